From an optimization exercise on the open Yosys and OpenROAD flow, aimed at small area; shortcuts taken in it are not production practice.
RTL that was checked went through simulation tests only; none was proved equivalent to the original.
Runs are listed by start time; runs that overlapped did not see each other's results, and the first one shown may already differ from the original design.
The series may have gaps, and a smaller design here may also do less where the tests do not look.
Only the layout flow was run in runs 3, 4 and 11; the RTL was not checked for function there.
No activity file was given, so power comes from the tool's default toggle rates.

**flow/design.v**
```verilog
package typing_pkg;
	typedef logic [7:0] ascii_t;
	typedef logic [11:0] coord_t;
	typedef logic [2:0] speed_t;
	typedef logic [2:0] slot_idx_t;
	typedef logic [11:0] bcd3_t;
	typedef enum logic [1:0] {
		ST_START  = 2'd0,  
		ST_RUN    = 2'd1,
		ST_STOP   = 2'd2,  
		ST_FINISH = 2'd3   
	} game_state_e;
	typedef enum logic [1:0] {
		CLR_WHITE = 2'd0,  
		CLR_RED   = 2'd1,  
		CLR_GREEN = 2'd2   
	} char_color_e;
endpackage
module key_filter (
	input  logic               clk,
	input  logic               arst_n,
	input  typing_pkg::ascii_t ascii,
	input  logic               ctrl,
	output logic               key_press,
	output typing_pkg::ascii_t key_code,
	output logic               is_enter,
	output logic               is_pause,
	output logic               letter_press
);
	typing_pkg::ascii_t last_code;  
	logic   ctrl_q;
	logic   is_t;
	always_ff @(posedge clk or negedge arst_n) begin
		if (!arst_n) begin
			last_code <= '0;
			key_press <= 1'b0;
		end else begin
			last_code <= ascii;
			key_press <= (ascii != '0) && (ascii != last_code);
		end
	end
	always_ff @(posedge clk) begin
		key_code <= ascii;  
		ctrl_q   <= ctrl;
	end
	assign is_t = (key_code == 8'h54) || (key_code == 8'h74);
	assign is_enter     = key_press && (key_code == 8'h0d);
	assign is_pause     = key_press && ctrl_q && is_t;
	assign letter_press = key_press && !is_enter && !is_pause;  
endmodule
module game_fsm (
	input  logic                    clk,
	input  logic                    arst_n,
	input  logic                    is_enter,
	input  logic                    is_pause,
	input  typing_pkg::bcd3_t       time_bcd,
	output typing_pkg::game_state_e state,
	output logic                    frame_tick,
	output logic                    spawn_tick,
	output logic                    second_tick,
	output logic                    clear_all,
	output logic                    enter_finish
);
	localparam typing_pkg::bcd3_t GAME_BCD = {4'(60 / 100), 4'((60 / 10) % 10),
		4'(60 % 10)};
	localparam int TICK_NUM = 3;
	localparam int CNT_W = $clog2(200);  
	localparam logic [TICK_NUM*CNT_W-1:0] TICK_LAST = {
		CNT_W'(60 - 1),
		CNT_W'(4 - 1),
		CNT_W'(200 - 1)
	};
	typing_pkg::game_state_e state_next;
	logic                time_done;
	logic [TICK_NUM*CNT_W-1:0] tick_cnt;
	logic [TICK_NUM-1:0] tick_hit;
	assign time_done = (time_bcd == GAME_BCD);
	always_comb begin
		state_next = state;
		case (state)
			typing_pkg::ST_RUN: begin
				if (time_done)
					state_next = typing_pkg::ST_FINISH;
				else if (is_pause)
					state_next = typing_pkg::ST_STOP;
			end
			default: begin
				if (is_enter)
					state_next = typing_pkg::ST_RUN;  
			end
		endcase
	end
	always_ff @(posedge clk or negedge arst_n) begin
		if (!arst_n)
			state <= typing_pkg::ST_START;
		else
			state <= state_next;
	end
	assign enter_finish = (state == typing_pkg::ST_RUN) && time_done;
	assign clear_all    = (state == typing_pkg::ST_FINISH) && is_enter;
	always_comb begin
		for (int i = 0; i < TICK_NUM; i++)
			tick_hit[i] = (state == typing_pkg::ST_RUN) && (tick_cnt[i*CNT_W +: CNT_W] == TICK_LAST[i*CNT_W +: CNT_W]);
	end
	always_ff @(posedge clk or negedge arst_n) begin
		if (!arst_n) begin
			tick_cnt <= '0;
		end else if (state == typing_pkg::ST_RUN) begin
			for (int i = 0; i < TICK_NUM; i++)
				tick_cnt[i*CNT_W +: CNT_W] <= tick_hit[i] ? '0 : tick_cnt[i*CNT_W +: CNT_W] + 1'b1;
		end
	end
	assign second_tick = tick_hit[0];
	assign frame_tick  = tick_hit[1];
	assign spawn_tick  = tick_hit[2];
endmodule
module char_pool (
	input  logic                    clk,
	input  logic                    arst_n,
	input  typing_pkg::game_state_e state,
	input  logic                    frame_tick,
	input  logic                    spawn_tick,
	input  logic                    letter_press,
	input  typing_pkg::ascii_t      key_code,
	input  logic                    enter_finish,
	input  typing_pkg::slot_idx_t   slot_sel,
	output logic                    slot_valid,
	output typing_pkg::coord_t      slot_x,
	output typing_pkg::coord_t      slot_y,
	output typing_pkg::ascii_t      slot_text,
	output typing_pkg::char_color_e slot_color,
	output logic                    hit_pulse,
	output logic                    miss_pulse
);
	localparam int FADE_W = $clog2(40);
	localparam int SCAN_W = $clog2(8 + 1);
	localparam logic [SCAN_W-1:0] JUDGE_STEP = SCAN_W'(8);  
	logic [8-1:0] valid;
	typing_pkg::coord_t               pos_x [8];
	typing_pkg::coord_t               pos_y [8];
	typing_pkg::speed_t               speed [8];
	typing_pkg::ascii_t               text [8];
	typing_pkg::char_color_e          color [8];
	logic [FADE_W-1:0]    fade_cnt [8];
	logic [31:0] lfsr [3];
	typing_pkg::ascii_t      rand_text;
	typing_pkg::coord_t      rand_x;
	typing_pkg::speed_t      rand_speed;
	logic        free_found;
	typing_pkg::slot_idx_t   free_idx;
	logic              run;
	logic [SCAN_W-1:0] scan_step;
	typing_pkg::slot_idx_t         scan_idx;
	logic              judge_step;
	logic              pend_valid;  
	typing_pkg::ascii_t            pend_code;
	logic              cur_valid;  
	typing_pkg::ascii_t            cur_code;
	logic              best_found;
	typing_pkg::slot_idx_t         best_idx;
	typing_pkg::coord_t            best_y;
	logic              cand;
	logic              bound_hit;
	logic              in_band;
	logic              judge;
	function automatic logic [31:0] lfsr_next(input logic [31:0] r);
		lfsr_next = {r[22] ^ r[2] ^ r[1] ^ r[0], r[31:1]};
	endfunction
	function automatic typing_pkg::coord_t fall_y(input typing_pkg::coord_t y, input typing_pkg::speed_t v);
		typing_pkg::coord_t n;
		n = y + typing_pkg::coord_t'(v);
		fall_y = (n > typing_pkg::coord_t'(472)) ? typing_pkg::coord_t'(472) : n;
	endfunction
	assign rand_text  = typing_pkg::ascii_t'(8'h41 + lfsr[0][4:0] % 26);
	assign rand_x     = typing_pkg::coord_t'((lfsr[1][7:0] % 64 + 15) * 8);
	assign rand_speed = typing_pkg::speed_t'(lfsr[2][1:0]) + typing_pkg::speed_t'(1);
	always_comb begin
		free_found = 1'b0;
		free_idx   = '0;
		for (int i = 8 - 1; i >= 0; i--) begin
			if (!valid[i]) begin
				free_found = 1'b1;
				free_idx   = typing_pkg::slot_idx_t'(i);
			end
		end
	end
	assign run        = (state == typing_pkg::ST_RUN);
	assign scan_idx   = typing_pkg::slot_idx_t'(scan_step);
	assign judge_step = (scan_step == JUDGE_STEP);
	assign cand = run && !judge_step && cur_valid && valid[scan_idx] &&
		(color[scan_idx] == typing_pkg::CLR_WHITE) && (text[scan_idx] == cur_code) &&
		(pos_y[scan_idx] < typing_pkg::coord_t'(400)) &&
		(!best_found || (pos_y[scan_idx] > best_y));
	assign bound_hit = run && !judge_step && valid[scan_idx] &&
		(color[scan_idx] == typing_pkg::CLR_WHITE) && (pos_y[scan_idx] >= typing_pkg::coord_t'(400));
	assign in_band = (pos_y[best_idx] >= typing_pkg::coord_t'(320)) &&
		(pos_y[best_idx] < typing_pkg::coord_t'(400));
	assign judge   = run && judge_step && cur_valid && best_found;
	assign hit_pulse  = judge && in_band;
	assign miss_pulse = bound_hit || (judge && !in_band);  
	always_ff @(posedge clk or negedge arst_n) begin
		if (!arst_n) begin
			valid <= '0;
			for (int i = 0; i < 8; i++) begin
				color[i]    <= typing_pkg::CLR_WHITE;
				fade_cnt[i] <= '0;
			end
			lfsr[0]    <= 32'h938ab4e1;
			lfsr[1]    <= 32'h2a912bdf;
			lfsr[2]    <= 32'hea57d2ac;
			scan_step  <= '0;
			pend_valid <= 1'b0;
			pend_code  <= '0;
			cur_valid  <= 1'b0;
			cur_code   <= '0;
			best_found <= 1'b0;
			best_idx   <= '0;
			best_y     <= '0;
		end else if (enter_finish) begin
			valid      <= '0;  
			scan_step  <= '0;
			pend_valid <= 1'b0;
			cur_valid  <= 1'b0;
			best_found <= 1'b0;
		end else if (run) begin
			if (spawn_tick) begin
				for (int k = 0; k < 3; k++)
					lfsr[k] <= lfsr_next(lfsr[k]);
				if (free_found) begin
					valid[free_idx] <= 1'b1;
					color[free_idx] <= typing_pkg::CLR_WHITE;
				end
			end
			for (int i = 0; i < 8; i++) begin
				if (valid[i] && (color[i] != typing_pkg::CLR_WHITE)) begin
					if (fade_cnt[i] == FADE_W'(40 - 1))
						valid[i] <= 1'b0;
					else
						fade_cnt[i] <= fade_cnt[i] + 1'b1;
				end
			end
			if (letter_press) begin
				pend_valid <= 1'b1;  
				pend_code  <= key_code;
			end
			if (bound_hit) begin
				color[scan_idx]    <= typing_pkg::CLR_RED;
				fade_cnt[scan_idx] <= '0;
			end
			if (cand) begin
				best_found <= 1'b1;
				best_idx   <= scan_idx;
				best_y     <= pos_y[scan_idx];
			end
			if (judge_step) begin
				if (judge) begin
					color[best_idx]    <= in_band ? typing_pkg::CLR_GREEN : typing_pkg::CLR_RED;
					fade_cnt[best_idx] <= '0;
				end
				cur_valid  <= pend_valid || letter_press;
				cur_code   <= letter_press ? key_code : pend_code;
				pend_valid <= 1'b0;
				best_found <= 1'b0;
				scan_step  <= '0;
			end else begin
				scan_step <= scan_step + 1'b1;
			end
		end
	end
	always_ff @(posedge clk) begin
		if (spawn_tick && free_found) begin
			pos_x[free_idx] <= rand_x;
			pos_y[free_idx] <= '0;
			speed[free_idx] <= rand_speed;
			text[free_idx]  <= rand_text;
		end
		if (frame_tick) begin
			for (int i = 0; i < 8; i++) begin
				if (valid[i] && (color[i] == typing_pkg::CLR_WHITE))
					pos_y[i] <= fall_y(pos_y[i], speed[i]);
			end
		end
	end
	assign slot_valid = valid[slot_sel];
	assign slot_x     = pos_x[slot_sel];
	assign slot_y     = pos_y[slot_sel];
	assign slot_text  = text[slot_sel];
	assign slot_color = color[slot_sel];
endmodule
module score_board (
	input  logic              clk,
	input  logic              arst_n,
	input  logic              second_tick,
	input  logic              hit_pulse,
	input  logic              miss_pulse,
	input  logic              clear_all,
	output typing_pkg::bcd3_t time_bcd,
	output typing_pkg::bcd3_t hit_bcd,
	output typing_pkg::bcd3_t miss_bcd
);
	function automatic typing_pkg::bcd3_t bcd_inc(input typing_pkg::bcd3_t v);
		typing_pkg::bcd3_t r;
		logic  carry;
		r     = v;
		carry = 1'b1;
		for (int d = 0; d < 3; d++) begin
			if (carry) begin
				if (r[d*4 +: 4] == 4'd9) begin
					r[d*4 +: 4] = 4'd0;
				end else begin
					r[d*4 +: 4] = r[d*4 +: 4] + 4'd1;
					carry       = 1'b0;
				end
			end
		end
		bcd_inc = r;
	endfunction
	always_ff @(posedge clk or negedge arst_n) begin
		if (!arst_n) begin
			time_bcd <= '0;
			hit_bcd  <= '0;
			miss_bcd <= '0;
		end else if (clear_all) begin
			time_bcd <= '0;  
			hit_bcd  <= '0;
			miss_bcd <= '0;
		end else begin
			if (second_tick)
				time_bcd <= bcd_inc(time_bcd);
			if (hit_pulse)
				hit_bcd <= bcd_inc(hit_bcd);
			if (miss_pulse)
				miss_bcd <= bcd_inc(miss_bcd);
		end
	end
endmodule
module typing_game (
	input  logic                    clk,
	input  logic                    arst_n,
	input  typing_pkg::ascii_t      ascii,
	input  logic                    ctrl,
	input  typing_pkg::slot_idx_t   slot_sel,
	output typing_pkg::game_state_e state,
	output typing_pkg::bcd3_t       time_bcd,
	output typing_pkg::bcd3_t       hit_bcd,
	output typing_pkg::bcd3_t       miss_bcd,
	output logic                    slot_valid,
	output typing_pkg::coord_t      slot_x,
	output typing_pkg::coord_t      slot_y,
	output typing_pkg::ascii_t      slot_text,
	output typing_pkg::char_color_e slot_color
);
	typing_pkg::ascii_t key_code;
	logic   is_enter;
	logic   is_pause;
	logic   letter_press;
	logic   frame_tick;
	logic   spawn_tick;
	logic   second_tick;
	logic   clear_all;
	logic   enter_finish;
	logic   hit_pulse;
	logic   miss_pulse;
	key_filter key_filter_inst (
		.clk          (clk),
		.arst_n       (arst_n),
		.ascii        (ascii),
		.ctrl         (ctrl),
		.key_press    (),  
		.key_code     (key_code),
		.is_enter     (is_enter),
		.is_pause     (is_pause),
		.letter_press (letter_press)
	);
	game_fsm game_fsm_inst (
		.clk          (clk),
		.arst_n       (arst_n),
		.is_enter     (is_enter),
		.is_pause     (is_pause),
		.time_bcd     (time_bcd),
		.state        (state),
		.frame_tick   (frame_tick),
		.spawn_tick   (spawn_tick),
		.second_tick  (second_tick),
		.clear_all    (clear_all),
		.enter_finish (enter_finish)
	);
	char_pool char_pool_inst (
		.clk          (clk),
		.arst_n       (arst_n),
		.state        (state),
		.frame_tick   (frame_tick),
		.spawn_tick   (spawn_tick),
		.letter_press (letter_press),
		.key_code     (key_code),
		.enter_finish (enter_finish),
		.slot_sel     (slot_sel),
		.slot_valid   (slot_valid),
		.slot_x       (slot_x),
		.slot_y       (slot_y),
		.slot_text    (slot_text),
		.slot_color   (slot_color),
		.hit_pulse    (hit_pulse),
		.miss_pulse   (miss_pulse)
	);
	score_board score_board_inst (
		.clk         (clk),
		.arst_n      (arst_n),
		.second_tick (second_tick),
		.hit_pulse   (hit_pulse),
		.miss_pulse  (miss_pulse),
		.clear_all   (clear_all),
		.time_bcd    (time_bcd),
		.hit_bcd     (hit_bcd),
		.miss_bcd    (miss_bcd)
	);
endmodule
```
**flow/run.sh**
```bash
#!/bin/bash
# synth_recipe.tcl (not shown) runs the flow's synth.tcl, then flattens the netlist and writes it again
# the make line also repeats each setting of config.mk as NAME=value (left out here)
make -C /OpenROAD-flow-scripts/flow DESIGN_CONFIG=/design/flow/config.mk WORK_HOME=/design/flow/orfs CLKGATE_MAP_FILE= SYNTH_SCRIPT=/design/flow/synth_recipe.tcl finish
```
**flow/constraint.sdc**
```tcl
create_clock -name core_clock -period 10.0 [get_ports {clk}]
set_input_delay 2.0000 -clock core_clock [delete_from_list [all_inputs] [get_ports {clk}]]
set_output_delay 2.0000 -clock core_clock [all_outputs]
set_load 0.01 [all_outputs]
```
**flow/config.mk**
```make
export PLATFORM = sky130hd
export DESIGN_NAME = typing_game
export DESIGN_NICKNAME = typing_game
export VERILOG_FILES = /design/flow/design.v
export SDC_FILE = /design/flow/constraint.sdc
export NUM_CORES = 4
export LEC_CHECK = 0
export CAP_MARGIN = 20
export CORE_MARGIN = 2
export CORE_UTILIZATION = 40
export SLEW_MARGIN = 20
```
==> impl_metrics.ini, run 1 <==
[outcome]
status = no timing/DRC/antenna violations

[place]
place_ws_ns = 3.44
dpl.hpwl_microns = 50200
place.gp.congestion = 0.914
portBuffers = 81

[global_route]
overflow = 0
grt_use_total = 0.202
grt_pass1_wl_microns = 113000
grt_max_degree = 92
antenna_found_initial = 0
first_global_vias = 19200

[cts]
numCtsBuffers = 59
tritoncts = built
clk_pin_slew_ns = 0.06
clock-root-buffer = clkbuf_16
cts_sinks = 526
clockBufferDepth = 3
cts_resized = 0
cts.htree.levels = 2
cts_hold_buf = 0
cts_setup_buffers = 0
clk_latency_ns = 0.62

[synth]
ys_seq_area_frac = 0.513
ys_seq_elements = 526
synth_top_area_share = 0.257
synthTopCellsByArea = edfxtp_1, dfrtp_1, mux4_2, mux2_2, dfstp_2
yosys_warnings = 7
synth_flop_cell = edfxtp_1
netlist_area_sq_um = 28000
post-synth-top-area-cell = edfxtp_1
synth_edf_count = 240
synth-async-reset-ratio = 0.527
syn_inst = 2365
synth.distinct_cells = 82
syn-mean-instance-area_sq_um = 11.8

[power]
power.density_nw_per_um2 = 160
power_mw = 5.08
switching_share = 0.261
peakVddDrop_v = 0.000140
combPwrFrac = 0.112
internal_power_mw = 3.76
p_switching_mw = 1.32
seq_power_share = 0.468
pwr-share-clk = 0.419
p_leak_nw = 12.1

[setup_path]
worstPathArrival_ns = 4.51
r2r-start = char_pool_inst.scan_step[1]$_DFFE_PN0P_
worstReg2RegEnd = char_pool_inst.fade_cnt[2][1]$_DFFE_PN0P_
r2r_cells = 9
worstPathMaxFanout = 42
required_ns = 8.00
cp-end-kind = primary output
critical_path_class = input pin to primary output
reg2reg_slack_ns = 5.40
startpoint_type = input pin

[die]
ioPinCount = 87
rows = 97
die_x_microns = 269
dieArea_sq_um = 72200
coreArea_sq_um = 69700
die_y_microns = 269
start_util = 0.402

[min_path]
hold_path_class = flip-flop to flip-flop
min_path_cells = 1
holdCritStartpoint = game_fsm_inst.tick_cnt[23]$_DFFE_PN0P_
hold_end = game_fsm_inst.tick_cnt[23]$_DFFE_PN0P_

[sta]
grt_setup_unrepaired = false
fin_tns_setup_ns = 0
min_period_ns = 6.51
period_share = 0.651
fin_worst_skew_ns = 0.0183
whs_ns = 0.470
tightestPinTransition_ns = 1.34
slew_viol_final = 0
hold_viol_final = 0
setup_ws_ns = 3.49
finalSetupViolations = 0
slew_headroom = 0.0946
fmax_mhz = 154

[detailed_routing]
detail_route.drc_violations = 0
drt-total-wl_microns = 72600
drt_first_pass_iters = 6
ant_nets = 0
drtIter0Drc = 1670
routed_via_density = 5.69
vias = 19500
wl_per_cell_microns = 21.1

[layout]
antenna-diode-count = 0
fin_util = 0.457
drive_above_1_share = 0.189
fillers = 6327
multi_input_comb_area_sq_um = 13000
nNetsFinal = 2553
syn2layout_area_growth_pct = 13.5
regArea_sq_um = 14400

[job]
maxCapViolations = 0
-- layout make-up --
| cell class | count | area share |
|---|---|---|
| clock buffers | 81 | 0.0529 |
| clock inverters | 30 | 0.00712 |
| inverters | 73 | 0.00861 |
| multi-input cells | 1671 | 0.409 |
| flip-flops and latches | 526 | 0.452 |
| well taps | 940 | 0.0370 |
| repair buffers | 116 | 0.0336 |
-- metal layers --
layer,vias to the layer above,track usage,wire [microns]
li1,8958,-,-
met1,9842,0.280,31700
met2,626,0.327,34700
met3,120,0.0309,4080
met4,0,0.0629,2030
met5,-,0,0
-- worst max-delay path: stages --
cell	delay (ns)
buf_4	0.34
buf_4	0.73
mux4_2	0.59
mux2_2	0.30
clkdlybuf4s50_1	0.48
-- per-stage QoR --
step | area (sq um) | instances
floorplan | 28100 | 2393
global placement | 29900 | 3326
detailed placement | 29900 | 3326
CTS | 31800 | 3437
global route | 31800 | 3437
finish | 31800 | 3437
-- state kept, by name (all words and copies together) (netlist names), 2 cells and up --
name,flops
game_fsm_inst.state,2
char_pool_inst.scan_step,4
char_pool_inst.fade_cnt,48
char_pool_inst.best_y,12
char_pool_inst.color,16
char_pool_inst.pos_y,96
game_fsm_inst.tick_cnt,24
char_pool_inst.cur_code,8
char_pool_inst.valid,8
key_filter_inst.last_code,8
char_pool_inst.speed,24
char_pool_inst.text,64
char_pool_inst.best_idx,3
score_board_inst.time_bcd,12
score_board_inst.miss_bcd,12
score_board_inst.hit_bcd,12
key_filter_inst.key_code,8
char_pool_inst.pend_code,8
char_pool_inst.lfsr,96
char_pool_inst.pos_x,56
-- synthesized netlist by cell type, types with 11 or more instances --
| cell type | number |
|---|---|
| mux4_2 | 107 |
| nand3_1 | 81 |
| nor4_1 | 16 |
| xor2_1 | 50 |
| dfrtp_1 | 227 |
| buf_2 | 16 |
| o21ai_0 | 110 |
| nor3_1 | 57 |
| and3_1 | 41 |
| or3_1 | 16 |
| nor3b_1 | 19 |
| nor2_1 | 166 |
| o21a_1 | 11 |
| mux2_2 | 138 |
| mux2i_1 | 34 |
| dfstp_2 | 50 |
| inv_1 | 71 |
| a22o_1 | 14 |
| nand2_1 | 204 |
| o31ai_1 | 12 |
| xnor2_1 | 57 |
| nand4_1 | 34 |
| a21o_1 | 31 |
| buf_1 | 18 |
| edfxtp_1 | 240 |
| a21oi_1 | 130 |
| ha_1 | 84 |
| clkbuf_1 | 77 |
| nand2b_1 | 13 |
| nor2b_1 | 26 |
| a31oi_1 | 24 |
| and2_1 | 23 |
-- worst max-delay path by stage --
| stage | from | endpoint | depth (start not counted) |
|---|---|---|---|
| after floorplan | slot_sel[1] | slot_y[11] | 4 |
| after global placement | slot_sel[0] | slot_color[1] | 5 |
| after detailed placement | slot_sel[0] | slot_y[9] | 5 |
| after CTS | slot_sel[0] | slot_y[9] | 5 |
| after global routing | slot_sel[0] | slot_y[0] | 5 |
| final | slot_sel[0] | slot_y[9] | 5 |
-- placed cells by master, fill, tap and decap left out, drive strengths merged, types with 16 or more instances in the layout --
| master | Yosys | layout |
|---|---|---|
| clkdlybuf4s50 | 0 | 77 |
| and2 | 23 | 23 |
| inv | 72 | 75 |
| ha | 84 | 84 |
| a21o | 31 | 31 |
| dfstp | 50 | 50 |
| a21oi | 130 | 130 |
| nand4 | 34 | 34 |
| nand3 | 81 | 81 |
| nand2 | 204 | 204 |
| mux2 | 144 | 144 |
| a31oi | 25 | 25 |
| nor3b | 19 | 19 |
| edfxtp | 240 | 240 |
| xor2 | 50 | 50 |
| xnor2 | 57 | 57 |
| clkinv | 1 | 22 |
| o21ai | 112 | 112 |
| nor2b | 26 | 26 |
| and3 | 41 | 41 |
| nor3 | 57 | 57 |
| mux4 | 107 | 107 |
| clkbuf | 77 | 81 |
| nor2 | 166 | 166 |
| dfrtp | 227 | 227 |
| conb | 1 | 29 |
| buf | 46 | 39 |
| nor4 | 17 | 17 |
| or3 | 16 | 16 |
| mux2i | 34 | 34 |
-- cell families after synthesis --
family | Yosys count | synth area share
compound gates | 428 | 0.0966
flops | 526 | 0.513
xor+xnor | 107 | 0.0334
mux | 285 | 0.157
buf+inv | 196 | 0.0290
other cells | 1 | 0.000134
fa+ha+maj | 94 | 0.0439
simple gates | 728 | 0.127
-- power by group through the flow --
stage	logic, mW	clock network [mW]	registers (mW)
after global routing	0.622	2.27	2.39
after global placement	0.561	0	2.42
after detailed placement	0.569	0	2.42
after floorplan	0.410	0	2.39
final	0.571	2.13	2.38
after CTS	0.573	2.18	2.38
==> run 2: changes to the inputs <==
==> flow/design.v (replaced) <==
package typing_pkg;
	typedef logic [7:0] ascii_t;
	typedef logic [11:0] coord_t;
	typedef logic [2:0] speed_t;
	typedef logic [2:0] slot_idx_t;
	typedef logic [11:0] bcd3_t;
	typedef enum logic [1:0] {
		ST_START  = 2'd0,  
		ST_RUN    = 2'd1,
		ST_STOP   = 2'd2,  
		ST_FINISH = 2'd3   
	} game_state_e;
	typedef enum logic [1:0] {
		CLR_WHITE = 2'd0,  
		CLR_RED   = 2'd1,  
		CLR_GREEN = 2'd2   
	} char_color_e;
endpackage
module key_filter (
	input  logic       clk,
	input  logic       arst_n,
	input  logic [7:0] ascii,
	input  logic       ctrl,
	output logic       is_enter,
	output logic       is_pause,
	output logic       letter_press,
	output logic [4:0] letter_code   
);
	logic [7:0] last_code;
	logic       key_press;
	logic       ctrl_q;
	logic       is_t;
	always_ff @(posedge clk or negedge arst_n) begin
		if (!arst_n) begin
			last_code <= '0;
			key_press <= 1'b0;
		end else begin
			last_code <= ascii;
			key_press <= (ascii != '0) && (ascii != last_code);
		end
	end
	always_ff @(posedge clk)
		ctrl_q <= ctrl;
	assign is_t = (last_code == 8'h54) || (last_code == 8'h74);
	assign is_enter     = key_press && (last_code == 8'h0d);
	assign is_pause     = key_press && ctrl_q && is_t;
	assign letter_press = key_press && !is_enter && !is_pause;
	assign letter_code  = (last_code[7:5] == 3'b010) ? last_code[4:0] : 5'd0;
endmodule
module game_fsm (
	input  logic       clk,
	input  logic       arst_n,
	input  logic       is_enter,
	input  logic       is_pause,
	input  logic       time_done,
	output logic [1:0] state,
	output logic       run,
	output logic       frame_tick,
	output logic       spawn_tick,
	output logic       second_tick,
	output logic       clear_all,
	output logic       enter_finish
);
	logic [1:0] cnt4;
	logic [2:0] cnt5;
	logic [3:0] cnt10;
	logic [1:0] cnt3;
	logic       c5_last;
	assign run = (state == 2'd1);
	always_ff @(posedge clk or negedge arst_n) begin
		if (!arst_n)
			state <= 2'd0;
		else if (run) begin
			if (time_done)
				state <= 2'd3;
			else if (is_pause)
				state <= 2'd2;
		end else if (is_enter)
			state <= 2'd1;
	end
	assign enter_finish = run && time_done;
	assign clear_all    = (state == 2'd3) && is_enter;
	assign frame_tick  = run && (cnt4 == 2'd3);
	assign c5_last     = frame_tick && (cnt5 == 3'd4);
	assign second_tick = c5_last && (cnt10 == 4'd9);
	assign spawn_tick  = c5_last && (cnt3 == 2'd2);
	always_ff @(posedge clk or negedge arst_n) begin
		if (!arst_n) begin
			cnt4  <= '0;
			cnt5  <= '0;
			cnt10 <= '0;
			cnt3  <= '0;
		end else if (run) begin
			cnt4 <= cnt4 + 1'b1;
			if (frame_tick)
				cnt5 <= (cnt5 == 3'd4) ? 3'd0 : cnt5 + 1'b1;
			if (c5_last) begin
				cnt10 <= (cnt10 == 4'd9) ? 4'd0 : cnt10 + 1'b1;
				cnt3  <= (cnt3 == 2'd2) ? 2'd0 : cnt3 + 1'b1;
			end
		end
	end
endmodule
module char_pool (
	input  logic       clk,
	input  logic       arst_n,
	input  logic       run,
	input  logic       frame_tick,
	input  logic       spawn_tick,
	input  logic       letter_press,
	input  logic [4:0] letter_code,
	input  logic       enter_finish,
	input  logic [2:0] slot_sel,
	output logic       slot_valid,
	output logic [11:0] slot_x,
	output logic [11:0] slot_y,
	output logic [7:0] slot_text,
	output logic [1:0] slot_color,
	output logic       hit_pulse,
	output logic       miss_pulse
);
	localparam int N = 8;
	logic [1:0] st   [N];
	logic [3:0] f    [N];
	logic [5:0] col  [N];
	logic [4:0] code [N];
	logic [8:0] row  [N];
	logic [31:0] l0;
	logic [5:0]  l1;
	logic [1:0]  l2;
	logic        lfsr_step;
	logic [4:0]  rand_code;
	logic [N-1:0] valid;
	logic         free_found;
	logic [2:0]   free_idx;
	logic [3:0] scan_step;
	logic       judge_step;
	logic [2:0] idx;
	logic [8:0] dec;
	logic [4:0] pend_code;
	logic [4:0] cur_code;
	logic       best_found;
	logic [2:0] best_idx;
	logic [8:0] best_y;
	logic [1:0] m_st;
	logic [8:0] m_row;
	logic [4:0] m_code;
	logic       m_white;
	logic       cand;
	logic       bound_hit;
	logic       in_band;
	logic       judge;
	assign lfsr_step = spawn_tick && !enter_finish;
	assign rand_code = (l0[4:0] < 5'd26) ? l0[4:0] + 5'd1 : l0[4:0] - 5'd25;
	always_ff @(posedge clk or negedge arst_n) begin
		if (!arst_n) begin
			l0 <= 32'h938ab4e1;
			l1 <= 6'(32'h2a912bdf);
			l2 <= 2'(32'hea57d2ac);
		end else if (lfsr_step) begin
			l0 <= {l0[22] ^ l0[2] ^ l0[1] ^ l0[0], l0[31:1]};
			l1 <= {l0[0] ^ l0[2] ^ l0[7] ^ l0[8] ^ l0[10] ^ l0[14] ^ l0[15] ^ l0[26] ^ l0[30] ^ l1[1] ^ l2[0], l1[5:1]};
			l2 <= {l0[2] ^ l0[3] ^ l0[12] ^ l0[13] ^ l0[16] ^ l0[17] ^ l0[18] ^ l0[20] ^ l0[26] ^ l0[27] ^ l0[31] ^ l1[4], l2[1]};
		end
	end
	always_comb begin
		free_found = 1'b0;
		free_idx   = '0;
		for (int i = N - 1; i >= 0; i--) begin
			valid[i] = (st[i] != 2'b00);
			if (!valid[i]) begin
				free_found = 1'b1;
				free_idx   = 3'(i);
			end
		end
	end
	assign judge_step = scan_step[3];
	assign idx        = judge_step ? best_idx : scan_step[2:0];
	always_comb
		for (int k = 0; k < 9; k++)
			dec[k] = (scan_step == 4'(k));
	assign m_st    = st[idx];
	assign m_row   = row[idx];
	assign m_code  = code[idx];
	assign m_white = (m_st == 2'b11);
	assign cand = run && !judge_step && m_white && (m_code == cur_code) &&
		(m_row < 9'(400)) && (!best_found || (m_row > best_y));
	assign bound_hit = run && !judge_step && m_white && (m_row >= 9'(400));
	assign in_band   = (m_row >= 9'(320)) && (m_row < 9'(400));
	assign judge     = run && judge_step && best_found;
	assign hit_pulse  = judge && in_band;
	assign miss_pulse = bound_hit || (judge && !in_band);
	always_ff @(posedge clk or negedge arst_n) begin
		if (!arst_n) begin
			scan_step  <= '0;
			pend_code  <= '0;
			cur_code   <= '0;
			best_found <= 1'b0;
		end else if (enter_finish) begin
			scan_step  <= '0;
			pend_code  <= '0;
			cur_code   <= '0;
			best_found <= 1'b0;
		end else if (run) begin
			if (letter_press)
				pend_code <= letter_code;
			if (cand)
				best_found <= 1'b1;
			if (judge_step) begin
				cur_code   <= letter_press ? letter_code : pend_code;
				pend_code  <= '0;
				best_found <= 1'b0;
				scan_step  <= '0;
			end else begin
				scan_step <= scan_step + 1'b1;
			end
		end
	end
	always_ff @(posedge clk) begin
		if (cand) begin
			best_idx <= idx;
			best_y   <= m_row;
		end
	end
	for (genvar i = 0; i < N; i++) begin : g_slot
		logic sel, spawn_here, mark, fade_ev, colored;
		assign sel        = (idx == 3'(i));
		assign spawn_here = spawn_tick && free_found && (free_idx == 3'(i));
		assign mark       = sel && (bound_hit || judge);
		assign colored    = st[i][0] ^ st[i][1];
		assign fade_ev    = run && colored && (f[i][3] ? dec[3] : dec[(i + 4) % 9]);
		always_ff @(posedge clk or negedge arst_n) begin
			if (!arst_n)
				st[i] <= 2'b00;
			else if (enter_finish)
				st[i] <= 2'b00;
			else if (spawn_here)
				st[i] <= 2'b11;
			else if (mark)
				st[i] <= (judge && in_band) ? 2'b10 : 2'b01;
			else if (fade_ev && (f[i][2:0] == 3'd4))
				st[i] <= 2'b00;
		end
		always_ff @(posedge clk) begin
			if (spawn_here) begin
				col[i]     <= l1;
				code[i]    <= rand_code;
				f[i][1:0]  <= l2;
				row[i]     <= '0;
			end else begin
				if (frame_tick && (st[i] == 2'b11))
					row[i] <= row[i] + 9'(f[i][1:0]) + 9'd1;
				if (mark)
					f[i] <= {judge, 3'd0};
				else if (fade_ev)
					f[i][2:0] <= f[i][2:0] + 1'b1;
			end
		end
	end
	always_comb begin
		slot_valid = valid[slot_sel];
		slot_color = (st[slot_sel] == 2'b11) ? 2'b00 : st[slot_sel];
		slot_x     = {2'b00, 7'(col[slot_sel]) + 7'(15), 3'b000};
		slot_y     = {3'b000, row[slot_sel]};
		slot_text  = {3'b010, code[slot_sel]};
	end
endmodule
module score_board (
	input  logic        clk,
	input  logic        arst_n,
	input  logic        second_tick,
	input  logic        hit_pulse,
	input  logic        miss_pulse,
	input  logic        clear_all,
	output logic        time_done,
	output logic [11:0] time_bcd,
	output logic [11:0] hit_bcd,
	output logic [11:0] miss_bcd
);
	logic [3:0] t0;
	logic [2:0] t1;
	logic [3:0] h0, h1, m0, m1;
	logic [1:0] h2, m2;
	always_ff @(posedge clk or negedge arst_n) begin
		if (!arst_n) begin
			t0 <= '0; t1 <= '0;
			h0 <= '0; h1 <= '0; h2 <= '0;
			m0 <= '0; m1 <= '0; m2 <= '0;
		end else if (clear_all) begin
			t0 <= '0; t1 <= '0;
			h0 <= '0; h1 <= '0; h2 <= '0;
			m0 <= '0; m1 <= '0; m2 <= '0;
		end else begin
			if (second_tick) begin
				t0 <= (t0 == 4'd9) ? 4'd0 : t0 + 1'b1;
				if (t0 == 4'd9)
					t1 <= t1 + 1'b1;
			end
			if (hit_pulse) begin
				h0 <= (h0 == 4'd9) ? 4'd0 : h0 + 1'b1;
				if (h0 == 4'd9) begin
					h1 <= (h1 == 4'd9) ? 4'd0 : h1 + 1'b1;
					if (h1 == 4'd9)
						h2 <= h2 + 1'b1;
				end
			end
			if (miss_pulse) begin
				m0 <= (m0 == 4'd9) ? 4'd0 : m0 + 1'b1;
				if (m0 == 4'd9) begin
					m1 <= (m1 == 4'd9) ? 4'd0 : m1 + 1'b1;
					if (m1 == 4'd9)
						m2 <= m2 + 1'b1;
				end
			end
		end
	end
	assign time_done = (t1 == 3'd6) && (t0 == 4'd0);
	assign time_bcd  = {5'd0, t1, t0};
	assign hit_bcd   = {2'd0, h2, h1, h0};
	assign miss_bcd  = {2'd0, m2, m1, m0};
endmodule
module typing_game (
	input  logic        clk,
	input  logic        arst_n,
	input  logic [7:0]  ascii,
	input  logic        ctrl,
	input  logic [2:0]  slot_sel,
	output logic [1:0]  state,
	output logic [11:0] time_bcd,
	output logic [11:0] hit_bcd,
	output logic [11:0] miss_bcd,
	output logic        slot_valid,
	output logic [11:0] slot_x,
	output logic [11:0] slot_y,
	output logic [7:0]  slot_text,
	output logic [1:0]  slot_color
);
	logic       is_enter;
	logic       is_pause;
	logic       letter_press;
	logic [4:0] letter_code;
	logic       run;
	logic       frame_tick;
	logic       spawn_tick;
	logic       second_tick;
	logic       clear_all;
	logic       enter_finish;
	logic       time_done;
	logic       hit_pulse;
	logic       miss_pulse;
	key_filter key_filter_inst (
		.clk          (clk),
		.arst_n       (arst_n),
		.ascii        (ascii),
		.ctrl         (ctrl),
		.is_enter     (is_enter),
		.is_pause     (is_pause),
		.letter_press (letter_press),
		.letter_code  (letter_code)
	);
	game_fsm game_fsm_inst (
		.clk          (clk),
		.arst_n       (arst_n),
		.is_enter     (is_enter),
		.is_pause     (is_pause),
		.time_done    (time_done),
		.state        (state),
		.run          (run),
		.frame_tick   (frame_tick),
		.spawn_tick   (spawn_tick),
		.second_tick  (second_tick),
		.clear_all    (clear_all),
		.enter_finish (enter_finish)
	);
	char_pool char_pool_inst (
		.clk          (clk),
		.arst_n       (arst_n),
		.run          (run),
		.frame_tick   (frame_tick),
		.spawn_tick   (spawn_tick),
		.letter_press (letter_press),
		.letter_code  (letter_code),
		.enter_finish (enter_finish),
		.slot_sel     (slot_sel),
		.slot_valid   (slot_valid),
		.slot_x       (slot_x),
		.slot_y       (slot_y),
		.slot_text    (slot_text),
		.slot_color   (slot_color),
		.hit_pulse    (hit_pulse),
		.miss_pulse   (miss_pulse)
	);
	score_board score_board_inst (
		.clk         (clk),
		.arst_n      (arst_n),
		.second_tick (second_tick),
		.hit_pulse   (hit_pulse),
		.miss_pulse  (miss_pulse),
		.clear_all   (clear_all),
		.time_done   (time_done),
		.time_bcd    (time_bcd),
		.hit_bcd     (hit_bcd),
		.miss_bcd    (miss_bcd)
	);
endmodule
==> run 2 against run 1 <==
- critical path type unchanged
- worst setup slack got worse by 1.5 ns
- sequential share of layout area decreased by 3.6 points
- final area fell by 36%
- via count fell by 28%
- synthesized cell count decreased by 22%
- critical endpoint is now slot_x[7]
- non-clock buffer count shrank 27
- still clean
- sequential cell count is 201 lower
- synthesized area is 36% lower
- die area decreased by 36%
==> impl_metrics.ini, run 2 <==
[cts]
cts_setup_buffers = 0
clock-root-buffer = clkbuf_16
cts.htree.levels = 2
cts_resized = 0
cts_sinks = 325
clk_latency_ns = 0.56
clockBufferDepth = 3
tritoncts = built
clk_pin_slew_ns = 0.05
cts_hold_buf = 0
numCtsBuffers = 38

[power]
p_switching_mw = 1.18
p_leak_nw = 7.96
power.density_nw_per_um2 = 180
power_mw = 3.65
switching_share = 0.324
peakVddDrop_v = 0.000144
pwr-share-clk = 0.371
internal_power_mw = 2.47
combPwrFrac = 0.227
seq_power_share = 0.401

[setup_path]
required_ns = 8.00
r2r_cells = 18
r2r-start = char_pool_inst.scan_step[3]$_DFFE_PN0P_
worstReg2RegEnd = char_pool_inst.best_y[8]$_DFFE_PP_
cp-end-kind = primary output
startpoint_type = input pin
worstPathArrival_ns = 6.03
reg2reg_slack_ns = 4.63
critical_path_class = input pin to primary output
startpoint = slot_sel[2]
worstPathMaxFanout = 44

[layout]
final_cell_area_sq_um = 20300
largest_reg_flops = 72
largest_register = char_pool_inst.row
final_cell_mix = nand2_1, nor2_1, edfxtp_1
syn2layout_area_growth_pct = 13.2
antenna-diode-count = 0
drive_above_1_share = 0.0950
nNetsFinal = 1979
biggestRegsByFlops = char_pool_inst.row x72, char_pool_inst.col x48, char_pool_inst.code x40

[synth]
netlist_area_sq_um = 17900
synthTopCellsByArea = edfxtp_1, dfrtp_1, dfxtp_1, ha_1, nor2_1
yosys.cell_count.top_type = nor2_1
synth.distinct_cells = 81
synth_top_area_share = 0.221
synth_edf_count = 132
synth_flop_cell = edfxtp_1
ys_seq_area_frac = 0.471
synth-async-reset-ratio = 0.369
synthTopCellsByCount = nor2_1, nand2_1, edfxtp_1
ys_seq_elements = 325
syn_inst = 1835
yosys_warnings = 9
syn-mean-instance-area_sq_um = 9.77
post-synth-top-area-cell = edfxtp_1

[sta]
slew_headroom = 0.271
period_share = 0.803
slew_viol_final = 0
hold_viol_final = 0
finalSetupViolations = 0
min_period_ns = 8.03
tightestPinTransition_ns = 1.08
fin_worst_skew_ns = 0.0225
whs_ns = 0.476
fin_tns_setup_ns = 0
grt_setup_unrepaired = false
fmax_mhz = 124
setup_ws_ns = 1.97

[detailed_routing]
wl_per_cell_microns = 20.8
ant_nets = 0
drt_first_pass_iters = 5
wl_met1_microns = 22700
drtIter0Drc = 1316
maxUsedRoutingLayer = met4
drt-total-wl_microns = 51800
wl_met2_microns = 23600
wl_met3_microns = 3910
routed_via_density = 5.65
detail_route.drc_violations = 0
vias = 14100

[die]
dieArea_sq_um = 46500
ioPinCount = 87
start_util = 0.405
die_x_microns = 216
die_y_microns = 216
rows = 77
coreArea_sq_um = 44200

[place]
portBuffers = 66
dpl.hpwl_microns = 36000
place.gp.congestion = 0.925
place_ws_ns = 1.96
placed_area_sq_um = 19100

[outcome]
status = no timing/DRC/antenna violations

[global_route]
antenna_found_initial = 0
grt_max_degree = 76
grt_use_total = 0.223
grt_pass1_wl_microns = 80700
overflow = 0
first_global_vias = 13800

[min_path]
min_path_cells = 1
hold_path_class = flip-flop to flip-flop
holdCritStartpoint = game_fsm_inst.cnt10[0]$_DFFE_PN0P_
hold_end = game_fsm_inst.cnt10[0]$_DFFE_PN0P_

[job]
maxCapViolations = 0
run 2: cell families after synthesis:
family | Yosys count | share of synthesized area
AO/OA/AOI/OAI | 370 | 0.133
XOR/XNOR | 104 | 0.0508
adder cells (fa/ha/maj) | 89 | 0.0659
buffers and inverters | 211 | 0.0508
flip-flops | 325 | 0.471
multiplexers | 90 | 0.0638
other | 2 | 0.000419
AND/OR/NAND/NOR | 644 | 0.164
run 2: layer usage:
metal,vias up,GRT usage
li1,6603,-
met4,0,0.0731
met1,6874,0.303
met5,-,0
met2,539,0.354
met3,98,0.0459
run 2: cell type report:
cell class / instances / area [sq um]
clock buffer: 63 / 1160
tap: 592 / 741
sequential: 325 / 8450
timing repair buffer: 89 / 845
inverter: 105 / 394
fill: 4180 / 23900
clock inverter: 7 / 37.5
multi-input combinational: 1317 / 8660
run 2: per-stage QoR:
step                      instances   util
after floorplan                1853      -
after global placement         2427  0.431
after detailed placement       2427  0.431
after CTS                      2497  0.458
after global routing           2498  0.459
final                          2498  0.459
run 2: how the worst max path moves through the flow:
stage                      endpoint  slack, ns  cells after the start
after detailed placement  slot_x[7]       1.96                      8
final                     slot_x[7]       1.97                      8
after global routing      slot_x[7]       1.72                      8
after floorplan           slot_x[7]       3.98                      9
after global placement    slot_x[7]       2.13                      8
after CTS                 slot_x[7]       1.97                      8
run 2: critical path, stage by stage:
cell	delay [ns]
buf_2	0.39
inv_1	0.74
nand3_1	0.98
o21ai_0	0.79
ha_1	0.28
nand3_1	0.10
xor2_1	0.18
clkdlybuf4s50_1	0.55
run 2: power groups by stage:
stage	Combinational (mW)	Clock, mW	Sequential, mW
2_1_floorplan	0.538	0	1.47
3_3_place_gp	0.804	0	1.49
3_5_place_dp	0.813	0	1.49
4_1_cts	0.815	1.38	1.47
5_1_grt	0.890	1.44	1.47
6_report	0.831	1.36	1.47
==> run 3: changes to the inputs <==
--- a/flow/design.v
+++ b/flow/design.v
@@ -180,7 +180,14 @@
 		for (int k = 0; k < 9; k++)
 			dec[k] = (scan_step == 4'(k));
-	assign m_st    = st[idx];
-	assign m_row   = row[idx];
-	assign m_code  = code[idx];
+	logic [N-1:0] isel;
+	always_comb begin
+		m_st = '0; m_row = '0; m_code = '0;
+		for (int i = 0; i < N; i++) begin
+			isel[i] = (idx == 3'(i));
+			m_st   = m_st   | (st[i]   & {2{isel[i]}});
+			m_row  = m_row  | (row[i]  & {9{isel[i]}});
+			m_code = m_code | (code[i] & {5{isel[i]}});
+		end
+	end
 	assign m_white = (m_st == 2'b11);
 	assign cand = run && !judge_step && m_white && (m_code == cur_code) &&
@@ -225,5 +232,5 @@
 	for (genvar i = 0; i < N; i++) begin : g_slot
 		logic sel, spawn_here, mark, fade_ev, colored;
-		assign sel        = (idx == 3'(i));
+		assign sel        = isel[i];
 		assign spawn_here = spawn_tick && free_found && (free_idx == 3'(i));
 		assign mark       = sel && (bound_hit || judge);
@@ -258,10 +265,23 @@
 		end
 	end
+	logic [N-1:0] rsel;
+	logic [1:0] r_st;
+	logic [5:0] r_col;
+	logic [8:0] r_row;
+	logic [4:0] r_code;
 	always_comb begin
-		slot_valid = valid[slot_sel];
-		slot_color = (st[slot_sel] == 2'b11) ? 2'b00 : st[slot_sel];
-		slot_x     = {2'b00, 7'(col[slot_sel]) + 7'(15), 3'b000};
-		slot_y     = {3'b000, row[slot_sel]};
-		slot_text  = {3'b010, code[slot_sel]};
+		r_st = '0; r_col = '0; r_row = '0; r_code = '0;
+		for (int i = 0; i < N; i++) begin
+			rsel[i] = (slot_sel == 3'(i));
+			r_st   = r_st   | (st[i]   & {2{rsel[i]}});
+			r_col  = r_col  | (col[i]  & {6{rsel[i]}});
+			r_row  = r_row  | (row[i]  & {9{rsel[i]}});
+			r_code = r_code | (code[i] & {5{rsel[i]}});
+		end
+		slot_valid = |r_st;
+		slot_color = (r_st == 2'b11) ? 2'b00 : r_st;
+		slot_x     = {2'b00, 7'(r_col) + 7'(15), 3'b000};
+		slot_y     = {3'b000, r_row};
+		slot_text  = {3'b010, r_code};
 	end
 endmodule
--- a/flow/config.mk
+++ b/flow/config.mk
@@ -9,3 +9,4 @@
 export CORE_MARGIN = 2
 export CORE_UTILIZATION = 40
+export CTS_BUF_LIST = sky130_fd_sc_hd__clkbuf_4
 export SLEW_MARGIN = 20
==> run 3 against run 2 <==
- clock skew increased by 0.039 ns
- first-iteration DRC count shrank 9.3%
- sequential cell count unchanged
- count of clock-buffer cells in the layout rose by 85
- worst setup slack better by 0.67 ns
- maximum frequency rose by 9.2%
- sequential power hardly changed
- largest cell class is now registers
==> impl_metrics.ini, run 3 <==
[detailed_routing]
wl_per_cell_microns = 20.7
drtIter0Drc = 1193
drt_first_pass_iters = 6
routed_via_density = 5.70
ant_nets = 0
drt-total-wl_microns = 50300
detail_route.drc_violations = 0
vias = 13900

[layout]
largest_register = char_pool_inst.row
layout_commonest_cell = nand2_1
fin_util = 0.463
biggestRegsByFlops = char_pool_inst.row x72, char_pool_inst.col x48, char_pool_inst.code x40
final_cell_mix = nand2_1, clkbuf_4, nor2_1
nNetsFinal = 1911
syn2layout_area_growth_pct = 15.0
drive_above_1_share = 0.152
finalNonFillerCells = 2433
largest_reg_flops = 72
final_cell_area_sq_um = 19800

[cts]
cts_setup_buffers = 0
tritoncts = built
clk_pin_slew_ns = 0.06
cts.htree.levels = 3
numCtsBuffers = 91
cts_resized = 0
cts_sinks = 325
clk_latency_ns = 0.85
cts_hold_buf = 0
clockBufferDepth = 3
clock-root-buffer = clkbuf_4

[power]
power_mw = 3.47
p_leak_nw = 7.81
peakVddDrop_v = 0.0000784
power.density_nw_per_um2 = 175

[synth]
synth_compound_area_frac = 0.149
synthMuxAreaShare = 0.0462
synthTopCellsByArea = edfxtp_1, dfrtp_1, dfxtp_1, ha_1, xnor2_1
ys_seq_elements = 325
synth_edf_count = 132
yosys.area_share.simple = 0.146
synthAdderAreaFrac = 0.0685
yosys.cell_count.top_type = nand2_1
synth_top_area_share = 0.230
synth.distinct_cells = 77
synthTopCellsByCount = nand2_1, nor2_1, edfxtp_1
syn-mean-instance-area_sq_um = 10.2
synth_xor_area_frac = 0.0503
syn_inst = 1689
synth-async-reset-ratio = 0.369
netlist_area_sq_um = 17200
synth_flop_cell = edfxtp_1
yosys_warnings = 9
ys_seq_area_frac = 0.491
synth_comb_area_leader = compound AO/OA/AOI/OAI gates
post-synth-top-area-cell = edfxtp_1

[sta]
fin_worst_skew_ns = 0.0614
min_period_ns = 7.36
finalSetupViolations = 0
slew_headroom = 0.168
whs_ns = 0.484
grt_setup_unrepaired = false
fmax_mhz = 136
period_share = 0.736
fin_tns_setup_ns = 0
setup_ws_ns = 2.64
hold_viol_final = 0
tightestPinTransition_ns = 1.25
slew_viol_final = 0

[setup_path]
worstPathArrival_ns = 5.36
cp-end-kind = primary output
required_ns = 8.00
crit_chain = clkdlybuf4s50_1 -> and3_1 -> a22o_1 -> a221oi_1 -> and3_1 -> ha_1 -> a311oi_1 -> clkdlybuf4s50_1
critical_path_class = input pin to primary output
cpMaxStageDelayCell = and3_1
startpoint_type = input pin
worstPathMaxFanout = 22
slowest_delay_ns = 1.06

[place]
dpl.hpwl_microns = 34300
portBuffers = 66
place_ws_ns = 2.69
place_inst = 2260
placed_area_sq_um = 18500
place.gp.congestion = 0.911

[global_route]
antenna_found_initial = 2
first_global_vias = 13700
grt_use_total = 0.228
grt_pass1_wl_microns = 78400
grt_max_degree = 71
overflow = 0

[min_path]
hold_path_class = flip-flop to flip-flop

[die]
ioPinCount = 87
start_util = 0.403
die_x_microns = 212
die_y_microns = 212
rows = 76
dieArea_sq_um = 44800
coreArea_sq_um = 42800

[job]
maxCapViolations = 0

[outcome]
status = no timing/DRC/antenna violations
==> run 3: cell types whose count changed in the layout (fill, tap and decap cells not counted), moves of 10 or more <==
cell,previous run,this run
a22oi_1,8,86
clkbuf_16,41,0
xor2_1,44,21
nand2_1,209,163
nor2_1,209,136
nand3_1,55,35
xnor2_1,60,78
mux4_2,12,0
clkbuf_4,1,148
mux2i_1,31,21
a21oi_1,120,80
clkbuf_1,16,0
==> run 3: path summary, 6_finish.rpt <==
kind	from	slack (ns)	cells past startpoint	end
setup / recovery	slot_sel[0]	2.64	8	slot_x[9]
setup reg to reg	char_pool_inst.scan_step[3]$_DFFE_PN0P_	4.53	19	char_pool_inst.best_y[4]$_DFFE_PP_
hold reg to reg	game_fsm_inst.cnt4[0]$_DFFE_PN0P_	0.48	1	game_fsm_inst.cnt4[0]$_DFFE_PN0P_
max in group asynchronous	arst_n	7.36	2	char_pool_inst.cur_code[0]$_DFFE_PN0P_
min in group asynchronous	arst_n	1.21	1	char_pool_inst.l0[4]$_DFFE_PN0P_
hold / removal	game_fsm_inst.cnt4[0]$_DFFE_PN0P_	0.48	1	game_fsm_inst.cnt4[0]$_DFFE_PN0P_
==> run 3: worst max-delay path, delay by kind of cell <==
family | cells | cell delay (ns)
AO/OA/AOI/OAI | 3 | 0.56
adder cells (fa/ha/maj) | 1 | 0.26
buffers and inverters | 2 | 1.23
AND/OR/NAND/NOR | 2 | 1.29
==> run 3: cells by family (layout without fill, tap and decap cells) <==
| group | after synthesis | count (layout) |
|---|---|---|
| AND/OR/NAND/NOR | 525 | 525 |
| adder cells (fa/ha/maj) | 89 | 89 |
| flip-flops | 325 | 325 |
| buffers and inverters | 200 | 378 |
| XOR/XNOR | 99 | 99 |
| multiplexers | 73 | 73 |
| other | 2 | 22 |
| AO/OA/AOI/OAI | 376 | 376 |
==> run 3: where the power goes <==
| part | internal (mW) | total, mW | leakage (nW) | switching, mW |
|---|---|---|---|---|
| registers | 1.41 | 1.44 | 3.26 | 0.0336 |
| clock network | 0.724 | 1.32 | 0.754 | 0.598 |
| logic | 0.213 | 0.704 | 3.80 | 0.491 |
==> run 3: layer usage <==
| metal | global-route usage | share of wire | vias to the layer above |
|---|---|---|---|
| li1 | - | - | 6397 |
| met1 | 0.308 | 0.44 | 6797 |
| met2 | 0.360 | 0.45 | 535 |
| met3 | 0.0449 | 0.069 | 127 |
| met4 | 0.0969 | 0.036 | 0 |
| met5 | 0 | 0 | - |
==> run 3: layout make-up <==
| class | count | area [sq um] |
|---|---|---|
| fillers | 3994 | 23000 |
| clock buffers | 148 | 1110 |
| repair buffers | 96 | 895 |
| flip-flops and latches | 325 | 8450 |
| clock inverters | 22 | 160 |
| diodes | 2 | 5.00 |
| multi-input cells | 1182 | 8100 |
| inverters | 112 | 420 |
| well taps | 546 | 683 |
==> run 4: changes to the inputs <==
--- a/flow/config.mk
+++ b/flow/config.mk
@@ -9,4 +9,6 @@
 export CORE_MARGIN = 2
 export CORE_UTILIZATION = 40
-export CTS_BUF_LIST = sky130_fd_sc_hd__clkbuf_4
+export CTS_BUF_LIST = sky130_fd_sc_hd__clkbuf_16
+export CTS_CLUSTER_DIAMETER = 80
+export CTS_CLUSTER_SIZE = 22
 export SLEW_MARGIN = 20
==> run 4 against run 3 <==
- sequential cell count is the same
- final cell count down 5.2%
- synthesized cell count did not move
- maximum frequency up 3.8%
- utilization decreased by 0.97 points
- routed wire length fell by 2.3%
- clock skew decreased by 0.038 ns
- combinational power barely moved
- highest routed layer unchanged
==> impl_metrics.ini, run 4 <==
[sta]
hold_viol_final = 0
fin_tns_setup_ns = 0
slew_headroom = 0.263
fmax_mhz = 141
slew_viol_final = 0
tightestPinTransition_ns = 1.10
period_share = 0.709
fin_worst_skew_ns = 0.0237
grt_setup_unrepaired = false
min_period_ns = 7.09
finalSetupViolations = 0

[cts]
cts_sinks = 325
tritoncts = built
cts_setup_buffers = 0
cts_resized = 0
clk_pin_slew_ns = 0.08
cts.htree.levels = 1
cts_hold_buf = 0
numCtsBuffers = 24
clock-root-buffer = clkbuf_16
clockBufferDepth = 3
clk_latency_ns = 0.57

[layout]
syn2layout_area_growth_pct = 12.6
layout_commonest_cell = nand2_1
antenna-diode-count = 0
final_cell_mix = nand2_1, nor2_1, edfxtp_1
drive_above_1_share = 0.0972
multi_input_comb_area_sq_um = 8100
regArea_sq_um = 8450
fillers = 3979
largest_reg_flops = 72
nNetsFinal = 1845
biggestRegsByFlops = char_pool_inst.row x72, char_pool_inst.col x48, char_pool_inst.code x40
fin_util = 0.454
largest_register = char_pool_inst.row

[setup_path]
r2r-start = char_pool_inst.scan_step[3]$_DFFE_PN0P_
cp-end-kind = primary output
r2r_cells = 19
worstReg2RegEnd = char_pool_inst.best_y[6]$_DFFE_PP_
critical_path_class = input pin to primary output
reg2reg_slack_ns = 4.46
startpoint = slot_sel[0]
startpoint_type = input pin
required_ns = 8.00
worstPathMaxFanout = 14
worstPathArrival_ns = 5.09

[die]
coreArea_sq_um = 42800
start_util = 0.403
dieArea_sq_um = 44800
ioPinCount = 87
rows = 76
die_y_microns = 212
die_x_microns = 212

[synth]
synth.distinct_cells = 77
synthMuxAreaShare = 0.0462
synthAdderAreaFrac = 0.0685
synth-async-reset-ratio = 0.369
synth_compound_area_frac = 0.149
ys_seq_elements = 325
syn_inst = 1689
synth_top_area_share = 0.230
synth_comb_area_leader = compound AO/OA/AOI/OAI gates
syn-mean-instance-area_sq_um = 10.2
yosys.cell_count.top_type = nand2_1
ys_seq_area_frac = 0.491
synth_xor_area_frac = 0.0503
synthTopCellsByCount = nand2_1, nor2_1, edfxtp_1
synth_edf_count = 132
netlist_area_sq_um = 17200
yosys_warnings = 9
synth_flop_cell = edfxtp_1
synthTopCellsByArea = edfxtp_1, dfrtp_1, dfxtp_1, ha_1, xnor2_1
post-synth-top-area-cell = edfxtp_1
yosys.area_share.simple = 0.146

[place]
portBuffers = 66
dpl.hpwl_microns = 34300
place.gp.congestion = 0.911

[global_route]
first_global_vias = 13100
grt.met1_usage = 0.304
gr-usage-met2 = 0.352
grt_use_total = 0.221
top_usage_layer = met2
overflow = 0
grt_pass1_wl_microns = 76800
met3_usage = 0.0344
grt_max_degree = 71
antenna_found_initial = 0

[power]
power.density_nw_per_um2 = 165
p_leak_nw = 7.48
peakVddDrop_v = 0.000124

[outcome]
status = no timing/DRC/antenna violations

[min_path]
hold_end = game_fsm_inst.cnt4[0]$_DFFE_PN0P_
holdCritStartpoint = game_fsm_inst.cnt4[0]$_DFFE_PN0P_
hold_path_class = flip-flop to flip-flop
min_path_cells = 1

[detailed_routing]
drt_first_pass_iters = 8
drtIter0Drc = 1308
routed_via_density = 5.80
drt-total-wl_microns = 49100
detail_route.drc_violations = 0
vias = 13400
wl_per_cell_microns = 21.3
ant_nets = 0

[job]
maxCapViolations = 0
[run 4: report_power, final]
part / internal, mW / switching (mW)
logic: 0.213 / 0.491
registers: 1.40 / 0.0337
clock network: 0.531 / 0.531
[run 4: through the flow]
stage          cell area, sq um  cells  total power [mW]  hold slack [ns]  setup slack, ns
6_report                  19400   2306              3.20            0.489             2.91
5_1_grt                   19400   2306              3.32            0.520             2.82
4_1_cts                   19400   2304              3.21            0.490             2.69
3_5_place_dp              18500   2260              2.15            0.476             2.69
3_3_place_gp              18500   2259              2.15            0.462             2.77
2_1_floorplan             17300   1707              1.86            0.450             4.40
[run 4: how the worst max path moves through the flow]
stage | slack [ns] | depth (start not counted) | endpoint
floorplan | 4.40 | 6 | slot_x[9]
global placement | 2.77 | 8 | slot_x[9]
detailed placement | 2.69 | 8 | slot_x[9]
CTS | 2.69 | 8 | slot_x[9]
global route | 2.82 | 10 | slot_x[7]
finish | 2.91 | 10 | slot_x[7]
[run 4: cells by family after synthesis]
kind of cell / Yosys count
AND/OR/NAND/NOR: 525
flip-flops: 325
adder cells (fa/ha/maj): 89
multiplexers: 73
XOR/XNOR: 99
AO/OA/AOI/OAI: 376
other: 2
buffers and inverters: 200
[run 4: routing by layer]
metal | vias up | part of all wire
li1 | 6181 | -
met1 | 6611 | 0.44
met2 | 475 | 0.45
met3 | 101 | 0.070
met4 | 0 | 0.035
met5 | - | 0
[run 4: cell type report]
class,count,share of cell area
Sequential cell,325,0.436
Multi-Input combinational cell,1182,0.417
Timing Repair Buffer,97,0.0465
Tap cell,546,0.0352
Clock buffer,25,0.0322
Inverter,112,0.0217
Clock inverter,19,0.0117
[run 4: worst max-delay path: stages]
cell             delay, ns
clkdlybuf4s50_1       0.57
and3_1                0.43
buf_6                 0.25
a22o_1                0.23
a221oi_1              0.18
and3_1                0.30
ha_1                  0.24
nand3_1               0.10
xnor2_1               0.20
clkdlybuf4s50_1       0.57
==> run 5: changes to the inputs <==
--- a/flow/design.v
+++ b/flow/design.v
@@ -121,6 +121,6 @@
 );
 	localparam int N = 8;
-	logic [1:0] st   [N];
-	logic [3:0] f    [N];
+	logic [1:0] kind [N];
+	logic [2:0] sub  [N];
 	logic [5:0] col  [N];
 	logic [4:0] code [N];
@@ -143,5 +143,5 @@
 	logic [2:0] best_idx;
 	logic [8:0] best_y;
-	logic [1:0] m_st;
+	logic [2:0] m_st;
 	logic [8:0] m_row;
 	logic [4:0] m_code;
@@ -168,5 +168,5 @@
 		free_idx   = '0;
 		for (int i = N - 1; i >= 0; i--) begin
-			valid[i] = (st[i] != 2'b00);
+			valid[i] = (kind[i] != 2'b00) || sub[i][2];
 			if (!valid[i]) begin
 				free_found = 1'b1;
@@ -185,10 +185,10 @@
 		for (int i = 0; i < N; i++) begin
 			isel[i] = (idx == 3'(i));
-			m_st   = m_st   | (st[i]   & {2{isel[i]}});
+			m_st   = m_st   | ({kind[i], sub[i][2]} & {3{isel[i]}});
 			m_row  = m_row  | (row[i]  & {9{isel[i]}});
 			m_code = m_code | (code[i] & {5{isel[i]}});
 		end
 	end
-	assign m_white = (m_st == 2'b11);
+	assign m_white = (m_st == 3'b001);
 	assign cand = run && !judge_step && m_white && (m_code == cur_code) &&
 		(m_row < 9'(400)) && (!best_found || (m_row > best_y));
@@ -231,40 +231,49 @@
 	end
 	for (genvar i = 0; i < N; i++) begin : g_slot
-		logic sel, spawn_here, mark, fade_ev, colored;
+		logic sel, spawn_here, mark, fade_ev, colored, white;
 		assign sel        = isel[i];
 		assign spawn_here = spawn_tick && free_found && (free_idx == 3'(i));
 		assign mark       = sel && (bound_hit || judge);
-		assign colored    = st[i][0] ^ st[i][1];
-		assign fade_ev    = run && colored && (f[i][3] ? dec[3] : dec[(i + 4) % 9]);
+		assign colored    = (kind[i] != 2'b00);
+		assign white      = !colored && sub[i][2];
+		assign fade_ev    = run && colored && (kind[i][1] ? dec[3] : dec[(i + 4) % 9]);
 		always_ff @(posedge clk or negedge arst_n) begin
-			if (!arst_n)
-				st[i] <= 2'b00;
-			else if (enter_finish)
-				st[i] <= 2'b00;
-			else if (spawn_here)
-				st[i] <= 2'b11;
-			else if (mark)
-				st[i] <= (judge && in_band) ? 2'b10 : 2'b01;
-			else if (fade_ev && (f[i][2:0] == 3'd4))
-				st[i] <= 2'b00;
+			if (!arst_n) begin
+				kind[i]   <= 2'b00;
+				sub[i][2] <= 1'b0;
+			end else if (enter_finish) begin
+				kind[i]   <= 2'b00;
+				sub[i][2] <= 1'b0;
+			end else if (spawn_here) begin
+				sub[i][2] <= 1'b1;
+			end else if (mark) begin
+				kind[i]   <= !judge ? 2'b01 : in_band ? 2'b11 : 2'b10;
+				sub[i][2] <= 1'b0;
+			end else if (fade_ev) begin
+				if (sub[i] == 3'd4) begin
+					kind[i]   <= 2'b00;
+					sub[i][2] <= 1'b0;
+				end else
+					sub[i][2] <= sub[i][1] & sub[i][0];
+			end
 		end
 		always_ff @(posedge clk) begin
 			if (spawn_here) begin
-				col[i]     <= l1;
-				code[i]    <= rand_code;
-				f[i][1:0]  <= l2;
-				row[i]     <= '0;
+				col[i]       <= l1;
+				code[i]      <= rand_code;
+				sub[i][1:0]  <= l2;
+				row[i]       <= '0;
 			end else begin
-				if (frame_tick && (st[i] == 2'b11))
-					row[i] <= row[i] + 9'(f[i][1:0]) + 9'd1;
+				if (frame_tick && white)
+					row[i] <= row[i] + 9'(sub[i][1:0]) + 9'd1;
 				if (mark)
-					f[i] <= {judge, 3'd0};
+					sub[i][1:0] <= 2'd0;
 				else if (fade_ev)
-					f[i][2:0] <= f[i][2:0] + 1'b1;
+					sub[i][1:0] <= sub[i][1:0] + 1'b1;
 			end
 		end
 	end
 	logic [N-1:0] rsel;
-	logic [1:0] r_st;
+	logic [2:0] r_st;
 	logic [5:0] r_col;
 	logic [8:0] r_row;
@@ -274,5 +283,5 @@
 		for (int i = 0; i < N; i++) begin
 			rsel[i] = (slot_sel == 3'(i));
-			r_st   = r_st   | (st[i]   & {2{rsel[i]}});
+			r_st   = r_st   | ({kind[i], sub[i][2]} & {3{rsel[i]}});
 			r_col  = r_col  | (col[i]  & {6{rsel[i]}});
 			r_row  = r_row  | (row[i]  & {9{rsel[i]}});
@@ -280,5 +289,5 @@
 		end
 		slot_valid = |r_st;
-		slot_color = (r_st == 2'b11) ? 2'b00 : r_st;
+		slot_color = {r_st[2] & r_st[1], r_st[2] ^ r_st[1]};
 		slot_x     = {2'b00, 7'(r_col) + 7'(15), 3'b000};
 		slot_y     = {3'b000, r_row};
@@ -302,4 +311,13 @@
 	logic [3:0] h0, h1, m0, m1;
 	logic [1:0] h2, m2;
+	function automatic logic [3:0] tog(input logic [3:0] d);
+		tog = {d[0] & ((d[1] & d[2]) | d[3]), d[0] & d[1], d[0] & !d[3], 1'b1};
+	endfunction
+	logic t0c, h0c, h1c, m0c, m1c;
+	assign t0c = t0[0] & t0[3];
+	assign h0c = h0[0] & h0[3];
+	assign h1c = h1[0] & h1[3];
+	assign m0c = m0[0] & m0[3];
+	assign m1c = m1[0] & m1[3];
 	always_ff @(posedge clk or negedge arst_n) begin
 		if (!arst_n) begin
@@ -307,30 +325,13 @@
 			h0 <= '0; h1 <= '0; h2 <= '0;
 			m0 <= '0; m1 <= '0; m2 <= '0;
-		end else if (clear_all) begin
-			t0 <= '0; t1 <= '0;
-			h0 <= '0; h1 <= '0; h2 <= '0;
-			m0 <= '0; m1 <= '0; m2 <= '0;
 		end else begin
-			if (second_tick) begin
-				t0 <= (t0 == 4'd9) ? 4'd0 : t0 + 1'b1;
-				if (t0 == 4'd9)
-					t1 <= t1 + 1'b1;
-			end
-			if (hit_pulse) begin
-				h0 <= (h0 == 4'd9) ? 4'd0 : h0 + 1'b1;
-				if (h0 == 4'd9) begin
-					h1 <= (h1 == 4'd9) ? 4'd0 : h1 + 1'b1;
-					if (h1 == 4'd9)
-						h2 <= h2 + 1'b1;
-				end
-			end
-			if (miss_pulse) begin
-				m0 <= (m0 == 4'd9) ? 4'd0 : m0 + 1'b1;
-				if (m0 == 4'd9) begin
-					m1 <= (m1 == 4'd9) ? 4'd0 : m1 + 1'b1;
-					if (m1 == 4'd9)
-						m2 <= m2 + 1'b1;
-				end
-			end
+			t0 <= {4{!clear_all}} & (t0 ^ ({4{second_tick}} & tog(t0)));
+			t1 <= {3{!clear_all}} & (t1 ^ ({3{second_tick & t0c}} & {t1[1] & t1[0], t1[0], 1'b1}));
+			h0 <= {4{!clear_all}} & (h0 ^ ({4{hit_pulse}} & tog(h0)));
+			h1 <= {4{!clear_all}} & (h1 ^ ({4{hit_pulse & h0c}} & tog(h1)));
+			h2 <= {2{!clear_all}} & (h2 ^ ({2{hit_pulse & h0c & h1c}} & {h2[0], 1'b1}));
+			m0 <= {4{!clear_all}} & (m0 ^ ({4{miss_pulse}} & tog(m0)));
+			m1 <= {4{!clear_all}} & (m1 ^ ({4{miss_pulse & m0c}} & tog(m1)));
+			m2 <= {2{!clear_all}} & (m2 ^ ({2{miss_pulse & m0c & m1c}} & {m2[0], 1'b1}));
 		end
 	end
==> flow/flow/run.sh (new file) <==
#!/bin/bash
# Standard ORFS layout (standard.sh, standard synthesis) with two changes:
# clock tree without dummy loads and with larger sink clusters, and the
# smallest buffer on the ports. Each ORFS step keeps its own log under orfs/logs;
# make's output goes to standard.log.
export CTS_ARGS="-sink_clustering_enable -repair_clock_nets -sink_clustering_size 28 -sink_clustering_max_diameter 80 -buf_list sky130_fd_sc_hd__clkbuf_16 -dont_use_dummy_load"
export BUFFER_PORTS_ARGS="-buffer_cell sky130_fd_sc_hd__buf_1"
bash standard.sh > standard.log 2>&1
==> flow/standard.sh (new file) <==
#!/bin/bash
# synth_recipe.tcl (not shown) runs the flow's synth.tcl, then flattens the netlist and writes it again
# the make line also repeats each setting of config.mk as NAME=value (left out here)
make -C /OpenROAD-flow-scripts/flow DESIGN_CONFIG=/design/flow/config.mk WORK_HOME=/design/flow/orfs CLKGATE_MAP_FILE= SYNTH_SCRIPT=/design/flow/synth_recipe.tcl "${@:-finish}"
--- a/flow/config.mk
+++ b/flow/config.mk
@@ -9,6 +9,3 @@
 export CORE_MARGIN = 2
 export CORE_UTILIZATION = 40
-export CTS_BUF_LIST = sky130_fd_sc_hd__clkbuf_16
-export CTS_CLUSTER_DIAMETER = 80
-export CTS_CLUSTER_SIZE = 22
 export SLEW_MARGIN = 20
removed: flow/run.sh
==> run 5 against run 4 <==
- worst hold slack worse by 0.0071 ns
- count of clock-buffer cells in the layout down 3
- critical path depth down 1
- synthesized cell count down 4.7%
- first-iteration DRC count up 16%
- sequential cell count down 8
- routed wire length down 5.7%
- worst setup slack better by 0.98 ns
- still clean
==> impl_metrics.ini, run 5 <==
[sta]
min_period_ns = 6.11
grt_setup_unrepaired = false
fin_tns_setup_ns = 0
whs_ns = 0.482
hold_viol_final = 0
finalSetupViolations = 0
period_share = 0.611
tightestPinTransition_ns = 0.982
slew_headroom = 0.345
slew_viol_final = 0
fin_worst_skew_ns = 0.0487
fmax_mhz = 164
setup_ws_ns = 3.89

[detailed_routing]
drt-total-wl_microns = 46400
drt_first_pass_iters = 7
detail_route.drc_violations = 0
wl_per_cell_microns = 21.3
routed_via_density = 5.82
ant_nets = 0
vias = 12700
drtIter0Drc = 1516

[min_path]
hold_end = game_fsm_inst.cnt4[0]$_DFFE_PN0P_
hold_path_class = flip-flop to flip-flop
min_path_cells = 1
holdCritStartpoint = game_fsm_inst.cnt4[0]$_DFFE_PN0P_

[cts]
clockBufferDepth = 3
numCtsBuffers = 22
tritoncts = built
cts_sinks = 317
cts.htree.levels = 1
cts_setup_buffers = 0
cts_hold_buf = 0
clk_pin_slew_ns = 0.06
clk_latency_ns = 0.56
cts_resized = 0
clock-root-buffer = clkbuf_16

[power]
seq_power_share = 0.492
switching_share = 0.320
p_leak_nw = 6.80
power_mw = 2.86
pwr-share-clk = 0.288
internal_power_mw = 1.94
combPwrFrac = 0.220
p_switching_uw = 913
power.density_nw_per_um2 = 160
peakVddDrop_v = 0.0000858

[synth]
post-synth-top-area-cell = edfxtp_1
synthTopCellsByArea = edfxtp_1, dfrtp_1, dfxtp_1, a22oi_1, ha_1
synth.distinct_cells = 81
syn_inst = 1610
yosys_warnings = 9
synth_edf_count = 116
yosys.cell_count.top_type = nand2_1
ys_seq_area_frac = 0.496
synth_flop_cell = edfxtp_1
synth-async-reset-ratio = 0.404
syn-mean-instance-area_sq_um = 10.2
ys_seq_elements = 317
synthTopCellsByCount = nand2_1, nor2_1, edfxtp_1
synth_top_area_share = 0.211
netlist_area_sq_um = 16500

[setup_path]
slowest_delay_ns = 0.38
critical_path_class = input pin to primary output
worstPathArrival_ns = 4.11
reg2reg_slack_ns = 4.79
cp-end-kind = primary output
crit_chain = buf_1 -> nor3b_2 -> buf_4 -> a22oi_1 -> and4_1 -> ha_1 -> and3_1 -> nor3b_1 -> buf_1
worstReg2RegEnd = char_pool_inst.best_y[5]$_DFFE_PP_
r2r-start = char_pool_inst.scan_step[3]$_DFFE_PN0P_
startpoint_type = input pin
cpMaxStageDelayCell = buf_4
worstPathMaxFanout = 23
cpMostUsedCell = buf_1
required_ns = 8.00
r2r_cells = 15

[layout]
drive_above_1_share = 0.0886
layout_commonest_cell = nand2_1
largest_reg_flops = 72
syn2layout_area_growth_pct = 8.22
final_cell_area_sq_um = 17800
nNetsFinal = 1727
final_cell_mix = nand2_1, nor2_1, edfxtp_1
largest_register = char_pool_inst.row
biggestRegsByFlops = char_pool_inst.row x72, char_pool_inst.col x48, char_pool_inst.code x40
antenna-diode-count = 0
fin_util = 0.438
finalNonFillerCells = 2180

[global_route]
grt_use_total = 0.218
antenna_found_initial = 0
grt_pass1_wl_microns = 71700
grt_max_degree = 74
first_global_vias = 12300
overflow = 0

[place]
place_inst = 2158
dpl.hpwl_microns = 31800
portBuffers = 66
place.gp.congestion = 0.959
placed_area_sq_um = 17300
place_ws_ns = 3.93

[die]
die_x_microns = 207
die_y_microns = 207
dieArea_sq_um = 42800
coreArea_sq_um = 40700
start_util = 0.404
rows = 74
ioPinCount = 87

[job]
maxCapViolations = 0

[outcome]
status = no timing/DRC/antenna violations
==> run 5: power by group through the flow <==
| stage | Clock [mW] | Combinational (mW) | Sequential (mW) |
|---|---|---|---|
| after floorplan | 0 | 0.423 | 1.41 |
| after detailed placement | 0 | 0.610 | 1.43 |
| final | 0.822 | 0.629 | 1.40 |
| after global placement | 0 | 0.605 | 1.43 |
| after CTS | 0.843 | 0.612 | 1.40 |
| after global routing | 0.883 | 0.678 | 1.41 |
==> run 5: cell type report <==
type	count	area, sq um
Timing Repair Buffer	95	469
Clock buffer	22	551
Inverter	74	278
Tap cell	532	666
Fill cell	3910	22900
Multi-Input combinational cell	1140	7690
Sequential cell	317	8170
==> run 5: how the worst max path moves through the flow <==
stage	start	end	slack, ns	cells after the start
2_1_floorplan	slot_sel[1]	slot_x[9]	4.48	6
4_1_cts	slot_sel[2]	slot_x[9]	3.93	9
3_3_place_gp	slot_sel[2]	slot_x[9]	3.99	9
5_1_grt	slot_sel[2]	slot_x[9]	3.80	9
6_report	slot_sel[2]	slot_x[9]	3.89	9
3_5_place_dp	slot_sel[2]	slot_x[9]	3.93	9
==> run 5: worst max-delay path, delay by kind of cell <==
kind,cells,cell delay [ns]
and+or+nand+nor,4,0.87
AOI/OAI and AO/OA,1,0.15
adders and majority gates,1,0.23
buffers and inverters,3,0.84
==> run 5: kinds of logic (layout without fill, tap and decap cells) <==
group,after synthesis,count (layout),synth area share
flip-flops,317,317,0.496
XOR/XNOR,107,107,0.0569
multiplexers,68,68,0.0477
other,2,20,0.000456
adder cells (fa/ha/maj),64,64,0.0526
AO/OA/AOI/OAI,332,332,0.142
AND/OR/NAND/NOR,549,549,0.158
buffers and inverters,171,191,0.0464
==> run 5: layer usage <==
layer,vias up,global-route usage,wire [microns]
li1,5850,-,-
met1,6164,0.302,20000
met2,565,0.351,21000
met3,110,0.0418,3810
met4,0,0.0598,1500
met5,-,0,0
==> run 6: changes to the inputs <==
==> flow/flow/run.sh (replaced) <==
#!/bin/bash
# Standard ORFS layout (standard.sh, standard synthesis) with two changes:
# clock tree without dummy loads and with larger sink clusters, and the
# smallest buffer on the ports. Each ORFS step keeps its own log under orfs/logs;
# make's output goes to standard.log.
export CTS_ARGS="-sink_clustering_enable -repair_clock_nets -sink_clustering_size 14 -sink_clustering_max_diameter 60 -buf_list sky130_fd_sc_hd__clkbuf_8 -dont_use_dummy_load"
export BUFFER_PORTS_ARGS="-buffer_cell sky130_fd_sc_hd__buf_1"
bash standard.sh > standard.log 2>&1
==> run 6 against run 5 <==
- final cell count up 0.41%
- sequential power about the same
- count of clock-buffer cells in the layout up 9
- die area unchanged
- sequential share of layout area up 0.32 points
- critical path depth unchanged
- worst setup slack better by 0.0082 ns
- synthesized area unchanged
- sequential cell count unchanged
==> impl_metrics.ini, run 6 <==
[die]
ioPinCount = 87
start_util = 0.404
dieArea_sq_um = 42800
die_y_microns = 207
rows = 74
coreArea_sq_um = 40700
die_x_microns = 207

[setup_path]
critical_path_class = input pin to primary output
cp-end-kind = primary output
required_ns = 8.00
r2r-start = char_pool_inst.scan_step[3]$_DFFE_PN0P_
r2r_cells = 15
worstPathArrival_ns = 4.10
startpoint = slot_sel[2]
worstPathMaxFanout = 23
startpoint_type = input pin

[layout]
multi_input_comb_area_sq_um = 7690
largest_register = char_pool_inst.row
antenna-diode-count = 0
fillers = 3929
syn2layout_area_growth_pct = 7.47
biggestRegsByFlops = char_pool_inst.row x72, char_pool_inst.col x48, char_pool_inst.code x40
drive_above_1_share = 0.0935
layout_commonest_cell = nand2_1
nNetsFinal = 1736
regArea_sq_um = 8170
final_cell_mix = nand2_1, nor2_1, edfxtp_1
largest_reg_flops = 72

[sta]
finalSetupViolations = 0
hold_viol_final = 0
grt_setup_unrepaired = false
fmax_mhz = 164
slew_viol_final = 0
fin_tns_setup_ns = 0
tightestPinTransition_ns = 1.01
fin_worst_skew_ns = 0.0809
period_share = 0.610
min_period_ns = 6.10
slew_headroom = 0.327

[cts]
clk_latency_ns = 0.67
clock-root-buffer = clkbuf_8
cts_hold_buf = 0
cts_resized = 0
clk_pin_slew_ns = 0.09
cts_setup_buffers = 0
clockBufferDepth = 3
cts_sinks = 317
cts.htree.levels = 1
numCtsBuffers = 31
tritoncts = built

[detailed_routing]
wl_per_cell_microns = 21.3
drt_first_pass_iters = 7
detail_route.drc_violations = 0
drt-total-wl_microns = 46700
drtIter0Drc = 1431
routed_via_density = 5.82
ant_nets = 0
vias = 12700

[global_route]
antenna_found_initial = 0
grt_pass1_wl_microns = 72100
overflow = 0
first_global_vias = 12400
grt_use_total = 0.219
grt_max_degree = 74

[min_path]
hold_path_class = flip-flop to flip-flop
min_path_cells = 1
holdCritStartpoint = game_fsm_inst.cnt4[0]$_DFFE_PN0P_

[synth]
syn-mean-instance-area_sq_um = 10.2
synth_flop_cell = edfxtp_1
yosys.cell_count.top_type = nand2_1
synth_top_area_share = 0.211
netlist_area_sq_um = 16500
syn_inst = 1610
ys_seq_area_frac = 0.496
synthTopCellsByCount = nand2_1, nor2_1, edfxtp_1
synth-async-reset-ratio = 0.404
synthTopCellsByArea = edfxtp_1, dfrtp_1, dfxtp_1, a22oi_1, ha_1
yosys_warnings = 9
ys_seq_elements = 317
synth.distinct_cells = 81
synth_edf_count = 116
post-synth-top-area-cell = edfxtp_1

[power]
power.density_nw_per_um2 = 155
power_mw = 2.74
peakVddDrop_v = 0.0000898
p_leak_nw = 6.75

[place]
portBuffers = 66
place.gp.congestion = 0.959
dpl.hpwl_microns = 31800

[job]
maxCapViolations = 0

[outcome]
status = no timing/DRC/antenna violations
==> run 6: layer usage <==
layer	up-vias	global-route usage	part of all wire
met5	-	0	0
met4	0	0.0621	0.031
met3	110	0.0425	0.096
met1	6162	0.302	0.42
met2	612	0.352	0.45
li1	5862	-	-
==> run 6: final cells by class <==
| class | count | share of cell area |
|---|---|---|
| Tap cell | 532 | 0.0376 |
| Multi-Input combinational cell | 1140 | 0.434 |
| Timing Repair Buffer | 95 | 0.0265 |
| Sequential cell | 317 | 0.462 |
| Inverter | 74 | 0.0157 |
| Clock buffer | 31 | 0.0241 |
==> run 6: final timing paths <==
| kind | endpoint | slack, ns |
|---|---|---|
| max | slot_x[9] | 3.90 |
| min | game_fsm_inst.cnt4[0]$_DFFE_PN0P_ | 0.49 |
| max reg2reg | char_pool_inst.best_y[0]$_DFFE_PP_ | 4.79 |
| min reg2reg | game_fsm_inst.cnt4[0]$_DFFE_PN0P_ | 0.49 |
| max in group asynchronous | key_filter_inst.last_code[0]$_DFF_PN0_ | 6.97 |
| min in group asynchronous | char_pool_inst.l0[4]$_DFFE_PN0P_ | 1.46 |
==> run 6: report_power, final <==
| group | total, mW | internal, mW | switching (mW) |
|---|---|---|---|
| clock | 0.706 | 0.274 | 0.432 |
| sequential | 1.40 | 1.37 | 0.0367 |
| combinational | 0.627 | 0.186 | 0.441 |
==> run 6: worst max-delay path, cell delays in order <==
cell and delay (ns):
buf_1 0.29, nor3b_2 0.22, buf_4 0.37, a22oi_1 0.15, and4_1 0.27, ha_1 0.23, and3_1 0.18, nor3b_1 0.21
buf_1 0.17
==> run 6: cell families after synthesis <==
kind of cell,Yosys count,share of synthesized area
buffers and inverters,171,0.0464
other,2,0.000456
XOR/XNOR,107,0.0569
AND/OR/NAND/NOR,549,0.158
adder cells (fa/ha/maj),64,0.0526
multiplexers,68,0.0477
flip-flops,317,0.496
AO/OA/AOI/OAI,332,0.142
==> run 6: stage by stage <==
step | setup slack, ns | hold slack (ns) | util | cell area (sq um) | cells
after detailed placement | 3.93 | 0.473 | 0.424 | 17300 | 2158
after floorplan | 4.48 | 0.448 | - | 16500 | 1628
final | 3.90 | 0.485 | 0.434 | 17700 | 2189
after CTS | 3.93 | 0.488 | 0.434 | 17700 | 2189
after global routing | 3.80 | 0.499 | 0.434 | 17700 | 2189
after global placement | 3.99 | 0.462 | 0.424 | 17300 | 2158
==> run 7: changes to the inputs <==
==> flow/flow/run.sh (replaced) <==
#!/bin/bash
# Standard ORFS layout (standard.sh, standard synthesis) with two changes:
# clock tree without dummy loads and with larger sink clusters, and the
# smallest buffer on the ports. Each ORFS step keeps its own log under orfs/logs;
# make's output goes to standard.log.
export CTS_ARGS="-sink_clustering_enable -repair_clock_nets -sink_clustering_size 8 -sink_clustering_max_diameter 50 -buf_list sky130_fd_sc_hd__clkbuf_4 -dont_use_dummy_load"
export BUFFER_PORTS_ARGS="-buffer_cell sky130_fd_sc_hd__buf_1"
bash standard.sh > standard.log 2>&1
--- a/flow/config.mk
+++ b/flow/config.mk
@@ -6,6 +6,6 @@
 export NUM_CORES = 4
 export LEC_CHECK = 0
-export CAP_MARGIN = 20
+export CAP_MARGIN = 0
 export CORE_MARGIN = 2
 export CORE_UTILIZATION = 40
-export SLEW_MARGIN = 20
+export SLEW_MARGIN = 0
==> run 7 against run 6 <==
- power shrank 1.3%
- worst setup slack worse by 0.0067 ns
- count of clock-buffer cells in the layout is 19 higher
- clock power decreased by 5.0%
- final area down 0.30%
- via count is 1.5% higher
- largest power group unchanged
- sequential power hardly changed
- worst hold slack worse by 0.00053 ns
- register-to-register slack gained 0.15 ns
- combinational power hardly changed
- first-iteration DRC count increased by 8.9%
==> impl_metrics.ini, run 7 <==
[cts]
clockBufferDepth = 3
cts_setup_buffers = 0
tritoncts = built
cts_hold_buf = 0
clock-root-buffer = clkbuf_4
cts_resized = 0
cts_sinks = 317
clk_latency_ns = 0.83
clk_pin_slew_ns = 0.08
cts.htree.levels = 2
numCtsBuffers = 50

[global_route]
grt_use_total = 0.222
first_global_vias = 12600
overflow = 0
antenna_found_initial = 3
grt_max_degree = 74
grt_pass1_wl_microns = 72400

[synth]
synth_comb_area_leader = simple AND/OR/NAND/NOR gates
synth_top_area_share = 0.211
synth_xor_area_frac = 0.0569
post-synth-top-area-cell = edfxtp_1
yosys_warnings = 9
netlist_area_sq_um = 16500
yosys.cell_count.top_type = nand2_1
synthTopCellsByCount = nand2_1, nor2_1, edfxtp_1
ys_seq_area_frac = 0.496
syn-mean-instance-area_sq_um = 10.2
synth_edf_count = 116
synth_compound_area_frac = 0.142
synth_flop_cell = edfxtp_1
synthTopCellsByArea = edfxtp_1, dfrtp_1, dfxtp_1, a22oi_1, ha_1
syn_inst = 1610
synth-async-reset-ratio = 0.404
synthMuxAreaShare = 0.0477
yosys.area_share.simple = 0.158
synthAdderAreaFrac = 0.0526
synth.distinct_cells = 81
ys_seq_elements = 317

[power]
peakVddDrop_v = 0.0000822
p_leak_nw = 6.76
power.density_nw_per_um2 = 153

[sta]
slew_headroom = 0.229
period_share = 0.611
fin_worst_skew_ns = 0.119
fmax_mhz = 164
slew_viol_final = 0
grt_setup_unrepaired = false
hold_viol_final = 0
tightestPinTransition_ns = 1.16
min_period_ns = 6.11
fin_tns_setup_ns = 0
finalSetupViolations = 0

[layout]
drive_above_1_share = 0.104
largest_reg_flops = 72
final_cell_area_sq_um = 17600
largest_register = char_pool_inst.row
layout_commonest_cell = nand2_1
nNetsFinal = 1755
syn2layout_area_growth_pct = 7.15
biggestRegsByFlops = char_pool_inst.row x72, char_pool_inst.col x48, char_pool_inst.code x40
fillers = 3964
fin_util = 0.433
final_cell_mix = nand2_1, nor2_1, edfxtp_1

[min_path]
hold_path_class = flip-flop to flip-flop
min_path_cells = 1
hold_end = game_fsm_inst.cnt4[0]$_DFFE_PN0P_
holdCritStartpoint = game_fsm_inst.cnt4[0]$_DFFE_PN0P_

[place]
portBuffers = 66
placed_area_sq_um = 17300
place.gp.congestion = 0.959
dpl.hpwl_microns = 31800

[detailed_routing]
drtIter0Drc = 1558
detail_route.drc_violations = 0
vias = 12900
ant_nets = 0
drt-total-wl_microns = 46900
drt_first_pass_iters = 7
wl_per_cell_microns = 21.2
routed_via_density = 5.85

[setup_path]
slowest_delay_ns = 0.38
r2r_cells = 15
worstPathMaxFanout = 23
required_ns = 8.00
worstPathArrival_ns = 4.11
path_delay_family = simple AND/OR/NAND/NOR gates
r2r-start = char_pool_inst.scan_step[3]$_DFFE_PN0P_
cpMostUsedCell = buf_1
critical_path_class = input pin to primary output
worstReg2RegEnd = char_pool_inst.best_idx[1]$_DFFE_PP_
crit_buf_inv = 3
crit_chain = buf_1 -> nor3b_2 -> buf_4 -> a22oi_1 -> and4_1 -> ha_1 -> and3_1 -> nor3b_1 -> buf_1
startpoint_type = input pin
cp-end-kind = primary output
reg2reg_slack_ns = 4.94
cpMaxStageDelayCell = buf_4

[job]
maxCapViolations = 0

[die]
die_y_microns = 207
coreArea_sq_um = 40700
dieArea_sq_um = 42800
die_x_microns = 207
rows = 74
ioPinCount = 87
start_util = 0.404

[outcome]
status = no timing/DRC/antenna violations
-- run 7: cell types whose count changed in the layout (fill, tap and decap cells not counted), sizes merged --
cell	change
clkbuf	+19
diode	+4
-- run 7: layer usage --
| layer | GRT usage | vias to the layer above | wire, microns |
|---|---|---|---|
| met5 | 0 | - | 0 |
| met4 | 0.0770 | 0 | 1480 |
| met3 | 0.0527 | 133 | 4310 |
| met2 | 0.349 | 614 | 21300 |
| met1 | 0.300 | 6267 | 19900 |
| li1 | - | 5922 | - |
-- run 7: worst max-delay path by stage --
stage | end | cells after the start | startpoint
2_1_floorplan | slot_x[9] | 6 | slot_sel[1]
3_3_place_gp | slot_x[9] | 9 | slot_sel[2]
3_5_place_dp | slot_x[9] | 9 | slot_sel[2]
4_1_cts | slot_x[9] | 9 | slot_sel[2]
5_1_grt | slot_x[9] | 9 | slot_sel[2]
6_report | slot_x[9] | 9 | slot_sel[2]
-- run 7: kinds of logic (layout without fill, tap and decap cells) --
kind of cell / after synthesis / after routing
AND/OR/NAND/NOR: 549 / 549
AO/OA/AOI/OAI: 332 / 332
flip-flops: 317 / 317
buffers and inverters: 171 / 219
XOR/XNOR: 107 / 107
multiplexers: 68 / 68
adder cells (fa/ha/maj): 64 / 64
other: 2 / 24
-- run 7: power by group --
part | internal [mW] | leakage (nW) | switching (mW)
registers | 1.37 | 3.17 | 0.0367
clock network | 0.228 | 0.230 | 0.443
logic | 0.186 | 3.36 | 0.441
-- run 7: final cells by class --
class,instances,area (sq um),share of cell area
Multi-Input combinational cell,1140,7680,0.435
Antenna cell,4,10.0,0.000567
Inverter,74,278,0.0157
Clock buffer,50,375,0.0213
Sequential cell,317,8170,0.463
Timing Repair Buffer,95,469,0.0266
Tap cell,532,666,0.0377
-- run 7: stage by stage --
stage          instances  worst slack (ns)  power, mW  hold WS [ns]
3_5_place_dp        2158              3.93       2.04         0.473
6_report            2212              3.89       2.70         0.485
3_3_place_gp        2158              3.99       2.03         0.462
5_1_grt             2212              3.80       2.82         0.499
4_1_cts             2208              3.93       2.71         0.488
2_1_floorplan       1628              4.48       1.84         0.448
==> run 8: changes to the inputs <==
==> flow/flow/run.sh (replaced) <==
#!/bin/bash
# The standard layout (standard.sh) with three changes:
#  - synthesis: synth_recipe.tcl as is, but ABC maps for area (flow/area.abc);
#  - clock tree: no dummy loads, small clock buffers in small clusters;
#  - ports: buffered with the smallest buffer.
# Each ORFS step keeps its own log under orfs/logs; make's output goes to
# standard.log.
set -euo pipefail
here=$(pwd)
export FLOW_AREA_ABC=$here/flow/area.abc
export FLOW_SYNTH_TCL=$here/synth_recipe.tcl
export CTS_ARGS="-sink_clustering_enable -repair_clock_nets -sink_clustering_size 8 -sink_clustering_max_diameter 50 -buf_list sky130_fd_sc_hd__clkbuf_4 -dont_use_dummy_load"
export BUFFER_PORTS_ARGS="-buffer_cell sky130_fd_sc_hd__buf_1"
sed "s#SYNTH_SCRIPT=[^ ]*#SYNTH_SCRIPT=$here/flow/synth_area.tcl#" standard.sh > standard_area.sh
grep -q "SYNTH_SCRIPT=$here/flow/synth_area.tcl" standard_area.sh
bash standard_area.sh > standard.log 2>&1
==> flow/flow/area.abc (new file) <==
strash
&get -n
&fraig -x
&put
scorr
dc2
strash
&get -n
&dch -f
&nf -R 1000 -p
&put
==> flow/flow/synth_area.tcl (new file) <==
# The standard synthesis script (synth_recipe.tcl, unchanged), with only the
# ABC script of the technology-mapping step swapped for an area-oriented one.
# Flip-flops are mapped before ABC runs, so the registers are the standard ones.
proc abc {args} {
  set i [lsearch -exact $args -script]
  if { $i >= 0 } { lset args [expr {$i + 1}] $::env(FLOW_AREA_ABC) }
  yosys abc {*}$args
}
source $::env(FLOW_SYNTH_TCL)
--- a/flow/config.mk
+++ b/flow/config.mk
@@ -6,6 +6,6 @@
 export NUM_CORES = 4
 export LEC_CHECK = 0
-export CAP_MARGIN = 0
+export CAP_MARGIN = 20
 export CORE_MARGIN = 2
 export CORE_UTILIZATION = 40
-export SLEW_MARGIN = 0
+export SLEW_MARGIN = 20
==> run 8 against run 7 <==
- still clean on timing, DRC and antenna
- sequential share of layout area rose by 2.4 points
- routed wire length shrank 9.8%
- critical path depth is 1 higher
- synthesized area is 7.1% lower
- via count shrank 7.2%
- final cell count fell by 7.2%
- largest power group unchanged
- highest routed layer unchanged
==> impl_metrics.ini, run 8 <==
[cts]
cts_sinks = 317
clock-root-buffer = clkbuf_4
tritoncts = built
clk_pin_slew_ns = 0.09
clockBufferDepth = 3
cts_resized = 0
cts_hold_buf = 0
numCtsBuffers = 49
cts.htree.levels = 2
clk_latency_ns = 0.79
cts_setup_buffers = 0

[sta]
period_share = 0.614
finalSetupViolations = 0
hold_viol_final = 0
grt_setup_unrepaired = false
fin_tns_setup_ns = 0
slew_viol_final = 0
tightestPinTransition_ns = 0.927
slew_headroom = 0.380
min_period_ns = 6.14
fmax_mhz = 163
fin_worst_skew_ns = 0.0903

[setup_path]
required_ns = 8.00
cpMaxStageDelayCell = a222oi_1
r2r_cells = 18
worstReg2RegEnd = char_pool_inst.kind[0][0]$_DFFE_PN0P_
cp-end-kind = primary output
slowest_delay_ns = 0.35
crit_chain = buf_1 -> and3b_1 -> buf_4 -> a222oi_1 -> and3_1 -> ha_1 -> nand2_1 -> nor2_1 -> xor2_1 -> buf_1
startpoint_type = input pin
path_delay_family = simple AND/OR/NAND/NOR gates
cpMostUsedCell = buf_1
r2r-start = char_pool_inst.scan_step[3]$_DFFE_PN0P_
worstPathMaxFanout = 23
crit_buf_inv = 3
critical_path_class = input pin to primary output
reg2reg_slack_ns = 5.06
worstPathArrival_ns = 4.14

[power]
p_leak_nw = 6.53
power.density_nw_per_um2 = 148
peakVddDrop_v = 0.0000866
power_mw = 2.49

[global_route]
grt_max_degree = 82
grt_pass1_wl_microns = 66800
antenna_found_initial = 2
overflow = 0
first_global_vias = 11700
grt_use_total = 0.219

[layout]
largest_register = char_pool_inst.row
largest_reg_flops = 72
syn2layout_area_growth_pct = 9.60
biggestRegsByFlops = char_pool_inst.row x72, char_pool_inst.col x48, char_pool_inst.code x40
drive_above_1_share = 0.0735
finalNonFillerCells = 2052
final_cell_area_sq_um = 16800
layout_commonest_cell = a21oi_1
final_cell_mix = a21oi_1, nor2_1, edfxtp_1
fin_util = 0.445
nNetsFinal = 1617

[detailed_routing]
routed_via_density = 5.85
wl_met3_microns = 3420
ant_nets = 0
wl_per_cell_microns = 20.6
drt_first_pass_iters = 10
vias = 12000
drtIter0Drc = 1615
wl_met1_microns = 18300
detail_route.drc_violations = 0
wl_met2_microns = 18800
maxUsedRoutingLayer = met4
drt-total-wl_microns = 42300

[die]
start_util = 0.406
die_x_microns = 200
rows = 71
dieArea_sq_um = 39800
ioPinCount = 87
die_y_microns = 200
coreArea_sq_um = 37700

[place]
place.gp.congestion = 0.946
dpl.hpwl_microns = 28300
place_inst = 2000
portBuffers = 66
placed_area_sq_um = 16400

[outcome]
status = no timing/DRC/antenna violations

[synth]
ys_seq_elements = 317
syn_inst = 1395
synthAdderAreaFrac = 0.0559
synth_top_area_share = 0.228
ys_seq_area_frac = 0.534
synth.distinct_cells = 54
post-synth-top-area-cell = edfxtp_1
netlist_area_sq_um = 15300
yosys_warnings = 9
syn-mean-instance-area_sq_um = 11.0
yosys.cell_count.top_type = nor2_1
synthTopCellsByArea = edfxtp_1, dfrtp_1, dfxtp_1, ha_1, a222oi_1
synth_compound_area_frac = 0.165
synth_xor_area_frac = 0.0349
synth_edf_count = 116
yosys.area_share.simple = 0.147
synth_flop_cell = edfxtp_1
synth-async-reset-ratio = 0.404
synthTopCellsByCount = nor2_1, a21oi_1, edfxtp_1
synthMuxAreaShare = 0.0357
synth_comb_area_leader = compound AO/OA/AOI/OAI gates

[min_path]
hold_end = char_pool_inst.l0[28]$_DFFE_PN1P_
holdCritStartpoint = char_pool_inst.l0[29]$_DFFE_PN0P_
min_path_cells = 1
hold_path_class = flip-flop to flip-flop

[job]
maxCapViolations = 0
[run 8: cell types whose count changed after synthesis, sizes merged, moves of 58 or more]
cell	previous run	this run
nand2	169	74
inv	73	0
a21oi	50	120
clkinv	1	65
a222oi	1	63
clkbuf	58	0
[run 8: metal layers]
metal	GRT usage	vias to the layer above
li1	-	5603
met1	0.298	5734
met2	0.339	523
met3	0.0442	142
met4	0.0938	0
met5	0	-
[run 8: cell type report]
class	count	area, sq um
multi-input combinational	1011	6860
clock buffer	49	368
tap	511	639
timing repair buffer	96	480
antenna	3	7.51
fill	3625	20900
inverter	65	244
sequential	317	8170
[run 8: power by group]
part	leakage (nW)	internal, mW	switching, mW
registers	3.21	1.36	0.0198
clock network	0.225	0.224	0.433
logic	3.09	0.135	0.318
[run 8: cells by family after synthesis]
kind of cell | after synthesis
AO/OA/AOI/OAI | 358
XOR/XNOR | 61
adder cells (fa/ha/maj) | 63
buffers and inverters | 85
flip-flops | 317
multiplexers | 50
other | 2
AND/OR/NAND/NOR | 459
[run 8: worst max-delay path by stage]
stage | from | endpoint | slack, ns | cells past startpoint
5_1_grt | slot_sel[0] | slot_x[7] | 3.65 | 10
3_3_place_gp | slot_sel[0] | slot_x[7] | 3.94 | 10
6_report | slot_sel[0] | slot_x[7] | 3.86 | 10
3_5_place_dp | slot_sel[0] | slot_x[7] | 3.86 | 10
2_1_floorplan | slot_sel[1] | slot_x[9] | 3.42 | 7
4_1_cts | slot_sel[0] | slot_x[7] | 3.86 | 10
[run 8: worst register-to-register path, cell delays in order (launching register included)]
cell and delay, ns:
dfrtp_1 0.60, nor2_1 0.25, a21oi_1 0.40, clkinv_1 0.25, nor2_1 0.16, buf_4 0.33
a221oi_1 0.13, and3_1 0.30, clkinv_1 0.13, o311a_1 0.33, clkinv_1 0.27, o21ai_1 0.25
buf_4 0.29, and2_0 0.32, a31oi_1 0.10, nand2b_1 0.19, nor2_1 0.23, nor2_1 0.10
a32o_1 0.21
[run 8: per-stage QoR]
stage                     worst slack, ns  hold slack [ns]
after floorplan                      3.42            0.441
after global placement               3.94            0.455
after detailed placement             3.86            0.467
after CTS                            3.86            0.453
after global routing                 3.65            0.467
final                                3.86            0.446
==> run 9: changes to the inputs <==
--- a/flow/design.v
+++ b/flow/design.v
@@ -132,6 +132,4 @@
 	logic [4:0]  rand_code;
 	logic [N-1:0] valid;
-	logic         free_found;
-	logic [2:0]   free_idx;
 	logic [3:0] scan_step;
 	logic       judge_step;
@@ -164,14 +162,10 @@
 		end
 	end
+	logic [N-1:0] first_free;
 	always_comb begin
-		free_found = 1'b0;
-		free_idx   = '0;
-		for (int i = N - 1; i >= 0; i--) begin
+		for (int i = 0; i < N; i++)
 			valid[i] = (kind[i] != 2'b00) || sub[i][2];
-			if (!valid[i]) begin
-				free_found = 1'b1;
-				free_idx   = 3'(i);
-			end
-		end
+		for (int i = 0; i < N; i++)
+			first_free[i] = !valid[i] && ((valid & ((N)'(1) << i) - 1'b1) == ((N)'(1) << i) - 1'b1);
 	end
 	assign judge_step = scan_step[3];
@@ -233,5 +227,5 @@
 		logic sel, spawn_here, mark, fade_ev, colored, white;
 		assign sel        = isel[i];
-		assign spawn_here = spawn_tick && free_found && (free_idx == 3'(i));
+		assign spawn_here = spawn_tick && first_free[i];
 		assign mark       = sel && (bound_hit || judge);
 		assign colored    = (kind[i] != 2'b00);
@@ -251,9 +245,9 @@
 				sub[i][2] <= 1'b0;
 			end else if (fade_ev) begin
-				if (sub[i] == 3'd4) begin
+				if (sub[i] == 3'b110) begin
 					kind[i]   <= 2'b00;
 					sub[i][2] <= 1'b0;
 				end else
-					sub[i][2] <= sub[i][1] & sub[i][0];
+					sub[i][2] <= sub[i][1];
 			end
 		end
@@ -270,5 +264,5 @@
 					sub[i][1:0] <= 2'd0;
 				else if (fade_ev)
-					sub[i][1:0] <= sub[i][1:0] + 1'b1;
+					sub[i][1:0] <= {sub[i][0], !sub[i][2]};
 			end
 		end
--- a/flow/config.mk
+++ b/flow/config.mk
@@ -8,4 +8,4 @@
 export CAP_MARGIN = 20
 export CORE_MARGIN = 2
-export CORE_UTILIZATION = 40
+export CORE_UTILIZATION = 60
 export SLEW_MARGIN = 20
==> run 9 against run 8 <==
- register-to-register slack about the same
- first-iteration DRC count up 10%
- utilization rose by 21 points
- sequential cell count is the same
- largest cell class unchanged
- highest routed layer unchanged
==> impl_metrics.ini, run 9 <==
[die]
rows = 58
ioPinCount = 87
dieArea_sq_um = 26500
coreArea_sq_um = 25000
die_x_microns = 163
die_y_microns = 163
start_util = 0.605

[cts]
cts.htree.levels = 2
numCtsBuffers = 47
cts_setup_buffers = 0
clk_pin_slew_ns = 0.08
tritoncts = built
clk_latency_ns = 0.70
clock-root-buffer = clkbuf_4
cts_hold_buf = 0
cts_resized = 0
cts_sinks = 317
clockBufferDepth = 3

[synth]
syn-mean-instance-area_sq_um = 10.4
synth_top_area_share = 0.231
synth_edf_count = 116
synthTopCellsByCount = nand2_1, edfxtp_1, a21oi_1
synth_flop_cell = edfxtp_1
synth.distinct_cells = 55
netlist_area_sq_um = 15100
syn_inst = 1450
synthTopCellsByArea = edfxtp_1, dfrtp_1, dfxtp_1, nand2_1, a222oi_1
ys_seq_elements = 317
yosys_warnings = 9
post-synth-top-area-cell = edfxtp_1
ys_seq_area_frac = 0.541
synth-async-reset-ratio = 0.404
yosys.cell_count.top_type = nand2_1

[layout]
largest_reg_flops = 72
final_cell_mix = nand2_1, edfxtp_1, a21oi_1
final_cell_area_sq_um = 16300
layout_commonest_cell = nand2_1
nNetsFinal = 1651
syn2layout_area_growth_pct = 8.00
biggestRegsByFlops = char_pool_inst.row x72, char_pool_inst.col x48, char_pool_inst.code x40
largest_register = char_pool_inst.row
drive_above_1_share = 0.0686

[detailed_routing]
drt-total-wl_microns = 40100
detail_route.drc_violations = 0
routed_via_density = 6.46
wl_per_cell_microns = 20.9
vias = 12400
ant_nets = 0
drtIter0Drc = 1781
drt_first_pass_iters = 9

[global_route]
overflow = 0
grt_pass1_wl_microns = 62500
antenna_found_initial = 2
grt_use_total = 0.303
grt_max_degree = 66
first_global_vias = 11600

[sta]
fin_worst_skew_ns = 0.0774
finalSetupViolations = 0
min_period_ns = 6.04
tightestPinTransition_ns = 1.09
fmax_mhz = 165
grt_setup_unrepaired = false
slew_viol_final = 0
period_share = 0.604
whs_ns = 0.456
slew_headroom = 0.270
fin_tns_setup_ns = 0
hold_viol_final = 0
setup_ws_ns = 3.96

[power]
peakVddDrop_v = 0.000100
p_leak_nw = 6.48
power_mw = 2.49
power.density_nw_per_um2 = 153

[setup_path]
critical_path_class = input pin to primary output
required_ns = 8.00
worstPathArrival_ns = 4.04
startpoint_type = input pin
cp-end-kind = primary output
worstPathMaxFanout = 23

[place]
place_ws_ns = 3.98
dpl.hpwl_microns = 26800
placed_area_sq_um = 15900
place.gp.congestion = 0.915
portBuffers = 66

[min_path]
hold_path_class = flip-flop to flip-flop

[outcome]
status = no timing/DRC/antenna violations

[job]
maxCapViolations = 0
[run 9: changes by cell type after synthesis, sizes merged, moves of 9 or more]
| cell | change |
|---|---|
| nand2 | +119 |
| mux2 | -35 |
| nor2 | -26 |
| ha | -17 |
| nand3 | +13 |
| o21ai | +12 |
| a21oi | -10 |
| xor2 | -10 |
| and2 | +9 |
| or3 | +9 |
[run 9: metal layers]
| metal | track usage | part of all wire |
|---|---|---|
| met5 | 0 | 0 |
| met4 | 0.142 | 0.045 |
| met3 | 0.0547 | 0.099 |
| met2 | 0.471 | 0.45 |
| met1 | 0.416 | 0.41 |
[run 9: area by class of cell]
cell class	count	area, sq um
Antenna cell	2	5.00
Clock buffer	47	353
Fill cell	2068	8650
Inverter	57	214
Multi-Input combinational cell	1074	6690
Sequential cell	317	8170
Tap cell	330	413
Timing Repair Buffer	94	462
[run 9: kinds of logic after synthesis]
group / synth area share
adders and majority gates: 0.0426
other: 0.000497
xor gates and xnor gates: 0.0302
buffers and inverters: 0.0241
AOI/OAI and AO/OA: 0.163
DFF: 0.541
and+or+nand+nor: 0.188
muxes: 0.0108
[run 9: final timing paths]
kind                                                               from                               endpoint  slack [ns]  depth (start not counted)
worst max-delay path                                        slot_sel[1]                              slot_x[7]        3.96                          9
worst min-delay path                  char_pool_inst.l0[24]$_DFFE_PN1P_      char_pool_inst.l0[23]$_DFFE_PN1P_        0.46                          2
worst max register to register  char_pool_inst.scan_step[3]$_DFFE_PN0P_       score_board_inst.h2[0]$_DFF_PN0_        5.07                         17
worst min register to register        char_pool_inst.l0[24]$_DFFE_PN1P_      char_pool_inst.l0[23]$_DFFE_PN1P_        0.46                          2
max in group asynchronous                                        arst_n  char_pool_inst.kind[5][1]$_DFFE_PN0P_        7.10                          2
min in group asynchronous                                        arst_n       char_pool_inst.l0[9]$_DFFE_PN0P_        1.44                          1
[run 9: worst max-delay path, cell delays in order]
cell      delay [ns]
buf_1           0.27
and3b_1         0.22
buf_4           0.24
a222oi_1        0.37
and3_1          0.26
ha_1            0.22
nand3_1         0.13
xnor2_1         0.15
buf_1           0.17
[run 9: stage by stage]
stage | cells | utilization
CTS | 1919 | 0.653
finish | 1921 | 0.653
global placement | 1872 | 0.639
detailed placement | 1872 | 0.639
floorplan | 1468 | -
global route | 1920 | 0.653
[run 9: report_power, final]
part	leakage, nW	switching (mW)	internal (mW)	total (mW)
Clock	0.216	0.423	0.215	0.638
Sequential	3.26	0.0220	1.36	1.38
Combinational	3.01	0.327	0.142	0.469
Total	6.48	0.772	1.72	2.49
==> run 10: changes to the inputs <==
--- a/flow/config.mk
+++ b/flow/config.mk
@@ -8,4 +8,4 @@
 export CAP_MARGIN = 20
 export CORE_MARGIN = 2
-export CORE_UTILIZATION = 60
+export CORE_UTILIZATION = 40
 export SLEW_MARGIN = 20
==> run 10 against run 9 <==
- worst setup slack better by 0.031 ns
- sequential share of layout area decreased by 0.75 points
- register-to-register slack got worse by 0.12 ns
- clock power is 3% higher
- clock skew fell by 0.014 ns
- die area up 49%
- utilization is 21 points lower
- maximum frequency is 0.52% higher
- final cell count increased by 9.6%
- synthesized area did not move
==> impl_metrics.ini, run 10 <==
[synth]
post-synth-top-area-cell = edfxtp_1
synthTopCellsByCount = nand2_1, edfxtp_1, a21oi_1
yosys.cell_count.top_type = nand2_1
synth_edf_count = 116
synth.distinct_cells = 55
syn_inst = 1450
ys_seq_area_frac = 0.541
syn-mean-instance-area_sq_um = 10.4
synth_flop_cell = edfxtp_1
ys_seq_elements = 317
synth_top_area_share = 0.231
synth-async-reset-ratio = 0.404
yosys_warnings = 9
netlist_area_sq_um = 15100
synthTopCellsByArea = edfxtp_1, dfrtp_1, dfxtp_1, nand2_1, a222oi_1

[sta]
whs_ns = 0.460
tightestPinTransition_ns = 1.04
hold_viol_final = 0
slew_viol_final = 0
grt_setup_unrepaired = false
slew_headroom = 0.305
fmax_mhz = 166
setup_ws_ns = 3.99
fin_worst_skew_ns = 0.0631
fin_tns_setup_ns = 0
period_share = 0.601
min_period_ns = 6.01
finalSetupViolations = 0

[die]
ioPinCount = 87
start_util = 0.404
die_y_microns = 198
coreArea_sq_um = 37400
die_x_microns = 198
dieArea_sq_um = 39300
rows = 71

[global_route]
overflow = 0
grt_max_degree = 72
antenna_found_initial = 2
grt_pass1_wl_microns = 66300
grt_use_total = 0.219
first_global_vias = 11800

[layout]
nNetsFinal = 1653
syn2layout_area_growth_pct = 9.64
largest_register = char_pool_inst.row
largest_reg_flops = 72
finalNonFillerCells = 2105
fin_util = 0.443
final_cell_mix = nand2_1, edfxtp_1, a21oi_1
biggestRegsByFlops = char_pool_inst.row x72, char_pool_inst.col x48, char_pool_inst.code x40
layout_commonest_cell = nand2_1
fillers = 3593
drive_above_1_share = 0.0691

[detailed_routing]
drt-total-wl_microns = 42600
vias = 12400
detail_route.drc_violations = 0
routed_via_density = 5.88
drt_first_pass_iters = 9
ant_nets = 0
drtIter0Drc = 1337
wl_per_cell_microns = 20.2

[place]
dpl.hpwl_microns = 28100
place_inst = 2054
portBuffers = 66
place_ws_ns = 4.01
place.gp.congestion = 0.873

[cts]
clk_latency_ns = 0.77
numCtsBuffers = 48
cts.htree.levels = 2
cts_resized = 0
clock-root-buffer = clkbuf_4
cts_hold_buf = 0
cts_setup_buffers = 0
tritoncts = built
cts_sinks = 317
clk_pin_slew_ns = 0.09
clockBufferDepth = 3

[setup_path]
worstPathArrival_ns = 4.01
cp-end-kind = primary output
critical_path_class = input pin to primary output
startpoint_type = input pin
r2r-start = char_pool_inst.scan_step[3]$_DFFE_PN0P_
startpoint = slot_sel[2]
required_ns = 8.00
worstPathMaxFanout = 23

[power]
peakVddDrop_v = 0.0000789
power.density_nw_per_um2 = 151
p_leak_nw = 6.50

[min_path]
holdCritStartpoint = char_pool_inst.l0[24]$_DFFE_PN1P_
hold_path_class = flip-flop to flip-flop

[outcome]
status = no timing/DRC/antenna violations

[job]
maxCapViolations = 0
-- run 10: cell counts after synthesis --
Identical to the previous run, type by type.
-- run 10: logic make-up (layout without fill, tap and decap cells) --
group           Yosys count  count (layout)  share of synthesized area
other cells               2              23                   0.000497
simple gates            587             587                      0.188
compound gates          353             353                      0.163
buf+inv                  77             200                     0.0241
mux                      16              16                     0.0108
flops                   317             317                      0.541
xor+xnor                 52              52                     0.0302
fa+ha+maj                46              46                     0.0426
-- run 10: critical path, cell delays in order --
cell and delay, ns:
buf_1 0.30, nor3b_2 0.24, buf_4 0.36, a222oi_1 0.14, and4_1 0.27, and3_1 0.22, a21oi_1 0.18, xnor2_1 0.14
buf_1 0.16
-- run 10: worst paths after layout --
path,to,slack [ns],cells after the start
max,slot_x[8],3.99,9
min reg2reg,char_pool_inst.l0[23]$_DFFE_PN1P_,0.46,2
min,char_pool_inst.l0[23]$_DFFE_PN1P_,0.46,2
max in group asynchronous,char_pool_inst.l0[14]$_DFFE_PN0P_,7.19,2
max reg2reg,score_board_inst.h2[0]$_DFF_PN0_,4.95,18
min in group asynchronous,char_pool_inst.sub[2][2]$_DFFE_PN0P_,1.37,1
-- run 10: routing by layer --
metal | part of all wire | vias to the layer above | routed length, microns | track usage
met5 | 0 | - | 0 | 0
met4 | 0.039 | 0 | 1650 | 0.0927
met3 | 0.083 | 120 | 3540 | 0.0462
met2 | 0.45 | 576 | 19300 | 0.349
met1 | 0.42 | 5943 | 18000 | 0.290
li1 | - | 5741 | - | -
-- run 10: power by group --
group	leakage [nW]	internal, mW	total [mW]	switching [mW]
Clock	0.221	0.220	0.655	0.436
Sequential	3.26	1.36	1.38	0.0216
Combinational	3.02	0.142	0.473	0.330
-- run 10: area by class of cell --
class / count / area (sq um) / area share
clock buffer: 48 / 360 / 0.0218
inverter: 57 / 214 / 0.0129
multi-input combinational: 1074 / 6700 / 0.404
sequential: 317 / 8170 / 0.494
antenna: 3 / 7.51 / 0.000453
timing repair buffer: 95 / 467 / 0.0282
tap: 511 / 639 / 0.0386
-- run 10: per-stage QoR --
step / power [mW] / instance area (sq um)
floorplan: 1.68 / 15200
global placement: 1.86 / 16200
detailed placement: 1.87 / 16200
CTS: 2.52 / 16600
global route: 2.62 / 16600
finish: 2.51 / 16600
==> run 11: changes to the inputs <==
--- a/flow/design.v
+++ b/flow/design.v
@@ -257,8 +257,5 @@
 				code[i]      <= rand_code;
 				sub[i][1:0]  <= l2;
-				row[i]       <= '0;
 			end else begin
-				if (frame_tick && white)
-					row[i] <= row[i] + 9'(sub[i][1:0]) + 9'd1;
 				if (mark)
 					sub[i][1:0] <= 2'd0;
@@ -268,4 +265,12 @@
 		end
 	end
+	for (genvar i = 0; i < N; i++) begin : g_row
+		always_ff @(posedge clk) begin
+			if (!valid[i])
+				row[i] <= '0;
+			else if (frame_tick && (kind[i] == 2'b00))
+				row[i] <= row[i] + 9'(sub[i][1:0]) + 9'd1;
+		end
+	end
 	logic [N-1:0] rsel;
 	logic [2:0] r_st;
==> run 11 against run 10 <==
- highest routed layer is now met5
- first-iteration DRC count rose by 11%
- final area shrank 1.1%
- critical path depth grew 2
- worst setup slack worse by 0.28 ns
- largest power group unchanged
- final cell count down 5.7%
- global-route usage decreased by 0.87 points
- synthesized area is 0.68% lower
==> impl_metrics.ini, run 11 <==
[cts]
cts.htree.levels = 2
cts_sinks = 317
clk_pin_slew_ns = 0.08
cts_resized = 0
clock-root-buffer = clkbuf_4
tritoncts = built
numCtsBuffers = 49
cts_hold_buf = 0
clockBufferDepth = 3
cts_setup_buffers = 0
clk_latency_ns = 0.78

[power]
p_switching_uw = 733
switching_share = 0.301
seq_power_share = 0.566
peakVddDrop_v = 0.0000738
power_mw = 2.44
p_leak_nw = 6.38
pwr-share-clk = 0.265
power.density_nw_per_um2 = 149
combPwrFrac = 0.169
internal_power_mw = 1.70

[die]
start_util = 0.408
dieArea_sq_um = 39100
ioPinCount = 87
rows = 70
die_x_microns = 198
die_y_microns = 198
coreArea_sq_um = 36800

[synth]
synthTopCellsByArea = edfxtp_1, dfrtp_1, dfxtp_1, a222oi_1, a21oi_1
synth-async-reset-ratio = 0.404
yosys.cell_count.top_type = a21oi_1
synth_edf_count = 116
ys_seq_elements = 317
yosys_warnings = 9
synth_top_area_share = 0.232
syn_inst = 1376
netlist_area_sq_um = 15000
synth_flop_cell = edfxtp_1
ys_seq_area_frac = 0.545
syn-mean-instance-area_sq_um = 10.9
post-synth-top-area-cell = edfxtp_1
synthTopCellsByCount = a21oi_1, edfxtp_1, dfrtp_1
synth.distinct_cells = 51

[layout]
drive_above_1_share = 0.0706
largest_register = char_pool_inst.row
syn2layout_area_growth_pct = 9.13
largest_reg_flops = 72
finalNonFillerCells = 1985
final_cell_mix = a21oi_1, edfxtp_1, dfrtp_1
biggestRegsByFlops = char_pool_inst.row x72, char_pool_inst.col x48, char_pool_inst.code x40
final_cell_area_sq_um = 16400
layout_commonest_cell = a21oi_1
nNetsFinal = 1578
fillers = 3565

[place]
placed_area_sq_um = 16000
portBuffers = 66
place.gp.congestion = 0.924
place_inst = 1935
dpl.hpwl_microns = 27900

[detailed_routing]
drtIter0Drc = 1489
wl_per_cell_microns = 20.5
drt_first_pass_iters = 13
ant_nets = 0
drt-total-wl_microns = 40700
vias = 11900
routed_via_density = 6.00
detail_route.drc_violations = 0

[setup_path]
crit_buf_inv = 3
cpMostUsedCell = buf_1
worstPathMaxFanout = 23
cpMaxStageDelayCell = buf_1
worstPathArrival_ns = 4.29
startpoint_type = input pin
slowest_delay_ns = 0.27
required_ns = 8.00
path_delay_family = simple AND/OR/NAND/NOR gates
cp-end-kind = primary output
critical_path_class = input pin to primary output
crit_chain = buf_1 -> and3b_1 -> buf_4 -> a22o_1 -> a221oi_1 -> and3_1 -> ha_1 -> and2_0 -> nand2_1 -> xnor2_1 -> buf_1

[outcome]
status = no timing/DRC/antenna violations

[global_route]
grt_pass1_wl_microns = 63900
overflow = 0
antenna_found_initial = 2
grt_use_total = 0.211
grt_max_degree = 71
first_global_vias = 11400

[sta]
period_share = 0.629
finalSetupViolations = 0
grt_setup_unrepaired = false
min_period_ns = 6.29
hold_viol_final = 0
fmax_mhz = 159
fin_tns_setup_ns = 0
slew_headroom = 0.315
tightestPinTransition_ns = 1.03
fin_worst_skew_ns = 0.113
slew_viol_final = 0

[job]
maxCapViolations = 0

[min_path]
hold_path_class = flip-flop to flip-flop
## run 11: stage by stage
stage	hold WS, ns	setup slack [ns]	utilization
after detailed placement	0.470	3.73	0.435
after floorplan	0.441	3.43	-
after global placement	0.457	3.83	0.435
final	0.477	3.71	0.445
after global routing	0.503	3.58	0.445
after CTS	0.483	3.72	0.445
## run 11: power groups by stage
stage | Combinational (mW) | Sequential [mW] | Clock, mW
2_1_floorplan | 0.242 | 1.40 | 0
3_3_place_gp | 0.397 | 1.41 | 0
3_5_place_dp | 0.400 | 1.41 | 0
4_1_cts | 0.402 | 1.38 | 0.679
5_1_grt | 0.441 | 1.38 | 0.727
6_report | 0.412 | 1.38 | 0.646
## run 11: worst paths after layout
kind	start	end	slack, ns	cells past startpoint
hold reg to reg	game_fsm_inst.cnt3[1]$_DFFE_PN0P_	game_fsm_inst.cnt3[1]$_DFFE_PN0P_	0.48	1
max in group asynchronous	arst_n	char_pool_inst.kind[3][0]$_DFFE_PN0P_	7.20	2
setup / recovery	slot_sel[0]	slot_x[7]	3.71	11
setup reg to reg	char_pool_inst.scan_step[3]$_DFFE_PN0P_	score_board_inst.h1[3]$_DFF_PN0_	4.87	17
min in group asynchronous	arst_n	score_board_inst.h1[2]$_DFF_PN0_	1.36	1
hold / removal	game_fsm_inst.cnt3[1]$_DFFE_PN0P_	game_fsm_inst.cnt3[1]$_DFFE_PN0P_	0.48	1
## run 11: cell type report
type	instances	area (sq um)	area share
flip-flops and latches	317	8170	0.499
multi-input cells	998	6570	0.401
well taps	468	586	0.0358
repair buffers	93	454	0.0277
clock buffers	49	368	0.0225
inverters	59	221	0.0135
diodes	1	2.50	0.000153
## run 11: routing by layer
| metal | global-route usage | routed length, microns |
|---|---|---|
| met5 | 0 | 7 |
| met1 | 0.278 | 17400 |
| met3 | 0.0401 | 3160 |
| met4 | 0.0950 | 1570 |
| met2 | 0.337 | 18600 |
## run 11: cell families (layout without fill, tap and decap cells)
family,after synthesis,in the layout,share of synthesized area
simple gates,466,466,0.156
compound gates,369,369,0.168
mux,42,42,0.0309
fa+ha+maj,46,46,0.0429
xor+xnor,55,55,0.0321
other cells,2,21,0.000501
flops,317,317,0.545
buf+inv,79,201,0.0248
## run 11: worst register-to-register path, cell delays in order (launching register included)
cell	delay [ns]
dfrtp_1	0.53
nor2_1	0.43
a21oi_1	0.21
clkinv_1	0.17
nor2_2	0.15
buf_4	0.22
a22o_1	0.20
a221oi_1	0.24
and3_1	0.34
clkinv_1	0.12
o311a_1	0.46
a211oi_1	0.65
and2_0	0.41
and3_1	0.27
and2_0	0.27
and3_1	0.21
nor2_1	0.05
nor3_1	0.12
==> run 12: changes to the inputs <==
--- a/flow/design.v
+++ b/flow/design.v
@@ -82,7 +82,7 @@
 	assign clear_all    = (state == 2'd3) && is_enter;
 	assign frame_tick  = run && (cnt4 == 2'd3);
-	assign c5_last     = frame_tick && (cnt5 == 3'd4);
+	assign c5_last     = frame_tick && cnt5[2] && !cnt5[1];
 	assign second_tick = c5_last && (cnt10 == 4'd9);
-	assign spawn_tick  = c5_last && (cnt3 == 2'd2);
+	assign spawn_tick  = c5_last && cnt3[1];
 	always_ff @(posedge clk or negedge arst_n) begin
 		if (!arst_n) begin
@@ -94,8 +94,8 @@
 			cnt4 <= cnt4 + 1'b1;
 			if (frame_tick)
-				cnt5 <= (cnt5 == 3'd4) ? 3'd0 : cnt5 + 1'b1;
+				cnt5 <= {cnt5[1:0], !cnt5[2] && !cnt5[1]};
 			if (c5_last) begin
 				cnt10 <= (cnt10 == 4'd9) ? 4'd0 : cnt10 + 1'b1;
-				cnt3  <= (cnt3 == 2'd2) ? 2'd0 : cnt3 + 1'b1;
+				cnt3  <= {cnt3[0], !cnt3[1] && !cnt3[0]};
 			end
 		end
@@ -266,9 +266,17 @@
 	end
 	for (genvar i = 0; i < N; i++) begin : g_row
+		logic       fall;
+		logic [2:0] lo;
+		logic [8:2] t;
+		assign fall = frame_tick && (kind[i] == 2'b00);
+		assign lo   = 3'(row[i][1:0]) + 3'(sub[i][1:0]) + 3'd1;
+		always_comb begin
+			t[2] = fall & lo[2];
+			for (int k = 3; k <= 8; k++)
+				t[k] = t[k-1] & row[i][k-1];
+		end
 		always_ff @(posedge clk) begin
-			if (!valid[i])
-				row[i] <= '0;
-			else if (frame_tick && (kind[i] == 2'b00))
-				row[i] <= row[i] + 9'(sub[i][1:0]) + 9'd1;
+			row[i][1:0] <= {2{valid[i]}} & (fall ? lo[1:0] : row[i][1:0]);
+			row[i][8:2] <= {7{valid[i]}} & (row[i][8:2] ^ t);
 		end
 	end
--- a/flow/config.mk
+++ b/flow/config.mk
@@ -9,3 +9,4 @@
 export CORE_MARGIN = 2
 export CORE_UTILIZATION = 40
+export PLACE_DENSITY = 0.5
 export SLEW_MARGIN = 20
==> run 12 against run 11 <==
- sequential share of layout area increased by 0.061 points
- highest routed layer is now met4
- synthesized area decreased by 0.57%
- count of clock-buffer cells in the layout decreased by 1
- still clean on timing, DRC and antenna
- routed wire length increased by 2.7%
- critical path type unchanged
- first-iteration DRC count fell by 17%
- synthesized cell count is 5.3% lower
==> impl_metrics.ini, run 12 <==
[setup_path]
critical_path_class = input pin to primary output
cpMaxStageDelayCell = nor3b_2
setup.worst_path.end = slot_x[9]
startpoint_type = input pin
startpoint = slot_sel[1]
r2r-start = char_pool_inst.scan_step[3]$_DFFE_PN0P_
required_ns = 8.00
r2r_cells = 17
crit_buf_inv = 2
path_delay_family = simple AND/OR/NAND/NOR gates
cp-end-kind = primary output
worstReg2RegEnd = char_pool_inst.best_y[8]$_DFFE_PP_
cpMostUsedCell = buf_1
reg2reg_slack_ns = 4.99
slowest_delay_ns = 0.96
crit_cells = 9
worstPathArrival_ns = 4.42
crit_chain = buf_1 -> nor3b_2 -> a222oi_1 -> and3_1 -> ha_1 -> nand2_1 -> nor2_1 -> nor3_1 -> buf_1
worstPathMaxFanout = 12

[global_route]
first_global_vias = 10900
grt.met1_usage = 0.293
grt_pass1_wl_microns = 64400
overflow = 0
gr-usage-met2 = 0.357
met3_usage = 0.0389
grt_max_degree = 75
antenna_found_initial = 1
grt_use_total = 0.217
top_usage_layer = met2

[power]
power_mw = 2.44
pwr-share-clk = 0.267
p_switching_uw = 743
combPwrFrac = 0.167
peakVddDrop_v = 0.000102
switching_share = 0.304
internal_power_mw = 1.70
power.density_nw_per_um2 = 149
p_leak_nw = 6.47
seq_power_share = 0.566

[synth]
ys_seq_area_frac = 0.548
synth.distinct_cells = 51
synth_edf_count = 116
synth_flop_cell = edfxtp_1
yosys_warnings = 9
syn_inst = 1303
synth_top_area_share = 0.234
post-synth-top-area-cell = edfxtp_1
synth-async-reset-ratio = 0.404
yosys.cell_count.top_type = edfxtp_1
syn-mean-instance-area_sq_um = 11.4
synthTopCellsByArea = edfxtp_1, dfrtp_1, dfxtp_1, ha_1, a222oi_1
netlist_area_sq_um = 14900
synthTopCellsByCount = edfxtp_1, dfrtp_1, nand2_1, nor2_1, ha_1
ys_seq_elements = 317

[layout]
largest_register = char_pool_inst.row
biggestRegsByFlops = char_pool_inst.row x72, char_pool_inst.col x48, char_pool_inst.code x40
regArea_sq_um = 8170
largest_reg_flops = 72
multi_input_comb_area_sq_um = 6500
final_cell_mix = edfxtp_1, dfrtp_1, nand2_1
drive_above_1_share = 0.0802
layout_commonest_cell = edfxtp_1
fillers = 3534
fin_util = 0.446
syn2layout_area_growth_pct = 9.62
nNetsFinal = 1547

[cts]
cts_setup_buffers = 0
cts_resized = 0
clk_latency_ns = 0.73
tritoncts = built
cts.htree.levels = 2
clock-root-buffer = clkbuf_4
cts_hold_buf = 0
numCtsBuffers = 48
clk_pin_slew_ns = 0.09
cts_sinks = 317
clockBufferDepth = 3

[min_path]
hold_path_class = flip-flop to flip-flop

[sta]
slew_viol_final = 0
slew_headroom = 0.249
tightestPinTransition_ns = 1.12
min_period_ns = 6.42
whs_ns = 0.471
grt_setup_unrepaired = false
fin_worst_skew_ns = 0.0893
fin_tns_setup_ns = 0
period_share = 0.642
hold_viol_final = 0
fmax_mhz = 156
finalSetupViolations = 0

[die]
rows = 70
start_util = 0.406
dieArea_sq_um = 38800
die_y_microns = 197
die_x_microns = 197
ioPinCount = 87
coreArea_sq_um = 36700

[place]
portBuffers = 66
place.gp.congestion = 0.851
dpl.hpwl_microns = 28200

[detailed_routing]
routed_via_density = 5.78
detail_route.drc_violations = 0
vias = 11100
ant_nets = 0
wl_per_cell_microns = 21.8
drt_first_pass_iters = 10
drtIter0Drc = 1240
drt-total-wl_microns = 41800

[outcome]
status = no timing/DRC/antenna violations

[job]
maxCapViolations = 0
run 12: cell count changes in the layout (fill, tap and decap cells not counted), sizes merged, moves of 7 or more:
cell	change
and2	+16
a22oi	-8
a21o	-8
nor2	+7
and3	-52
nor2b	+29
a21oi	-68
xor2	-12
nor3	-36
ha	+38
o21ai	-9
a22o	+9
xnor2	+13
run 12: power by group through the flow:
stage                     logic (mW)  clock network, mW  registers (mW)
after floorplan                0.229                  0            1.40
after global placement         0.401                  0            1.41
after detailed placement       0.400                  0            1.41
after CTS                      0.401              0.680            1.38
after global routing           0.437              0.727            1.39
final                          0.408              0.651            1.38
run 12: cell type report:
type / count / area share
Tap cell: 468 / 0.0358
Sequential cell: 317 / 0.500
Inverter: 63 / 0.0145
Multi-Input combinational cell: 921 / 0.398
Clock buffer: 48 / 0.0220
Timing Repair Buffer: 98 / 0.0301
Antenna cell: 1 / 0.000153
run 12: metrics by stage:
step	cell area [sq um]	instances	setup WS (ns)
finish	16300	1916	3.58
global route	16300	1916	3.42
CTS	16300	1915	3.57
detailed placement	16000	1867	3.57
global placement	16000	1867	3.66
floorplan	15000	1321	3.51
run 12: worst min path at each step:
stage / startpoint / endpoint / slack (ns) / cells after the start
floorplan: game_fsm_inst.cnt3[0]$_DFFE_PN0P_ / game_fsm_inst.cnt3[0]$_DFFE_PN0P_ / 0.43 / 1
global placement: game_fsm_inst.cnt3[0]$_DFFE_PN0P_ / game_fsm_inst.cnt3[0]$_DFFE_PN0P_ / 0.45 / 1
detailed placement: game_fsm_inst.cnt3[0]$_DFFE_PN0P_ / game_fsm_inst.cnt3[0]$_DFFE_PN0P_ / 0.46 / 1
CTS: game_fsm_inst.cnt3[0]$_DFFE_PN0P_ / game_fsm_inst.cnt3[0]$_DFFE_PN0P_ / 0.47 / 1
global route: game_fsm_inst.cnt3[0]$_DFFE_PN0P_ / game_fsm_inst.cnt3[0]$_DFFE_PN0P_ / 0.50 / 1
finish: game_fsm_inst.cnt3[0]$_DFFE_PN0P_ / game_fsm_inst.cnt3[0]$_DFFE_PN0P_ / 0.47 / 1
run 12: kinds of logic (layout without fill, tap and decap cells):
kind of cell / count (synthesis) / in the layout / share of synthesized area
simple gates: 430 / 430 / 0.143
buf+inv: 83 / 209 / 0.0259
other cells: 2 / 21 / 0.000504
xor+xnor: 56 / 56 / 0.0329
fa+ha+maj: 85 / 85 / 0.0757
mux: 44 / 44 / 0.0326
flops: 317 / 317 / 0.548
compound gates: 286 / 286 / 0.141
run 12: metal layers:
| metal | wire length [microns] | part of all wire | vias up |
|---|---|---|---|
| met5 | 0 | 0 | - |
| met4 | 1050 | 0.025 | 0 |
| met3 | 2920 | 0.070 | 76 |
| met2 | 19500 | 0.47 | 410 |
| met1 | 18300 | 0.44 | 5376 |
| li1 | - | - | 5206 |
==> run 13: changes to the inputs <==
--- a/flow/flow/run.sh
+++ b/flow/flow/run.sh
@@ -10,5 +10,5 @@
 export FLOW_AREA_ABC=$here/flow/area.abc
 export FLOW_SYNTH_TCL=$here/synth_recipe.tcl
-export CTS_ARGS="-sink_clustering_enable -repair_clock_nets -sink_clustering_size 8 -sink_clustering_max_diameter 50 -buf_list sky130_fd_sc_hd__clkbuf_4 -dont_use_dummy_load"
+export CTS_ARGS="-sink_clustering_enable -repair_clock_nets -sink_clustering_size 16 -sink_clustering_max_diameter 80 -buf_list sky130_fd_sc_hd__clkbuf_8 -dont_use_dummy_load"
 export BUFFER_PORTS_ARGS="-buffer_cell sky130_fd_sc_hd__buf_1"
 sed "s#SYNTH_SCRIPT=[^ ]*#SYNTH_SCRIPT=$here/flow/synth_area.tcl#" standard.sh > standard_area.sh
==> run 13 against run 12 <==
- register-to-register slack gained 0.07 ns
- maximum frequency is 0.60% higher
- highest routed layer unchanged
- sequential share of layout area rose by 0.10 points
- critical endpoint unchanged
- utilization decreased by 0.089 points
- still clean on timing, DRC and antenna
- worst hold slack improved by 0.0017 ns
- count of clock-buffer cells in the layout fell by 24
- clock skew down 0.026 ns
- final cell count decreased by 1.3%
- synthesized area unchanged
==> impl_metrics.ini, run 13 <==
[synth]
ys_seq_elements = 317
synth.distinct_cells = 51
post-synth-top-area-cell = edfxtp_1
synthTopCellsByCount = edfxtp_1, dfrtp_1, nand2_1, nor2_1, ha_1
synth-async-reset-ratio = 0.404
ys_seq_area_frac = 0.548
yosys.cell_count.top_type = edfxtp_1
synth_edf_count = 116
yosys_warnings = 9
syn-mean-instance-area_sq_um = 11.4
netlist_area_sq_um = 14900
syn_inst = 1303
synth_flop_cell = edfxtp_1
synthTopCellsByArea = edfxtp_1, dfrtp_1, dfxtp_1, ha_1, a222oi_1
synth_top_area_share = 0.234

[setup_path]
cpMaxStageDelayCell = nor3b_2
path_delay_family = simple AND/OR/NAND/NOR gates
crit_cells = 9
worstPathMaxFanout = 12
worstPathArrival_ns = 4.39
slowest_delay_ns = 0.93
cpMostUsedCell = buf_1
crit_buf_inv = 2
startpoint_type = input pin
critical_path_class = input pin to primary output
required_ns = 8.00
r2r_cells = 15
crit_chain = buf_1 -> nor3b_2 -> a222oi_1 -> and3_1 -> ha_1 -> nand2_1 -> nor2_1 -> nor3_1 -> buf_1
reg2reg_slack_ns = 5.06
cp-end-kind = primary output

[power]
power_mw = 2.41
power.density_nw_per_um2 = 148
p_leak_nw = 6.43
peakVddDrop_v = 0.000106

[detailed_routing]
vias = 10900
detail_route.drc_violations = 0
wl_per_cell_microns = 21.8
ant_nets = 0
drt_first_pass_iters = 9
routed_via_density = 5.75
drtIter0Drc = 1158
drt-total-wl_microns = 41300

[layout]
finalNonFillerCells = 1891
drive_above_1_share = 0.0647
largest_register = char_pool_inst.row
layout_commonest_cell = edfxtp_1
largest_reg_flops = 72
biggestRegsByFlops = char_pool_inst.row x72, char_pool_inst.col x48, char_pool_inst.code x40
antenna-diode-count = 0
final_cell_mix = edfxtp_1, dfrtp_1, nand2_1
nNetsFinal = 1523
syn2layout_area_growth_pct = 9.40
fin_util = 0.445

[job]
maxCapViolations = 0

[cts]
cts_resized = 0
cts.htree.levels = 1
numCtsBuffers = 24
tritoncts = built
clk_pin_slew_ns = 0.10
cts_sinks = 317
clockBufferDepth = 3
cts_setup_buffers = 0
cts_hold_buf = 0
clock-root-buffer = clkbuf_8
clk_latency_ns = 0.60

[die]
ioPinCount = 87
rows = 70
start_util = 0.406
die_x_microns = 197
dieArea_sq_um = 38800
coreArea_sq_um = 36700
die_y_microns = 197

[place]
dpl.hpwl_microns = 28200
portBuffers = 66
place_inst = 1867
place.gp.congestion = 0.851
place_ws_ns = 3.57

[sta]
grt_setup_unrepaired = false
period_share = 0.639
min_period_ns = 6.39
finalSetupViolations = 0
fmax_mhz = 157
slew_headroom = 0.274
fin_tns_setup_ns = 0
setup_ws_ns = 3.61
slew_viol_final = 0
hold_viol_final = 0
tightestPinTransition_ns = 1.08
fin_worst_skew_ns = 0.0630

[global_route]
overflow = 0
grt_max_degree = 75
grt_pass1_wl_microns = 63800
grt_use_total = 0.214
first_global_vias = 10700
antenna_found_initial = 0

[min_path]
hold_path_class = flip-flop to flip-flop
min_path_cells = 1

[outcome]
status = no timing/DRC/antenna violations
## run 13: cell count changes in the layout (fill, tap and decap cells not counted), sizes merged
cell    before  now
clkbuf      49   25
diode        1    0
## run 13: logic make-up after synthesis
kind of cell,Yosys count,synth area share
other,2,0.000504
buffers and inverters,83,0.0259
AO/OA/AOI/OAI,286,0.141
adder cells (fa/ha/maj),85,0.0757
AND/OR/NAND/NOR,430,0.143
XOR/XNOR,56,0.0329
multiplexers,44,0.0326
flip-flops,317,0.548
## run 13: routing by layer
layer	up-vias	share of wire	wire length [microns]	GRT usage
li1	5124	-	-	-
met1	5284	0.44	18400	0.296
met2	393	0.46	19200	0.355
met3	68	0.065	2680	0.0283
met4	0	0.026	1060	0.0568
met5	-	0	0	0
## run 13: path summary, 6_finish.rpt
check / from / to
max: slot_sel[1] / slot_x[9]
min: game_fsm_inst.cnt3[0]$_DFFE_PN0P_ / game_fsm_inst.cnt3[0]$_DFFE_PN0P_
max reg2reg: char_pool_inst.scan_step[3]$_DFFE_PN0P_ / char_pool_inst.best_y[1]$_DFFE_PP_
min reg2reg: game_fsm_inst.cnt3[0]$_DFFE_PN0P_ / game_fsm_inst.cnt3[0]$_DFFE_PN0P_
max in group asynchronous: arst_n / char_pool_inst.sub[7][2]$_DFFE_PN0P_
min in group asynchronous: arst_n / score_board_inst.h2[1]$_DFF_PN0_
## run 13: power breakdown
group / internal (mW) / switching [mW] / total (mW) / leakage (nW)
Combinational: 0.118 / 0.290 / 0.408 / 2.93
Clock: 0.215 / 0.406 / 0.622 / 0.173
Sequential: 1.36 / 0.0214 / 1.38 / 3.33
Total: 1.69 / 0.718 / 2.41 / 6.43
## run 13: worst register-to-register path: cells and delay by family, from the launching register on
kind | cells | cell delay, ns
AOI/OAI and AO/OA | 8 | 2.26
DFF | 1 | 0.56
and+or+nand+nor | 3 | 0.66
adders and majority gates | 2 | 0.69
buffers and inverters | 2 | 0.38
## run 13: area by class of cell
cell class	instances	area, sq um
Sequential cell	317	8170
Tap cell	468	586
Fill cell	3522	20400
Clock buffer	24	330
Inverter	63	236
Timing Repair Buffer	98	492
Multi-Input combinational cell	921	6500
## run 13: through the flow
step | hold WS [ns] | area (sq um)
6_report | 0.473 | 16300
5_1_grt | 0.503 | 16300
4_1_cts | 0.474 | 16300
3_5_place_dp | 0.461 | 16000
3_3_place_gp | 0.450 | 16000
2_1_floorplan | 0.430 | 15000
==> run 14: changes to the inputs <==
--- a/flow/config.mk
+++ b/flow/config.mk
@@ -9,4 +9,5 @@
 export CORE_MARGIN = 2
 export CORE_UTILIZATION = 40
+export GPL_TIMING_DRIVEN = 0
 export PLACE_DENSITY = 0.5
 export SLEW_MARGIN = 20
==> run 14 against run 13 <==
- sequential power is essentially flat
- count of clock-buffer cells in the layout did not move
- global-route usage up 0.21 points
- die area did not move
- routed wire length increased by 2.0%
- sequential share of layout area decreased by 1.2 points
- final area is 2.4% higher
- sequential cell count is the same
- register-to-register slack worse by 0.92 ns
- critical path type unchanged
- largest power group unchanged
- highest routed layer unchanged
==> impl_metrics.ini, run 14 <==
[sta]
fmax_mhz = 158
hold_viol_final = 0
grt_setup_unrepaired = false
fin_tns_setup_ns = 0
fin_worst_skew_ns = 0.0677
finalSetupViolations = 0
slew_viol_final = 0
slew_headroom = 0.306
tightestPinTransition_ns = 1.04
setup_ws_ns = 3.66
min_period_ns = 6.34
period_share = 0.634

[layout]
largest_register = char_pool_inst.row
multi_input_comb_area_sq_um = 6560
nNetsFinal = 1549
fillers = 3443
layout_commonest_cell = edfxtp_1
regArea_sq_um = 8170
syn2layout_area_growth_pct = 12.0
final_cell_mix = edfxtp_1, dfrtp_1, nand2_1
drive_above_1_share = 0.0925
antenna-diode-count = 0
largest_reg_flops = 72
biggestRegsByFlops = char_pool_inst.row x72, char_pool_inst.col x48, char_pool_inst.code x40

[cts]
clock-root-buffer = clkbuf_8
cts_setup_buffers = 0
cts_sinks = 317
cts.htree.levels = 1
tritoncts = built
cts_resized = 0
clockBufferDepth = 3
numCtsBuffers = 24
clk_latency_ns = 0.60
clk_pin_slew_ns = 0.10
cts_hold_buf = 0

[die]
die_y_microns = 197
start_util = 0.406
coreArea_sq_um = 36700
dieArea_sq_um = 38800
rows = 70
die_x_microns = 197
ioPinCount = 87

[setup_path]
required_ns = 8.00
reg2reg_slack_ns = 4.14
cp-end-kind = primary output
worstReg2RegEnd = score_board_inst.m2[0]$_DFF_PN0_
r2r-start = char_pool_inst.scan_step[3]$_DFFE_PN0P_
worstPathMaxFanout = 23
startpoint_type = input pin
worstPathArrival_ns = 4.34
critical_path_class = input pin to primary output
r2r_cells = 16

[synth]
synth_top_area_share = 0.234
synth-async-reset-ratio = 0.404
yosys.cell_count.top_type = edfxtp_1
syn_inst = 1303
syn-mean-instance-area_sq_um = 11.4
yosys_warnings = 9
synth_edf_count = 116
post-synth-top-area-cell = edfxtp_1
netlist_area_sq_um = 14900
synthTopCellsByCount = edfxtp_1, dfrtp_1, nand2_1, nor2_1, ha_1
synth_flop_cell = edfxtp_1
synth.distinct_cells = 51
ys_seq_elements = 317
ys_seq_area_frac = 0.548
synthTopCellsByArea = edfxtp_1, dfrtp_1, dfxtp_1, ha_1, a222oi_1

[global_route]
antenna_found_initial = 0
overflow = 0
grt_pass1_wl_microns = 64400
grt_use_total = 0.216
grt_max_degree = 30
first_global_vias = 10700

[detailed_routing]
ant_nets = 0
routed_via_density = 5.80
vias = 11100
drt-total-wl_microns = 42100
wl_per_cell_microns = 22.0
drt_first_pass_iters = 7
drtIter0Drc = 1259
detail_route.drc_violations = 0

[place]
place_ws_ns = 3.62
place.gp.congestion = 0.832
dpl.hpwl_microns = 30200
portBuffers = 66

[min_path]
hold_path_class = flip-flop to flip-flop
min_path_cells = 1
hold_end = game_fsm_inst.cnt3[0]$_DFFE_PN0P_
holdCritStartpoint = game_fsm_inst.cnt3[0]$_DFFE_PN0P_

[power]
power.density_nw_per_um2 = 147
p_leak_nw = 6.61
peakVddDrop_v = 0.0000821

[job]
maxCapViolations = 0

[outcome]
status = no timing/DRC/antenna violations
run 14: cell type report:
| type | count | area share |
|---|---|---|
| Sequential cell | 317 | 0.489 |
| Inverter | 63 | 0.0142 |
| Tap cell | 468 | 0.0351 |
| Buffer | 20 | 0.00899 |
| Multi-Input combinational cell | 921 | 0.393 |
| Clock buffer | 24 | 0.0198 |
| Timing Repair Buffer | 104 | 0.0398 |
run 14: metal layers:
layer	up-vias	GRT usage	wire, microns
li1	5189	-	-
met1	5421	0.295	18600
met2	414	0.358	19400
met3	87	0.0260	2530
met4	0	0.0718	1580
met5	-	0	0
run 14: critical path: stages:
cell and delay, ns:
buf_1 0.26, and3b_2 0.51, a22o_1 0.33, a221oi_1 0.21
and3_1 0.25, ha_1 0.20, nand2_1 0.06, nor2_1 0.18
xor2_1 0.16, buf_1 0.16
run 14: report_power, final:
group	switching [mW]	internal [mW]	total [mW]
combinational	0.303	0.138	0.441
sequential	0.0207	1.36	1.38
clock	0.414	0.216	0.630
run 14: per-stage QoR:
stage | area (sq um) | hold slack, ns | util | instances | total power [mW]
final | 16700 | 0.481 | 0.455 | 1917 | 2.45
after floorplan | 15000 | 0.430 | - | 1321 | 1.63
after CTS | 16700 | 0.485 | 0.455 | 1917 | 2.47
after global placement | 15800 | 0.446 | 0.431 | 1855 | 1.79
after global routing | 16700 | 0.505 | 0.455 | 1917 | 2.54
after detailed placement | 16400 | 0.471 | 0.446 | 1893 | 1.84
run 14: worst max path at each step:
stage,to,startpoint
2_1_floorplan,slot_x[9],slot_sel[0]
3_3_place_gp,char_pool_inst.sub[5][2]$_DFFE_PN0P_,arst_n
3_5_place_dp,slot_x[7],slot_sel[1]
4_1_cts,slot_x[7],slot_sel[1]
5_1_grt,slot_x[7],slot_sel[1]
6_report,slot_x[7],slot_sel[1]
run 14: cell families (layout without fill, tap and decap cells):
family          count (synthesis)  after routing  share of synthesized area
simple gates                  430            430                      0.143
flops                         317            317                      0.548
compound gates                286            286                      0.141
fa+ha+maj                      85             85                     0.0757
buf+inv                        83            211                     0.0259
xor+xnor                       56             56                     0.0329
mux                            44             44                     0.0326
other cells                     2             20                   0.000504
==> run 15: changes to the inputs <==
--- a/flow/flow/run.sh
+++ b/flow/flow/run.sh
@@ -10,5 +10,5 @@
 export FLOW_AREA_ABC=$here/flow/area.abc
 export FLOW_SYNTH_TCL=$here/synth_recipe.tcl
-export CTS_ARGS="-sink_clustering_enable -repair_clock_nets -sink_clustering_size 16 -sink_clustering_max_diameter 80 -buf_list sky130_fd_sc_hd__clkbuf_8 -dont_use_dummy_load"
+export CTS_ARGS="-sink_clustering_enable -repair_clock_nets -sink_clustering_size 24 -sink_clustering_max_diameter 100 -buf_list sky130_fd_sc_hd__clkbuf_16 -dont_use_dummy_load"
 export BUFFER_PORTS_ARGS="-buffer_cell sky130_fd_sc_hd__buf_1"
 sed "s#SYNTH_SCRIPT=[^ ]*#SYNTH_SCRIPT=$here/flow/synth_area.tcl#" standard.sh > standard_area.sh
--- a/flow/config.mk
+++ b/flow/config.mk
@@ -9,5 +9,4 @@
 export CORE_MARGIN = 2
 export CORE_UTILIZATION = 40
-export GPL_TIMING_DRIVEN = 0
 export PLACE_DENSITY = 0.5
 export SLEW_MARGIN = 20
==> run 15 against run 14 <==
- still clean
- non-clock buffer count shrank 26
- worst setup slack got worse by 0.053 ns
- final cell count fell by 1.7%
- count of clock-buffer cells in the layout decreased by 7
- sequential power is essentially flat
- maximum frequency down 0.82%
- critical endpoint is now slot_x[9]
- highest routed layer unchanged
==> impl_metrics.ini, run 15 <==
[cts]
clockBufferDepth = 3
cts_resized = 0
cts_sinks = 317
tritoncts = built
numCtsBuffers = 17
clk_latency_ns = 0.52
clk_pin_slew_ns = 0.10
cts_setup_buffers = 0
cts.htree.levels = 1
clock-root-buffer = clkbuf_16
cts_hold_buf = 0

[detailed_routing]
ant_nets = 0
detail_route.drc_violations = 0
wl_per_cell_microns = 21.9
drt-total-wl_microns = 41200
routed_via_density = 5.78
vias = 10900
drtIter0Drc = 1146
drt_first_pass_iters = 10

[setup_path]
slowest_delay_ns = 0.94
required_ns = 8.00
path_delay_family = simple AND/OR/NAND/NOR gates
worstPathMaxFanout = 12
worstPathArrival_ns = 4.40
crit_buf_inv = 2
critical_path_class = input pin to primary output
crit_chain = buf_1 -> nor3b_2 -> a222oi_1 -> and3_1 -> ha_1 -> nand2_1 -> nor2_1 -> nor3_1 -> buf_1
startpoint = slot_sel[1]
cpMaxStageDelayCell = nor3b_2
cpMostUsedCell = buf_1
cp-end-kind = primary output
startpoint_type = input pin
r2r-start = char_pool_inst.scan_step[3]$_DFFE_PN0P_

[die]
rows = 70
die_y_microns = 197
die_x_microns = 197
coreArea_sq_um = 36700
dieArea_sq_um = 38800
ioPinCount = 87
start_util = 0.406

[global_route]
grt_use_total = 0.214
antenna_found_initial = 0
overflow = 0
grt_pass1_wl_microns = 63700
grt_max_degree = 75
first_global_vias = 10600

[place]
portBuffers = 66
dpl.hpwl_microns = 28200
place_ws_ns = 3.57
place.gp.congestion = 0.851
placed_area_sq_um = 16000

[synth]
ys_seq_elements = 317
ys_seq_area_frac = 0.548
synthTopCellsByArea = edfxtp_1, dfrtp_1, dfxtp_1, ha_1, a222oi_1
netlist_area_sq_um = 14900
synth.distinct_cells = 51
synthTopCellsByCount = edfxtp_1, dfrtp_1, nand2_1, nor2_1, ha_1
synth_flop_cell = edfxtp_1
synth_edf_count = 116
yosys_warnings = 9
syn_inst = 1303
yosys.cell_count.top_type = edfxtp_1
post-synth-top-area-cell = edfxtp_1
synth-async-reset-ratio = 0.404
syn-mean-instance-area_sq_um = 11.4
synth_top_area_share = 0.234

[sta]
finalSetupViolations = 0
period_share = 0.640
min_period_ns = 6.40
grt_setup_unrepaired = false
fmax_mhz = 156
hold_viol_final = 0
setup_ws_ns = 3.60
tightestPinTransition_ns = 1.09
fin_tns_setup_ns = 0
fin_worst_skew_ns = 0.0475
slew_headroom = 0.269
slew_viol_final = 0

[layout]
largest_register = char_pool_inst.row
largest_reg_flops = 72
final_cell_area_sq_um = 16400
fillers = 3500
layout_commonest_cell = edfxtp_1
syn2layout_area_growth_pct = 10.0
nNetsFinal = 1516
final_cell_mix = edfxtp_1, dfrtp_1, nand2_1
biggestRegsByFlops = char_pool_inst.row x72, char_pool_inst.col x48, char_pool_inst.code x40
antenna-diode-count = 0
drive_above_1_share = 0.0600

[power]
power.density_nw_per_um2 = 152
p_leak_nw = 6.46
power_mw = 2.50
p_switching_uw = 718
seq_power_share = 0.552
switching_share = 0.287
combPwrFrac = 0.164
peakVddDrop_v = 0.000108
internal_power_mw = 1.78
pwr-share-clk = 0.284

[min_path]
hold_path_class = flip-flop to flip-flop
holdCritStartpoint = game_fsm_inst.cnt3[0]$_DFFE_PN0P_

[job]
maxCapViolations = 0

[outcome]
status = no timing/DRC/antenna violations
run 15: cell types whose count changed in the layout (fill, tap and decap cells not counted), moves of 4 or more:
cell       before  now
buf_8           6    0
nor2_4          5    1
clkbuf_8       24    0
buf_12          4    0
nor2_1         81   89
clkbuf_16       0   17
nor2_2          5    1
buf_2           4    0
buf_6           6    0
nor3_2          9    5
buf_4          38   32
run 15: worst reg2reg max path, stage by stage (launching register included):
cell	delay, ns
dfrtp_1	0.64
nor2_1	0.21
a21oi_1	0.35
clkinv_1	0.23
nor2_1	0.16
buf_4	0.33
a222oi_1	0.16
nand2_1	0.10
nor3_1	0.09
ha_1	0.21
clkinv_1	0.04
a21oi_1	0.06
maj3_1	0.34
o21ai_0	0.18
a211oi_1	0.10
o21ai_0	0.15
o21ai_0	0.33
a21boi_2	0.85
run 15: path summary, 6_finish.rpt:
kind | end | slack, ns | cells past startpoint
max | slot_x[9] | 3.60 | 9
min | game_fsm_inst.cnt3[0]$_DFFE_PN0P_ | 0.47 | 1
max reg2reg | char_pool_inst.best_y[7]$_DFFE_PP_ | 5.08 | 17
min reg2reg | game_fsm_inst.cnt3[0]$_DFFE_PN0P_ | 0.47 | 1
max in group asynchronous | char_pool_inst.sub[7][2]$_DFFE_PN0P_ | 6.94 | 3
min in group asynchronous | score_board_inst.h2[1]$_DFF_PN0_ | 1.73 | 2
run 15: cell families (layout without fill, tap and decap cells):
kind of cell | count (synthesis) | after routing | share of synthesized area
simple gates | 430 | 430 | 0.143
flops | 317 | 317 | 0.548
compound gates | 286 | 286 | 0.141
fa+ha+maj | 85 | 85 | 0.0757
buf+inv | 83 | 178 | 0.0259
xor+xnor | 56 | 56 | 0.0329
mux | 44 | 44 | 0.0326
other cells | 2 | 20 | 0.000504
run 15: final cells by class:
cell class	instances	area, sq um	area share
clock buffer	17	425	0.0259
multi-input combinational	921	6500	0.396
tap	468	586	0.0357
inverter	63	236	0.0144
timing repair buffer	98	492	0.0300
sequential	317	8170	0.498
run 15: stage by stage:
stage / cells / util / hold slack [ns]
6_report: 1884 / 0.447 / 0.472
5_1_grt: 1884 / 0.447 / 0.502
4_1_cts: 1884 / 0.447 / 0.473
3_5_place_dp: 1867 / 0.435 / 0.461
3_3_place_gp: 1867 / 0.435 / 0.450
2_1_floorplan: 1321 / - / 0.430
run 15: routing by layer:
metal  part of all wire  up-vias  global-route usage
met5                  0        -                   0
met4              0.029        0              0.0568
met3              0.061       70              0.0256
met2               0.47      373               0.356
met1               0.44     5327               0.296
li1                   -     5116                   -
run 15: power groups by stage:
stage	registers, mW	logic, mW	clock network (mW)
after floorplan	1.40	0.229	0
after global placement	1.41	0.401	0
after detailed placement	1.41	0.400	0
after CTS	1.38	0.401	0.740
after global routing	1.39	0.436	0.783
final	1.38	0.409	0.712
==> run 16: changes to the inputs <==
--- a/flow/flow/run.sh
+++ b/flow/flow/run.sh
@@ -10,5 +10,5 @@
 export FLOW_AREA_ABC=$here/flow/area.abc
 export FLOW_SYNTH_TCL=$here/synth_recipe.tcl
-export CTS_ARGS="-sink_clustering_enable -repair_clock_nets -sink_clustering_size 24 -sink_clustering_max_diameter 100 -buf_list sky130_fd_sc_hd__clkbuf_16 -dont_use_dummy_load"
+export CTS_ARGS="-sink_clustering_enable -repair_clock_nets -sink_clustering_size 16 -sink_clustering_max_diameter 80 -buf_list sky130_fd_sc_hd__clkbuf_8 -dont_use_dummy_load"
 export BUFFER_PORTS_ARGS="-buffer_cell sky130_fd_sc_hd__buf_1"
 sed "s#SYNTH_SCRIPT=[^ ]*#SYNTH_SCRIPT=$here/flow/synth_area.tcl#" standard.sh > standard_area.sh
==> flow/flow/area.abc (replaced) <==
strash
&get -n
&fraig -x
&put
scorr
dc2
strash
&get -n
&dch -f
&nf -R 1000 -p
&put
mfs3 -a
==> run 16 against run 15 <==
- worst hold slack worse by 0.0024 ns
- non-clock buffer count unchanged
- via count up 0.57%
- routed wire length down 0.94%
- critical endpoint is now slot_x[7]
- largest cell class unchanged
- highest routed layer unchanged
==> impl_metrics.ini, run 16 <==
[synth]
syn-mean-instance-area_sq_um = 11.5
synth_top_area_share = 0.234
yosys.cell_count.top_type = edfxtp_1
post-synth-top-area-cell = edfxtp_1
synth_compound_area_frac = 0.139
yosys_warnings = 9
ys_seq_area_frac = 0.549
ys_seq_elements = 317
synth_flop_cell = edfxtp_1
synthAdderAreaFrac = 0.0758
syn_inst = 1298
synthTopCellsByCount = edfxtp_1, dfrtp_1, nor2_1
synth_edf_count = 116
synth-async-reset-ratio = 0.404
synthTopCellsByArea = edfxtp_1, dfrtp_1, dfxtp_1, ha_1, a222oi_1
synth.distinct_cells = 49
synthMuxAreaShare = 0.0340
yosys.area_share.simple = 0.142
synth_xor_area_frac = 0.0341
netlist_area_sq_um = 14900
synth_comb_area_leader = simple AND/OR/NAND/NOR gates

[cts]
cts_setup_buffers = 0
tritoncts = built
clock-root-buffer = clkbuf_8
cts_sinks = 317
clk_pin_slew_ns = 0.10
clockBufferDepth = 3
numCtsBuffers = 24
cts_resized = 0
cts.htree.levels = 1
clk_latency_ns = 0.61
cts_hold_buf = 0

[place]
place_ws_ns = 3.75
place.gp.congestion = 0.848
placed_area_sq_um = 15900
portBuffers = 66
place_inst = 1862
dpl.hpwl_microns = 27700

[sta]
tightestPinTransition_ns = 1.06
fin_tns_setup_ns = 0
fmax_mhz = 160
min_period_ns = 6.27
whs_ns = 0.469
grt_setup_unrepaired = false
setup_ws_ns = 3.73
fin_worst_skew_ns = 0.0619
slew_headroom = 0.289
hold_viol_final = 0
period_share = 0.627
finalSetupViolations = 0
slew_viol_final = 0

[setup_path]
startpoint_type = input pin
worstPathArrival_ns = 4.27
cpMostUsedCell = buf_1
required_ns = 8.00
crit_cells = 9
worstPathMaxFanout = 12
r2r_cells = 16
cp-end-kind = primary output
startpoint = slot_sel[1]
slowest_delay_ns = 0.90
crit_buf_inv = 2
r2r-start = char_pool_inst.scan_step[3]$_DFFE_PN0P_
path_delay_family = simple AND/OR/NAND/NOR gates
setup.worst_path.end = slot_x[7]
reg2reg_slack_ns = 4.71
critical_path_class = input pin to primary output
worstReg2RegEnd = score_board_inst.m2[1]$_DFF_PN0_
cpMaxStageDelayCell = nor3_2
crit_chain = buf_1 -> nor3_2 -> a222oi_1 -> and3_1 -> ha_1 -> nand2_1 -> nor2_1 -> xor2_1 -> buf_1

[job]
maxCapViolations = 0

[power]
power.density_nw_per_um2 = 148
power_mw = 2.40
pwr-share-clk = 0.260
switching_share = 0.298
combPwrFrac = 0.162
peakVddDrop_v = 0.0000757
internal_power_mw = 1.69
seq_power_share = 0.577
p_leak_nw = 6.42
p_switching_uw = 716

[global_route]
grt_pass1_wl_microns = 62900
antenna_found_initial = 0
first_global_vias = 10500
overflow = 0
top_usage_layer = met2
grt_use_total = 0.212
met3_usage = 0.0352
grt_max_degree = 66
grt.met1_usage = 0.296
gr-usage-met2 = 0.341

[layout]
final_cell_mix = edfxtp_1, dfrtp_1, nor2_1
biggestRegsByFlops = char_pool_inst.row x72, char_pool_inst.col x48, char_pool_inst.code x40
layout_commonest_cell = edfxtp_1
nNetsFinal = 1518
fin_util = 0.444
finalNonFillerCells = 1886
syn2layout_area_growth_pct = 9.36
final_cell_area_sq_um = 16300
largest_register = char_pool_inst.row
largest_reg_flops = 72
drive_above_1_share = 0.0649
antenna-diode-count = 0

[die]
dieArea_sq_um = 38800
die_y_microns = 197
start_util = 0.406
die_x_microns = 197
ioPinCount = 87
coreArea_sq_um = 36600
rows = 70

[min_path]
hold_path_class = flip-flop to flip-flop
min_path_cells = 1

[detailed_routing]
routed_via_density = 5.80
drt-total-wl_microns = 40800
drt_first_pass_iters = 10
drtIter0Drc = 1026
detail_route.drc_violations = 0
vias = 10900
ant_nets = 0
wl_per_cell_microns = 21.6

[outcome]
status = no timing/DRC/antenna violations
==> run 16: changes by cell type after synthesis, moves of 2 or more <==
cell      previous run  this run
and3_1              23        20
clkinv_1            63        59
mux2i_1              8        10
nand2b_1             9        15
nand3_1             54        49
nor2_1              91        98
nor2b_1             44        41
nor3_1              49        47
o21a_1               6         3
==> run 16: final cells by class <==
cell class,count,area [sq um]
inverters,59,221
repair buffers,98,492
flip-flops and latches,317,8170
fillers,3525,20300
clock buffers,24,330
well taps,468,586
multi-input cells,920,6470
==> run 16: worst register-to-register path, stage by stage, from the launching register on <==
cell	delay (ns)
dfrtp_1	0.79
nor2_1	0.29
a21oi_1	0.37
nor2_1	0.09
buf_4	0.24
a222oi_1	0.36
and3_1	0.33
clkinv_1	0.15
o311ai_1	0.63
o21ai_0	0.45
buf_4	0.29
and3_1	0.26
and3_1	0.27
and2_0	0.20
ha_1	0.20
xnor2_1	0.16
nor2_1	0.05
==> run 16: how the worst min path moves through the flow <==
stage / start / end / slack, ns
after floorplan: game_fsm_inst.cnt3[0]$_DFFE_PN0P_ / game_fsm_inst.cnt3[0]$_DFFE_PN0P_ / 0.43
after global placement: game_fsm_inst.cnt3[0]$_DFFE_PN0P_ / game_fsm_inst.cnt3[0]$_DFFE_PN0P_ / 0.46
after detailed placement: game_fsm_inst.cnt3[0]$_DFFE_PN0P_ / game_fsm_inst.cnt3[0]$_DFFE_PN0P_ / 0.46
after CTS: game_fsm_inst.cnt3[0]$_DFFE_PN0P_ / game_fsm_inst.cnt3[0]$_DFFE_PN0P_ / 0.47
after global routing: game_fsm_inst.cnt3[0]$_DFFE_PN0P_ / game_fsm_inst.cnt3[0]$_DFFE_PN0P_ / 0.49
final: game_fsm_inst.cnt3[0]$_DFFE_PN0P_ / game_fsm_inst.cnt3[0]$_DFFE_PN0P_ / 0.47
==> run 16: logic make-up (layout without fill, tap and decap cells) <==
kind of cell | count (synthesis) | after routing
AOI/OAI and AO/OA | 282 | 282
other | 2 | 20
xor gates and xnor gates | 58 | 58
muxes | 46 | 46
adders and majority gates | 85 | 85
DFF | 317 | 317
buffers and inverters | 79 | 181
and+or+nand+nor | 429 | 429
==> run 16: power by group through the flow <==
stage          registers [mW]  clock network, mW  logic [mW]
2_1_floorplan            1.40                  0       0.216
3_3_place_gp             1.41                  0       0.384
3_5_place_dp             1.41                  0       0.386
4_1_cts                  1.39              0.651       0.388
5_1_grt                  1.39              0.698       0.420
6_report                 1.39              0.625       0.390
==> run 16: metal layers <==
metal,vias up,share of wire
li1,5083,-
met1,5348,0.44
met5,-,0
met4,0,0.035
met3,92,0.069
met2,425,0.45
==> run 17: changes to the inputs <==
==> flow/flow/area.abc (replaced) <==
strash
&get -n
&fraig -x
&put
scorr
dc2
strash
&get -n
&deepsyn -T 60
&dch -f
&nf -R 1000 -p
&put
mfs3 -a
==> run 17 against run 16 <==
- register-to-register slack better by 0.10 ns
- largest cell class unchanged
- largest power group unchanged
- die area is 0.47% lower
- worst hold slack better by 0.018 ns
- still clean on timing, DRC and antenna
- via count down 0.53%
- critical path type unchanged
- routed wire length up 0.53%
- final area shrank 0.44%
- global-route usage is 0.060 points higher
==> impl_metrics.ini, run 17 <==
[cts]
clk_pin_slew_ns = 0.10
numCtsBuffers = 24
cts.htree.levels = 1
clk_latency_ns = 0.58
cts_setup_buffers = 0
tritoncts = built
clock-root-buffer = clkbuf_8
cts_sinks = 317
clockBufferDepth = 3
cts_resized = 0
cts_hold_buf = 0

[synth]
ys_seq_elements = 317
yosys.cell_count.top_type = edfxtp_1
synth.distinct_cells = 54
synthTopCellsByCount = edfxtp_1, dfrtp_1, nand2_1
synth-async-reset-ratio = 0.404
synth_flop_cell = edfxtp_1
syn_inst = 1283
synth_edf_count = 116
ys_seq_area_frac = 0.552
netlist_area_sq_um = 14800
synthTopCellsByArea = edfxtp_1, dfrtp_1, dfxtp_1, ha_1, dfstp_2
syn-mean-instance-area_sq_um = 11.5
yosys_warnings = 9
synth_top_area_share = 0.235
post-synth-top-area-cell = edfxtp_1

[layout]
drive_above_1_share = 0.0641
nNetsFinal = 1504
biggestRegsByFlops = char_pool_inst.row x72, char_pool_inst.col x48, char_pool_inst.code x40
syn2layout_area_growth_pct = 9.40
layout_commonest_cell = edfxtp_1
largest_register = char_pool_inst.row
antenna-diode-count = 0
final_cell_mix = edfxtp_1, dfrtp_1, nand2_1
largest_reg_flops = 72
finalNonFillerCells = 1872

[power]
power.density_nw_per_um2 = 148
p_leak_nw = 6.61
peakVddDrop_v = 0.0000864

[detailed_routing]
vias = 10900
ant_nets = 0
drt-total-wl_microns = 41000
detail_route.drc_violations = 0
drt_first_pass_iters = 6
routed_via_density = 5.82
drtIter0Drc = 1127
wl_per_cell_microns = 21.9

[sta]
fin_worst_skew_ns = 0.0322
tightestPinTransition_ns = 1.08
hold_viol_final = 0
fmax_mhz = 165
finalSetupViolations = 0
slew_viol_final = 0
min_period_ns = 6.05
period_share = 0.605
grt_setup_unrepaired = false
slew_headroom = 0.281
setup_ws_ns = 3.95
fin_tns_setup_ns = 0

[die]
start_util = 0.405
rows = 70
coreArea_sq_um = 36500
ioPinCount = 87
die_y_microns = 196
die_x_microns = 196
dieArea_sq_um = 38600

[setup_path]
startpoint_type = input pin
cp-end-kind = primary output
worstPathArrival_ns = 4.05
critical_path_class = input pin to primary output
r2r-start = char_pool_inst.scan_step[3]$_DFFE_PN0P_
required_ns = 8.00
worstPathMaxFanout = 23
startpoint = slot_sel[1]

[global_route]
overflow = 0
antenna_found_initial = 0
grt_pass1_wl_microns = 63400
grt_max_degree = 66
first_global_vias = 10600
grt_use_total = 0.213

[place]
place.gp.congestion = 0.852
dpl.hpwl_microns = 28400
place_inst = 1848
portBuffers = 66
place_ws_ns = 3.93

[outcome]
status = no timing/DRC/antenna violations

[job]
maxCapViolations = 0

[min_path]
hold_path_class = flip-flop to flip-flop
holdCritStartpoint = game_fsm_inst.cnt4[0]$_DFFE_PN0P_
run 17: final timing paths:
kind                                                           end  slack, ns  depth (start not counted)
setup / recovery                                         slot_x[7]       3.95                          9
hold / removal                   game_fsm_inst.cnt4[0]$_DFFE_PN0P_       0.49                          1
setup reg to reg                  score_board_inst.m2[0]$_DFF_PN0_       4.81                         16
hold reg to reg                  game_fsm_inst.cnt4[0]$_DFFE_PN0P_       0.49                          1
max in group asynchronous  char_pool_inst.pend_code[3]$_DFFE_PN0P_       7.03                          2
min in group asynchronous       game_fsm_inst.cnt10[0]$_DFFE_PN0P_       1.59                          1
run 17: area by class of cell:
cell class,count,area [sq um]
clock buffer,24,330
fill,3498,20300
inverter,64,240
multi-input combinational,900,6370
sequential,317,8170
tap,468,586
timing repair buffer,99,504
run 17: kinds of logic (layout without fill, tap and decap cells):
logic type,count (synthesis),in the layout,synth area share
adder cells (fa/ha/maj),84,84,0.0755
flip-flops,317,317,0.552
AND/OR/NAND/NOR,424,424,0.142
other,2,20,0.000507
XOR/XNOR,51,51,0.0302
AO/OA/AOI/OAI,275,275,0.140
multiplexers,46,46,0.0343
buffers and inverters,84,187,0.0264
run 17: critical path, stage by stage:
cell and delay (ns):
buf_1 0.31, nor3b_2 0.09, buf_4 0.26, a222oi_1 0.36, and4_1 0.34, ha_1 0.22
nand3_1 0.13, xor2_1 0.17, buf_1 0.16
run 17: stage by stage:
stage	cell area, sq um	power (mW)	hold WS (ns)	utilization
after global routing	16200	2.51	0.513	0.444
after global placement	15900	1.80	0.465	0.434
final	16200	2.40	0.488	0.444
after CTS	16200	2.43	0.487	0.444
after detailed placement	15900	1.81	0.473	0.435
after floorplan	14900	1.62	0.450	-
run 17: per-layer routing:
metal  part of all wire  GRT usage  routed length [microns]  vias to the layer above
li1                   -          -                        -                     5045
met1               0.45      0.302                    18500                     5404
met2               0.46      0.347                    19000                      387
met3              0.061     0.0233                     2490                       54
met4              0.026     0.0575                     1050                        0
met5                  0          0                        0                        -
run 17: power by group:
group / switching [mW] / internal, mW
registers: 0.0367 / 1.36
clock network: 0.404 / 0.215
logic: 0.278 / 0.107

==> afterwards: timing with drivers on the ports <==
The flow's constraints put no driver on any port. The routed layouts listed below were extracted and timed again, unchanged, in two steps. Step 1 assumes that a clkbuf_16 drives the clock port and a buf_2 every other input. Step 2 times the ports against the registers' clock, not the clock port: input delays grow and output delays shrink by t, the midpoint of the rising clock arrivals with the driver on. Slacks: no drivers / after step 1 / after step 2; pairs: no drivers / after step 1.
| run | t, ns | slack for setup (ns) | clock arrival spread, ns | worst slew at a driven data input, ns |
|---|---|---|---|---|
| run 1 | 0.675 | 3.486 / 3.463 / 3.463 | 0.021 / 0.021 | 0.07 |
| run 2 | 0.601 | 1.965 / 1.942 / 1.942 | 0.024 / 0.024 | 0.03 |
| run 3 | 0.869 | 2.640 / 2.618 / 2.618 | 0.064 / 0.063 | 0.03 |
| run 4 | 0.615 | 2.911 / 2.891 / 2.891 | 0.023 / 0.023 | 0.03 |
| run 5 | 0.593 | 3.892 / 3.870 / 3.870 | 0.051 / 0.051 | 0.03 |
| run 6 | 0.682 | 3.900 / 3.878 / 3.878 | 0.082 / 0.082 | 0.03 |
| run 7 | 0.824 | 3.893 / 3.872 / 3.872 | 0.119 / 0.119 | 0.03 |
| run 8 | 0.799 | 3.857 / 3.834 / 3.834 | 0.090 / 0.090 | 0.03 |
| run 9 | 0.704 | 3.955 / 3.933 / 3.933 | 0.078 / 0.078 | 0.03 |
| run 10 | 0.791 | 3.986 / 3.961 / 3.961 | 0.063 / 0.063 | 0.03 |
| run 11 | 0.772 | 3.709 / 3.683 / 3.683 | 0.113 / 0.113 | 0.06 |
| run 12 | 0.732 | 3.576 / 3.542 / 3.542 | 0.089 / 0.089 | 0.04 |
| run 13 | 0.615 | 3.614 / 3.582 / 3.582 | 0.063 / 0.063 | 0.03 |
| run 14 | 0.613 | 3.656 / 3.624 / 3.624 | 0.069 / 0.069 | 0.04 |
| run 15 | 0.551 | 3.604 / 3.572 / 3.572 | 0.049 / 0.049 | 0.03 |
| run 16 | 0.628 | 3.732 / 3.713 / 3.713 | 0.062 / 0.062 | 0.03 |
| run 17 | 0.619 | 3.946 / 3.921 / 3.921 | 0.033 / 0.033 | 0.04 |
After both steps setup and hold are still met in every run listed. The setup slack of run 12, which loses most, moves by -0.034 ns with the drivers and by -0.034 ns with both steps.
